What follows belongs to an exercise in optimizing a design on an open flow for small area; a production flow would make more cautious choices.
RTL that was checked went through simulation tests only; none was proved equivalent to the original.
Order is by start time. A run may have started before the one above it ended, and the first run may already hold edits.
Not every run is shown, and edits may drop behaviour that the tests do not exercise.
Function not checked in runs 1, 7, 14 and 17: the RTL went through the layout flow alone.
The flow treats the clock pin as an ideal source, which a real chip does not have.
Power figures rest on the tool's default switching activity, not on a simulated workload.

$ cat flow/design.v
package rvv_backend_div_rs_pkg;
  localparam int NUM_DIV      = 2;
  localparam int DIV_RS_DEPTH = 8;
  localparam int RS_MAX_PORTS = 8;
  typedef struct packed {
    logic [3:0]  uop_index;
    logic [4:0]  vd_addr;
    logic [31:0] src1;
    logic [31:0] src2;
  } DIV_RS_t;
  localparam int DIV_RS_W     = 4 + 5 + 32 + 32;
  function automatic int unsigned rs_prefix_count(input logic [RS_MAX_PORTS-1:0] vld);
    int unsigned n;
    logic        run;
    n   = 0;
    run = 1'b1;
    for (int i = 0; i < RS_MAX_PORTS; i++) begin
      run = run & vld[i];
      if (run) n = n + 1;
    end
    rs_prefix_count = n;
  endfunction
endpackage
module rvv_backend_div_rs #(
  parameter int DEPTH     = rvv_backend_div_rs_pkg::DIV_RS_DEPTH,
  parameter int PUSH_NUM  = 2,
  parameter int POP_NUM   = rvv_backend_div_rs_pkg::NUM_DIV
) (
  input  logic                                            clk,
  input  logic                                            rst_n,
  input  logic                                            trap_flush_rvv,
  input  logic [PUSH_NUM-1:0]                             push,
  input  logic [PUSH_NUM*rvv_backend_div_rs_pkg::DIV_RS_W-1:0] push_data,
  output logic                                            fifo_full,
  output logic [PUSH_NUM-1:1]                             fifo_almost_full,
  input  logic [POP_NUM-1:0]                              pop,
  output logic [POP_NUM*rvv_backend_div_rs_pkg::DIV_RS_W-1:0]  pop_data,
  output logic                                            fifo_empty,
  output logic [POP_NUM-1:1]                              fifo_almost_empty,
  output logic [$clog2(DEPTH):0]                          remain
);
  localparam int PW = $clog2(DEPTH);
  localparam int CW = PW + 1;
  localparam int DW = rvv_backend_div_rs_pkg::DIV_RS_W;
  logic [PW-1:0]             r_wrPtr;
  logic [PW-1:0]             r_rdPtr;
  logic [CW-1:0]             r_count;
  logic [DEPTH-1:0][DW-1:0]  r_mem;
  logic [CW-1:0] w_free;
  logic [CW-1:0] w_pushReq;
  logic [CW-1:0] w_popReq;
  logic [CW-1:0] w_npush;
  logic [CW-1:0] w_npop;
  always_comb begin
    w_free    = CW'(DEPTH) - r_count;
    w_pushReq = CW'(rvv_backend_div_rs_pkg::rs_prefix_count(rvv_backend_div_rs_pkg::RS_MAX_PORTS'(push)));
    w_popReq  = CW'(rvv_backend_div_rs_pkg::rs_prefix_count(rvv_backend_div_rs_pkg::RS_MAX_PORTS'(pop)));
    w_npush   = (w_pushReq > w_free) ? w_free : w_pushReq;
    w_npop    = (w_popReq > r_count) ? r_count : w_popReq;
  end
  always_ff @(posedge clk or negedge rst_n) begin
    if (!rst_n) begin
      r_wrPtr <= '0;
      r_rdPtr <= '0;
      r_count <= '0;
    end else if (trap_flush_rvv) begin
      r_wrPtr <= '0;
      r_rdPtr <= '0;
      r_count <= '0;
    end else begin
      r_wrPtr <= r_wrPtr + PW'(w_npush);
      r_rdPtr <= r_rdPtr + PW'(w_npop);
      r_count <= r_count + w_npush - w_npop;
    end
  end
  for (genvar e = 0; e < DEPTH; e++) begin : g_mem
    always_ff @(posedge clk or negedge rst_n) begin
      if (!rst_n) begin
        r_mem[e] <= '0;
      end else if (!trap_flush_rvv) begin
        for (int i = 0; i < PUSH_NUM; i++) begin
          if ((CW'(i) < w_npush) && (PW'(r_wrPtr + PW'(i)) == PW'(e)))
            r_mem[e] <= push_data[i*DW +: DW];
        end
      end
    end
  end
  assign fifo_full  = (r_count == CW'(DEPTH));
  assign fifo_empty = (r_count == '0);
  assign remain     = r_count;
  for (genvar i = 1; i < PUSH_NUM; i++) begin : g_almostFull
    assign fifo_almost_full[i] = (w_free <= CW'(i));
  end
  for (genvar i = 1; i < POP_NUM; i++) begin : g_almostEmpty
    assign fifo_almost_empty[i] = (r_count <= CW'(i));
  end
  for (genvar i = 0; i < POP_NUM; i++) begin : g_popData
    assign pop_data[i*DW +: DW] = r_mem[PW'(r_rdPtr + PW'(i))];
  end
endmodule
$ cat flow/config.mk
export PLATFORM = sky130hd
export DESIGN_NAME = rvv_backend_div_rs
export DESIGN_NICKNAME = rvv_backend_div_rs
export VERILOG_FILES = /design/flow/design.v
export SDC_FILE = /design/flow/constraint.sdc
export NUM_CORES = 4
export LEC_CHECK = 0
export CAP_MARGIN = 20
export CORE_MARGIN = 2
export CORE_UTILIZATION = 40
export SLEW_MARGIN = 20
$ cat flow/run.sh
#!/bin/bash
# synth_recipe.tcl (not shown) runs the flow's synth.tcl, then flattens the netlist and writes it again
# the make line also repeats each setting of config.mk as NAME=value (left out here)
make -C /OpenROAD-flow-scripts/flow DESIGN_CONFIG=/design/flow/config.mk WORK_HOME=/design/flow/orfs CLKGATE_MAP_FILE= SYNTH_SCRIPT=/design/flow/synth_recipe.tcl finish
$ cat flow/constraint.sdc
create_clock -name core_clock -period 5.0 [get_ports {clk}]
set_input_delay 1.0000 -clock core_clock [delete_from_list [all_inputs] [get_ports {clk}]]
set_output_delay 1.0000 -clock core_clock [all_outputs]
set_load 0.01 [all_outputs]
==> results of run 1 <==
report_power, final:
group          switching, µW  internal [µW]  total, µW
Sequential              1990           7030       9020
Clock                   2200           3220       5420
Combinational           7730           9870      17600
how the worst max path moves through the flow:
stage	start	endpoint	slack (ns)	cells past startpoint
after floorplan	push[0]	r_count[3]	1.16	16
after global placement	push[0]	r_count[3]	0.41	16
after detailed placement	push[0]	r_mem[231]	0.32	12
after CTS	r_rdPtr[0]	pop_data[132]	0.48	4
after global routing	r_rdPtr[0]	pop_data[123]	0.41	4
final	r_rdPtr[0]	pop_data[76]	0.50	5
layer usage:
metal	wire length, µm	share of wire	up-vias	track usage
li1	-	-	11900	-
met3	13500	0.096	396	0.0722
met5	136	0.00097	-	0
met1	54100	0.38	16000	0.381
met2	67700	0.48	1949	0.485
met4	5520	0.039	22	0.121
kinds of logic after synthesis:
kind of cell | Yosys count | synth area share
other | 1 | 0.000103
xor gates and xnor gates | 6 | 0.00145
DFF | 594 | 0.410
muxes | 440 | 0.227
adders and majority gates | 21 | 0.00808
buffers and inverters | 353 | 0.0423
and+or+nand+nor | 341 | 0.0479
AOI/OAI and AO/OA | 1071 | 0.262
cell usage after synthesis (17+ instances only):
master                     instances  share of area
sky130_fd_sc_hd__ha_1             17         0.0059
sky130_fd_sc_hd__buf_1            39         0.0040
sky130_fd_sc_hd__clkbuf_1        149          0.015
sky130_fd_sc_hd__nor2b_1          83          0.014
sky130_fd_sc_hd__o22a_1          876           0.21
sky130_fd_sc_hd__mux2_2          146          0.045
sky130_fd_sc_hd__dfrtp_1         594           0.41
sky130_fd_sc_hd__nand2b_1         76          0.013
sky130_fd_sc_hd__buf_2           145          0.020
sky130_fd_sc_hd__a221o_1         146          0.040
sky130_fd_sc_hd__nor2_1          154          0.016
sky130_fd_sc_hd__mux4_2          292           0.18
through the flow:
| step | setup slack, ns | instance area, µm² | power [µW] |
|---|---|---|---|
| 3_5_place_dp | 0.322 | 40900 | 26500 |
| 4_1_cts | 0.481 | 43300 | 32000 |
| 3_3_place_gp | 0.414 | 40900 | 25900 |
| 6_report | 0.499 | 43400 | 32000 |
| 5_1_grt | 0.408 | 43300 | 33400 |
| 2_1_floorplan | 1.16 | 36200 | 19200 |
layout make-up:
| class | count | area, µm² | area share |
|---|---|---|---|
| multi-input cells | 1880 | 20200 | 0.465 |
| flip-flops and latches | 594 | 14900 | 0.343 |
| repair buffers | 402 | 4360 | 0.100 |
| clock buffers | 106 | 2090 | 0.0482 |
| well taps | 1176 | 1470 | 0.0339 |
| clock inverters | 23 | 317 | 0.00730 |
| inverters | 14 | 52.6 | 0.00121 |
| diodes | 7 | 17.5 | 0.000404 |
flip-flops by register name (all words and copies together), names as in the netlist:
register / flops
r_count: 4
r_mem: 584
r_wrPtr: 3
r_rdPtr: 3
worst reg2reg max path, delay by kind of cell (launching register included):
kind,cells,cell delay (ns)
compound gates,3,1.01
fa+ha+maj,2,0.91
buf+inv,4,1.00
flops,1,0.54
mux,1,0.36
simple gates,2,0.41
==> impl_metrics.py, run 1 <==
metrics = {
    "run_status": {
        "result_of_the_run": "finished clean",
    },
    "sta": {
        "hold_violations": 0,
        "grt_setup_unrepaired": "false",
        "finClkSkew_ns": 0.0222,
        "tightest_slew_ns": 1.04,
        "final.min_clock_period_ns": 4.50,
        "hold-worst-slack_ns": 0.331,
        "setup_viol": 0,
        "min_period_over_period": 0.900,
        "slew_violations": 0,
        "fmaxAchievable_mhz": 222,
        "timing.slew.headroom": 0.305,
        "tns_ns": 0,
    },
    "pwr": {
        "leakagePower_uw": 0.0154,
        "power-per-cell-area_nw_per_um2": 739,
        "ir_drop_v": 0.000632,
    },
    "route": {
        "drc": 0,
        "firstDrtPassIters": 5,
        "final_antenna_net_count": 0,
        "postRouteWirelength_mm": 141,
        "detailedRoute.firstIterationViolations": 3689,
        "detail_route.vias_per_cell": 7.21,
        "detail_route.wl_per_cell_um": 33.5,
        "num_vias": 30300,
    },
    "global_routing": {
        "largest_net_degree_at_the_start_of_global_routing": 137,
        "remaining_overflow_grt": 0,
        "first_pass_grt_wire_length_mm": 210,
        "grt_use_total": 0.298,
        "antenna_found_initial": 16,
        "grt_pass1_vias": 31800,
    },
    "worst_setup_path": {
        "path_cells": "ha_4 > xor2_4 > buf_4 > mux2_2 > clkdlybuf4s50_1",
        "cell_type_group_with_the_largest_total_delay_on_the_critical_path": "buffers and inverters",
        "ff2ff_setup_slack_ns": 0.70,
        "worst_ep_arrival_time_ns": 3.50,
        "worst-path-buf-inv": 2,
        "critical-path-max-stage-delay_ns": 0.77,
        "worst_r2r_path_depth": 12,
        "timing.critical_path.slowest_stage_cell": "sky130_fd_sc_hd__dfrtp_4",
        "critPathLaunchType": "register",
        "r2r_end": "r_mem[231]",
        "timing.critical_path.fanout_max": 33,
        "cp_data_required_time_ns": 4.00,
        "crit_type": "register to output pin",
        "worstSetupEndpointType": "output pin",
        "crit-reg2reg-launch": "r_count[1]",
    },
    "floorplan": {
        "die_height_um": 305,
        "rows": 110,
        "io_pins": 307,
        "core_region_area_um2": 89900,
        "start_util": 0.403,
        "die-width_um": 305,
        "die_area_um2": 93000,
    },
    "final_layout": {
        "final.fill_count": 7745,
        "nets": 3138,
        "most-common-layout-cells": "876 x sky130_fd_sc_hd__o22a_1, 591 x sky130_fd_sc_hd__dfrtp_1, 304 x sky130_fd_sc_hd__clkdlybuf4s50_1",
        "finalNonFillerCells": 4202,
        "layout-drive-gt1-share": 0.226,
        "final_util": 0.482,
        "synthToLayoutAreaGrowth_pct": 19.6,
        "most_frequent_standard_cell_in_the_layout_excluding_fill_and_tap_cells": "sky130_fd_sc_hd__o22a_1",
    },
    "synthesis": {
        "synth.lib_cells_used.distinct": 47,
        "syn_inst": 2827,
        "post_synth_edffs": 0,
        "syn_nets": 3001,
        "yosysWarningCount": 1,
        "synth.avg_cell_area_um2": 12.8,
        "post_synth_top_flop": "sky130_fd_sc_hd__dfrtp_1",
        "postSynthRegisterBits": 594,
        "netlist_area_um2": 36200,
        "postSynth.asyncResetShare": 1.00,
        "seq_area_frac_synth": 0.410,
    },
    "worst_hold_path": {
        "hp-class": "input port to async pin",
    },
    "placement": {
        "place.port_buffers": 306,
        "finalWeightedCongestion": 0.856,
        "dp.cells": 4066,
        "detailed_place_hpwl_mm": 77.9,
    },
    "cts": {
        "cts_tree": "done",
        "insertion_delay_ns": 0.63,
        "clock_path_buffers": 3,
        "cts_resized": 0,
        "cts.sink_count": 594,
        "cts_max_level": 3,
        "post_cts_hold_buffer_count": 0,
        "clock_tree.root_cell": "sky130_fd_sc_hd__clkbuf_16",
        "cts_made_buffers": 72,
        "post-cts-setup-buffer-count": 0,
        "cts.reportedPaths.clkPinSlew_ns": 0.06,
    },
    "flow_run": {
        "timing.max_cap.violations": 0,
    },
}
==> run 2, diff against run 1 <==
==> flow/design.v (replaced) <==
package rvv_backend_div_rs_pkg;
  localparam int NUM_DIV      = 2;
  localparam int DIV_RS_DEPTH = 8;
  localparam int RS_MAX_PORTS = 8;
  typedef struct packed {
    logic [3:0]  uop_index;
    logic [4:0]  vd_addr;
    logic [31:0] src1;
    logic [31:0] src2;
  } DIV_RS_t;
  localparam int DIV_RS_W     = 4 + 5 + 32 + 32;
  function automatic int unsigned rs_prefix_count(input logic [RS_MAX_PORTS-1:0] vld);
    int unsigned n;
    logic        run;
    n   = 0;
    run = 1'b1;
    for (int i = 0; i < RS_MAX_PORTS; i++) begin
      run = run & vld[i];
      if (run) n = n + 1;
    end
    rs_prefix_count = n;
  endfunction
endpackage
module rvv_backend_div_rs #(
  parameter int DEPTH     = rvv_backend_div_rs_pkg::DIV_RS_DEPTH,
  parameter int PUSH_NUM  = 2,
  parameter int POP_NUM   = rvv_backend_div_rs_pkg::NUM_DIV
) (
  input  logic                                            clk,
  input  logic                                            rst_n,
  input  logic                                            trap_flush_rvv,
  input  logic [PUSH_NUM-1:0]                             push,
  input  logic [PUSH_NUM*rvv_backend_div_rs_pkg::DIV_RS_W-1:0] push_data,
  output logic                                            fifo_full,
  output logic [PUSH_NUM-1:1]                             fifo_almost_full,
  input  logic [POP_NUM-1:0]                              pop,
  output logic [POP_NUM*rvv_backend_div_rs_pkg::DIV_RS_W-1:0]  pop_data,
  output logic                                            fifo_empty,
  output logic [POP_NUM-1:1]                              fifo_almost_empty,
  output logic [$clog2(DEPTH):0]                          remain
);
  localparam int DW = rvv_backend_div_rs_pkg::DIV_RS_W;
  logic [2:0]        r_wrPtr;
  logic [2:0]        r_rdPtr;
  logic [3:0]        r_count;
  logic [3:0][DW-1:0] r_even;    
  logic [3:0][DW-1:0] r_odd;     
  logic push1, push2, pop1, pop2;
  always_comb begin
    push1 = push[0] & (r_count != 4'd8);
    push2 = push[0] & push[1] & (r_count < 4'd7);
    pop1  = pop[0] & (r_count != 4'd0);
    pop2  = pop[0] & pop[1] & (r_count > 4'd1);
  end
  logic [1:0] npush, npop;
  assign npush = {push2, push1 & ~push2};
  assign npop  = {pop2,  pop1  & ~pop2};
  always_ff @(posedge clk or negedge rst_n) begin
    if (!rst_n) begin
      r_wrPtr <= '0;
      r_rdPtr <= '0;
      r_count <= '0;
    end else if (trap_flush_rvv) begin
      r_wrPtr <= '0;
      r_rdPtr <= '0;
      r_count <= '0;
    end else begin
      r_wrPtr <= r_wrPtr + 3'(npush);
      r_rdPtr <= r_rdPtr + 3'(npop);
      r_count <= r_count + 4'(npush) - 4'(npop);
    end
  end
  logic [DW-1:0] w_evenIn, w_oddIn;
  assign w_evenIn = r_wrPtr[0] ? push_data[DW +: DW] : push_data[0 +: DW];
  assign w_oddIn  = r_wrPtr[0] ? push_data[0 +: DW]  : push_data[DW +: DW];
  logic [1:0] w_row0, w_row1;
  assign w_row0 = r_wrPtr[2:1];
  assign w_row1 = r_wrPtr[0] ? r_wrPtr[2:1] + 2'd1 : r_wrPtr[2:1];
  logic [3:0] w_evenWe, w_oddWe;
  always_comb begin
    for (int k = 0; k < 4; k++) begin
      w_evenWe[k] = ~trap_flush_rvv & (r_wrPtr[0] ? (push2 & (w_row1 == 2'(k)))
                                                  : (push1 & (w_row0 == 2'(k))));
      w_oddWe[k]  = ~trap_flush_rvv & (r_wrPtr[0] ? (push1 & (w_row0 == 2'(k)))
                                                  : (push2 & (w_row1 == 2'(k))));
    end
  end
  for (genvar k = 0; k < 4; k++) begin : g_mem
    always_ff @(posedge clk) begin
      if (w_evenWe[k]) r_even[k] <= w_evenIn;
      if (w_oddWe[k])  r_odd[k]  <= w_oddIn;
    end
  end
  logic [1:0] r_evenRow, r_oddRow;
  assign r_oddRow  = r_rdPtr[2:1];
  assign r_evenRow = r_rdPtr[2:1] + 2'(r_rdPtr[0]);
  logic [3:0] w_evenSel, w_oddSel;
  always_comb begin
    for (int k = 0; k < 4; k++) begin
      w_evenSel[k] = (r_evenRow == 2'(k));
      w_oddSel[k]  = (r_oddRow  == 2'(k));
    end
  end
  logic [DW-1:0] w_evenOut, w_oddOut;
  always_comb begin
    w_evenOut = '0;
    w_oddOut  = '0;
    for (int k = 0; k < 4; k++) begin
      w_evenOut = w_evenOut | ({DW{w_evenSel[k]}} & r_even[k]);
      w_oddOut  = w_oddOut  | ({DW{w_oddSel[k]}}  & r_odd[k]);
    end
  end
  assign pop_data[0  +: DW] = r_rdPtr[0] ? w_oddOut  : w_evenOut;
  assign pop_data[DW +: DW] = r_rdPtr[0] ? w_evenOut : w_oddOut;
  assign fifo_full            = (r_count == 4'd8);
  assign fifo_empty           = (r_count == 4'd0);
  assign remain               = r_count;
  assign fifo_almost_full[1]  = (r_count >= 4'd7);
  assign fifo_almost_empty[1] = (r_count <= 4'd1);
endmodule
==> run 2 against run 1 <==
Net effect:
- critical endpoint is now pop_data[30]
- cell count is 43% lower
- sequential power shrank 31%
- still clean
- wire length down 60%
- highest routed layer unchanged
==> impl_metrics.py, run 2 <==
metrics = {
    "worst_hold_path": {
        "timing.hold.worst_endpoint": "r_wrPtr[2]",
        "hp-class": "register to register",
        "timing.hold.worst.start": "r_wrPtr[2]",
        "hold_depth": 2,
    },
    "worst_setup_path": {
        "crit-reg2reg-launch": "r_count[3]",
        "crit_type": "register to output pin",
        "worst_r2r_path_depth": 6,
        "timing.critical_path.slowest_stage_cell": "sky130_fd_sc_hd__ha_4",
        "critical-path-max-stage-delay_ns": 0.70,
        "cp_data_required_time_ns": 4.00,
        "r2r_end": "r_odd[34]",
        "worst-path-buf-inv": 2,
        "path_cells": "ha_4 > buf_12 > mux4_2 > mux2_2 > clkdlybuf4s50_1",
        "worst_ep_arrival_time_ns": 3.59,
        "worstSetupEndpointType": "output pin",
        "ff2ff_setup_slack_ns": 2.05,
        "cp_num_cells": 5,
        "critPathLaunchType": "register",
        "timing.critical_path.fanout_max": 26,
        "cell_type_group_with_the_largest_total_delay_on_the_critical_path": "multiplexers",
    },
    "synthesis": {
        "post_synth_most_frequent_cells": "584 x sky130_fd_sc_hd__edfxtp_1, 293 x sky130_fd_sc_hd__mux2_2, 146 x sky130_fd_sc_hd__mux4_2",
        "syn_inst": 1177,
        "yosysWarningCount": 1,
        "postSynthRegisterBits": 594,
        "syn_nets": 1348,
        "synth_most_common_cell": "sky130_fd_sc_hd__edfxtp_1",
        "synth.avg_cell_area_um2": 21.5,
        "synth_largest_type_area_fraction": 0.694,
        "post_synth_edffs": 584,
        "netlist_area_um2": 25300,
        "synth.largest_area_cell": "sky130_fd_sc_hd__edfxtp_1",
        "synth.lib_cells_used.distinct": 30,
        "post_synth_top_flop": "sky130_fd_sc_hd__edfxtp_1",
        "seq_area_frac_synth": 0.704,
        "synth.top_cells.by_area": "sky130_fd_sc_hd__edfxtp_1 69%, sky130_fd_sc_hd__mux2_2 13%, sky130_fd_sc_hd__mux4_2 13%",
        "postSynth.asyncResetShare": 0.0168,
    },
    "global_routing": {
        "grt_use_total": 0.172,
        "remaining_overflow_grt": 0,
        "largest_net_degree_at_the_start_of_global_routing": 75,
        "first_pass_grt_wire_length_mm": 83.8,
        "grt_pass1_vias": 13400,
        "antenna_found_initial": 3,
    },
    "route": {
        "detail_route.vias_per_cell": 5.25,
        "postRouteWirelength_mm": 56.1,
        "num_vias": 12600,
        "detailedRoute.firstIterationViolations": 769,
        "firstDrtPassIters": 4,
        "drc": 0,
        "final_antenna_net_count": 0,
        "detail_route.wl_per_cell_um": 23.4,
    },
    "sta": {
        "grt_setup_unrepaired": "false",
        "hold_violations": 0,
        "fmaxAchievable_mhz": 218,
        "timing.slew.headroom": 0.320,
        "finClkSkew_ns": 0.0168,
        "min_period_over_period": 0.918,
        "setup_viol": 0,
        "tightest_slew_ns": 1.02,
        "slew_violations": 0,
        "final.min_clock_period_ns": 4.59,
    },
    "floorplan": {
        "start_util": 0.403,
        "die_area_um2": 65200,
        "io_pins": 307,
        "rows": 92,
        "core_region_area_um2": 62700,
        "die-width_um": 255,
        "die_height_um": 255,
    },
    "cts": {
        "clock_tree.root_cell": "sky130_fd_sc_hd__clkbuf_16",
        "cts_max_level": 2,
        "cts.sink_count": 594,
        "insertion_delay_ns": 0.62,
        "clock_path_buffers": 3,
        "cts_tree": "done",
        "cts_made_buffers": 60,
        "post_cts_hold_buffer_count": 0,
        "post-cts-setup-buffer-count": 0,
        "cts_resized": 0,
        "cts.reportedPaths.clkPinSlew_ns": 0.06,
    },
    "final_layout": {
        "final.fill_count": 5059,
        "final_area_um2": 31500,
        "synthToLayoutAreaGrowth_pct": 24.7,
        "multi_input_comb_area_um2": 7290,
        "layout.area.seq_um2": 17800,
        "layout-drive-gt1-share": 0.364,
        "most_frequent_standard_cell_in_the_layout_excluding_fill_and_tap_cells": "sky130_fd_sc_hd__edfxtp_1",
        "registers_with_the_most_flip_flops": "r_even: 292 flops, r_odd: 292 flops, r_count: 4 flops",
        "most-common-layout-cells": "584 x sky130_fd_sc_hd__edfxtp_1, 306 x sky130_fd_sc_hd__clkdlybuf4s50_1, 293 x sky130_fd_sc_hd__mux2_2",
        "nets": 1676,
    },
    "placement": {
        "place.port_buffers": 306,
        "postPlaceCellArea_um2": 29600,
        "detailed_place_hpwl_mm": 33.9,
        "finalWeightedCongestion": 0.735,
    },
    "pwr": {
        "power-per-cell-area_nw_per_um2": 551,
        "ir_drop_v": 0.000330,
        "report.power.total_uw": 17400,
        "leakagePower_uw": 0.00987,
    },
    "run_status": {
        "result_of_the_run": "finished clean",
    },
    "flow_run": {
        "timing.max_cap.violations": 0,
    },
}
run 2: cell count changes in the layout (fill, tap and decap cells not counted), moves of 146 or more:
cell,change
sky130_fd_sc_hd__dfrtp_1,-585
sky130_fd_sc_hd__edfxtp_1,+584
sky130_fd_sc_hd__nor2_1,-147
sky130_fd_sc_hd__o22a_1,-876
sky130_fd_sc_hd__mux4_2,-146
sky130_fd_sc_hd__mux2_2,+147
sky130_fd_sc_hd__a221o_1,-146
run 2: metrics by stage:
step / cells / hold slack [ns] / worst slack, ns / setup TNS (ns) / util
2_1_floorplan: 1177 / 0.559 / -0.760 / -203.57 / -
3_3_place_gp: 2289 / 0.610 / 0.975 / 0 / 0.471
3_5_place_dp: 2289 / 0.634 / 0.936 / 0 / 0.471
4_1_cts: 2402 / 0.647 / 0.282 / 0 / 0.502
5_1_grt: 2403 / 0.680 / 0.192 / 0 / 0.502
6_report: 2403 / 0.636 / 0.411 / 0 / 0.502
run 2: cells by family after synthesis:
group                      Yosys count  synth area share
AOI/OAI and AO/OA                   13           0.00347
and+or+nand+nor                     31           0.00673
DFF                                594             0.704
xor gates and xnor gates             4           0.00168
adders and majority gates           18            0.0101
buffers and inverters               78            0.0133
muxes                              439             0.261
run 2: metal layers:
layer,share of wire,vias up,GRT usage
met5,0.00043,-,0
met4,0.019,4,0.0462
met3,0.049,69,0.0310
met2,0.51,317,0.294
met1,0.42,6649,0.226
li1,-,5584,-
run 2: final cells by class:
| class | count | share of cell area |
|---|---|---|
| Antenna cell | 1 | 0.0000794 |
| Clock buffer | 73 | 0.0499 |
| Clock inverter | 40 | 0.0117 |
| Inverter | 12 | 0.00143 |
| Multi-Input combinational cell | 505 | 0.231 |
| Sequential cell | 594 | 0.565 |
| Tap cell | 846 | 0.0336 |
| Timing Repair Buffer | 332 | 0.107 |
run 2: power breakdown:
group          internal (µW)  switching [µW]  leakage (µW)
registers               6050             157       0.00541
clock network           2580            1800      0.000952
logic                   3790            2990       0.00350
run 2: worst min-delay path, cell delays in order, from the launching register on:
cell                      delay, ns
sky130_fd_sc_hd__dfrtp_1       0.43
sky130_fd_sc_hd__xnor2_1       0.08
sky130_fd_sc_hd__nor2_1        0.08
run 2: worst max path at each step:
stage | from | to | slack, ns
after floorplan | trap_flush_rvv | r_odd[146] | -0.76
after global placement | r_rdPtr[0] | pop_data[12] | 0.98
after global routing | r_rdPtr[0] | pop_data[105] | 0.19
after detailed placement | r_rdPtr[0] | pop_data[119] | 0.94
final | r_rdPtr[0] | pop_data[30] | 0.41
after CTS | r_rdPtr[0] | pop_data[119] | 0.28
==> run 3, diff against run 2 <==
==> flow/flow/run.sh (new file) <==
#!/bin/bash
# Standard ORFS layout (standard.sh, unchanged synthesis) with area-oriented
# settings: small port buffers, smaller clock buffers without dummy loads,
# and power recovery (downsizing of non-critical cells) after global routing.
set -uo pipefail
export BUFFER_PORTS_ARGS="-buffer_cell sky130_fd_sc_hd__buf_1"
export CTS_ARGS="-sink_clustering_enable -repair_clock_nets -dont_use_dummy_load -buf_list {sky130_fd_sc_hd__clkbuf_4 sky130_fd_sc_hd__clkbuf_8} -sink_clustering_size 20 -sink_clustering_max_diameter 80"
export RECOVER_POWER=100
bash standard.sh > standard.log 2>&1
==> flow/standard.sh (new file) <==
#!/bin/bash
# synth_recipe.tcl (not shown) runs the flow's synth.tcl, then flattens the netlist and writes it again
# the make line also repeats each setting of config.mk as NAME=value (left out here)
make -C /OpenROAD-flow-scripts/flow DESIGN_CONFIG=/design/flow/config.mk WORK_HOME=/design/flow/orfs CLKGATE_MAP_FILE= SYNTH_SCRIPT=/design/flow/synth_recipe.tcl "${@:-finish}"
--- a/flow/config.mk
+++ b/flow/config.mk
@@ -9,3 +9,3 @@
 export CORE_MARGIN = 2
-export CORE_UTILIZATION = 40
+export CORE_UTILIZATION = 65
 export SLEW_MARGIN = 20
removed: flow/run.sh
==> run 3 against run 2 <==
Net effect:
- the layout now fails its checks (capacitance limit, slew limit)
- critical path depth is 1 higher
- utilization is 21 points higher
- synthesized area stayed put
- cell count is 17% lower
- die area is 38% lower
- synthesized cell count stayed put
- wire length is 12% lower
- via count is 2.1% lower
- critical endpoint is now pop_data[123]
==> impl_metrics.py, run 3 <==
metrics = {
    "run_status": {
        "result_of_the_run": "failed layout checks",
        "check.faults": "capacitance limit, slew limit",
    },
    "synthesis": {
        "yosysWarningCount": 1,
        "synth_largest_type_area_fraction": 0.694,
        "synth_xor_area_frac": 0.00168,
        "postSynthRegisterBits": 594,
        "synth.largest_area_cell": "sky130_fd_sc_hd__edfxtp_1",
        "syn_inst": 1177,
        "multiplexer_fraction_of_the_synthesized_cell_area": 0.261,
        "synth.avg_cell_area_um2": 21.5,
        "postSynth.asyncResetShare": 0.0168,
        "syn_nets": 1348,
        "share_of_the_synthesized_area_in_compound_gates_ao_oa_aoi_oai": 0.00347,
        "synth_simple_gate_area_share": 0.00673,
        "post_synth_top_flop": "sky130_fd_sc_hd__edfxtp_1",
        "synth_most_common_cell": "sky130_fd_sc_hd__edfxtp_1",
        "post_synth_most_frequent_cells": "584 x sky130_fd_sc_hd__edfxtp_1, 293 x sky130_fd_sc_hd__mux2_2, 146 x sky130_fd_sc_hd__mux4_2",
        "dominant_combinational_cell_family_by_area_after_synthesis": "multiplexers",
        "synth.top_cells.by_area": "sky130_fd_sc_hd__edfxtp_1 69%, sky130_fd_sc_hd__mux2_2 13%, sky130_fd_sc_hd__mux4_2 13%",
        "post_synth_edffs": 584,
        "synth.lib_cells_used.distinct": 30,
        "synthAdderAreaFrac": 0.0101,
        "seq_area_frac_synth": 0.704,
        "netlist_area_um2": 25300,
    },
    "global_routing": {
        "first_pass_grt_wire_length_mm": 74.2,
        "antenna_found_initial": 4,
        "remaining_overflow_grt": 0,
        "largest_net_degree_at_the_start_of_global_routing": 75,
        "grt_pass1_vias": 12500,
        "grt_use_total": 0.248,
    },
    "pwr": {
        "leakagePower_uw": 0.00833,
        "ir_drop_v": 0.000491,
        "power-per-cell-area_nw_per_um2": 490,
    },
    "worst_setup_path": {
        "worst-path-buf-inv": 2,
        "worstSetupEndpointType": "output pin",
        "timing.critical_path.slowest_stage_cell": "sky130_fd_sc_hd__dfrtp_4",
        "critPathLaunchType": "register",
        "crit_type": "register to output pin",
        "critical-path-max-stage-delay_ns": 0.65,
        "ff2ff_setup_slack_ns": 0.81,
        "worst_ep_arrival_time_ns": 3.28,
        "cp_data_required_time_ns": 4.00,
        "timing.critical_path.fanout_max": 48,
        "cell_type_group_with_the_largest_total_delay_on_the_critical_path": "buffers and inverters",
        "path_cells": "ha_1 > xor2_4 > buf_4 > mux4_2 > mux2_1 > buf_1",
    },
    "sta": {
        "timing.slew.headroom": -0.189,
        "tns_ns": 0,
        "finClkSkew_ns": 0.0190,
        "grt_setup_unrepaired": "false",
        "fmaxAchievable_mhz": 234,
        "hold_violations": 0,
        "min_period_over_period": 0.856,
        "final.min_clock_period_ns": 4.28,
        "hold-worst-slack_ns": 0.405,
        "setup_viol": 0,
        "tightest_slew_ns": 1.78,
        "slew_violations": 155,
    },
    "route": {
        "drc": 0,
        "detail_route.wl_per_cell_um": 24.8,
        "num_vias": 12400,
        "final_antenna_net_count": 0,
        "detailedRoute.firstIterationViolations": 1020,
        "firstDrtPassIters": 5,
        "postRouteWirelength_mm": 49.4,
        "detail_route.vias_per_cell": 6.19,
    },
    "worst_hold_path": {
        "hp-class": "input port to async pin",
    },
    "final_layout": {
        "most_frequent_standard_cell_in_the_layout_excluding_fill_and_tap_cells": "sky130_fd_sc_hd__edfxtp_1",
        "synthToLayoutAreaGrowth_pct": 8.93,
        "finalNonFillerCells": 1995,
        "final.fill_count": 2418,
        "most-common-layout-cells": "584 x sky130_fd_sc_hd__edfxtp_1, 305 x sky130_fd_sc_hd__buf_1, 160 x sky130_fd_sc_hd__mux2_1",
        "final_area_um2": 27500,
        "registers_with_the_most_flip_flops": "r_even: 292 flops, r_odd: 292 flops, r_count: 4 flops",
        "nets": 1649,
        "layout-drive-gt1-share": 0.236,
    },
    "cts": {
        "clock_tree.root_cell": "sky130_fd_sc_hd__clkbuf_8",
        "cts_made_buffers": 35,
        "cts_max_level": 2,
        "cts.reportedPaths.clkPinSlew_ns": 0.11,
        "cts.sink_count": 594,
        "insertion_delay_ns": 0.57,
        "post_cts_hold_buffer_count": 0,
        "clock_path_buffers": 3,
        "cts_resized": 0,
        "cts_tree": "done",
        "post-cts-setup-buffer-count": 0,
    },
    "placement": {
        "place.port_buffers": 306,
        "dp.cells": 1959,
        "detailed_place_hpwl_mm": 31.6,
        "finalWeightedCongestion": 0.756,
        "postPlaceCellArea_um2": 27200,
    },
    "floorplan": {
        "die_area_um2": 40500,
        "start_util": 0.657,
        "die-width_um": 201,
        "die_height_um": 201,
        "core_region_area_um2": 38500,
        "io_pins": 307,
        "rows": 72,
    },
    "flow_run": {
        "timing.max_cap.violations": 4,
    },
}
-- run 3: cell counts after synthesis --
No cell type changed its count.
-- run 3: area by class of cell --
type	count	area (µm²)	area share
Clock buffer	35	482	0.0175
Multi-Input combinational cell	505	7220	0.262
Sequential cell	594	17800	0.647
Antenna cell	1	2.50	0.0000909
Inverter	12	45.0	0.00164
Tap cell	518	648	0.0235
Timing Repair Buffer	330	1330	0.0484
-- run 3: logic make-up (layout without fill, tap and decap cells) --
kind of cell / after synthesis / after routing
multiplexers: 439 / 439
adder cells (fa/ha/maj): 18 / 18
XOR/XNOR: 4 / 4
other: 0 / 1
buffers and inverters: 78 / 377
AND/OR/NAND/NOR: 31 / 31
flip-flops: 594 / 594
AO/OA/AOI/OAI: 13 / 13
-- run 3: final timing paths --
| path | from | endpoint | depth (start not counted) |
|---|---|---|---|
| min | rst_n | r_rdPtr[1] | 1 |
| min reg2reg | r_wrPtr[2] | r_wrPtr[2] | 2 |
| max in group asynchronous | rst_n | r_rdPtr[2] | 1 |
| max reg2reg | r_wrPtr[0] | r_odd[38] | 3 |
| max | r_rdPtr[0] | pop_data[123] | 6 |
| min in group core_clock | r_wrPtr[2] | r_wrPtr[2] | 2 |
-- run 3: metal layers --
layer	global-route usage	vias up	share of wire	wire [µm]
met2	0.410	401	0.50	24800
li1	-	5444	-	-
met4	0.0492	6	0.016	812
met5	0	-	0.00081	40
met1	0.361	6446	0.42	20700
met3	0.0376	55	0.061	3030
-- run 3: report_power, final --
part           internal (µW)  leakage (µW)  switching (µW)
Clock                    639      0.000252            1320
Sequential              6050       0.00541             154
Combinational           2460       0.00267            2850
-- run 3: stage by stage --
stage	setup WS [ns]	utilization	total power (µW)
2_1_floorplan	-0.760	-	10200
3_3_place_gp	1.42	0.706	11700
3_5_place_dp	1.41	0.706	11800
4_1_cts	0.758	0.719	13800
5_1_grt	0.498	0.715	14200
6_report	0.718	0.716	13500
==> run 4, diff against run 3 <==
==> flow/flow/run.sh (replaced) <==
#!/bin/bash
# Standard ORFS layout (standard.sh, unchanged synthesis) with area-oriented
# settings: small port buffers and smaller clock buffers without dummy loads.
set -uo pipefail
export BUFFER_PORTS_ARGS="-buffer_cell sky130_fd_sc_hd__buf_1"
export CTS_ARGS="-sink_clustering_enable -repair_clock_nets -dont_use_dummy_load -buf_list {sky130_fd_sc_hd__clkbuf_4 sky130_fd_sc_hd__clkbuf_8} -sink_clustering_size 20 -sink_clustering_max_diameter 80"
bash standard.sh > standard.log 2>&1
==> run 4 against run 3 <==
Net effect:
- the run now finishes clean
- non-clock buffer count unchanged
- sequential share of layout area down 0.30 points
- register-to-register slack better by 1.0 ns
- synthesized cell count unchanged
- cell area up 0.49%
- utilization up 0.35 points
- count of clock-buffer cells in the layout unchanged
- clock power about the same
- via count up 0.45%
- sequential power about the same
- global-route usage unchanged
- synthesized area unchanged
- critical endpoint is now pop_data[95]
==> impl_metrics.py, run 4 <==
metrics = {
    "run_status": {
        "result_of_the_run": "finished clean",
    },
    "global_routing": {
        "largest_net_degree_at_the_start_of_global_routing": 75,
        "antenna_found_initial": 4,
        "grt_pass1_vias": 12500,
        "remaining_overflow_grt": 0,
        "first_pass_grt_wire_length_mm": 74.2,
        "grt_use_total": 0.248,
    },
    "pwr": {
        "ir_drop_v": 0.000497,
        "power-per-cell-area_nw_per_um2": 492,
        "power.sequential.fraction": 0.456,
        "power.net_switching_uw": 4340,
        "leakagePower_uw": 0.00831,
        "clock_network_fraction_of_design_power": 0.144,
        "switching_part_of_the_total": 0.319,
        "power.internal_uw": 9260,
        "combinationalPowerShare": 0.400,
    },
    "cts": {
        "cts_made_buffers": 35,
        "cts_tree": "done",
        "cts_max_level": 2,
        "clock_tree.root_cell": "sky130_fd_sc_hd__clkbuf_8",
        "post_cts_hold_buffer_count": 0,
        "cts.reportedPaths.clkPinSlew_ns": 0.12,
        "insertion_delay_ns": 0.57,
        "cts.sink_count": 594,
        "clock_path_buffers": 3,
        "post-cts-setup-buffer-count": 0,
        "cts_resized": 0,
    },
    "synthesis": {
        "post_synth_edffs": 584,
        "synth_largest_type_area_fraction": 0.694,
        "postSynthRegisterBits": 594,
        "synth_most_common_cell": "sky130_fd_sc_hd__edfxtp_1",
        "post_synth_top_flop": "sky130_fd_sc_hd__edfxtp_1",
        "synth.largest_area_cell": "sky130_fd_sc_hd__edfxtp_1",
        "seq_area_frac_synth": 0.704,
        "synth.avg_cell_area_um2": 21.5,
        "netlist_area_um2": 25300,
        "post_synth_most_frequent_cells": "584 x sky130_fd_sc_hd__edfxtp_1, 293 x sky130_fd_sc_hd__mux2_2, 146 x sky130_fd_sc_hd__mux4_2",
        "postSynth.asyncResetShare": 0.0168,
        "synth.top_cells.by_area": "sky130_fd_sc_hd__edfxtp_1 69%, sky130_fd_sc_hd__mux2_2 13%, sky130_fd_sc_hd__mux4_2 13%",
        "yosysWarningCount": 1,
        "syn_inst": 1177,
        "synth.lib_cells_used.distinct": 30,
        "syn_nets": 1348,
    },
    "worst_hold_path": {
        "hp-class": "input port to async pin",
    },
    "route": {
        "detail_route.vias_per_cell": 6.22,
        "detailedRoute.firstIterationViolations": 931,
        "final_antenna_net_count": 0,
        "postRouteWirelength_mm": 49.5,
        "firstDrtPassIters": 5,
        "detail_route.wl_per_cell_um": 24.8,
        "drc": 0,
        "num_vias": 12400,
    },
    "worst_setup_path": {
        "crit_type": "register to output pin",
        "worst_r2r_path_depth": 6,
        "ff2ff_setup_slack_ns": 1.81,
        "worstSetupEndpointType": "output pin",
        "r2r_end": "r_odd[49]",
        "critical-path-max-stage-delay_ns": 0.65,
        "crit-reg2reg-launch": "r_count[3]",
        "worst_ep_arrival_time_ns": 3.17,
        "path_cells": "ha_4 > buf_4 > mux4_2 > mux2_2 > buf_1",
        "timing.critical_path.fanout_max": 28,
        "cp_data_required_time_ns": 4.00,
        "critPathLaunchType": "register",
        "timing.critical_path.slowest_stage_cell": "sky130_fd_sc_hd__dfrtp_4",
    },
    "sta": {
        "timing.slew.headroom": 0.299,
        "hold-worst-slack_ns": 0.405,
        "min_period_over_period": 0.833,
        "finClkSkew_ns": 0.0174,
        "grt_setup_unrepaired": "false",
        "slew_violations": 0,
        "final.min_clock_period_ns": 4.17,
        "hold_violations": 0,
        "fmaxAchievable_mhz": 240,
        "tightest_slew_ns": 1.05,
        "setup_viol": 0,
    },
    "final_layout": {
        "nets": 1649,
        "layout-drive-gt1-share": 0.349,
        "synthToLayoutAreaGrowth_pct": 9.46,
        "most_frequent_standard_cell_in_the_layout_excluding_fill_and_tap_cells": "sky130_fd_sc_hd__edfxtp_1",
        "final_area_um2": 27700,
        "most-common-layout-cells": "584 x sky130_fd_sc_hd__edfxtp_1, 306 x sky130_fd_sc_hd__buf_1, 293 x sky130_fd_sc_hd__mux2_2",
        "finalNonFillerCells": 1995,
        "registers_with_the_most_flip_flops": "r_even: 292 flops, r_odd: 292 flops, r_count: 4 flops",
    },
    "floorplan": {
        "core_region_area_um2": 38500,
        "die_height_um": 201,
        "rows": 72,
        "io_pins": 307,
        "start_util": 0.657,
        "die-width_um": 201,
        "die_area_um2": 40500,
    },
    "flow_run": {
        "timing.max_cap.violations": 0,
    },
    "placement": {
        "dp.cells": 1959,
        "postPlaceCellArea_um2": 27200,
        "place.port_buffers": 306,
        "detailed_place_hpwl_mm": 31.6,
        "finalWeightedCongestion": 0.756,
    },
}
==> run 4: changes by cell type in the layout (fill, tap and decap cells not counted), sizes merged <==
cell	before	now
clkbuf	51	35
buf	314	330
==> run 4: routing by layer <==
layer,vias to the layer above,global-route usage,wire length (µm),part of all wire
met2,403,0.410,24700,0.50
met5,-,0,40,0.00081
met4,6,0.0492,848,0.017
met3,61,0.0376,3060,0.062
met1,6488,0.361,20800,0.42
li1,5449,-,-,-
==> run 4: cell families after synthesis <==
| group | synth area share |
|---|---|
| flip-flops | 0.704 |
| multiplexers | 0.261 |
| buffers and inverters | 0.0133 |
| AND/OR/NAND/NOR | 0.00673 |
| adder cells (fa/ha/maj) | 0.0101 |
| AO/OA/AOI/OAI | 0.00347 |
| XOR/XNOR | 0.00168 |
==> run 4: power groups by stage <==
stage	Clock [µW]	Combinational, µW	Sequential [µW]
finish	1960	5440	6200
global route	2180	5900	6230
CTS	2020	5530	6200
detailed placement	0	5500	6320
global placement	0	5440	6300
floorplan	0	3980	6240
==> run 4: worst max path at each step <==
stage              startpoint            to  slack (ns)
6_report           r_rdPtr[0]  pop_data[95]        0.83
5_1_grt            r_rdPtr[0]  pop_data[22]        0.67
4_1_cts            r_rdPtr[0]  pop_data[95]        0.76
3_5_place_dp       r_rdPtr[0]  pop_data[95]        1.41
3_3_place_gp       r_rdPtr[0]  pop_data[91]        1.42
2_1_floorplan  trap_flush_rvv    r_odd[146]       -0.76
==> run 4: area by class of cell <==
| type | instances | area [µm²] |
|---|---|---|
| Sequential cell | 594 | 17800 |
| Fill cell | 2394 | 10800 |
| Multi-Input combinational cell | 505 | 7290 |
| Timing Repair Buffer | 330 | 1390 |
| Tap cell | 518 | 648 |
| Clock buffer | 35 | 482 |
| Inverter | 12 | 45.0 |
| Antenna cell | 1 | 2.50 |
==> run 4: critical path, delay by kind of cell, from the launching register on <==
kind,cells,cell delay [ns]
muxes,2,0.91
adders and majority gates,1,0.35
buffers and inverters,2,0.64
DFF,1,0.65
==> run 4: metrics by stage <==
step                      setup TNS (ns)  setup WS (ns)  total power [µW]  utilization
final                                  0          0.833             13600        0.719
after floorplan                  -203.57         -0.760             10200            -
after CTS                              0          0.758             13800        0.719
after detailed placement               0           1.41             11800        0.706
after global routing                   0          0.669             14300        0.719
after global placement                 0           1.42             11700        0.706
==> run 5, diff against run 4 <==
==> flow/flow/run.sh (replaced) <==
#!/bin/bash
# Standard ORFS layout (standard.sh, unchanged synthesis) with area-oriented
# settings: small port buffers, smaller clock buffers without dummy loads,
# and, after clock tree synthesis, downsizing of non-critical cells followed
# by a fresh slew/capacitance repair (flow/post_cts.tcl).
set -uo pipefail
export BUFFER_PORTS_ARGS="-buffer_cell sky130_fd_sc_hd__buf_1"
export CTS_ARGS="-sink_clustering_enable -repair_clock_nets -dont_use_dummy_load -buf_list {sky130_fd_sc_hd__clkbuf_4 sky130_fd_sc_hd__clkbuf_8} -sink_clustering_size 20 -sink_clustering_max_diameter 80"
export POST_CTS_TCL="$PWD/flow/post_cts.tcl"
bash standard.sh > standard.log 2>&1
==> flow/flow/post_cts.tcl (new file) <==
# Downsize cells off the critical paths, then repair slew and capacitance.
log_cmd repair_timing -recover_power 100 -verbose
log_cmd repair_design -slew_margin $::env(SLEW_MARGIN) -cap_margin $::env(CAP_MARGIN)
detailed_placement
estimate_parasitics -placement
check_placement -verbose
==> run 5 against run 4 <==
Net effect:
- still clean on timing, DRC and antenna
- hold slack got worse by 0.0028 ns
- flip-flop and latch count unchanged
- non-clock buffer count increased by 8
- synthesized cell count unchanged
==> impl_metrics.py, run 5 <==
metrics = {
    "final_layout": {
        "most-common-layout-cells": "584 x sky130_fd_sc_hd__edfxtp_1, 305 x sky130_fd_sc_hd__buf_1, 156 x sky130_fd_sc_hd__mux2_1",
        "registers_with_the_most_flip_flops": "r_even: 292 flops, r_odd: 292 flops, r_count: 4 flops",
        "final_util": 0.720,
        "multi_input_comb_area_um2": 7220,
        "layout-drive-gt1-share": 0.245,
        "nets": 1657,
        "synthToLayoutAreaGrowth_pct": 9.67,
        "layout.area.seq_um2": 17800,
        "most_frequent_standard_cell_in_the_layout_excluding_fill_and_tap_cells": "sky130_fd_sc_hd__edfxtp_1",
        "final_area_um2": 27700,
        "final.fill_count": 2398,
    },
    "route": {
        "detail_route.vias_per_cell": 6.19,
        "num_vias": 12400,
        "detailedRoute.firstIterationViolations": 1021,
        "final_antenna_net_count": 0,
        "postRouteWirelength_mm": 49.4,
        "detail_route.wl_per_cell_um": 24.7,
        "drc": 0,
        "firstDrtPassIters": 5,
    },
    "worst_setup_path": {
        "timing.critical_path.fanout_max": 48,
        "cp_data_required_time_ns": 4.00,
        "ff2ff_setup_slack_ns": 1.37,
        "r2r_end": "r_odd[43]",
        "crit-reg2reg-launch": "r_count[3]",
        "worst_ep_arrival_time_ns": 3.27,
        "crit_type": "register to output pin",
        "crit_path_start": "r_rdPtr[0]",
        "timing.critical_path.slowest_stage_cell": "sky130_fd_sc_hd__dfrtp_4",
        "worstSetupEndpointType": "output pin",
        "timing.critical_path.to": "pop_data[135]",
        "critical-path-max-stage-delay_ns": 0.65,
        "critPathLaunchType": "register",
        "path_cells": "ha_1 > xor2_4 > buf_4 > mux4_2 > mux2_1 > buf_1",
        "worst_r2r_path_depth": 6,
    },
    "floorplan": {
        "io_pins": 307,
        "start_util": 0.657,
        "die_height_um": 201,
        "die_area_um2": 40500,
        "die-width_um": 201,
        "core_region_area_um2": 38500,
        "rows": 72,
    },
    "global_routing": {
        "antenna_found_initial": 4,
        "grt_use_total": 0.248,
        "globalRoute.busiestLayer": "met2",
        "global_route.usage.met1": 0.360,
        "largest_net_degree_at_the_start_of_global_routing": 75,
        "grt_pass1_vias": 12600,
        "grtUsageMet2": 0.411,
        "remaining_overflow_grt": 0,
        "use_met3": 0.0376,
        "first_pass_grt_wire_length_mm": 74.5,
    },
    "run_status": {
        "result_of_the_run": "finished clean",
    },
    "synthesis": {
        "post_synth_edffs": 584,
        "synth_largest_type_area_fraction": 0.694,
        "netlist_area_um2": 25300,
        "synth.top_cells.by_area": "sky130_fd_sc_hd__edfxtp_1 69%, sky130_fd_sc_hd__mux2_2 13%, sky130_fd_sc_hd__mux4_2 13%",
        "seq_area_frac_synth": 0.704,
        "yosysWarningCount": 1,
        "post_synth_most_frequent_cells": "584 x sky130_fd_sc_hd__edfxtp_1, 293 x sky130_fd_sc_hd__mux2_2, 146 x sky130_fd_sc_hd__mux4_2",
        "synth.avg_cell_area_um2": 21.5,
        "postSynthRegisterBits": 594,
        "postSynth.asyncResetShare": 0.0168,
        "syn_nets": 1348,
        "syn_inst": 1177,
        "synth.lib_cells_used.distinct": 30,
        "synth.largest_area_cell": "sky130_fd_sc_hd__edfxtp_1",
        "synth_most_common_cell": "sky130_fd_sc_hd__edfxtp_1",
        "post_synth_top_flop": "sky130_fd_sc_hd__edfxtp_1",
    },
    "placement": {
        "post_placement_setup_slack_ns": 1.41,
        "finalWeightedCongestion": 0.756,
        "detailed_place_hpwl_mm": 31.6,
        "place.port_buffers": 306,
        "postPlaceCellArea_um2": 27200,
    },
    "flow_run": {
        "timing.max_cap.violations": 0,
    },
    "sta": {
        "grt_setup_unrepaired": "false",
        "fmaxAchievable_mhz": 234,
        "min_period_over_period": 0.855,
        "tightest_slew_ns": 1.05,
        "final.min_clock_period_ns": 4.27,
        "hold_violations": 0,
        "setup_viol": 0,
        "finClkSkew_ns": 0.0225,
        "setup_ws_post_layout_ns": 0.725,
        "tns_ns": 0,
        "timing.slew.headroom": 0.302,
        "slew_violations": 0,
    },
    "pwr": {
        "power-per-cell-area_nw_per_um2": 488,
        "report.power.total_uw": 13500,
        "leakagePower_uw": 0.00841,
        "ir_drop_v": 0.000491,
    },
    "cts": {
        "cts.reportedPaths.clkPinSlew_ns": 0.11,
        "cts_tree": "done",
        "insertion_delay_ns": 0.56,
        "cts.sink_count": 594,
    },
    "worst_hold_path": {
        "hp-class": "input port to async pin",
    },
}
[run 5: cell counts after synthesis]
Identical to the previous run, type by type.
[run 5: layout make-up]
cell class                 instances  share of cell area
multi-input combinational        505               0.261
timing repair buffer             338              0.0545
sequential                       594               0.642
antenna                            1           0.0000903
tap                              518              0.0234
clock buffer                      35              0.0174
inverter                          12             0.00163
[run 5: cells by family after synthesis]
family,after synthesis,share of synthesized area
flops,594,0.704
mux,439,0.261
buf+inv,78,0.0133
simple gates,31,0.00673
fa+ha+maj,18,0.0101
compound gates,13,0.00347
xor+xnor,4,0.00168
[run 5: how the worst min path moves through the flow]
stage,start,end,slack (ns),depth (start not counted)
after detailed placement,r_wrPtr[2],r_wrPtr[2],0.60,2
after global routing,rst_n,r_rdPtr[0],0.44,1
final,rst_n,r_rdPtr[1],0.40,1
after floorplan,r_wrPtr[2],r_wrPtr[2],0.56,2
after global placement,r_wrPtr[2],r_wrPtr[2],0.60,2
[run 5: routing by layer]
layer  up-vias  wire (µm)
li1       5458          -
met1      6491      20900
met2       382      24700
met3        60       2940
met4         6        874
met5         -         40
[run 5: stage by stage]
stage,std cells,hold WS (ns)
floorplan,1177,0.559
global placement,1959,0.602
detailed placement,1959,0.602
global route,2002,0.441
finish,2003,0.402
[run 5: report_power, final]
group          internal [µW]  switching, µW
sequential              6050            130
combinational           2490           2880
clock                    639           1320
[run 5: critical path, delay by kind of cell (launching register included)]
family                     cells  cell delay [ns]
xor gates and xnor gates       1             0.16
adders and majority gates      1             0.31
buffers and inverters          2             0.78
DFF                            1             0.65
muxes                          2             0.78
==> run 6, diff against run 5 <==
==> flow/flow/run.sh (replaced) <==
#!/bin/bash
# Standard ORFS layout (standard.sh, unchanged synthesis) with area-oriented
# settings: small port buffers, smaller clock buffers without dummy loads,
# and after floorplanning every combinational cell set to its smallest drive
# strength (flow/downsize.tcl); the placement's repair_design then fixes any
# slew or capacitance this leaves.
set -uo pipefail
export BUFFER_PORTS_ARGS="-buffer_cell sky130_fd_sc_hd__buf_1"
export CTS_ARGS="-sink_clustering_enable -repair_clock_nets -dont_use_dummy_load -buf_list {sky130_fd_sc_hd__clkbuf_4 sky130_fd_sc_hd__clkbuf_8} -sink_clustering_size 18 -sink_clustering_max_diameter 70"
export POST_FLOORPLAN_TCL="$PWD/flow/downsize.tcl"
bash standard.sh > standard.log 2>&1
==> flow/flow/downsize.tcl (new file) <==
# Replace each combinational cell by the smallest-area cell of the same
# function family (sky130_fd_sc_hd__<fn>_<drive>), registers and clock cells
# excepted.
set db [ord::get_db]
proc master_area {name} {
  set m [[ord::get_db] findMaster $name]
  if {$m eq "NULL"} { return -1 }
  return [expr {[$m getWidth] * [$m getHeight]}]
}
set dont_use $::env(DONT_USE_CELLS)
set n 0
foreach inst [[ord::get_db_block] getInsts] {
  set mname [[$inst getMaster] getName]
  if {![regexp {^sky130_fd_sc_hd__([a-z0-9]+)_([0-9]+)$} $mname -> fn drive]} { continue }
  if {[regexp {^(df|edf|sdf|sedf|dl|clk|tap|conb|fill|decap|diode|lpflow|probe)} $fn]} { continue }
  set best $mname
  set best_area [master_area $mname]
  foreach d {0 1 2 4} {
    set cand sky130_fd_sc_hd__${fn}_$d
    if {[lsearch -exact $dont_use $cand] >= 0} { continue }
    set a [master_area $cand]
    if {$a > 0 && $a < $best_area} { set best $cand; set best_area $a }
  }
  if {$best ne $mname} {
    replace_cell [$inst getName] $best
    incr n
  }
}
puts "downsize.tcl: replaced $n cells"
--- a/flow/config.mk
+++ b/flow/config.mk
@@ -9,3 +9,3 @@
 export CORE_MARGIN = 2
-export CORE_UTILIZATION = 65
+export CORE_UTILIZATION = 80
 export SLEW_MARGIN = 20
removed: flow/flow/post_cts.tcl
==> run 6 against run 5 <==
Net effect:
- synthesized cell count stayed put
- power is 2.8% higher
- first-iteration DRC count is 59% higher
- still clean on timing, DRC and antenna
- clock power rose by 3%
- worst setup slack improved by 0.088 ns
- critical endpoint is now pop_data[127]
- utilization rose by 16 points
- count of clock-buffer cells in the layout grew 3
==> impl_metrics.py, run 6 <==
metrics = {
    "cts": {
        "post-cts-setup-buffer-count": 0,
        "cts_resized": 0,
        "cts.reportedPaths.clkPinSlew_ns": 0.11,
        "clock_tree.root_cell": "sky130_fd_sc_hd__clkbuf_8",
        "clock_path_buffers": 3,
        "post_cts_hold_buffer_count": 0,
        "insertion_delay_ns": 0.56,
        "cts_made_buffers": 38,
        "cts.sink_count": 594,
        "cts_max_level": 2,
        "cts_tree": "done",
    },
    "synthesis": {
        "seq_area_frac_synth": 0.704,
        "synth.largest_area_cell": "sky130_fd_sc_hd__edfxtp_1",
        "post_synth_most_frequent_cells": "584 x sky130_fd_sc_hd__edfxtp_1, 293 x sky130_fd_sc_hd__mux2_2, 146 x sky130_fd_sc_hd__mux4_2",
        "syn_nets": 1348,
        "post_synth_edffs": 584,
        "synth.avg_cell_area_um2": 21.5,
        "yosysWarningCount": 1,
        "synth_most_common_cell": "sky130_fd_sc_hd__edfxtp_1",
        "netlist_area_um2": 25300,
        "postSynthRegisterBits": 594,
        "synth.lib_cells_used.distinct": 30,
        "synth.top_cells.by_area": "sky130_fd_sc_hd__edfxtp_1 69%, sky130_fd_sc_hd__mux2_2 13%, sky130_fd_sc_hd__mux4_2 13%",
        "syn_inst": 1177,
        "synth_largest_type_area_fraction": 0.694,
        "post_synth_top_flop": "sky130_fd_sc_hd__edfxtp_1",
        "postSynth.asyncResetShare": 0.0168,
    },
    "sta": {
        "fmaxAchievable_mhz": 239,
        "hold-worst-slack_ns": 0.434,
        "setup_ws_post_layout_ns": 0.813,
        "setup_viol": 0,
        "timing.slew.headroom": 0.237,
        "hold_violations": 0,
        "final.min_clock_period_ns": 4.19,
        "tns_ns": 0,
        "grt_setup_unrepaired": "false",
        "slew_violations": 0,
        "tightest_slew_ns": 1.14,
        "min_period_over_period": 0.837,
        "finClkSkew_ns": 0.0156,
    },
    "floorplan": {
        "die_height_um": 182,
        "die-width_um": 182,
        "io_pins": 307,
        "die_area_um2": 33000,
        "start_util": 0.807,
        "rows": 65,
        "core_region_area_um2": 31300,
    },
    "worst_setup_path": {
        "cp_data_required_time_ns": 4.00,
        "critPathLaunchType": "register",
        "timing.critical_path.slowest_stage_cell": "sky130_fd_sc_hd__mux4_2",
        "timing.critical_path.fanout_max": 39,
        "worstSetupEndpointType": "output pin",
        "worst_ep_arrival_time_ns": 3.19,
        "crit_type": "register to output pin",
        "ff2ff_setup_slack_ns": 1.61,
        "crit_path_start": "r_rdPtr[0]",
        "path_cells": "ha_4 > buf_12 > mux4_2 > mux2_2 > buf_1",
        "crit-reg2reg-launch": "r_wrPtr[0]",
        "critical-path-max-stage-delay_ns": 0.62,
    },
    "global_routing": {
        "first_pass_grt_wire_length_mm": 83.7,
        "grt_pass1_vias": 13800,
        "antenna_found_initial": 3,
        "remaining_overflow_grt": 0,
        "grt_use_total": 0.347,
        "largest_net_degree_at_the_start_of_global_routing": 80,
    },
    "route": {
        "num_vias": 13300,
        "detail_route.vias_per_cell": 7.09,
        "detail_route.wl_per_cell_um": 29.7,
        "drc": 0,
        "postRouteWirelength_mm": 55.9,
        "final_antenna_net_count": 0,
        "firstDrtPassIters": 5,
        "detailedRoute.firstIterationViolations": 1623,
    },
    "placement": {
        "finalWeightedCongestion": 0.779,
        "post_placement_setup_slack_ns": 1.37,
        "detailed_place_hpwl_mm": 35.5,
        "place.port_buffers": 306,
    },
    "final_layout": {
        "synthToLayoutAreaGrowth_pct": 9.21,
        "most-common-layout-cells": "584 x sky130_fd_sc_hd__edfxtp_1, 306 x sky130_fd_sc_hd__buf_1, 293 x sky130_fd_sc_hd__mux2_2",
        "final.fill_count": 1119,
        "most_frequent_standard_cell_in_the_layout_excluding_fill_and_tap_cells": "sky130_fd_sc_hd__edfxtp_1",
        "layout-drive-gt1-share": 0.349,
        "nets": 1650,
        "registers_with_the_most_flip_flops": "r_even: 292 flops, r_odd: 292 flops, r_count: 4 flops",
    },
    "pwr": {
        "report.power.total_uw": 13900,
        "power-per-cell-area_nw_per_um2": 503,
        "ir_drop_v": 0.000437,
        "leakagePower_uw": 0.00833,
    },
    "worst_hold_path": {
        "hp-class": "input port to async pin",
    },
    "run_status": {
        "result_of_the_run": "finished clean",
    },
    "flow_run": {
        "timing.max_cap.violations": 0,
    },
}
run 6: area by class of cell:
type / count / area (µm²) / area share
sequential: 594 / 17800 / 0.645
multi-input combinational: 505 / 7290 / 0.264
timing repair buffer: 328 / 1430 / 0.0517
clock buffer: 38 / 523 / 0.0190
tap: 402 / 503 / 0.0182
inverter: 12 / 45.0 / 0.00163
antenna: 3 / 7.51 / 0.000272
run 6: metal layers:
layer / up-vias / wire [µm] / global-route usage
li1: 5464 / - / -
met1: 6805 / 20100 / 0.491
met2: 943 / 29000 / 0.585
met3: 125 / 5180 / 0.0457
met4: 2 / 1660 / 0.106
met5: - / 13 / 0
run 6: cell families after synthesis:
logic type,share of synthesized area
AO/OA/AOI/OAI,0.00347
XOR/XNOR,0.00168
adder cells (fa/ha/maj),0.0101
buffers and inverters,0.0133
flip-flops,0.704
multiplexers,0.261
AND/OR/NAND/NOR,0.00673
run 6: final timing paths:
path                            cells past startpoint             to
worst max-delay path                                5  pop_data[127]
worst min-delay path                                1     r_count[1]
worst max register to register                      3     r_odd[179]
worst min register to register                      2     r_wrPtr[2]
max in group asynchronous                           1     r_rdPtr[1]
min in group core_clock                             2     r_wrPtr[2]
run 6: power by group:
group	internal [µW]	switching (µW)
Combinational	2610	3010
Clock	690	1330
Sequential	6050	207
Total	9340	4550
run 6: critical path, delay by kind of cell, from the launching register on:
family / cells / cell delay, ns
DFF: 1 / 0.57
muxes: 2 / 0.92
adders and majority gates: 1 / 0.57
buffers and inverters: 2 / 0.54
run 6: stage by stage:
step	instance area (µm²)	util	cells
after global placement	27100	0.864	1841
after floorplan	25300	-	1177
after global routing	27600	0.881	1880
after detailed placement	27100	0.864	1841
after CTS	27600	0.881	1879
final	27600	0.881	1882
==> run 7, diff against run 6 <==
--- a/flow/design.v
+++ b/flow/design.v
@@ -73,4 +73,4 @@
   logic [DW-1:0] w_evenIn, w_oddIn;
-  assign w_evenIn = r_wrPtr[0] ? push_data[DW +: DW] : push_data[0 +: DW];
-  assign w_oddIn  = r_wrPtr[0] ? push_data[0 +: DW]  : push_data[DW +: DW];
+  assign w_evenIn = ~(r_wrPtr[0] ? push_data[DW +: DW] : push_data[0 +: DW]);
+  assign w_oddIn  = ~(r_wrPtr[0] ? push_data[0 +: DW]  : push_data[DW +: DW]);
   logic [1:0] w_row0, w_row1;
@@ -112,4 +112,4 @@
   end
-  assign pop_data[0  +: DW] = r_rdPtr[0] ? w_oddOut  : w_evenOut;
-  assign pop_data[DW +: DW] = r_rdPtr[0] ? w_evenOut : w_oddOut;
+  assign pop_data[0  +: DW] = ~(r_rdPtr[0] ? w_oddOut  : w_evenOut);
+  assign pop_data[DW +: DW] = ~(r_rdPtr[0] ? w_evenOut : w_oddOut);
   assign fifo_full            = (r_count == 4'd8);
==> flow/flow/run.sh (replaced) <==
#!/bin/bash
# Standard ORFS layout (standard.sh, unchanged synthesis) with area-oriented
# settings: small port buffers and smaller clock buffers without dummy loads.
set -uo pipefail
export BUFFER_PORTS_ARGS="-buffer_cell sky130_fd_sc_hd__buf_1"
export CTS_ARGS="-sink_clustering_enable -repair_clock_nets -dont_use_dummy_load -buf_list {sky130_fd_sc_hd__clkbuf_4 sky130_fd_sc_hd__clkbuf_8} -sink_clustering_size 20 -sink_clustering_max_diameter 80"
bash standard.sh > standard.log 2>&1
--- a/flow/config.mk
+++ b/flow/config.mk
@@ -9,3 +9,3 @@
 export CORE_MARGIN = 2
-export CORE_UTILIZATION = 80
+export CORE_UTILIZATION = 65
 export SLEW_MARGIN = 20
removed: flow/flow/downsize.tcl
==> run 7 against run 6 <==
Net effect:
- combinational power is 5.0% lower
- power is 2.5% lower
- clock skew is 0.030 ns higher
- critical path depth stayed put
- first-iteration DRC count is 42% lower
- wire length is 9.6% lower
- register-to-register slack better by 0.23 ns
- sequential power is 0.6% lower
- synthesized area is 1.3% lower
- clock power hardly changed
- synthesized cell count stayed put
- count of clock-buffer cells in the layout is 2 lower
- critical endpoint is now pop_data[138]
- largest cell class unchanged
- largest power group unchanged
==> impl_metrics.py, run 7 <==
metrics = {
    "pwr": {
        "leakagePower_uw": 0.00817,
        "power-per-cell-area_nw_per_um2": 494,
        "report.power.total_uw": 13500,
        "ir_drop_v": 0.000621,
    },
    "floorplan": {
        "start_util": 0.660,
        "die_area_um2": 39900,
        "die-width_um": 200,
        "die_height_um": 200,
        "rows": 71,
        "core_region_area_um2": 37800,
        "io_pins": 307,
    },
    "synthesis": {
        "synth_simple_gate_area_share": 0.00683,
        "share_of_the_synthesized_area_in_compound_gates_ao_oa_aoi_oai": 0.00351,
        "postSynth.asyncResetShare": 0.0168,
        "synth_most_common_cell": "sky130_fd_sc_hd__edfxtp_1",
        "post_synth_top_flop": "sky130_fd_sc_hd__edfxtp_1",
        "postSynthRegisterBits": 594,
        "synth.top_cells.by_area": "sky130_fd_sc_hd__edfxtp_1 70%, sky130_fd_sc_hd__mux4_2 13%, sky130_fd_sc_hd__mux2i_1 12%",
        "syn_nets": 1348,
        "synth_largest_type_area_fraction": 0.704,
        "synthAdderAreaFrac": 0.0102,
        "synth.lib_cells_used.distinct": 32,
        "synth.largest_area_cell": "sky130_fd_sc_hd__edfxtp_1",
        "yosysWarningCount": 1,
        "synth_xor_area_frac": 0.00171,
        "multiplexer_fraction_of_the_synthesized_cell_area": 0.250,
        "seq_area_frac_synth": 0.714,
        "post_synth_edffs": 584,
        "post_synth_most_frequent_cells": "584 x sky130_fd_sc_hd__edfxtp_1, 292 x sky130_fd_sc_hd__mux2i_1, 146 x sky130_fd_sc_hd__mux4_2",
        "syn_inst": 1177,
        "synth.avg_cell_area_um2": 21.2,
        "netlist_area_um2": 24900,
        "dominant_combinational_cell_family_by_area_after_synthesis": "multiplexers",
    },
    "cts": {
        "cts_made_buffers": 36,
        "clock_path_buffers": 3,
        "post-cts-setup-buffer-count": 0,
        "insertion_delay_ns": 0.57,
        "post_cts_hold_buffer_count": 0,
        "cts.sink_count": 594,
        "cts.reportedPaths.clkPinSlew_ns": 0.11,
        "clock_tree.root_cell": "sky130_fd_sc_hd__clkbuf_8",
        "cts_resized": 0,
        "cts_max_level": 2,
        "cts_tree": "done",
    },
    "final_layout": {
        "most_frequent_standard_cell_in_the_layout_excluding_fill_and_tap_cells": "sky130_fd_sc_hd__edfxtp_1",
        "final_util": 0.725,
        "synthToLayoutAreaGrowth_pct": 9.87,
        "registers_with_the_most_flip_flops": "r_even: 292 flops, r_odd: 292 flops, r_count: 4 flops",
        "nets": 1652,
        "most-common-layout-cells": "584 x sky130_fd_sc_hd__edfxtp_1, 306 x sky130_fd_sc_hd__buf_1, 292 x sky130_fd_sc_hd__mux2i_1",
        "final_area_um2": 27400,
        "layout-drive-gt1-share": 0.153,
        "final.fill_count": 2353,
    },
    "worst_setup_path": {
        "ff2ff_setup_slack_ns": 1.84,
        "timing.critical_path.to": "pop_data[138]",
        "r2r_end": "r_even[47]",
        "crit_type": "register to output pin",
        "critPathLaunchType": "register",
        "cp_data_required_time_ns": 4.00,
        "critical-path-max-stage-delay_ns": 0.58,
        "worstSetupEndpointType": "output pin",
        "timing.critical_path.fanout_max": 20,
        "cp_num_cells": 5,
        "worst-path-buf-inv": 2,
        "worst_ep_arrival_time_ns": 2.99,
        "crit_path_start": "r_rdPtr[1]",
        "path_cells": "ha_4 > buf_4 > mux4_2 > mux2i_1 > buf_1",
        "crit-reg2reg-launch": "r_wrPtr[0]",
        "worst_r2r_path_depth": 3,
        "timing.critical_path.slowest_stage_cell": "sky130_fd_sc_hd__ha_4",
        "cell_type_group_with_the_largest_total_delay_on_the_critical_path": "multiplexers",
    },
    "run_status": {
        "result_of_the_run": "finished clean",
    },
    "placement": {
        "place.port_buffers": 306,
        "detailed_place_hpwl_mm": 31.1,
        "post_placement_setup_slack_ns": 1.52,
        "finalWeightedCongestion": 0.772,
        "postPlaceCellArea_um2": 26900,
    },
    "sta": {
        "fmaxAchievable_mhz": 251,
        "hold_violations": 0,
        "final.min_clock_period_ns": 3.99,
        "tns_ns": 0,
        "setup_ws_post_layout_ns": 1.01,
        "min_period_over_period": 0.798,
        "setup_viol": 0,
        "grt_setup_unrepaired": "false",
        "timing.slew.headroom": 0.286,
        "tightest_slew_ns": 1.07,
        "slew_violations": 0,
        "finClkSkew_ns": 0.0455,
    },
    "global_routing": {
        "first_pass_grt_wire_length_mm": 74.2,
        "remaining_overflow_grt": 0,
        "grt_pass1_vias": 12700,
        "global_route.usage.met1": 0.359,
        "globalRoute.busiestLayer": "met2",
        "grt_use_total": 0.257,
        "grtUsageMet2": 0.432,
        "antenna_found_initial": 5,
        "largest_net_degree_at_the_start_of_global_routing": 115,
        "use_met3": 0.0410,
    },
    "route": {
        "drc": 0,
        "detailedRoute.firstIterationViolations": 948,
        "firstDrtPassIters": 7,
        "detail_route.wl_per_cell_um": 25.4,
        "postRouteWirelength_mm": 50.6,
        "final_antenna_net_count": 0,
        "detail_route.vias_per_cell": 6.27,
        "num_vias": 12500,
    },
    "worst_hold_path": {
        "hp-class": "input port to async pin",
    },
    "flow_run": {
        "timing.max_cap.violations": 0,
    },
}
## run 7: changes by cell type in the layout (fill, tap and decap cells not counted), sizes merged
cell,delta
mux2,-292
buf,+4
clkbuf,-2
diode,-2
mux2i,+292
## run 7: metal layers
layer	part of all wire	wire length (µm)
met4	0.023	1180
met1	0.41	20600
met3	0.064	3250
met2	0.50	25500
met5	0.0010	52
## run 7: worst min path at each step
stage / to / depth (start not counted)
detailed placement: r_wrPtr[2] / 2
global route: r_rdPtr[2] / 1
CTS: r_rdPtr[2] / 1
finish: r_rdPtr[2] / 1
floorplan: r_wrPtr[2] / 2
global placement: r_wrPtr[2] / 2
## run 7: per-stage QoR
stage,cells,hold WS [ns]
after global placement,1954,0.611
after global routing,1990,0.472
after floorplan,1177,0.559
after CTS,1990,0.438
final,1991,0.451
after detailed placement,1954,0.630
## run 7: kinds of logic after synthesis
kind of cell,after synthesis
compound gates,13
xor+xnor,4
fa+ha+maj,18
mux,439
buf+inv,78
flops,594
simple gates,31
## run 7: report_power, final
| part | leakage [µW] | switching, µW | internal [µW] |
|---|---|---|---|
| Sequential | 0.00541 | 166 | 6050 |
| Combinational | 0.00250 | 3030 | 2290 |
| Clock | 0.000259 | 1340 | 656 |
## run 7: area by class of cell
cell class              instances  area [µm²]  share of cell area
inverters                      12        45.0             0.00164
well taps                     511         639              0.0233
clock buffers                  36         495              0.0181
diodes                          1        2.50           0.0000914
multi-input cells             505        6920               0.253
repair buffers                332        1480              0.0541
flip-flops and latches        594       17800               0.650
==> run 8, diff against run 7 <==
--- a/flow/design.v
+++ b/flow/design.v
@@ -42,3 +42,3 @@
   localparam int DW = rvv_backend_div_rs_pkg::DIV_RS_W;
-  logic [2:0]        r_wrPtr;
+  logic [2:0]        r_wrPtr;   
   logic [2:0]        r_rdPtr;
@@ -47,15 +47,23 @@
   logic [3:0][DW-1:0] r_odd;     
+  logic w_full, w_empty, w_almostFull, w_almostEmpty;
+  assign w_full        = r_count[3];
+  assign w_empty       = ~|r_count;
+  assign w_almostFull  = r_count[3] | (&r_count[2:0]);
+  assign w_almostEmpty = ~r_count[3] & ~r_count[2] & ~r_count[1];
   logic push1, push2, pop1, pop2;
-  always_comb begin
-    push1 = push[0] & (r_count != 4'd8);
-    push2 = push[0] & push[1] & (r_count < 4'd7);
-    pop1  = pop[0] & (r_count != 4'd0);
-    pop2  = pop[0] & pop[1] & (r_count > 4'd1);
-  end
-  logic [1:0] npush, npop;
-  assign npush = {push2, push1 & ~push2};
-  assign npop  = {pop2,  pop1  & ~pop2};
+  assign push1 = push[0] & ~w_full;
+  assign push2 = push[0] & push[1] & ~w_almostFull;
+  assign pop1  = pop[0] & ~w_empty;
+  assign pop2  = pop[0] & pop[1] & ~w_almostEmpty;
+  assign r_wrPtr = r_rdPtr + r_count[2:0];
+  function automatic logic [2:0] ptr_adv(input logic [2:0] p, input logic one, input logic two);
+    logic inc1, cy;
+    inc1 = one & ~two;
+    cy   = two | (inc1 & p[0]);
+    ptr_adv = {p[2] ^ (cy & p[1]), p[1] ^ cy, p[0] ^ inc1};
+  endfunction
+  logic [3:0] w_countNext;
+  assign w_countNext = r_count + {2'b00, push2, push1 & ~push2} - {2'b00, pop2, pop1 & ~pop2};
   always_ff @(posedge clk or negedge rst_n) begin
     if (!rst_n) begin
-      r_wrPtr <= '0;
       r_rdPtr <= '0;
@@ -63,3 +71,2 @@
     end else if (trap_flush_rvv) begin
-      r_wrPtr <= '0;
       r_rdPtr <= '0;
@@ -67,5 +74,4 @@
     end else begin
-      r_wrPtr <= r_wrPtr + 3'(npush);
-      r_rdPtr <= r_rdPtr + 3'(npop);
-      r_count <= r_count + 4'(npush) - 4'(npop);
+      r_rdPtr <= ptr_adv(r_rdPtr, pop1, pop2);
+      r_count <= w_countNext;
     end
@@ -114,7 +120,7 @@
   assign pop_data[DW +: DW] = ~(r_rdPtr[0] ? w_evenOut : w_oddOut);
-  assign fifo_full            = (r_count == 4'd8);
-  assign fifo_empty           = (r_count == 4'd0);
+  assign fifo_full            = w_full;
+  assign fifo_empty           = w_empty;
   assign remain               = r_count;
-  assign fifo_almost_full[1]  = (r_count >= 4'd7);
-  assign fifo_almost_empty[1] = (r_count <= 4'd1);
+  assign fifo_almost_full[1]  = w_almostFull;
+  assign fifo_almost_empty[1] = w_almostEmpty;
 endmodule
==> run 8 against run 7 <==
Net effect:
- still clean on timing, DRC and antenna
- non-clock buffer count grew 3
- wire length fell by 2.4%
- register-to-register slack worse by 0.22 ns
- die area decreased by 0.75%
- synthesized area down 0.77%
- flip-flop and latch count is 3 lower
- fmax down 2.6%
- clock power decreased by 2%
- first-iteration DRC count down 15%
- cell count shrank 0.60%
- critical path depth stayed put
- critical endpoint is now pop_data[130]
==> impl_metrics.py, run 8 <==
metrics = {
    "synthesis": {
        "synth.lib_cells_used.distinct": 32,
        "post_synth_most_frequent_cells": "584 x sky130_fd_sc_hd__edfxtp_1, 294 x sky130_fd_sc_hd__mux2i_1, 146 x sky130_fd_sc_hd__mux4_2",
        "seq_area_frac_synth": 0.716,
        "syn_nets": 1328,
        "synth.largest_area_cell": "sky130_fd_sc_hd__edfxtp_1",
        "postSynth.asyncResetShare": 0.0118,
        "post_synth_edffs": 584,
        "syn_inst": 1163,
        "yosysWarningCount": 1,
        "postSynthRegisterBits": 591,
        "synth.top_cells.by_area": "sky130_fd_sc_hd__edfxtp_1 71%, sky130_fd_sc_hd__mux4_2 13%, sky130_fd_sc_hd__mux2i_1 12%",
        "synth_most_common_cell": "sky130_fd_sc_hd__edfxtp_1",
        "synth_largest_type_area_fraction": 0.709,
        "synth.avg_cell_area_um2": 21.3,
        "post_synth_top_flop": "sky130_fd_sc_hd__edfxtp_1",
        "netlist_area_um2": 24700,
    },
    "global_routing": {
        "remaining_overflow_grt": 0,
        "grt_pass1_vias": 12000,
        "grt_use_total": 0.253,
        "antenna_found_initial": 4,
        "largest_net_degree_at_the_start_of_global_routing": 75,
        "first_pass_grt_wire_length_mm": 72.3,
    },
    "route": {
        "detailedRoute.firstIterationViolations": 805,
        "detail_route.wl_per_cell_um": 25.0,
        "postRouteWirelength_mm": 49.4,
        "firstDrtPassIters": 5,
        "final_antenna_net_count": 0,
        "num_vias": 12300,
        "detail_route.vias_per_cell": 6.20,
        "drc": 0,
    },
    "placement": {
        "post_placement_setup_slack_ns": 1.50,
        "place.port_buffers": 306,
        "detailed_place_hpwl_mm": 31.6,
        "finalWeightedCongestion": 0.763,
        "postPlaceCellArea_um2": 26600,
    },
    "floorplan": {
        "rows": 71,
        "core_region_area_um2": 37600,
        "start_util": 0.658,
        "die-width_um": 199,
        "die_area_um2": 39600,
        "die_height_um": 199,
        "io_pins": 307,
    },
    "worst_setup_path": {
        "timing.critical_path.fanout_max": 29,
        "crit_type": "register to output pin",
        "worstSetupEndpointType": "output pin",
        "critical-path-max-stage-delay_ns": 0.69,
        "cp_data_required_time_ns": 4.00,
        "path_cells": "ha_4 > buf_4 > mux4_2 > mux2i_1 > buf_1",
        "timing.critical_path.slowest_stage_cell": "sky130_fd_sc_hd__ha_4",
        "worst_ep_arrival_time_ns": 3.10,
        "critPathLaunchType": "register",
    },
    "run_status": {
        "result_of_the_run": "finished clean",
    },
    "cts": {
        "post-cts-setup-buffer-count": 0,
        "cts.reportedPaths.clkPinSlew_ns": 0.11,
        "cts_tree": "done",
        "cts_max_level": 2,
        "clock_tree.root_cell": "sky130_fd_sc_hd__clkbuf_8",
        "post_cts_hold_buffer_count": 0,
        "cts_resized": 0,
        "insertion_delay_ns": 0.59,
        "cts.sink_count": 591,
        "clock_path_buffers": 3,
        "cts_made_buffers": 35,
    },
    "final_layout": {
        "final_area_um2": 27100,
        "registers_with_the_most_flip_flops": "r_even: 292 flops, r_odd: 292 flops, r_count: 4 flops",
        "layout-drive-gt1-share": 0.154,
        "nets": 1633,
        "most_frequent_standard_cell_in_the_layout_excluding_fill_and_tap_cells": "sky130_fd_sc_hd__edfxtp_1",
        "final.fill_count": 2337,
        "layout.area.seq_um2": 17700,
        "most-common-layout-cells": "584 x sky130_fd_sc_hd__edfxtp_1, 306 x sky130_fd_sc_hd__buf_1, 292 x sky130_fd_sc_hd__mux2i_1",
        "multi_input_comb_area_um2": 6810,
        "synthToLayoutAreaGrowth_pct": 9.70,
    },
    "pwr": {
        "leakagePower_uw": 0.00823,
        "ir_drop_v": 0.000519,
        "power-per-cell-area_nw_per_um2": 566,
    },
    "sta": {
        "final.min_clock_period_ns": 4.10,
        "setup_viol": 0,
        "fmaxAchievable_mhz": 244,
        "hold_violations": 0,
        "min_period_over_period": 0.819,
        "setup_ws_post_layout_ns": 0.903,
        "tightest_slew_ns": 0.952,
        "timing.slew.headroom": 0.365,
        "finClkSkew_ns": 0.0376,
        "slew_violations": 0,
        "grt_setup_unrepaired": "false",
    },
    "worst_hold_path": {
        "hp-class": "input port to async pin",
    },
    "flow_run": {
        "timing.max_cap.violations": 0,
    },
}
[run 8: cell count changes after synthesis, moves of 4 or more]
cell                       before  now
sky130_fd_sc_hd__buf_2         35   30
sky130_fd_sc_hd__buf_4          7    1
sky130_fd_sc_hd__clkbuf_1      18   27
sky130_fd_sc_hd__ha_1          14   10
sky130_fd_sc_hd__nor3b_1        0    4
sky130_fd_sc_hd__o22ai_1        6    0
[run 8: final cells by class]
| cell class | count | area share |
|---|---|---|
| Clock buffer | 35 | 0.0178 |
| Sequential cell | 591 | 0.653 |
| Inverter | 9 | 0.00124 |
| Multi-Input combinational cell | 496 | 0.251 |
| Timing Repair Buffer | 335 | 0.0531 |
| Tap cell | 511 | 0.0236 |
| Antenna cell | 2 | 0.000184 |
[run 8: logic make-up after synthesis]
| logic type | synth area share |
|---|---|
| simple gates | 0.00703 |
| xor+xnor | 0.00233 |
| compound gates | 0.00207 |
| fa+ha+maj | 0.00668 |
| flops | 0.716 |
| buf+inv | 0.0135 |
| mux | 0.252 |
[run 8: stage by stage]
stage	TNS (ns)	cells	hold WS, ns	total power (µW)	utilization
2_1_floorplan	-105.54	1163	0.625	11500	-
3_3_place_gp	0	1941	0.842	13400	0.709
3_5_place_dp	0	1941	0.850	13600	0.709
4_1_cts	0	1976	0.290	15500	0.721
5_1_grt	0	1978	0.299	16200	0.722
6_report	0	1979	0.301	15400	0.722
[run 8: path summary, 6_finish.rpt]
kind                                startpoint       endpoint  slack (ns)  cells past startpoint
worst max register to register      r_count[0]     r_even[62]        1.62                      5
max in group asynchronous                rst_n     r_rdPtr[2]        4.37                      1
worst max-delay path                r_rdPtr[0]  pop_data[130]        0.90                      5
worst min register to register      r_count[0]     r_count[0]        0.88                      2
min in group core_clock         push_data[125]     r_odd[271]        0.79                      2
worst min-delay path                     rst_n     r_count[0]        0.30                      1
[run 8: worst max-delay path: cells and delay by family, from the launching register on]
family                     cells  cell delay [ns]
adders and majority gates      1             0.69
buffers and inverters          2             0.53
muxes                          2             0.74
DFF                            1             0.53
[run 8: metal layers]
layer | share of wire | global-route usage | vias up
met4 | 0.020 | 0.0611 | 4
met3 | 0.068 | 0.0506 | 54
met1 | 0.41 | 0.351 | 6412
met5 | 0.00047 | 0 | -
met2 | 0.50 | 0.422 | 390
li1 | - | - | 5407
[run 8: report_power, final]
part           switching (µW)  internal (µW)
registers                 163           6730
logic                    3840           2660
clock network            1320            638
total                    5330          10000
==> run 9, diff against run 8 <==
--- a/flow/design.v
+++ b/flow/design.v
@@ -110,10 +110,4 @@
   logic [DW-1:0] w_evenOut, w_oddOut;
-  always_comb begin
-    w_evenOut = '0;
-    w_oddOut  = '0;
-    for (int k = 0; k < 4; k++) begin
-      w_evenOut = w_evenOut | ({DW{w_evenSel[k]}} & r_even[k]);
-      w_oddOut  = w_oddOut  | ({DW{w_oddSel[k]}}  & r_odd[k]);
-    end
-  end
+  rvv_backend_div_rs_sel4 #(.W(DW)) u_evenSel (.sel(w_evenSel), .d(r_even), .q(w_evenOut));
+  rvv_backend_div_rs_sel4 #(.W(DW)) u_oddSel  (.sel(w_oddSel),  .d(r_odd),  .q(w_oddOut));
   assign pop_data[0  +: DW] = ~(r_rdPtr[0] ? w_oddOut  : w_evenOut);
@@ -126 +120,11 @@
 endmodule
+module rvv_backend_div_rs_sel4 #(
+  parameter int W = 1
+) (
+  input  logic [3:0]        sel,
+  input  logic [3:0][W-1:0] d,
+  output logic [W-1:0]      q
+);
+  assign q = ({W{sel[0]}} & d[0]) | ({W{sel[1]}} & d[1]) |
+             ({W{sel[2]}} & d[2]) | ({W{sel[3]}} & d[3]);
+endmodule
--- a/flow/config.mk
+++ b/flow/config.mk
@@ -7,5 +7,7 @@
 export LEC_CHECK = 0
-export CAP_MARGIN = 20
+export CAP_MARGIN = 5
 export CORE_MARGIN = 2
 export CORE_UTILIZATION = 65
-export SLEW_MARGIN = 20
+export SLEW_MARGIN = 5
+export SYNTH_HIERARCHICAL = 1
+export SYNTH_MINIMUM_KEEP_SIZE = 0
==> run 9 against run 8 <==
Net effect:
- combinational power rose by 6.0%
- global-route usage rose by 2.0 points
- highest routed layer unchanged
- still clean
- critical path type unchanged
- critical path depth is 2 higher
- die area up 0.35%
- largest power group is now combinational cells
- wire length up 10%
- register-to-register slack worse by 0.13 ns
- synthesized area grew 0.35%
- via count up 16%
- first-iteration DRC count rose by 27%
- cell count rose by 15%
- sequential share of layout area grew 0.96 points
- hold slack worse by 0.0048 ns
==> impl_metrics.py, run 9 <==
metrics = {
    "run_status": {
        "result_of_the_run": "finished clean",
    },
    "global_routing": {
        "remaining_overflow_grt": 0,
        "largest_net_degree_at_the_start_of_global_routing": 125,
        "grt_pass1_vias": 13700,
        "grt_use_total": 0.273,
        "antenna_found_initial": 3,
        "first_pass_grt_wire_length_mm": 79.8,
    },
    "final_layout": {
        "layout-drive-gt1-share": 0.0498,
        "number_of_diodes": 0,
        "registers_with_the_most_flip_flops": "r_even: 292 flops, r_odd: 292 flops, r_count: 4 flops",
        "synthToLayoutAreaGrowth_pct": 7.69,
        "most_frequent_standard_cell_in_the_layout_excluding_fill_and_tap_cells": "sky130_fd_sc_hd__edfxtp_1",
        "final_util": 0.710,
        "most-common-layout-cells": "584 x sky130_fd_sc_hd__edfxtp_1, 306 x sky130_fd_sc_hd__buf_1, 292 x sky130_fd_sc_hd__mux2i_1",
        "nets": 1935,
    },
    "sta": {
        "final.min_clock_period_ns": 4.28,
        "setup_viol": 0,
        "min_period_over_period": 0.857,
        "grt_setup_unrepaired": "false",
        "slew_violations": 0,
        "hold_violations": 0,
        "timing.slew.headroom": 0.250,
        "fmaxAchievable_mhz": 233,
        "finClkSkew_ns": 0.0320,
        "tightest_slew_ns": 1.13,
    },
    "worst_setup_path": {
        "path_cells": "ha_1 > xor2_1 > and2_4 > a22oi_1 > nand2_1 > mux2i_1 > buf_1",
        "critPathLaunchType": "register",
        "timing.critical_path.slowest_stage_cell": "sky130_fd_sc_hd__and2_4",
        "crit_type": "register to output pin",
        "timing.critical_path.fanout_max": 73,
        "cell_type_group_with_the_largest_total_delay_on_the_critical_path": "simple AND/OR/NAND/NOR gates",
        "critical-path-max-stage-delay_ns": 0.87,
        "cp_data_required_time_ns": 4.00,
        "worstSetupEndpointType": "output pin",
        "worst_ep_arrival_time_ns": 3.28,
        "worst-path-buf-inv": 1,
    },
    "synthesis": {
        "synth.top_cells.by_area": "sky130_fd_sc_hd__edfxtp_1 71%, sky130_fd_sc_hd__mux2i_1 12%, sky130_fd_sc_hd__a22oi_1 8.8%",
        "post_synth_edffs": 584,
        "synth.avg_cell_area_um2": 16.6,
        "synth.largest_area_cell": "sky130_fd_sc_hd__edfxtp_1",
        "post_synth_top_flop": "sky130_fd_sc_hd__edfxtp_1",
        "postSynth.asyncResetShare": 0.0118,
        "yosysWarningCount": 7,
        "netlist_area_um2": 24800,
        "synth_largest_type_area_fraction": 0.706,
        "seq_area_frac_synth": 0.714,
        "syn_nets": 1662,
        "synth_most_common_cell": "sky130_fd_sc_hd__edfxtp_1",
        "synth.lib_cells_used.distinct": 33,
        "post_synth_most_frequent_cells": "584 x sky130_fd_sc_hd__edfxtp_1, 294 x sky130_fd_sc_hd__mux2i_1, 290 x sky130_fd_sc_hd__a22oi_1",
        "syn_inst": 1497,
        "postSynthRegisterBits": 591,
    },
    "pwr": {
        "power.sequential.fraction": 0.437,
        "clock_network_fraction_of_design_power": 0.125,
        "ir_drop_v": 0.000598,
        "report.power.total_uw": 15800,
        "combinationalPowerShare": 0.438,
        "power-per-cell-area_nw_per_um2": 590,
        "power.internal_uw": 9690,
        "switching_part_of_the_total": 0.386,
        "power.net_switching_uw": 6080,
        "leakagePower_uw": 0.00854,
    },
    "flow_run": {
        "timing.max_cap.violations": 0,
    },
    "cts": {
        "cts_made_buffers": 35,
        "clock_path_buffers": 3,
        "cts.sink_count": 591,
        "post_cts_hold_buffer_count": 0,
        "post-cts-setup-buffer-count": 0,
        "cts_tree": "done",
        "insertion_delay_ns": 0.58,
        "cts_max_level": 2,
        "clock_tree.root_cell": "sky130_fd_sc_hd__clkbuf_8",
        "cts.reportedPaths.clkPinSlew_ns": 0.12,
        "cts_resized": 0,
    },
    "floorplan": {
        "die-width_um": 199,
        "io_pins": 307,
        "start_util": 0.659,
        "core_region_area_um2": 37700,
        "rows": 71,
        "die_height_um": 199,
        "die_area_um2": 39800,
    },
    "route": {
        "firstDrtPassIters": 6,
        "detailedRoute.firstIterationViolations": 1025,
        "drc": 0,
        "num_vias": 14300,
        "detail_route.vias_per_cell": 6.25,
        "final_antenna_net_count": 0,
        "postRouteWirelength_mm": 54.5,
        "detail_route.wl_per_cell_um": 23.9,
    },
    "worst_hold_path": {
        "hp-class": "input port to async pin",
    },
    "placement": {
        "finalWeightedCongestion": 0.748,
        "place.port_buffers": 306,
        "detailed_place_hpwl_mm": 32.6,
    },
}
-- run 9: cell count changes after synthesis, moves of 2 or more --
cell | previous run | this run
sky130_fd_sc_hd__a22oi_1 | 0 | 290
sky130_fd_sc_hd__nor2_1 | 7 | 11
sky130_fd_sc_hd__nand2_1 | 4 | 150
sky130_fd_sc_hd__clkbuf_1 | 27 | 5
sky130_fd_sc_hd__mux4_2 | 146 | 0
sky130_fd_sc_hd__buf_6 | 1 | 65
sky130_fd_sc_hd__a22oi_2 | 0 | 2
sky130_fd_sc_hd__buf_1 | 8 | 16
sky130_fd_sc_hd__and2_1 | 1 | 4
sky130_fd_sc_hd__buf_2 | 30 | 13
-- run 9: power by group through the flow --
stage          Sequential, µW  Combinational (µW)  Clock, µW
2_1_floorplan            6990                4830          0
3_3_place_gp             6980                6810          0
3_5_place_dp             7010                6940          0
4_1_cts                  6890                6950       2010
5_1_grt                  6940                7510       2170
6_report                 6890                6900       1970
-- run 9: area by class of cell --
cell class                      instances  area, µm²
Multi-Input combinational cell        797       6340
Fill cell                            2574      10900
Tap cell                              511        639
Timing Repair Buffer                  336       1520
Sequential cell                       591      17700
Inverter                                9       33.8
Clock buffer                           35        482
-- run 9: layer usage --
layer | global-route usage | vias to the layer above | part of all wire
met1 | 0.375 | 7212 | 0.41
met3 | 0.0419 | 68 | 0.067
li1 | - | 6454 | -
met4 | 0.0590 | 6 | 0.018
met5 | 0 | - | 0.00077
met2 | 0.469 | 511 | 0.50
-- run 9: final timing paths --
check / start / end / slack (ns) / depth (start not counted)
min: rst_n / r_count[1] / 0.30 / 1
max in group asynchronous: rst_n / r_count[0] / 4.39 / 1
min reg2reg: r_rdPtr[2] / r_rdPtr[2] / 0.84 / 2
max reg2reg: r_rdPtr[1] / r_odd[269] / 1.49 / 6
min in group core_clock: push_data[86] / r_odd[232] / 0.80 / 2
max: r_rdPtr[1] / pop_data[81] / 0.72 / 7
-- run 9: cells by family (layout without fill, tap and decap cells) --
family,count (synthesis),count (layout),share of synthesized area
AOI/OAI and AO/OA,300,300,0.0908
xor gates and xnor gates,5,5,0.00242
adders and majority gates,12,12,0.00665
buffers and inverters,109,380,0.0369
DFF,591,591,0.714
muxes,295,295,0.119
and+or+nand+nor,185,185,0.0307
-- run 9: stage by stage --
step           setup slack, ns  std cells  hold WS [ns]  instance area (µm²)  setup TNS, ns
5_1_grt                  0.500       2279         0.297                26700              0
3_5_place_dp              1.35       2244         0.812                26300              0
4_1_cts                  0.696       2279         0.287                26700              0
6_report                 0.717       2279         0.296                26700              0
2_1_floorplan           -0.178       1497         0.613                24900         -14.53
3_3_place_gp              1.41       2244         0.816                26300              0
==> run 10, diff against run 9 <==
--- a/flow/config.mk
+++ b/flow/config.mk
@@ -7,6 +7,6 @@
 export LEC_CHECK = 0
-export CAP_MARGIN = 5
+export CAP_MARGIN = 20
 export CORE_MARGIN = 2
 export CORE_UTILIZATION = 65
-export SLEW_MARGIN = 5
+export SLEW_MARGIN = 20
 export SYNTH_HIERARCHICAL = 1
==> run 10 against run 9 <==
Net effect:
- clock skew stayed put
- largest power group unchanged
- first-iteration DRC count stayed put
- clock power hardly changed
- largest cell class unchanged
- register-to-register slack hardly changed
- synthesized area stayed put
==> impl_metrics.py, run 10 <==
metrics = {
    "synthesis": {
        "seq_area_frac_synth": 0.714,
        "post_synth_top_flop": "sky130_fd_sc_hd__edfxtp_1",
        "netlist_area_um2": 24800,
        "postSynthRegisterBits": 591,
        "synth.lib_cells_used.distinct": 33,
        "synth.largest_area_cell": "sky130_fd_sc_hd__edfxtp_1",
        "post_synth_edffs": 584,
        "post_synth_most_frequent_cells": "584 x sky130_fd_sc_hd__edfxtp_1, 294 x sky130_fd_sc_hd__mux2i_1, 290 x sky130_fd_sc_hd__a22oi_1",
        "yosysWarningCount": 7,
        "syn_inst": 1497,
        "synth.top_cells.by_area": "sky130_fd_sc_hd__edfxtp_1 71%, sky130_fd_sc_hd__mux2i_1 12%, sky130_fd_sc_hd__a22oi_1 8.8%",
        "synth_most_common_cell": "sky130_fd_sc_hd__edfxtp_1",
        "postSynth.asyncResetShare": 0.0118,
        "synth.avg_cell_area_um2": 16.6,
        "synth_largest_type_area_fraction": 0.706,
        "syn_nets": 1662,
    },
    "run_status": {
        "result_of_the_run": "finished clean",
    },
    "route": {
        "firstDrtPassIters": 6,
        "drc": 0,
        "postRouteWirelength_mm": 54.5,
        "final_antenna_net_count": 0,
        "detail_route.vias_per_cell": 6.25,
        "num_vias": 14300,
        "detailedRoute.firstIterationViolations": 1025,
        "detail_route.wl_per_cell_um": 23.9,
    },
    "placement": {
        "place.port_buffers": 306,
        "detailed_place_hpwl_mm": 32.6,
        "finalWeightedCongestion": 0.748,
        "post_placement_setup_slack_ns": 1.35,
    },
    "floorplan": {
        "rows": 71,
        "io_pins": 307,
        "die-width_um": 199,
        "start_util": 0.659,
        "core_region_area_um2": 37700,
        "die_height_um": 199,
        "die_area_um2": 39800,
    },
    "cts": {
        "cts_tree": "done",
        "clock_tree.root_cell": "sky130_fd_sc_hd__clkbuf_8",
        "cts_made_buffers": 35,
        "cts.reportedPaths.clkPinSlew_ns": 0.12,
        "clock_path_buffers": 3,
        "cts_resized": 0,
        "insertion_delay_ns": 0.58,
        "cts.sink_count": 591,
        "cts_max_level": 2,
        "post-cts-setup-buffer-count": 0,
        "post_cts_hold_buffer_count": 0,
    },
    "sta": {
        "min_period_over_period": 0.857,
        "setup_viol": 0,
        "slew_violations": 0,
        "setup_ws_post_layout_ns": 0.717,
        "final.min_clock_period_ns": 4.28,
        "tightest_slew_ns": 1.13,
        "fmaxAchievable_mhz": 233,
        "hold_violations": 0,
        "finClkSkew_ns": 0.0320,
        "grt_setup_unrepaired": "false",
        "timing.slew.headroom": 0.250,
    },
    "final_layout": {
        "most_frequent_standard_cell_in_the_layout_excluding_fill_and_tap_cells": "sky130_fd_sc_hd__edfxtp_1",
        "number_of_diodes": 0,
        "most-common-layout-cells": "584 x sky130_fd_sc_hd__edfxtp_1, 306 x sky130_fd_sc_hd__buf_1, 292 x sky130_fd_sc_hd__mux2i_1",
        "nets": 1935,
        "synthToLayoutAreaGrowth_pct": 7.69,
        "registers_with_the_most_flip_flops": "r_even: 292 flops, r_odd: 292 flops, r_count: 4 flops",
        "final_util": 0.710,
        "layout-drive-gt1-share": 0.0498,
        "final.fill_count": 2574,
    },
    "worst_setup_path": {
        "cp_num_cells": 7,
        "cp_data_required_time_ns": 4.00,
        "critical-path-max-stage-delay_ns": 0.87,
        "ff2ff_setup_slack_ns": 1.49,
        "worst-path-buf-inv": 1,
        "timing.critical_path.slowest_stage_cell": "sky130_fd_sc_hd__and2_4",
        "worstSetupEndpointType": "output pin",
        "crit_path_start": "r_rdPtr[1]",
        "r2r_end": "r_odd[269]",
        "timing.critical_path.to": "pop_data[81]",
        "path_cells": "ha_1 > xor2_1 > and2_4 > a22oi_1 > nand2_1 > mux2i_1 > buf_1",
        "cell_type_group_with_the_largest_total_delay_on_the_critical_path": "simple AND/OR/NAND/NOR gates",
        "worst_r2r_path_depth": 6,
        "timing.critical_path.fanout_max": 73,
        "critPathLaunchType": "register",
        "worst_ep_arrival_time_ns": 3.28,
        "crit_type": "register to output pin",
        "crit-reg2reg-launch": "r_rdPtr[1]",
    },
    "global_routing": {
        "antenna_found_initial": 3,
        "first_pass_grt_wire_length_mm": 79.8,
        "remaining_overflow_grt": 0,
        "grt_pass1_vias": 13700,
        "grt_use_total": 0.273,
        "largest_net_degree_at_the_start_of_global_routing": 125,
    },
    "pwr": {
        "leakagePower_uw": 0.00854,
        "power-per-cell-area_nw_per_um2": 590,
        "report.power.total_uw": 15800,
        "ir_drop_v": 0.000598,
    },
    "worst_hold_path": {
        "hp-class": "input port to async pin",
    },
    "flow_run": {
        "timing.max_cap.violations": 0,
    },
}
[run 10: cell counts after synthesis]
No cell type changed its count.
[run 10: worst min path at each step]
stage,from,endpoint,slack (ns),cells past startpoint
final,rst_n,r_count[1],0.30,1
after detailed placement,r_count[0],r_count[0],0.81,2
after global routing,rst_n,r_count[1],0.30,1
after global placement,r_rdPtr[2],r_rdPtr[2],0.82,2
after floorplan,r_rdPtr[2],r_rdPtr[2],0.61,3
after CTS,rst_n,r_count[1],0.29,1
[run 10: layout make-up]
type	count	area [µm²]	share of cell area
clock buffer	35	482	0.0180
inverter	9	33.8	0.00126
timing repair buffer	336	1520	0.0570
tap	511	639	0.0239
sequential	591	17700	0.663
multi-input combinational	797	6340	0.237
[run 10: metal layers]
layer  part of all wire  up-vias  track usage
met4              0.018        6       0.0590
met2               0.50      511        0.469
met1               0.41     7212        0.375
met3              0.067       68       0.0419
li1                   -     6454            -
met5            0.00077        -            0
[run 10: kinds of logic after synthesis]
group                    count (synthesis)  synth area share
AO/OA/AOI/OAI                          300            0.0908
XOR/XNOR                                 5           0.00242
adder cells (fa/ha/maj)                 12           0.00665
buffers and inverters                  109            0.0369
flip-flops                             591             0.714
multiplexers                           295             0.119
AND/OR/NAND/NOR                        185            0.0307
[run 10: per-stage QoR]
step / instances / hold slack [ns] / TNS [ns] / area [µm²]
3_3_place_gp: 2244 / 0.816 / 0 / 26300
6_report: 2279 / 0.296 / 0 / 26700
3_5_place_dp: 2244 / 0.812 / 0 / 26300
4_1_cts: 2279 / 0.287 / 0 / 26700
5_1_grt: 2279 / 0.297 / 0 / 26700
2_1_floorplan: 1497 / 0.613 / -14.53 / 24900
[run 10: power by group]
group	internal, µW	switching (µW)
Clock	639	1330
Combinational	2320	4580
Sequential	6730	168
==> run 11, diff against run 10 <==
--- a/flow/config.mk
+++ b/flow/config.mk
@@ -9,3 +9,3 @@
 export CORE_MARGIN = 2
-export CORE_UTILIZATION = 65
+export CORE_UTILIZATION = 50
 export SLEW_MARGIN = 20
==> run 11 against run 10 <==
Net effect:
- first-iteration DRC count up 2.5%
- count of clock-buffer cells in the layout stayed put
- synthesized area stayed put
- combinational power is essentially flat
- hold slack got worse by 0.0082 ns
- still clean on timing, DRC and antenna
- worst setup slack worse by 0.062 ns
- power is 0.68% higher
- register-to-register slack improved by 0.04 ns
- largest cell class unchanged
- clock skew grew 0.0040 ns
==> impl_metrics.py, run 11 <==
metrics = {
    "floorplan": {
        "core_region_area_um2": 49000,
        "rows": 81,
        "die_area_um2": 51400,
        "die-width_um": 227,
        "io_pins": 307,
        "start_util": 0.507,
        "die_height_um": 227,
    },
    "cts": {
        "cts_max_level": 2,
        "post-cts-setup-buffer-count": 0,
        "cts.reportedPaths.clkPinSlew_ns": 0.10,
        "cts.sink_count": 591,
        "cts_resized": 0,
        "clock_tree.root_cell": "sky130_fd_sc_hd__clkbuf_8",
        "cts_made_buffers": 35,
        "post_cts_hold_buffer_count": 0,
        "insertion_delay_ns": 0.63,
        "cts_tree": "done",
        "clock_path_buffers": 3,
    },
    "sta": {
        "hold_violations": 0,
        "tns_ns": 0,
        "min_period_over_period": 0.869,
        "finClkSkew_ns": 0.0360,
        "fmaxAchievable_mhz": 230,
        "slew_violations": 0,
        "setup_ws_post_layout_ns": 0.654,
        "tightest_slew_ns": 1.02,
        "final.min_clock_period_ns": 4.35,
        "grt_setup_unrepaired": "false",
        "timing.slew.headroom": 0.319,
        "setup_viol": 0,
    },
    "synthesis": {
        "syn_nets": 1662,
        "seq_area_frac_synth": 0.714,
        "synth.largest_area_cell": "sky130_fd_sc_hd__edfxtp_1",
        "synth_most_common_cell": "sky130_fd_sc_hd__edfxtp_1",
        "yosysWarningCount": 7,
        "post_synth_most_frequent_cells": "584 x sky130_fd_sc_hd__edfxtp_1, 294 x sky130_fd_sc_hd__mux2i_1, 290 x sky130_fd_sc_hd__a22oi_1",
        "synth.avg_cell_area_um2": 16.6,
        "post_synth_edffs": 584,
        "synth.lib_cells_used.distinct": 33,
        "syn_inst": 1497,
        "postSynthRegisterBits": 591,
        "netlist_area_um2": 24800,
        "postSynth.asyncResetShare": 0.0118,
        "post_synth_top_flop": "sky130_fd_sc_hd__edfxtp_1",
        "synth_largest_type_area_fraction": 0.706,
        "synth.top_cells.by_area": "sky130_fd_sc_hd__edfxtp_1 71%, sky130_fd_sc_hd__mux2i_1 12%, sky130_fd_sc_hd__a22oi_1 8.8%",
    },
    "flow_run": {
        "timing.max_cap.violations": 0,
    },
    "placement": {
        "post_placement_setup_slack_ns": 1.30,
        "dp.cells": 2402,
        "finalWeightedCongestion": 0.767,
        "postPlaceCellArea_um2": 26500,
        "detailed_place_hpwl_mm": 36.1,
        "place.port_buffers": 306,
    },
    "route": {
        "highest_layer": "met5",
        "detailedRoute.firstIterationViolations": 1051,
        "met2_wirelength_mm": 29.0,
        "detail_route.wl_per_cell_um": 24.2,
        "drc": 0,
        "m1WireLength_mm": 25.3,
        "postRouteWirelength_mm": 59.1,
        "num_vias": 14300,
        "final_antenna_net_count": 0,
        "dr_wl_met3_mm": 3.84,
        "detail_route.vias_per_cell": 5.87,
        "firstDrtPassIters": 5,
    },
    "global_routing": {
        "remaining_overflow_grt": 0,
        "grt_use_total": 0.228,
        "first_pass_grt_wire_length_mm": 86.1,
        "grt_pass1_vias": 13900,
        "antenna_found_initial": 8,
        "largest_net_degree_at_the_start_of_global_routing": 74,
    },
    "worst_setup_path": {
        "timing.critical_path.fanout_max": 22,
        "cp_data_required_time_ns": 4.00,
        "worstSetupEndpointType": "output pin",
        "crit_type": "register to output pin",
        "worst_ep_arrival_time_ns": 3.35,
        "critPathLaunchType": "register",
    },
    "final_layout": {
        "final.fill_count": 3993,
        "registers_with_the_most_flip_flops": "r_even: 292 flops, r_odd: 292 flops, r_count: 4 flops",
        "synthToLayoutAreaGrowth_pct": 8.63,
        "most_frequent_standard_cell_in_the_layout_excluding_fill_and_tap_cells": "sky130_fd_sc_hd__edfxtp_1",
        "finalNonFillerCells": 2441,
        "layout-drive-gt1-share": 0.0525,
        "nets": 1940,
        "most-common-layout-cells": "584 x sky130_fd_sc_hd__edfxtp_1, 306 x sky130_fd_sc_hd__buf_1, 292 x sky130_fd_sc_hd__mux2i_1",
        "final_area_um2": 27000,
    },
    "pwr": {
        "power-per-cell-area_nw_per_um2": 589,
        "ir_drop_v": 0.000421,
        "leakagePower_uw": 0.00856,
        "report.power.total_uw": 15900,
    },
    "worst_hold_path": {
        "hp-class": "input port to async pin",
    },
    "run_status": {
        "result_of_the_run": "finished clean",
    },
}
-- run 11: changes by cell type in the layout (fill, tap and decap cells not counted) --
cell                      change
sky130_fd_sc_hd__buf_4        +5
sky130_fd_sc_hd__and2_2       +3
sky130_fd_sc_hd__diode_2      +4
sky130_fd_sc_hd__and2_4       -3
-- run 11: metal layers --
| metal | global-route usage | vias up |
|---|---|---|
| li1 | - | 6474 |
| met1 | 0.316 | 7386 |
| met2 | 0.377 | 409 |
| met3 | 0.0430 | 61 |
| met4 | 0.0497 | 6 |
| met5 | 0 | - |
-- run 11: cell families (layout without fill, tap and decap cells) --
logic type / Yosys count / in the layout / synth area share
DFF: 591 / 591 / 0.714
AOI/OAI and AO/OA: 300 / 300 / 0.0908
muxes: 295 / 295 / 0.119
and+or+nand+nor: 185 / 185 / 0.0307
buffers and inverters: 109 / 385 / 0.0369
adders and majority gates: 12 / 12 / 0.00665
xor gates and xnor gates: 5 / 5 / 0.00242
other: 0 / 4 / 0
-- run 11: layout make-up --
class,instances,area [µm²],share of cell area
flip-flops and latches,591,17700,0.657
multi-input cells,797,6330,0.235
repair buffers,341,1560,0.0579
well taps,664,831,0.0308
clock buffers,35,482,0.0179
inverters,9,33.8,0.00125
diodes,4,10.0,0.000371
-- run 11: path summary, 6_finish.rpt --
kind / end / cells after the start / slack, ns / startpoint
min in group core_clock: r_odd[277] / 2 / 0.76 / push_data[58]
max in group asynchronous: r_rdPtr[0] / 1 / 4.40 / rst_n
min: r_count[3] / 1 / 0.29 / rst_n
max: pop_data[145] / 8 / 0.65 / r_rdPtr[0]
min reg2reg: r_count[0] / 2 / 0.81 / r_count[0]
max reg2reg: r_even[223] / 7 / 1.53 / r_rdPtr[0]
-- run 11: through the flow --
stage	hold slack, ns	util
after floorplan	0.613	-
after global placement	0.796	0.541
after detailed placement	0.788	0.541
after CTS	0.248	0.551
after global routing	0.263	0.551
final	0.288	0.551
-- run 11: report_power, final --
part           internal [µW]  leakage (µW)  switching [µW]
sequential              6730       0.00537             200
combinational           2300       0.00294            4610
clock                    639      0.000252            1390
-- run 11: critical path, cell delays in order (launching register included) --
cell and delay (ns):
sky130_fd_sc_hd__dfrtp_4 0.68, sky130_fd_sc_hd__ha_1 0.27, sky130_fd_sc_hd__xor2_1 0.27, sky130_fd_sc_hd__and2_2 0.58, sky130_fd_sc_hd__buf_4 0.37, sky130_fd_sc_hd__a22oi_1 0.11
sky130_fd_sc_hd__nand2_1 0.19, sky130_fd_sc_hd__mux2i_1 0.10, sky130_fd_sc_hd__buf_1 0.15
==> run 12, diff against run 11 <==
==> flow/flow/run.sh (replaced) <==
#!/bin/bash
# Standard ORFS layout (standard.sh, unchanged synthesis) with area-oriented
# settings: small port buffers, smaller clock buffers without dummy loads,
# synthesis buffers removed before placement (flow/pre_place.tcl) and left to
# the post-placement repair_design.
set -uo pipefail
export BUFFER_PORTS_ARGS="-buffer_cell sky130_fd_sc_hd__buf_1"
export CTS_ARGS="-sink_clustering_enable -repair_clock_nets -dont_use_dummy_load -buf_list {sky130_fd_sc_hd__clkbuf_4 sky130_fd_sc_hd__clkbuf_8} -sink_clustering_size 18 -sink_clustering_max_diameter 80"
export PRE_GLOBAL_PLACE_TCL="$PWD/flow/pre_place.tcl"
bash standard.sh > standard.log 2>&1
==> flow/flow/pre_place.tcl (new file) <==
# Drop the buffers synthesis inserted; placement repair re-buffers as needed.
remove_buffers
--- a/flow/config.mk
+++ b/flow/config.mk
@@ -9,3 +9,4 @@
 export CORE_MARGIN = 2
-export CORE_UTILIZATION = 50
+export CORE_UTILIZATION = 65
+export GPL_TIMING_DRIVEN = 0
 export SLEW_MARGIN = 20
==> run 12 against run 11 <==
Net effect:
- cell count down 4.5%
- worst setup slack lost 0.40 ns
- critical endpoint is now pop_data[134]
- flip-flop and latch count did not move
- critical path type unchanged
- sequential power barely moved
- non-clock buffer count is 36 higher
- utilization grew 19 points
- still clean
- via count is 1.7% higher
- clock skew fell by 0.015 ns
==> impl_metrics.py, run 12 <==
metrics = {
    "worst_setup_path": {
        "critPathLaunchType": "register",
        "cp_num_cells": 9,
        "path_cells": "buf_16 > ha_1 > xor2_1 > and2_4 > buf_12 > a22oi_1 > nand2_1 > mux2i_1 > buf_1",
        "worstSetupEndpointType": "output pin",
        "critical-path-max-stage-delay_ns": 0.80,
        "worst_r2r_path_depth": 11,
        "crit_type": "register to output pin",
        "cp_data_required_time_ns": 4.00,
        "worst_ep_arrival_time_ns": 3.75,
        "timing.critical_path.fanout_max": 40,
        "timing.critical_path.slowest_stage_cell": "sky130_fd_sc_hd__dfrtp_4",
        "cell_type_group_with_the_largest_total_delay_on_the_critical_path": "buffers and inverters",
        "worst-path-buf-inv": 3,
        "ff2ff_setup_slack_ns": 0.85,
    },
    "cts": {
        "cts_tree": "done",
        "cts_made_buffers": 38,
        "insertion_delay_ns": 0.59,
        "cts.sink_count": 591,
        "cts_resized": 0,
        "clock_tree.root_cell": "sky130_fd_sc_hd__clkbuf_8",
        "clock_path_buffers": 3,
        "cts_max_level": 2,
        "post_cts_hold_buffer_count": 0,
        "cts.reportedPaths.clkPinSlew_ns": 0.11,
        "post-cts-setup-buffer-count": 0,
    },
    "floorplan": {
        "start_util": 0.659,
        "io_pins": 307,
        "die-width_um": 199,
        "die_area_um2": 39800,
        "core_region_area_um2": 37700,
        "die_height_um": 199,
        "rows": 71,
    },
    "final_layout": {
        "registers_with_the_most_flip_flops": "r_even: 292 flops, r_odd: 292 flops, r_count: 4 flops",
        "final_util": 0.740,
        "synthToLayoutAreaGrowth_pct": 12.3,
        "layout-drive-gt1-share": 0.0728,
        "final_area_um2": 27900,
        "final.fill_count": 2394,
        "nets": 1979,
        "most_frequent_standard_cell_in_the_layout_excluding_fill_and_tap_cells": "sky130_fd_sc_hd__edfxtp_1",
        "most-common-layout-cells": "584 x sky130_fd_sc_hd__edfxtp_1, 306 x sky130_fd_sc_hd__buf_1, 292 x sky130_fd_sc_hd__mux2i_1",
    },
    "sta": {
        "finClkSkew_ns": 0.0208,
        "timing.slew.headroom": 0.421,
        "setup_ws_post_layout_ns": 0.251,
        "tightest_slew_ns": 0.869,
        "setup_viol": 0,
        "final.min_clock_period_ns": 4.75,
        "fmaxAchievable_mhz": 211,
        "slew_violations": 0,
        "hold_violations": 0,
        "grt_setup_unrepaired": "false",
        "min_period_over_period": 0.950,
    },
    "flow_run": {
        "timing.max_cap.violations": 0,
    },
    "global_routing": {
        "largest_net_degree_at_the_start_of_global_routing": 46,
        "first_pass_grt_wire_length_mm": 83.4,
        "antenna_found_initial": 14,
        "remaining_overflow_grt": 0,
        "grt_pass1_vias": 14300,
        "grt_use_total": 0.286,
    },
    "synthesis": {
        "syn_nets": 1662,
        "netlist_area_um2": 24800,
        "post_synth_most_frequent_cells": "584 x sky130_fd_sc_hd__edfxtp_1, 294 x sky130_fd_sc_hd__mux2i_1, 290 x sky130_fd_sc_hd__a22oi_1",
        "post_synth_edffs": 584,
        "synth.avg_cell_area_um2": 16.6,
        "postSynth.asyncResetShare": 0.0118,
        "synth.lib_cells_used.distinct": 33,
        "synth.top_cells.by_area": "sky130_fd_sc_hd__edfxtp_1 71%, sky130_fd_sc_hd__mux2i_1 12%, sky130_fd_sc_hd__a22oi_1 8.8%",
        "synth_most_common_cell": "sky130_fd_sc_hd__edfxtp_1",
        "syn_inst": 1497,
        "postSynthRegisterBits": 591,
        "yosysWarningCount": 7,
        "seq_area_frac_synth": 0.714,
        "synth_largest_type_area_fraction": 0.706,
        "post_synth_top_flop": "sky130_fd_sc_hd__edfxtp_1",
        "synth.largest_area_cell": "sky130_fd_sc_hd__edfxtp_1",
    },
    "placement": {
        "post_placement_setup_slack_ns": 0.815,
        "place.port_buffers": 306,
        "detailed_place_hpwl_mm": 38.9,
        "postPlaceCellArea_um2": 27300,
        "finalWeightedCongestion": 0.737,
    },
    "route": {
        "postRouteWirelength_mm": 57.0,
        "detail_route.vias_per_cell": 6.26,
        "final_antenna_net_count": 0,
        "firstDrtPassIters": 5,
        "detail_route.wl_per_cell_um": 24.5,
        "detailedRoute.firstIterationViolations": 1240,
        "drc": 0,
        "num_vias": 14600,
    },
    "pwr": {
        "leakagePower_uw": 0.00902,
        "power-per-cell-area_nw_per_um2": 590,
        "report.power.total_uw": 16400,
        "ir_drop_v": 0.000442,
    },
    "worst_hold_path": {
        "hp-class": "input port to async pin",
    },
    "run_status": {
        "result_of_the_run": "finished clean",
    },
}
run 12: cell count changes in the layout (fill, tap and decap cells not counted), sizes merged:
cell and delta:
buf +36, clkbuf +3, diode +4
run 12: cell families (layout without fill, tap and decap cells):
family,after synthesis,count (layout),share of synthesized area
xor gates and xnor gates,5,5,0.00242
other,0,8,0
and+or+nand+nor,185,185,0.0307
DFF,591,591,0.714
AOI/OAI and AO/OA,300,300,0.0908
adders and majority gates,12,12,0.00665
muxes,295,295,0.119
buffers and inverters,109,424,0.0369
run 12: path summary, 6_finish.rpt:
check                                from             to
max in group asynchronous           rst_n     r_rdPtr[0]
setup / recovery               r_rdPtr[0]  pop_data[134]
setup reg to reg               r_rdPtr[0]     r_odd[279]
min in group core_clock    push_data[120]     r_odd[120]
hold reg to reg                r_count[0]     r_count[0]
hold / removal                      rst_n     r_rdPtr[0]
run 12: per-stage QoR:
stage	TNS [ns]	hold WS (ns)	std cells
after floorplan	-14.53	0.613	1497
after detailed placement	0	0.804	2285
final	0	0.309	2331
after global placement	-	0.703	2214
after CTS	0	0.284	2323
after global routing	0	0.333	2329
run 12: layout make-up:
cell class | instances | area [µm²] | area share
inverter | 9 | 33.8 | 0.00121
tap | 511 | 639 | 0.0229
antenna | 8 | 20.0 | 0.000718
clock buffer | 38 | 523 | 0.0188
sequential | 591 | 17700 | 0.635
multi-input combinational | 797 | 6340 | 0.227
timing repair buffer | 377 | 2610 | 0.0936
run 12: report_power, final:
| part | switching [µW] | internal [µW] |
|---|---|---|
| sequential | 220 | 6720 |
| combinational | 4700 | 2760 |
| clock | 1350 | 690 |
| total | 6280 | 10200 |
run 12: metal layers:
layer  part of all wire  track usage  vias to the layer above
met5             0.0012            0                        -
met1               0.39        0.368                     7343
met4              0.030       0.0936                       10
li1                   -            -                     6575
met2               0.50        0.493                      540
met3              0.074       0.0565                      116
==> run 13, diff against run 12 <==
==> flow/flow/run.sh (replaced) <==
#!/bin/bash
# Standard ORFS layout (standard.sh, unchanged synthesis) with area-oriented
# settings: small port buffers and smaller clock buffers without dummy loads.
set -uo pipefail
export BUFFER_PORTS_ARGS="-buffer_cell sky130_fd_sc_hd__buf_1"
export CTS_ARGS="-sink_clustering_enable -repair_clock_nets -dont_use_dummy_load -buf_list {sky130_fd_sc_hd__clkbuf_4 sky130_fd_sc_hd__clkbuf_8} -sink_clustering_size 18 -sink_clustering_max_diameter 80"
bash standard.sh > standard.log 2>&1
--- a/flow/config.mk
+++ b/flow/config.mk
@@ -10,3 +10,2 @@
 export CORE_UTILIZATION = 65
-export GPL_TIMING_DRIVEN = 0
 export SLEW_MARGIN = 20
removed: flow/flow/pre_place.tcl
==> run 13 against run 12 <==
Net effect:
- still clean on timing, DRC and antenna
- worst setup slack better by 0.45 ns
- flip-flop and latch count stayed put
- first-iteration DRC count shrank 16%
- synthesized cell count unchanged
- wire length shrank 4.0%
- critical path type unchanged
- largest cell class unchanged
- highest routed layer unchanged
==> impl_metrics.py, run 13 <==
metrics = {
    "run_status": {
        "result_of_the_run": "finished clean",
    },
    "synthesis": {
        "synth_simple_gate_area_share": 0.0307,
        "post_synth_top_flop": "sky130_fd_sc_hd__edfxtp_1",
        "yosysWarningCount": 7,
        "synth_xor_area_frac": 0.00242,
        "synth.largest_area_cell": "sky130_fd_sc_hd__edfxtp_1",
        "synth_largest_type_area_fraction": 0.706,
        "synthAdderAreaFrac": 0.00665,
        "dominant_combinational_cell_family_by_area_after_synthesis": "multiplexers",
        "share_of_the_synthesized_area_in_compound_gates_ao_oa_aoi_oai": 0.0908,
        "post_synth_most_frequent_cells": "584 x sky130_fd_sc_hd__edfxtp_1, 294 x sky130_fd_sc_hd__mux2i_1, 290 x sky130_fd_sc_hd__a22oi_1",
        "postSynthRegisterBits": 591,
        "post_synth_edffs": 584,
        "synth_most_common_cell": "sky130_fd_sc_hd__edfxtp_1",
        "multiplexer_fraction_of_the_synthesized_cell_area": 0.119,
        "netlist_area_um2": 24800,
        "seq_area_frac_synth": 0.714,
        "synth.lib_cells_used.distinct": 33,
        "syn_inst": 1497,
        "synth.avg_cell_area_um2": 16.6,
        "syn_nets": 1662,
        "synth.top_cells.by_area": "sky130_fd_sc_hd__edfxtp_1 71%, sky130_fd_sc_hd__mux2i_1 12%, sky130_fd_sc_hd__a22oi_1 8.8%",
        "postSynth.asyncResetShare": 0.0118,
    },
    "sta": {
        "fmaxAchievable_mhz": 232,
        "finClkSkew_ns": 0.0202,
        "min_period_over_period": 0.861,
        "timing.slew.headroom": 0.263,
        "grt_setup_unrepaired": "false",
        "final.min_clock_period_ns": 4.30,
        "hold_violations": 0,
        "hold-worst-slack_ns": 0.290,
        "slew_violations": 0,
        "tightest_slew_ns": 1.11,
        "setup_viol": 0,
    },
    "final_layout": {
        "most-common-layout-cells": "584 x sky130_fd_sc_hd__edfxtp_1, 306 x sky130_fd_sc_hd__buf_1, 292 x sky130_fd_sc_hd__mux2i_1",
        "layout.area.seq_um2": 17700,
        "layout-drive-gt1-share": 0.0514,
        "synthToLayoutAreaGrowth_pct": 7.85,
        "registers_with_the_most_flip_flops": "r_even: 292 flops, r_odd: 292 flops, r_count: 4 flops",
        "most_frequent_standard_cell_in_the_layout_excluding_fill_and_tap_cells": "sky130_fd_sc_hd__edfxtp_1",
        "nets": 1938,
        "finalNonFillerCells": 2282,
        "number_of_diodes": 0,
        "multi_input_comb_area_um2": 6340,
        "final.fill_count": 2573,
    },
    "pwr": {
        "power-per-cell-area_nw_per_um2": 592,
        "leakagePower_uw": 0.00856,
        "ir_drop_v": 0.000597,
    },
    "worst_setup_path": {
        "path_cells": "ha_1 > xor2_1 > and2_4 > a22oi_1 > nand2_1 > mux2i_1 > buf_1",
        "crit_type": "register to output pin",
        "critical-path-max-stage-delay_ns": 0.88,
        "critPathLaunchType": "register",
        "cp_data_required_time_ns": 4.00,
        "timing.critical_path.fanout_max": 73,
        "worstSetupEndpointType": "output pin",
        "timing.critical_path.slowest_stage_cell": "sky130_fd_sc_hd__and2_4",
        "worst_ep_arrival_time_ns": 3.30,
    },
    "cts": {
        "clock_path_buffers": 3,
        "clock_tree.root_cell": "sky130_fd_sc_hd__clkbuf_8",
        "cts.reportedPaths.clkPinSlew_ns": 0.10,
        "cts.sink_count": 591,
        "post-cts-setup-buffer-count": 0,
        "post_cts_hold_buffer_count": 0,
        "cts_resized": 0,
        "cts_made_buffers": 38,
        "cts_tree": "done",
        "cts_max_level": 2,
        "insertion_delay_ns": 0.58,
    },
    "global_routing": {
        "first_pass_grt_wire_length_mm": 80.1,
        "largest_net_degree_at_the_start_of_global_routing": 125,
        "remaining_overflow_grt": 0,
        "antenna_found_initial": 3,
        "grt_pass1_vias": 13800,
        "grt_use_total": 0.274,
    },
    "floorplan": {
        "rows": 71,
        "die_height_um": 199,
        "die-width_um": 199,
        "core_region_area_um2": 37700,
        "start_util": 0.659,
        "io_pins": 307,
        "die_area_um2": 39800,
    },
    "placement": {
        "place.port_buffers": 306,
        "dp.cells": 2244,
        "detailed_place_hpwl_mm": 32.6,
        "finalWeightedCongestion": 0.748,
    },
    "route": {
        "postRouteWirelength_mm": 54.7,
        "drc": 0,
        "firstDrtPassIters": 5,
        "detail_route.vias_per_cell": 6.26,
        "num_vias": 14300,
        "detailedRoute.firstIterationViolations": 1044,
        "final_antenna_net_count": 0,
        "detail_route.wl_per_cell_um": 24.0,
    },
    "flow_run": {
        "timing.max_cap.violations": 0,
    },
    "worst_hold_path": {
        "hp-class": "input port to async pin",
    },
}
==> run 13: changes by cell type in the layout (fill, tap and decap cells not counted), sizes merged <==
| cell | delta |
|---|---|
| buf | -41 |
| diode | -8 |
==> run 13: kinds of logic (layout without fill, tap and decap cells) <==
group,after synthesis,after routing
AO/OA/AOI/OAI,300,300
XOR/XNOR,5,5
adder cells (fa/ha/maj),12,12
buffers and inverters,109,383
flip-flops,591,591
multiplexers,295,295
AND/OR/NAND/NOR,185,185
==> run 13: routing by layer <==
| layer | routed length [µm] | share of wire | global-route usage |
|---|---|---|---|
| met1 | 22400 | 0.41 | 0.375 |
| met2 | 27500 | 0.50 | 0.471 |
| met3 | 3820 | 0.070 | 0.0400 |
| met4 | 1000 | 0.018 | 0.0636 |
| met5 | 39 | 0.00071 | 0 |
==> run 13: layout make-up <==
class / count / area share
inverters: 9 / 0.00126
well taps: 511 / 0.0239
flip-flops and latches: 591 / 0.662
repair buffers: 336 / 0.0569
clock buffers: 38 / 0.0195
multi-input cells: 797 / 0.237
==> run 13: worst max-delay path, delay by kind of cell (launching register included) <==
kind | cells | cell delay, ns
AO/OA/AOI/OAI | 1 | 0.18
flip-flops | 1 | 0.52
adder cells (fa/ha/maj) | 1 | 0.26
multiplexers | 1 | 0.11
XOR/XNOR | 1 | 0.32
AND/OR/NAND/NOR | 2 | 1.13
buffers and inverters | 1 | 0.16
==> run 13: power by group <==
group          switching [µW]  leakage, µW  internal, µW
combinational            4580      0.00292          2320
sequential                167      0.00537          6730
clock                    1350     0.000273           689
total                    6110      0.00856          9740
==> run 13: through the flow <==
stage	area (µm²)	utilization	TNS [ns]	power, µW	worst slack, ns
after floorplan	24900	-	-14.53	11800	-0.178
after global placement	26300	0.697	0	13800	1.41
after detailed placement	26300	0.697	0	13900	1.35
after CTS	26800	0.711	0	15900	0.683
after global routing	26800	0.711	0	16700	0.487
final	26800	0.711	0	15800	0.696
==> run 13: final timing paths <==
kind                                    start      endpoint  slack [ns]  cells after the start
worst min register to register     r_rdPtr[2]    r_rdPtr[2]        0.83                      2
worst max-delay path               r_rdPtr[1]  pop_data[81]        0.70                      7
min in group core_clock         push_data[12]    r_even[85]        0.79                      2
worst min-delay path                    rst_n    r_count[3]        0.29                      1
max in group asynchronous               rst_n    r_rdPtr[0]        4.40                      1
worst max register to register     r_rdPtr[1]    r_odd[269]        1.48                      6
==> run 14, diff against run 13 <==
--- a/flow/design.v
+++ b/flow/design.v
@@ -93,6 +93,11 @@
   end
+  logic [3:0][DW-1:0] w_evenNext, w_oddNext;
   for (genvar k = 0; k < 4; k++) begin : g_mem
+    rvv_backend_div_rs_hold #(.W(DW)) u_evenHold (
+      .load(w_evenWe[k]), .hold(~w_evenWe[k]), .d(w_evenIn), .q(r_even[k]), .y(w_evenNext[k]));
+    rvv_backend_div_rs_hold #(.W(DW)) u_oddHold (
+      .load(w_oddWe[k]),  .hold(~w_oddWe[k]),  .d(w_oddIn),  .q(r_odd[k]),  .y(w_oddNext[k]));
     always_ff @(posedge clk) begin
-      if (w_evenWe[k]) r_even[k] <= w_evenIn;
-      if (w_oddWe[k])  r_odd[k]  <= w_oddIn;
+      r_even[k] <= w_evenNext[k];
+      r_odd[k]  <= w_oddNext[k];
     end
@@ -130 +135,12 @@
 endmodule
+module rvv_backend_div_rs_hold #(
+  parameter int W = 1
+) (
+  input  logic         load,
+  input  logic         hold,
+  input  logic [W-1:0] d,
+  input  logic [W-1:0] q,
+  output logic [W-1:0] y
+);
+  assign y = ({W{load}} & d) | ({W{hold}} & q);
+endmodule
==> run 14 against run 13 <==
Net effect:
- still clean
- hold slack gained 0.025 ns
- non-clock buffer count up 12
- cell area decreased by 2.0%
- largest cell class unchanged
==> impl_metrics.py, run 14 <==
metrics = {
    "cts": {
        "cts_max_level": 2,
        "clock_path_buffers": 3,
        "cts_tree": "done",
        "cts_made_buffers": 38,
        "insertion_delay_ns": 0.59,
        "cts.sink_count": 591,
        "post-cts-setup-buffer-count": 0,
        "clock_tree.root_cell": "sky130_fd_sc_hd__clkbuf_8",
        "cts.reportedPaths.clkPinSlew_ns": 0.11,
        "post_cts_hold_buffer_count": 0,
        "cts_resized": 0,
    },
    "sta": {
        "tightest_slew_ns": 1.08,
        "timing.slew.headroom": 0.279,
        "setup_ws_post_layout_ns": 0.585,
        "hold_violations": 0,
        "slew_violations": 0,
        "tns_ns": 0,
        "hold-worst-slack_ns": 0.316,
        "fmaxAchievable_mhz": 226,
        "finClkSkew_ns": 0.0306,
        "min_period_over_period": 0.883,
        "final.min_clock_period_ns": 4.42,
        "setup_viol": 0,
        "grt_setup_unrepaired": "false",
    },
    "synthesis": {
        "postSynthRegisterBits": 591,
        "synth_largest_type_area_fraction": 0.456,
        "syn_nets": 2386,
        "seq_area_frac_synth": 0.463,
        "syn_inst": 2221,
        "synth.largest_area_cell": "sky130_fd_sc_hd__dfxtp_1",
        "post_synth_most_frequent_cells": "584 x sky130_fd_sc_hd__a22o_1, 584 x sky130_fd_sc_hd__dfxtp_1, 296 x sky130_fd_sc_hd__mux2i_1",
        "post_synth_top_flop": "sky130_fd_sc_hd__dfxtp_1",
        "post_synth_edffs": 0,
        "yosysWarningCount": 7,
        "postSynth.asyncResetShare": 0.0118,
        "netlist_area_um2": 25600,
        "synth.avg_cell_area_um2": 11.5,
        "synth.top_cells.by_area": "sky130_fd_sc_hd__dfxtp_1 46%, sky130_fd_sc_hd__a22o_1 20%, sky130_fd_sc_hd__mux2i_1 12%",
        "synth.lib_cells_used.distinct": 39,
    },
    "placement": {
        "finalWeightedCongestion": 0.854,
        "place.port_buffers": 306,
        "post_placement_setup_slack_ns": 1.15,
        "detailed_place_hpwl_mm": 43.5,
    },
    "global_routing": {
        "largest_net_degree_at_the_start_of_global_routing": 149,
        "first_pass_grt_wire_length_mm": 113,
        "grt_pass1_vias": 19900,
        "remaining_overflow_grt": 0,
        "grt_use_total": 0.342,
        "antenna_found_initial": 0,
    },
    "pwr": {
        "power-per-cell-area_nw_per_um2": 767,
        "ir_drop_v": 0.000870,
        "report.power.total_uw": 20100,
        "leakagePower_uw": 0.0109,
    },
    "worst_setup_path": {
        "worst_ep_arrival_time_ns": 3.42,
        "critPathLaunchType": "register",
        "cp_data_required_time_ns": 4.00,
        "timing.critical_path.slowest_stage_cell": "sky130_fd_sc_hd__and2_2",
        "critical-path-max-stage-delay_ns": 0.74,
        "timing.critical_path.fanout_max": 29,
        "worstSetupEndpointType": "output pin",
        "path_cells": "ha_1 > xor2_1 > and2_2 > buf_4 > a22oi_1 > nand2_1 > mux2i_1 > buf_1",
        "worst_r2r_path_depth": 9,
        "crit_type": "register to output pin",
    },
    "final_layout": {
        "nets": 2545,
        "synthToLayoutAreaGrowth_pct": 2.37,
        "registers_with_the_most_flip_flops": "r_even: 292 flops, r_odd: 292 flops, r_count: 4 flops",
        "layout-drive-gt1-share": 0.0467,
        "most-common-layout-cells": "584 x sky130_fd_sc_hd__a22o_1, 584 x sky130_fd_sc_hd__dfxtp_1, 306 x sky130_fd_sc_hd__buf_1",
    },
    "floorplan": {
        "core_region_area_um2": 38800,
        "die_area_um2": 41000,
        "die_height_um": 203,
        "io_pins": 307,
        "start_util": 0.660,
        "rows": 72,
        "die-width_um": 203,
    },
    "route": {
        "m1WireLength_mm": 30.8,
        "met2_wirelength_mm": 34.2,
        "firstDrtPassIters": 6,
        "detail_route.vias_per_cell": 6.95,
        "highest_layer": "met4",
        "drc": 0,
        "num_vias": 20100,
        "detailedRoute.firstIterationViolations": 1945,
        "detail_route.wl_per_cell_um": 25.2,
        "postRouteWirelength_mm": 73.1,
        "final_antenna_net_count": 0,
        "dr_wl_met3_mm": 6.08,
    },
    "worst_hold_path": {
        "hp-class": "input port to async pin",
    },
    "flow_run": {
        "timing.max_cap.violations": 0,
    },
    "run_status": {
        "result_of_the_run": "finished clean",
    },
}
-- run 14: changes by cell type after synthesis, sizes merged --
| cell | previous run | this run |
|---|---|---|
| a22o | 0 | 584 |
| dfxtp | 0 | 584 |
| edfxtp | 584 | 0 |
| buf | 95 | 223 |
| or2 | 0 | 3 |
| or3b | 0 | 3 |
| mux2i | 294 | 296 |
| or3 | 0 | 2 |
| and4 | 0 | 1 |
| clkbuf | 5 | 6 |
| nor3b | 4 | 5 |
| or4b | 1 | 0 |
-- run 14: per-layer routing --
metal | up-vias | track usage
li1 | 8901 | -
met1 | 10100 | 0.467
met2 | 1028 | 0.563
met3 | 140 | 0.0499
met4 | 0 | 0.108
met5 | - | 0
-- run 14: cell families after synthesis --
kind of cell	synth area share
AO/OA/AOI/OAI	0.287
XOR/XNOR	0.00234
adder cells (fa/ha/maj)	0.00644
buffers and inverters	0.0925
flip-flops	0.463
multiplexers	0.116
AND/OR/NAND/NOR	0.0322
-- run 14: path summary, 6_finish.rpt --
path | start | to | slack (ns)
worst max-delay path | r_rdPtr[1] | pop_data[143] | 0.58
worst min-delay path | rst_n | r_count[0] | 0.32
worst max register to register | r_rdPtr[0] | r_even[120] | 1.12
worst min register to register | r_odd[138] | r_odd[138] | 0.48
max in group asynchronous | rst_n | r_rdPtr[0] | 4.32
min in group core_clock | r_odd[138] | r_odd[138] | 0.48
-- run 14: layout make-up --
class	count	area (µm²)
Fill cell	3116	12600
Sequential cell	591	11900
Multi-Input combinational cell	1392	11500
Timing Repair Buffer	348	1620
Tap cell	518	648
Clock buffer	38	523
Inverter	9	33.8
Antenna cell	1	2.50
-- run 14: power breakdown --
part           internal [µW]  total (µW)  switching [µW]
combinational           4080        9970            5890
sequential              6870        8050            1180
clock                    691        2100            1410
total                  11600       20100            8480
-- run 14: per-stage QoR --
| stage | util | instance area, µm² | cells |
|---|---|---|---|
| 6_report | 0.676 | 26200 | 2897 |
| 5_1_grt | 0.676 | 26200 | 2896 |
| 4_1_cts | 0.675 | 26200 | 2895 |
| 3_5_place_dp | 0.662 | 25700 | 2857 |
| 3_3_place_gp | 0.662 | 25700 | 2857 |
| 2_1_floorplan | - | 25600 | 2221 |
-- run 14: worst max-delay path: cells and delay by family (launching register included) --
| family | cells | cell delay (ns) |
|---|---|---|
| flops | 1 | 0.54 |
| compound gates | 1 | 0.11 |
| xor+xnor | 1 | 0.28 |
| mux | 1 | 0.11 |
| fa+ha+maj | 1 | 0.26 |
| buf+inv | 2 | 0.58 |
| simple gates | 2 | 0.92 |
==> run 15, diff against run 14 <==
--- a/flow/design.v
+++ b/flow/design.v
@@ -79,4 +79,6 @@
   logic [DW-1:0] w_evenIn, w_oddIn;
-  assign w_evenIn = ~(r_wrPtr[0] ? push_data[DW +: DW] : push_data[0 +: DW]);
-  assign w_oddIn  = ~(r_wrPtr[0] ? push_data[0 +: DW]  : push_data[DW +: DW]);
+  rvv_backend_div_rs_mux2n #(.W(DW)) u_evenIn (
+    .s(r_wrPtr[0]), .sn(~r_wrPtr[0]), .a(push_data[DW +: DW]), .b(push_data[0 +: DW]), .y(w_evenIn));
+  rvv_backend_div_rs_mux2n #(.W(DW)) u_oddIn (
+    .s(r_wrPtr[0]), .sn(~r_wrPtr[0]), .a(push_data[0 +: DW]),  .b(push_data[DW +: DW]), .y(w_oddIn));
   logic [1:0] w_row0, w_row1;
@@ -117,4 +119,6 @@
   rvv_backend_div_rs_sel4 #(.W(DW)) u_oddSel  (.sel(w_oddSel),  .d(r_odd),  .q(w_oddOut));
-  assign pop_data[0  +: DW] = ~(r_rdPtr[0] ? w_oddOut  : w_evenOut);
-  assign pop_data[DW +: DW] = ~(r_rdPtr[0] ? w_evenOut : w_oddOut);
+  rvv_backend_div_rs_mux2n #(.W(DW)) u_pop0 (
+    .s(r_rdPtr[0]), .sn(~r_rdPtr[0]), .a(w_oddOut),  .b(w_evenOut), .y(pop_data[0  +: DW]));
+  rvv_backend_div_rs_mux2n #(.W(DW)) u_pop1 (
+    .s(r_rdPtr[0]), .sn(~r_rdPtr[0]), .a(w_evenOut), .b(w_oddOut),  .y(pop_data[DW +: DW]));
   assign fifo_full            = w_full;
@@ -146 +150,12 @@
 endmodule
+module rvv_backend_div_rs_mux2n #(
+  parameter int W = 1
+) (
+  input  logic         s,
+  input  logic         sn,
+  input  logic [W-1:0] a,
+  input  logic [W-1:0] b,
+  output logic [W-1:0] y
+);
+  assign y = ~(({W{s}} & a) | ({W{sn}} & b));
+endmodule
==> run 15 against run 14 <==
Net effect:
- die area fell by 0.34%
- register-to-register slack improved by 0.18 ns
- highest routed layer is now met5
- fmax fell by 0.18%
- flip-flop and latch count did not move
- count of clock-buffer cells in the layout did not move
- combinational power rose by 4%
- synthesized area fell by 0.35%
==> impl_metrics.py, run 15 <==
metrics = {
    "run_status": {
        "result_of_the_run": "finished clean",
    },
    "synthesis": {
        "synth.largest_area_cell": "sky130_fd_sc_hd__dfxtp_1",
        "seq_area_frac_synth": 0.465,
        "synth.avg_cell_area_um2": 11.3,
        "post_synth_edffs": 0,
        "post_synth_top_flop": "sky130_fd_sc_hd__dfxtp_1",
        "post_synth_most_frequent_cells": "584 x sky130_fd_sc_hd__a22o_1, 584 x sky130_fd_sc_hd__dfxtp_1, 582 x sky130_fd_sc_hd__a22oi_1",
        "postSynth.asyncResetShare": 0.0118,
        "synth.lib_cells_used.distinct": 38,
        "syn_inst": 2253,
        "netlist_area_um2": 25500,
        "synth_largest_type_area_fraction": 0.458,
        "syn_nets": 2418,
        "yosysWarningCount": 7,
        "postSynthRegisterBits": 591,
        "synth.top_cells.by_area": "sky130_fd_sc_hd__dfxtp_1 46%, sky130_fd_sc_hd__a22o_1 20%, sky130_fd_sc_hd__a22oi_1 17%",
    },
    "sta": {
        "min_period_over_period": 0.885,
        "slew_violations": 0,
        "fmaxAchievable_mhz": 226,
        "timing.slew.headroom": 0.346,
        "tightest_slew_ns": 0.981,
        "grt_setup_unrepaired": "false",
        "finClkSkew_ns": 0.0366,
        "final.min_clock_period_ns": 4.42,
        "tns_ns": 0,
        "setup_viol": 0,
        "hold_violations": 0,
    },
    "pwr": {
        "leakagePower_uw": 0.0109,
        "switching_part_of_the_total": 0.445,
        "ir_drop_v": 0.000541,
        "clock_network_fraction_of_design_power": 0.102,
        "combinationalPowerShare": 0.500,
        "power.sequential.fraction": 0.398,
        "power-per-cell-area_nw_per_um2": 814,
        "power.internal_uw": 11500,
        "power.net_switching_uw": 9250,
        "report.power.total_uw": 20800,
    },
    "route": {
        "firstDrtPassIters": 7,
        "detail_route.wl_per_cell_um": 27.5,
        "detail_route.vias_per_cell": 7.37,
        "num_vias": 21400,
        "drc": 0,
        "detailedRoute.firstIterationViolations": 2355,
        "postRouteWirelength_mm": 79.9,
        "final_antenna_net_count": 0,
    },
    "worst_setup_path": {
        "timing.critical_path.slowest_stage_cell": "sky130_fd_sc_hd__buf_4",
        "worstSetupEndpointType": "output pin",
        "crit-reg2reg-launch": "r_rdPtr[1]",
        "worst_ep_arrival_time_ns": 3.42,
        "critical-path-max-stage-delay_ns": 0.77,
        "path_cells": "buf_4 > inv_4 > buf_4 > a22oi_1 > buf_1",
        "cell_type_group_with_the_largest_total_delay_on_the_critical_path": "buffers and inverters",
        "crit_type": "register to output pin",
        "worst_r2r_path_depth": 7,
        "critPathLaunchType": "register",
        "cp_data_required_time_ns": 4.00,
        "ff2ff_setup_slack_ns": 1.30,
        "timing.critical_path.fanout_max": 79,
        "worst-path-buf-inv": 4,
        "critical_path.most_common_cell": "sky130_fd_sc_hd__buf_4",
        "crit_path_start": "r_rdPtr[0]",
        "r2r_end": "r_even[274]",
    },
    "floorplan": {
        "core_region_area_um2": 38700,
        "start_util": 0.659,
        "io_pins": 307,
        "die_height_um": 202,
        "die-width_um": 202,
        "die_area_um2": 40900,
        "rows": 72,
    },
    "placement": {
        "postPlaceCellArea_um2": 25000,
        "place.port_buffers": 306,
        "detailed_place_hpwl_mm": 47.3,
        "finalWeightedCongestion": 0.868,
        "dp.cells": 2864,
    },
    "global_routing": {
        "grt_pass1_vias": 20600,
        "first_pass_grt_wire_length_mm": 121,
        "largest_net_degree_at_the_start_of_global_routing": 80,
        "grt_use_total": 0.373,
        "remaining_overflow_grt": 0,
        "antenna_found_initial": 4,
    },
    "cts": {
        "cts_tree": "done",
        "cts.reportedPaths.clkPinSlew_ns": 0.12,
        "cts_made_buffers": 38,
        "clock_path_buffers": 3,
        "post-cts-setup-buffer-count": 0,
        "cts_max_level": 2,
        "insertion_delay_ns": 0.61,
        "cts_resized": 0,
        "post_cts_hold_buffer_count": 0,
        "cts.sink_count": 591,
        "clock_tree.root_cell": "sky130_fd_sc_hd__clkbuf_8",
    },
    "flow_run": {
        "timing.max_cap.violations": 0,
    },
    "final_layout": {
        "final.fill_count": 3157,
        "registers_with_the_most_flip_flops": "r_even: 292 flops, r_odd: 292 flops, r_count: 4 flops",
        "final_util": 0.659,
        "final_area_um2": 25500,
        "nets": 2552,
        "finalNonFillerCells": 2906,
        "layout-drive-gt1-share": 0.0499,
        "most-common-layout-cells": "584 x sky130_fd_sc_hd__a22o_1, 584 x sky130_fd_sc_hd__dfxtp_1, 582 x sky130_fd_sc_hd__a22oi_1",
        "synthToLayoutAreaGrowth_pct": -0.0147,
    },
    "worst_hold_path": {
        "hp-class": "input port to async pin",
    },
}
-- run 15: cell types whose count changed after synthesis, moves of 4 or more --
cell	previous run	this run
sky130_fd_sc_hd__clkbuf_1	6	2
sky130_fd_sc_hd__buf_2	20	0
sky130_fd_sc_hd__clkbuf_8	0	28
sky130_fd_sc_hd__a22oi_1	290	582
sky130_fd_sc_hd__mux2i_1	296	4
sky130_fd_sc_hd__buf_1	9	0
sky130_fd_sc_hd__buf_6	193	229
-- run 15: logic make-up after synthesis --
logic type,after synthesis,share of synthesized area
adders and majority gates,12,0.00647
DFF,591,0.465
xor gates and xnor gates,5,0.00235
buffers and inverters,271,0.118
and+or+nand+nor,193,0.0320
muxes,5,0.00201
AOI/OAI and AO/OA,1176,0.374
-- run 15: power groups by stage --
stage,clock network (µW),logic (µW),registers [µW]
floorplan,0,8140,7910
finish,2120,10400,8280
detailed placement,0,10100,8270
global placement,0,9800,8220
global route,2300,11100,8450
CTS,2140,10100,8200
-- run 15: metal layers --
layer  vias to the layer above  GRT usage  part of all wire
li1                       9185          -                 -
met1                     10600      0.499              0.41
met2                      1382      0.581              0.45
met3                       210     0.0766              0.10
met4                         2      0.174             0.043
met5                         -          0           0.00016
-- run 15: layout make-up --
class	instances	area (µm²)	area share
Clock buffer	38	523	0.0205
Tap cell	518	648	0.0254
Sequential cell	591	11900	0.465
Inverter	11	46.3	0.00181
Antenna cell	3	7.51	0.000294
Multi-Input combinational cell	1391	10800	0.423
Timing Repair Buffer	354	1640	0.0643
-- run 15: worst max path at each step --
stage	end	slack [ns]	cells past startpoint
floorplan	r_odd[62]	2.23	7
global placement	pop_data[123]	1.11	7
finish	pop_data[81]	0.58	5
detailed placement	pop_data[115]	1.02	8
CTS	pop_data[116]	0.35	7
global route	pop_data[81]	0.46	5
-- run 15: metrics by stage --
step                setup WS [ns]  hold WS (ns)
global route                0.458         0.282
global placement             1.11         0.452
floorplan                    2.23         0.440
finish                      0.577         0.263
detailed placement           1.02         0.453
CTS                         0.353         0.260
==> run 16, diff against run 15 <==
--- a/flow/design.v
+++ b/flow/design.v
@@ -136,4 +136,24 @@
 );
-  assign q = ({W{sel[0]}} & d[0]) | ({W{sel[1]}} & d[1]) |
-             ({W{sel[2]}} & d[2]) | ({W{sel[3]}} & d[3]);
+  logic [W-1:0] w_aoi, w_nand;
+  rvv_backend_div_rs_aoi3 #(.W(W)) u_aoi  (.sel(sel[2:0]), .d(d[2:0]), .y(w_aoi));
+  rvv_backend_div_rs_nand #(.W(W)) u_nand (.sel(sel[3]),   .d(d[3]),   .y(w_nand));
+  assign q = ~(w_aoi & w_nand);
+endmodule
+module rvv_backend_div_rs_nand #(
+  parameter int W = 1
+) (
+  input  logic         sel,
+  input  logic [W-1:0] d,
+  output logic [W-1:0] y
+);
+  assign y = ~({W{sel}} & d);
+endmodule
+module rvv_backend_div_rs_aoi3 #(
+  parameter int W = 1
+) (
+  input  logic [2:0]        sel,
+  input  logic [2:0][W-1:0] d,
+  output logic [W-1:0]      y
+);
+  assign y = ~(({W{sel[0]}} & d[0]) | ({W{sel[1]}} & d[1]) | ({W{sel[2]}} & d[2]));
 endmodule
==> run 16 against run 15 <==
Net effect:
- still clean on timing, DRC and antenna
- worst setup slack got worse by 0.26 ns
- sequential share of layout area rose by 0.44 points
- cell count is 0.17% lower
- critical endpoint is now pop_data[85]
- largest power group unchanged
- highest routed layer is now met4
==> impl_metrics.py, run 16 <==
metrics = {
    "sta": {
        "grt_setup_unrepaired": "false",
        "final.min_clock_period_ns": 4.69,
        "fmaxAchievable_mhz": 213,
        "finClkSkew_ns": 0.0376,
        "setup_viol": 0,
        "min_period_over_period": 0.937,
        "slew_violations": 0,
        "tns_ns": 0,
        "hold_violations": 0,
        "timing.slew.headroom": 0.304,
        "tightest_slew_ns": 1.04,
    },
    "global_routing": {
        "largest_net_degree_at_the_start_of_global_routing": 108,
        "remaining_overflow_grt": 0,
        "antenna_found_initial": 1,
        "grt_use_total": 0.363,
        "grt_pass1_vias": 20200,
        "first_pass_grt_wire_length_mm": 117,
    },
    "synthesis": {
        "yosysWarningCount": 7,
        "synth.lib_cells_used.distinct": 39,
        "postSynthRegisterBits": 591,
        "synthAdderAreaFrac": 0.00653,
        "synth_simple_gate_area_share": 0.0540,
        "seq_area_frac_synth": 0.469,
        "synth.top_cells.by_area": "sky130_fd_sc_hd__dfxtp_1 46%, sky130_fd_sc_hd__a22o_1 20%, sky130_fd_sc_hd__buf_6 8.9%",
        "syn_inst": 2253,
        "share_of_the_synthesized_area_in_compound_gates_ao_oa_aoi_oai": 0.349,
        "post_synth_top_flop": "sky130_fd_sc_hd__dfxtp_1",
        "syn_nets": 2418,
        "post_synth_most_frequent_cells": "584 x sky130_fd_sc_hd__a22o_1, 584 x sky130_fd_sc_hd__dfxtp_1, 296 x sky130_fd_sc_hd__nand2_1",
        "postSynth.asyncResetShare": 0.0118,
        "synth_largest_type_area_fraction": 0.462,
        "netlist_area_um2": 25300,
        "post_synth_edffs": 0,
        "synth_xor_area_frac": 0.00238,
        "dominant_combinational_cell_family_by_area_after_synthesis": "compound AO/OA/AOI/OAI gates",
        "synth.largest_area_cell": "sky130_fd_sc_hd__dfxtp_1",
        "multiplexer_fraction_of_the_synthesized_cell_area": 0.00203,
        "synth.avg_cell_area_um2": 11.2,
    },
    "worst_setup_path": {
        "crit_type": "register to output pin",
        "timing.critical_path.fanout_max": 33,
        "worst_ep_arrival_time_ns": 3.69,
        "critical-path-max-stage-delay_ns": 0.89,
        "critPathLaunchType": "register",
        "cell_type_group_with_the_largest_total_delay_on_the_critical_path": "simple AND/OR/NAND/NOR gates",
        "cp_num_cells": 8,
        "cp_data_required_time_ns": 4.00,
        "worst_r2r_path_depth": 7,
        "worst-path-buf-inv": 2,
        "path_cells": "ha_1 > xnor2_1 > and2_2 > buf_4 > a222oi_1 > nand2_1 > a22oi_1 > buf_1",
        "timing.critical_path.slowest_stage_cell": "sky130_fd_sc_hd__and2_2",
        "worstSetupEndpointType": "output pin",
    },
    "cts": {
        "cts.sink_count": 591,
        "insertion_delay_ns": 0.60,
        "cts_max_level": 2,
        "clock_tree.root_cell": "sky130_fd_sc_hd__clkbuf_8",
        "post-cts-setup-buffer-count": 0,
        "cts_made_buffers": 38,
        "post_cts_hold_buffer_count": 0,
        "cts_resized": 0,
        "clock_path_buffers": 3,
        "cts.reportedPaths.clkPinSlew_ns": 0.11,
        "cts_tree": "done",
    },
    "pwr": {
        "ir_drop_v": 0.000679,
        "leakagePower_uw": 0.0108,
        "power-per-cell-area_nw_per_um2": 826,
    },
    "floorplan": {
        "rows": 72,
        "core_region_area_um2": 38600,
        "die-width_um": 201,
        "start_util": 0.656,
        "die_area_um2": 40500,
        "io_pins": 307,
        "die_height_um": 201,
    },
    "final_layout": {
        "synthToLayoutAreaGrowth_pct": 0.0645,
        "final_area_um2": 25300,
        "most-common-layout-cells": "584 x sky130_fd_sc_hd__a22o_1, 584 x sky130_fd_sc_hd__dfxtp_1, 306 x sky130_fd_sc_hd__buf_1",
        "nets": 2549,
        "layout-drive-gt1-share": 0.0479,
        "final.fill_count": 3219,
        "registers_with_the_most_flip_flops": "r_even: 292 flops, r_odd: 292 flops, r_count: 4 flops",
    },
    "placement": {
        "postPlaceCellArea_um2": 24800,
        "detailed_place_hpwl_mm": 45.2,
        "place.port_buffers": 306,
        "finalWeightedCongestion": 0.862,
    },
    "route": {
        "final_antenna_net_count": 0,
        "num_vias": 21300,
        "detail_route.wl_per_cell_um": 26.7,
        "drc": 0,
        "firstDrtPassIters": 9,
        "detailedRoute.firstIterationViolations": 3117,
        "detail_route.vias_per_cell": 7.33,
        "postRouteWirelength_mm": 77.5,
    },
    "worst_hold_path": {
        "hp-class": "input port to async pin",
    },
    "run_status": {
        "result_of_the_run": "finished clean",
    },
    "flow_run": {
        "timing.max_cap.violations": 0,
    },
}
run 16: cell types whose count changed after synthesis:
cell                       delta
sky130_fd_sc_hd__a22oi_1    -290
sky130_fd_sc_hd__a222oi_1   +146
sky130_fd_sc_hd__nand2_1    +146
sky130_fd_sc_hd__buf_6       -30
sky130_fd_sc_hd__buf_2       +16
sky130_fd_sc_hd__clkbuf_8    +14
sky130_fd_sc_hd__a22oi_2      -2
run 16: worst paths after layout:
| path | from | endpoint | slack [ns] |
|---|---|---|---|
| setup / recovery | r_rdPtr[0] | pop_data[85] | 0.31 |
| hold / removal | rst_n | r_count[2] | 0.30 |
| setup reg to reg | r_rdPtr[1] | r_odd[161] | 1.39 |
| hold reg to reg | r_even[225] | r_even[225] | 0.48 |
| max in group asynchronous | rst_n | r_rdPtr[0] | 4.34 |
| min in group core_clock | r_even[225] | r_even[225] | 0.48 |
run 16: report_power, final:
part / internal, µW / switching (µW)
registers: 6960 / 1250
clock network: 692 / 1440
logic: 4060 / 6500
total: 11700 / 9190
run 16: cell type report:
cell class | instances | area, µm² | area share
Clock buffer | 38 | 523 | 0.0207
Timing Repair Buffer | 351 | 1600 | 0.0632
Tap cell | 518 | 648 | 0.0256
Multi-Input combinational cell | 1391 | 10600 | 0.419
Sequential cell | 591 | 11900 | 0.469
Inverter | 11 | 48.8 | 0.00193
Antenna cell | 1 | 2.50 | 0.0000989
run 16: cells by family (layout without fill, tap and decap cells):
family / count (synthesis) / count (layout)
compound gates: 1030 / 1030
xor+xnor: 5 / 5
fa+ha+maj: 12 / 12
buf+inv: 271 / 400
flops: 591 / 591
mux: 5 / 5
other cells: 0 / 1
simple gates: 339 / 339
run 16: worst register-to-register path, cell delays in order, from the launching register on:
cell and delay [ns]:
sky130_fd_sc_hd__dfrtp_1 0.53, sky130_fd_sc_hd__inv_1 0.16, sky130_fd_sc_hd__fa_1 0.41, sky130_fd_sc_hd__xor3_2 0.40, sky130_fd_sc_hd__or4b_4 0.61, sky130_fd_sc_hd__or3b_4 0.76, sky130_fd_sc_hd__buf_4 0.39, sky130_fd_sc_hd__a22o_1 0.23
run 16: metrics by stage:
stage	util	power [µW]	setup WS, ns	hold WS [ns]	std cells
6_report	0.656	20900	0.314	0.296	2901
5_1_grt	0.656	22000	0.260	0.324	2901
4_1_cts	0.656	20600	0.397	0.282	2900
3_5_place_dp	0.642	18500	1.04	0.452	2862
3_3_place_gp	0.642	18200	1.09	0.451	2862
2_1_floorplan	-	16200	2.11	0.439	2253
run 16: layer usage:
| metal | wire (µm) | up-vias | track usage |
|---|---|---|---|
| li1 | - | 9167 | - |
| met1 | 31900 | 10600 | 0.492 |
| met2 | 35900 | 1331 | 0.593 |
| met3 | 7470 | 151 | 0.0536 |
| met4 | 2290 | 0 | 0.133 |
| met5 | 0 | - | 0 |
==> run 17, diff against run 16 <==
--- a/flow/design.v
+++ b/flow/design.v
@@ -42,7 +42,14 @@
   localparam int DW = rvv_backend_div_rs_pkg::DIV_RS_W;
-  logic [2:0]        r_wrPtr;   
-  logic [2:0]        r_rdPtr;
-  logic [3:0]        r_count;
-  logic [3:0][DW-1:0] r_even;    
-  logic [3:0][DW-1:0] r_odd;     
+  logic [3:0]         r_count;   
+  logic               r_rbBank;  
+  logic [2:0]         r_rbRow;
+  logic               r_wbBank;  
+  logic [2:0]         r_wbRow;
+  logic [DW-1:0]      r_h0;      
+  logic [DW-1:0]      r_h1;      
+  logic [2:0][DW-1:0] r_even;    
+  logic [2:0][DW-1:0] r_odd;     
+  logic [DW-1:0] w_d0, w_d1;
+  assign w_d0 = push_data[0  +: DW];
+  assign w_d1 = push_data[DW +: DW];
   logic w_full, w_empty, w_almostFull, w_almostEmpty;
@@ -57,42 +64,61 @@
   assign pop2  = pop[0] & pop[1] & ~w_almostEmpty;
-  assign r_wrPtr = r_rdPtr + r_count[2:0];
-  function automatic logic [2:0] ptr_adv(input logic [2:0] p, input logic one, input logic two);
-    logic inc1, cy;
-    inc1 = one & ~two;
-    cy   = two | (inc1 & p[0]);
-    ptr_adv = {p[2] ^ (cy & p[1]), p[1] ^ cy, p[0] ^ inc1};
+  logic [1:0] w_npush, w_npop;
+  assign w_npush = {push2, push1 & ~push2};
+  assign w_npop  = {pop2,  pop1  & ~pop2};
+  logic [3:0] w_kept;
+  logic       w_m0, w_m1, w_m2;
+  assign w_kept = r_count - 4'(w_npop);
+  assign w_m0   = (w_kept == 4'd0);
+  assign w_m1   = (w_kept == 4'd1);
+  assign w_m2   = ~w_m0 & ~w_m1;
+  logic w_take1, w_take2;
+  assign w_take2 = pop2 & (r_count >= 4'd4);
+  assign w_take1 = ~w_take2 & pop1 & (r_count >= 4'd3);
+  logic w_wrA, w_wrB;
+  assign w_wrA = (w_m2 & push1) | (w_m1 & push2);
+  assign w_wrB = w_m2 & push2;
+  function automatic logic [3:0] adv(input logic bank, input logic [2:0] row,
+                                     input logic one, input logic two);
+    logic [2:0] rot;
+    rot = {row[1:0], row[2]};
+    if (two)      adv = {bank, rot};
+    else if (one) adv = {~bank, bank ? rot : row};
+    else          adv = {bank, row};
   endfunction
-  logic [3:0] w_countNext;
-  assign w_countNext = r_count + {2'b00, push2, push1 & ~push2} - {2'b00, pop2, pop1 & ~pop2};
   always_ff @(posedge clk or negedge rst_n) begin
     if (!rst_n) begin
-      r_rdPtr <= '0;
-      r_count <= '0;
+      r_count  <= '0;
+      r_rbBank <= 1'b0;
+      r_rbRow  <= 3'b001;
+      r_wbBank <= 1'b0;
+      r_wbRow  <= 3'b001;
     end else if (trap_flush_rvv) begin
-      r_rdPtr <= '0;
-      r_count <= '0;
+      r_count  <= '0;
+      r_rbBank <= 1'b0;
+      r_rbRow  <= 3'b001;
+      r_wbBank <= 1'b0;
+      r_wbRow  <= 3'b001;
     end else begin
-      r_rdPtr <= ptr_adv(r_rdPtr, pop1, pop2);
-      r_count <= w_countNext;
-    end
-  end
+      r_count <= r_count + 4'(w_npush) - 4'(w_npop);
+      {r_rbBank, r_rbRow} <= adv(r_rbBank, r_rbRow, w_take1, w_take2);
+      {r_wbBank, r_wbRow} <= adv(r_wbBank, r_wbRow, w_wrA & ~w_wrB, w_wrB);
+    end
+  end
+  logic [2:0] w_evenWe, w_oddWe;
+  always_comb begin
+    for (int k = 0; k < 3; k++) begin
+      w_evenWe[k] = (~r_wbBank & w_wrA & r_wbRow[k]) | (r_wbBank & w_wrB & r_wbRow[(k+2)%3]);
+      w_oddWe[k]  = ( r_wbBank & w_wrA & r_wbRow[k]) | (~r_wbBank & w_wrB & r_wbRow[k]);
+    end
+  end
+  logic w_evenD0, w_oddD0;
+  assign w_evenD0 = w_m2 & ~r_wbBank;
+  assign w_oddD0  = w_m2 &  r_wbBank;
   logic [DW-1:0] w_evenIn, w_oddIn;
   rvv_backend_div_rs_mux2n #(.W(DW)) u_evenIn (
-    .s(r_wrPtr[0]), .sn(~r_wrPtr[0]), .a(push_data[DW +: DW]), .b(push_data[0 +: DW]), .y(w_evenIn));
+    .s(w_evenD0), .sn(~w_evenD0), .a(w_d0), .b(w_d1), .y(w_evenIn));
   rvv_backend_div_rs_mux2n #(.W(DW)) u_oddIn (
-    .s(r_wrPtr[0]), .sn(~r_wrPtr[0]), .a(push_data[0 +: DW]),  .b(push_data[DW +: DW]), .y(w_oddIn));
-  logic [1:0] w_row0, w_row1;
-  assign w_row0 = r_wrPtr[2:1];
-  assign w_row1 = r_wrPtr[0] ? r_wrPtr[2:1] + 2'd1 : r_wrPtr[2:1];
-  logic [3:0] w_evenWe, w_oddWe;
-  always_comb begin
-    for (int k = 0; k < 4; k++) begin
-      w_evenWe[k] = ~trap_flush_rvv & (r_wrPtr[0] ? (push2 & (w_row1 == 2'(k)))
-                                                  : (push1 & (w_row0 == 2'(k))));
-      w_oddWe[k]  = ~trap_flush_rvv & (r_wrPtr[0] ? (push1 & (w_row0 == 2'(k)))
-                                                  : (push2 & (w_row1 == 2'(k))));
-    end
-  end
-  logic [3:0][DW-1:0] w_evenNext, w_oddNext;
-  for (genvar k = 0; k < 4; k++) begin : g_mem
+    .s(w_oddD0),  .sn(~w_oddD0),  .a(w_d0), .b(w_d1), .y(w_oddIn));
+  logic [2:0][DW-1:0] w_evenNext, w_oddNext;
+  for (genvar k = 0; k < 3; k++) begin : g_mem
     rvv_backend_div_rs_hold #(.W(DW)) u_evenHold (
@@ -106,19 +132,33 @@
   end
-  logic [1:0] r_evenRow, r_oddRow;
-  assign r_oddRow  = r_rdPtr[2:1];
-  assign r_evenRow = r_rdPtr[2:1] + 2'(r_rdPtr[0]);
-  logic [3:0] w_evenSel, w_oddSel;
-  always_comb begin
-    for (int k = 0; k < 4; k++) begin
-      w_evenSel[k] = (r_evenRow == 2'(k));
-      w_oddSel[k]  = (r_oddRow  == 2'(k));
-    end
-  end
-  logic [DW-1:0] w_evenOut, w_oddOut;
-  rvv_backend_div_rs_sel4 #(.W(DW)) u_evenSel (.sel(w_evenSel), .d(r_even), .q(w_evenOut));
-  rvv_backend_div_rs_sel4 #(.W(DW)) u_oddSel  (.sel(w_oddSel),  .d(r_odd),  .q(w_oddOut));
-  rvv_backend_div_rs_mux2n #(.W(DW)) u_pop0 (
-    .s(r_rdPtr[0]), .sn(~r_rdPtr[0]), .a(w_oddOut),  .b(w_evenOut), .y(pop_data[0  +: DW]));
-  rvv_backend_div_rs_mux2n #(.W(DW)) u_pop1 (
-    .s(r_rdPtr[0]), .sn(~r_rdPtr[0]), .a(w_evenOut), .b(w_oddOut),  .y(pop_data[DW +: DW]));
+  logic [2:0] w_evenSel, w_oddSel;
+  assign w_oddSel  = r_rbRow;
+  assign w_evenSel = r_rbBank ? {r_rbRow[1:0], r_rbRow[2]} : r_rbRow;
+  logic [DW-1:0] w_evenOut, w_oddOut;   
+  rvv_backend_div_rs_aoi3 #(.W(DW)) u_evenRd (.sel(w_evenSel), .d(r_even), .y(w_evenOut));
+  rvv_backend_div_rs_aoi3 #(.W(DW)) u_oddRd  (.sel(w_oddSel),  .d(r_odd),  .y(w_oddOut));
+  logic h0Hold, h0H1, h0Even, h0Odd, h0D0;
+  assign h0D0   = w_m0;
+  assign h0Hold = ~w_m0 & ~pop1;
+  assign h0H1   = ~w_m0 & pop1 & ~pop2;
+  assign h0Even = ~w_m0 & pop2 & ~r_rbBank;
+  assign h0Odd  = ~w_m0 & pop2 &  r_rbBank;
+  logic h1Hold, h1Even, h1Odd, h1D0, h1D1;
+  assign h1D1   = w_m0;
+  assign h1D0   = w_m1;
+  assign h1Hold = w_m2 & ~pop1;
+  assign h1Even = w_m2 & ((pop1 & ~pop2 & ~r_rbBank) | (pop2 &  r_rbBank));
+  assign h1Odd  = w_m2 & ((pop1 & ~pop2 &  r_rbBank) | (pop2 & ~r_rbBank));
+  logic [DW-1:0] w_h0Next, w_h1Next;
+  rvv_backend_div_rs_sel5 #(.W(DW)) u_h0 (
+    .sel({h0D0, h0Odd, h0Even, h0H1, h0Hold}),
+    .d({w_d0, w_oddOut, w_evenOut, r_h1, r_h0}), .q(w_h0Next));
+  rvv_backend_div_rs_sel5 #(.W(DW)) u_h1 (
+    .sel({h1D1, h1D0, h1Odd, h1Even, h1Hold}),
+    .d({w_d1, w_d0, w_oddOut, w_evenOut, r_h1}), .q(w_h1Next));
+  always_ff @(posedge clk) begin
+    r_h0 <= w_h0Next;
+    r_h1 <= w_h1Next;
+  end
+  assign pop_data[0  +: DW] = r_h0;
+  assign pop_data[DW +: DW] = r_h1;
   assign fifo_full            = w_full;
@@ -129,22 +169,13 @@
 endmodule
-module rvv_backend_div_rs_sel4 #(
-  parameter int W = 1
-) (
-  input  logic [3:0]        sel,
-  input  logic [3:0][W-1:0] d,
+module rvv_backend_div_rs_sel5 #(
+  parameter int W = 1
+) (
+  input  logic [4:0]        sel,
+  input  logic [4:0][W-1:0] d,
   output logic [W-1:0]      q
 );
-  logic [W-1:0] w_aoi, w_nand;
-  rvv_backend_div_rs_aoi3 #(.W(W)) u_aoi  (.sel(sel[2:0]), .d(d[2:0]), .y(w_aoi));
-  rvv_backend_div_rs_nand #(.W(W)) u_nand (.sel(sel[3]),   .d(d[3]),   .y(w_nand));
-  assign q = ~(w_aoi & w_nand);
-endmodule
-module rvv_backend_div_rs_nand #(
-  parameter int W = 1
-) (
-  input  logic         sel,
-  input  logic [W-1:0] d,
-  output logic [W-1:0] y
-);
-  assign y = ~({W{sel}} & d);
+  logic [W-1:0] w_aoi3, w_aoi2;
+  rvv_backend_div_rs_aoi3  #(.W(W)) u_aoi3 (.sel(sel[2:0]), .d(d[2:0]), .y(w_aoi3));
+  rvv_backend_div_rs_mux2n #(.W(W)) u_aoi2 (.s(sel[3]), .sn(sel[4]), .a(d[3]), .b(d[4]), .y(w_aoi2));
+  assign q = ~(w_aoi3 & w_aoi2);
 endmodule
==> run 17 against run 16 <==
Net effect:
- die area hardly changed
- global-route usage is 2.9 points higher
- cell area grew 1.6%
- count of clock-buffer cells in the layout up 1
- combinational power rose by 11%
- clock power up 2%
- first-iteration DRC count rose by 46%
- flip-flop and latch count is 5 higher
- non-clock buffer count rose by 12
- utilization rose by 1.2 points
- wire length increased by 7.8%
- largest cell class unchanged
==> impl_metrics.py, run 17 <==
metrics = {
    "run_status": {
        "result_of_the_run": "finished clean",
    },
    "worst_setup_path": {
        "crit_type": "register to register",
        "cp_data_required_time_ns": 5.52,
        "r2r_end": "r_h0[5]",
        "worst_r2r_path_depth": 17,
        "worstSetupEndpointType": "register",
        "ff2ff_setup_slack_ns": 0.25,
        "critPathLaunchType": "register",
        "crit-reg2reg-launch": "r_count[2]",
        "timing.critical_path.fanout_max": 75,
        "worst_ep_arrival_time_ns": 5.27,
    },
    "final_layout": {
        "synthToLayoutAreaGrowth_pct": 1.73,
        "most_frequent_standard_cell_in_the_layout_excluding_fill_and_tap_cells": "sky130_fd_sc_hd__dfxtp_1",
        "most-common-layout-cells": "584 x sky130_fd_sc_hd__dfxtp_1, 438 x sky130_fd_sc_hd__a22o_1, 306 x sky130_fd_sc_hd__buf_1",
        "finalNonFillerCells": 2813,
        "layout-drive-gt1-share": 0.0606,
        "nets": 2459,
        "registers_with_the_most_flip_flops": "r_even: 219 flops, r_odd: 219 flops",
        "number_of_diodes": 0,
    },
    "placement": {
        "finalWeightedCongestion": 0.916,
        "place.port_buffers": 306,
        "dp.cells": 2771,
        "detailed_place_hpwl_mm": 47.3,
    },
    "cts": {
        "cts_made_buffers": 39,
        "clock_path_buffers": 3,
        "clock_tree.root_cell": "sky130_fd_sc_hd__clkbuf_8",
        "cts.reportedPaths.clkPinSlew_ns": 0.11,
        "cts.sink_count": 596,
        "cts_max_level": 2,
        "insertion_delay_ns": 0.65,
        "cts_tree": "done",
        "post_cts_hold_buffer_count": 0,
    },
    "synthesis": {
        "synth_most_common_cell": "sky130_fd_sc_hd__dfxtp_1",
        "synth.lib_cells_used.distinct": 58,
        "postSynth.asyncResetShare": 0.0201,
        "synth.top_cells.by_area": "sky130_fd_sc_hd__dfxtp_1 46%, sky130_fd_sc_hd__a22o_1 15%, sky130_fd_sc_hd__a222oi_1 12%",
        "synth_largest_type_area_fraction": 0.463,
        "yosysWarningCount": 7,
        "syn_nets": 2318,
        "synth.avg_cell_area_um2": 11.7,
        "postSynthRegisterBits": 596,
        "post_synth_edffs": 0,
        "seq_area_frac_synth": 0.475,
        "netlist_area_um2": 25300,
        "post_synth_top_flop": "sky130_fd_sc_hd__dfxtp_1",
        "post_synth_most_frequent_cells": "584 x sky130_fd_sc_hd__dfxtp_1, 438 x sky130_fd_sc_hd__a22o_1, 292 x sky130_fd_sc_hd__a222oi_1, 292 x sky130_fd_sc_hd__a22oi_1, 198 x sky130_fd_sc_hd__buf_6",
        "synth.largest_area_cell": "sky130_fd_sc_hd__dfxtp_1",
        "syn_inst": 2156,
    },
    "sta": {
        "setup_viol": 0,
        "grt_setup_unrepaired": "false",
        "slew_violations": 0,
        "fmaxAchievable_mhz": 210,
        "tightest_slew_ns": 1.22,
        "min_period_over_period": 0.951,
        "timing.slew.headroom": 0.183,
        "final.min_clock_period_ns": 4.75,
        "tns_ns": 0,
        "hold_violations": 0,
        "finClkSkew_ns": 0.0470,
    },
    "route": {
        "drc": 0,
        "detail_route.vias_per_cell": 7.91,
        "postRouteWirelength_mm": 83.6,
        "detail_route.wl_per_cell_um": 29.7,
        "final_antenna_net_count": 0,
        "detailedRoute.firstIterationViolations": 4554,
        "num_vias": 22200,
        "firstDrtPassIters": 11,
    },
    "pwr": {
        "ir_drop_v": 0.00103,
        "leakagePower_uw": 0.0102,
        "power-per-cell-area_nw_per_um2": 875,
    },
    "floorplan": {
        "start_util": 0.657,
        "core_region_area_um2": 38500,
        "die-width_um": 201,
        "rows": 72,
        "io_pins": 307,
        "die_area_um2": 40500,
        "die_height_um": 201,
    },
    "global_routing": {
        "antenna_found_initial": 0,
        "grt_pass1_vias": 21600,
        "largest_net_degree_at_the_start_of_global_routing": 76,
        "grt_use_total": 0.393,
        "remaining_overflow_grt": 0,
        "first_pass_grt_wire_length_mm": 126,
    },
    "worst_hold_path": {
        "hp-class": "input port to async pin",
    },
    "flow_run": {
        "timing.max_cap.violations": 0,
    },
}
[run 17: cell count changes in the layout (fill, tap and decap cells not counted), sizes merged, moves of 3 or more]
cell     before  now
mux2          1    5
nand3         3    9
nand2       296  154
a22o        584  438
dfrtp         7   10
a222oi      146  292
o21ai         0    5
o2bb2ai       0    3
a2bb2oi       0    3
o211ai        0    3
buf         351  363
nand2b        1    8
[run 17: cell type report]
| type | instances | area, µm² |
|---|---|---|
| inverters | 10 | 37.5 |
| fillers | 3106 | 12800 |
| repair buffers | 363 | 1860 |
| flip-flops and latches | 596 | 12000 |
| multi-input cells | 1287 | 10600 |
| clock buffers | 39 | 537 |
| well taps | 518 | 648 |
[run 17: worst max-delay path by stage]
| stage | from | slack (ns) | to | cells after the start |
|---|---|---|---|---|
| detailed placement | r_count[2] | 0.20 | r_h0[7] | 17 |
| finish | r_count[2] | 0.25 | r_h0[5] | 17 |
| CTS | r_count[2] | 0.17 | r_h1[48] | 16 |
| floorplan | r_count[2] | 1.45 | r_h1[10] | 18 |
| global placement | pop[1] | 0.34 | r_h0[20] | 15 |
| global route | r_count[2] | 0.05 | r_h0[2] | 17 |
[run 17: kinds of logic after synthesis]
group / after synthesis / share of synthesized area
buf+inv: 273 / 0.112
xor+xnor: 3 / 0.00104
simple gates: 215 / 0.0388
fa+ha+maj: 9 / 0.00475
mux: 11 / 0.00525
flops: 596 / 0.475
compound gates: 1049 / 0.363
[run 17: power breakdown]
part | internal [µW] | total, µW | switching, µW
Combinational | 4670 | 11800 | 7170
Clock | 708 | 2180 | 1470
Sequential | 7020 | 8460 | 1440
[run 17: critical path, cell delays in order, from the launching register on]
cell and delay [ns]:
sky130_fd_sc_hd__dfrtp_1 0.47, sky130_fd_sc_hd__inv_1 0.18, sky130_fd_sc_hd__ha_1 0.32, sky130_fd_sc_hd__nand2b_1 0.16, sky130_fd_sc_hd__nand2b_1 0.19, sky130_fd_sc_hd__and3_1 0.21, sky130_fd_sc_hd__ha_1 0.23, sky130_fd_sc_hd__inv_1 0.07
sky130_fd_sc_hd__ha_1 0.20, sky130_fd_sc_hd__nand2b_1 0.09, sky130_fd_sc_hd__or4_1 0.41, sky130_fd_sc_hd__o211ai_2 0.11, sky130_fd_sc_hd__and3_4 0.29, sky130_fd_sc_hd__buf_6 0.57, sky130_fd_sc_hd__nor2b_4 0.28, sky130_fd_sc_hd__buf_4 0.32
sky130_fd_sc_hd__a222oi_1 0.40, sky130_fd_sc_hd__nand2_1 0.10
[run 17: layer usage]
layer | up-vias | share of wire | track usage | wire length, µm
met2 | 1829 | 0.44 | 0.597 | 36900
met3 | 281 | 0.13 | 0.0750 | 10600
met4 | 2 | 0.044 | 0.205 | 3660
met1 | 10900 | 0.39 | 0.533 | 32400
li1 | 9238 | - | - | -
met5 | - | 0.00078 | 0.0119 | 65
[run 17: timing repair]
action                                  4_1_cts  5_1_grt
setup buffers                                 0        0
gates resized for setup                       0        2
endpoints found under the setup margin        0       98
endpoints found under the hold margin         0        0
[run 17: metrics by stage]
stage / hold WS, ns / setup WS, ns / util / power (µW) / cell area [µm²]
2_1_floorplan: 0.439 / 1.45 / - / 17300 / 25300
3_3_place_gp: 0.451 / 0.338 / 0.653 / 19400 / 25100
3_5_place_dp: 0.453 / 0.200 / 0.653 / 19800 / 25100
4_1_cts: 0.390 / 0.169 / 0.667 / 22000 / 25700
5_1_grt: 0.458 / 0.0462 / 0.668 / 23400 / 25700
6_report: 0.426 / 0.246 / 0.668 / 22500 / 25700
==> run 18, diff against run 17 <==
==> flow/design.v: back to that of run 16 <==
--- a/flow/config.mk
+++ b/flow/config.mk
@@ -9,3 +9,3 @@
 export CORE_MARGIN = 2
-export CORE_UTILIZATION = 65
+export CORE_UTILIZATION = 75
 export SLEW_MARGIN = 20
==> run 18 against run 17 <==
Net effect:
- clock power is 4% lower
- synthesized area hardly changed
- sequential power is 3.0% lower
- largest power group unchanged
- highest routed layer is now met4
- non-clock buffer count is 19 lower
- largest cell class unchanged
- cell count is 0.36% higher
- fmax is 2.7% higher
- die area is 13% lower
- critical path type is now register to output pin
- cell area is 2.2% lower
==> impl_metrics.py, run 18 <==
metrics = {
    "synthesis": {
        "postSynth.asyncResetShare": 0.0118,
        "seq_area_frac_synth": 0.469,
        "post_synth_edffs": 0,
        "synth_simple_gate_area_share": 0.0540,
        "syn_inst": 2253,
        "post_synth_most_frequent_cells": "584 x sky130_fd_sc_hd__a22o_1, 584 x sky130_fd_sc_hd__dfxtp_1, 296 x sky130_fd_sc_hd__nand2_1",
        "postSynthRegisterBits": 591,
        "synth.lib_cells_used.distinct": 39,
        "yosysWarningCount": 7,
        "synth_xor_area_frac": 0.00238,
        "netlist_area_um2": 25300,
        "share_of_the_synthesized_area_in_compound_gates_ao_oa_aoi_oai": 0.349,
        "synth.largest_area_cell": "sky130_fd_sc_hd__dfxtp_1",
        "post_synth_top_flop": "sky130_fd_sc_hd__dfxtp_1",
        "synth.top_cells.by_area": "sky130_fd_sc_hd__dfxtp_1 46%, sky130_fd_sc_hd__a22o_1 20%, sky130_fd_sc_hd__buf_6 8.9%",
        "syn_nets": 2418,
        "dominant_combinational_cell_family_by_area_after_synthesis": "compound AO/OA/AOI/OAI gates",
        "synth_largest_type_area_fraction": 0.462,
        "synthAdderAreaFrac": 0.00653,
        "multiplexer_fraction_of_the_synthesized_cell_area": 0.00203,
        "synth.avg_cell_area_um2": 11.2,
    },
    "final_layout": {
        "layout-drive-gt1-share": 0.0451,
        "synthToLayoutAreaGrowth_pct": -0.539,
        "registers_with_the_most_flip_flops": "r_even: 292 flops, r_odd: 292 flops, r_count: 4 flops",
        "final.fill_count": 2448,
        "nets": 2542,
        "number_of_diodes": 0,
        "most-common-layout-cells": "584 x sky130_fd_sc_hd__a22o_1, 584 x sky130_fd_sc_hd__dfxtp_1, 306 x sky130_fd_sc_hd__buf_1",
        "final_area_um2": 25100,
    },
    "route": {
        "firstDrtPassIters": 8,
        "detailedRoute.firstIterationViolations": 3457,
        "final_antenna_net_count": 0,
        "postRouteWirelength_mm": 73.5,
        "detail_route.vias_per_cell": 7.58,
        "detail_route.wl_per_cell_um": 26.0,
        "drc": 0,
        "num_vias": 21400,
    },
    "worst_setup_path": {
        "timing.critical_path.fanout_max": 48,
        "cp_data_required_time_ns": 4.00,
        "worstSetupEndpointType": "output pin",
        "crit-reg2reg-launch": "r_rdPtr[1]",
        "worst_r2r_path_depth": 7,
        "r2r_end": "r_even[92]",
        "worst_ep_arrival_time_ns": 3.63,
        "critical-path-max-stage-delay_ns": 0.73,
        "path_cells": "ha_1 > nor2_4 > buf_4 > a222oi_1 > nand2_1 > a22oi_1 > buf_1",
        "critPathLaunchType": "register",
        "timing.critical_path.slowest_stage_cell": "sky130_fd_sc_hd__buf_4",
        "crit_type": "register to output pin",
        "ff2ff_setup_slack_ns": 1.10,
    },
    "sta": {
        "grt_setup_unrepaired": "false",
        "finClkSkew_ns": 0.0342,
        "fmaxAchievable_mhz": 216,
        "hold_violations": 0,
        "min_period_over_period": 0.926,
        "timing.slew.headroom": 0.277,
        "tns_ns": 0,
        "tightest_slew_ns": 1.08,
        "setup_viol": 0,
        "slew_violations": 0,
        "final.min_clock_period_ns": 4.63,
    },
    "cts": {
        "clock_tree.root_cell": "sky130_fd_sc_hd__clkbuf_8",
        "insertion_delay_ns": 0.61,
        "cts_made_buffers": 38,
        "clock_path_buffers": 3,
        "cts_tree": "done",
        "post-cts-setup-buffer-count": 0,
        "cts_max_level": 2,
        "cts.reportedPaths.clkPinSlew_ns": 0.11,
        "cts.sink_count": 591,
        "post_cts_hold_buffer_count": 0,
        "cts_resized": 0,
    },
    "global_routing": {
        "grt_use_total": 0.398,
        "antenna_found_initial": 0,
        "remaining_overflow_grt": 0,
        "grt_pass1_vias": 20600,
        "first_pass_grt_wire_length_mm": 113,
        "largest_net_degree_at_the_start_of_global_routing": 112,
    },
    "worst_hold_path": {
        "hp-class": "input port to async pin",
    },
    "pwr": {
        "power-per-cell-area_nw_per_um2": 826,
        "ir_drop_v": 0.000634,
        "leakagePower_uw": 0.0107,
    },
    "floorplan": {
        "die_area_um2": 35200,
        "rows": 67,
        "io_pins": 307,
        "core_region_area_um2": 33400,
        "start_util": 0.758,
        "die-width_um": 188,
        "die_height_um": 188,
    },
    "placement": {
        "place.port_buffers": 306,
        "detailed_place_hpwl_mm": 42.7,
        "postPlaceCellArea_um2": 24600,
        "finalWeightedCongestion": 0.862,
    },
    "flow_run": {
        "timing.max_cap.violations": 0,
    },
    "run_status": {
        "result_of_the_run": "finished clean",
    },
}
[run 18: cell types whose count changed after synthesis, sizes merged, moves of 5 or more]
cell / change
nand3: -6
a222oi: -146
clkbuf: +13
nand2: +142
a22o: +146
o21ai: -5
buf: -16
nand2b: -7
[run 18: cells by family after synthesis]
group,after synthesis
XOR/XNOR,5
adder cells (fa/ha/maj),12
flip-flops,591
AND/OR/NAND/NOR,339
buffers and inverters,271
multiplexers,5
AO/OA/AOI/OAI,1030
[run 18: cell type report]
type                            instances  area, µm²  share of cell area
Sequential cell                       591      11900               0.472
Multi-Input combinational cell       1391      10600               0.422
Timing Repair Buffer                  344       1530              0.0610
Tap cell                              448        561              0.0223
Clock buffer                           38        523              0.0208
Inverter                               11       48.8             0.00194
[run 18: where the power goes]
| part | leakage (µW) | switching (µW) | internal, µW | total (µW) |
|---|---|---|---|---|
| combinational | 0.00547 | 6410 | 4050 | 10500 |
| sequential | 0.00497 | 1250 | 6960 | 8210 |
| clock | 0.000273 | 1410 | 691 | 2100 |
[run 18: worst max-delay path by stage]
stage               start            end  slack (ns)  cells past startpoint
2_1_floorplan  r_rdPtr[0]  pop_data[100]        2.11                      8
3_3_place_gp   r_rdPtr[0]   pop_data[36]        1.17                      7
3_5_place_dp   r_rdPtr[0]   pop_data[36]        1.12                      7
4_1_cts        r_rdPtr[0]   pop_data[36]        0.47                      7
5_1_grt        r_rdPtr[0]  pop_data[106]        0.28                      7
6_report       r_rdPtr[0]   pop_data[87]        0.37                      7
[run 18: worst max-delay path: cells and delay by family (launching register included)]
kind / cells / cell delay (ns)
flops: 1 / 0.52
fa+ha+maj: 1 / 0.40
buf+inv: 2 / 0.91
compound gates: 2 / 0.26
simple gates: 2 / 0.91
[run 18: metal layers]
metal / up-vias / global-route usage / wire [µm]
met3: 195 / 0.0661 / 8540
li1: 9146 / - / -
met2: 1621 / 0.636 / 33100
met4: 0 / 0.162 / 2690
met5: - / 0 / 0
met1: 10400 / 0.539 / 29200
[run 18: per-stage QoR]
| stage | hold WS (ns) | utilization | power (µW) | std cells | setup WS (ns) |
|---|---|---|---|---|---|
| final | 0.303 | 0.754 | 20800 | 2823 | 0.371 |
| after global routing | 0.323 | 0.754 | 21800 | 2823 | 0.282 |
| after CTS | 0.297 | 0.754 | 20400 | 2823 | 0.474 |
| after detailed placement | 0.452 | 0.738 | 18300 | 2785 | 1.12 |
| after global placement | 0.451 | 0.738 | 18000 | 2785 | 1.17 |
| after floorplan | 0.439 | - | 16200 | 2253 | 2.11 |

-- separate check: timing with driven ports --
How much do the figures lean on ideal ports? The routed layouts below were timed once more, with nothing changed but the port constraints.
Step 1, drivers: a clkbuf_16 drives clk and a buf_2 each remaining input, both assumed.
Step 2 adds t to the input delays and takes it off the output delays; t is the mean of the earliest and latest rising clock arrival at the registers after step 1. Input paths then give back, and output paths get back, about the clock's delay inside the block.
Three values: ideal, step 1, step 2; two values: the first two.
run	shift t [ns]	slack for setup (ns)	latest minus earliest clock arrival (ns)
run 1	0.681	0.499 / 0.432 / 0.209	0.024 / 0.024
run 2	0.659	0.411 / 0.354 / 1.013	0.029 / 0.028
run 3	0.611	0.718 / 0.664 / 0.805	0.023 / 0.023
run 4	0.611	0.833 / 0.779 / 1.389	0.022 / 0.021
run 5	0.607	0.725 / 0.673 / 1.008	0.027 / 0.027
run 6	0.599	0.813 / 0.762 / 1.361	0.028 / 0.028
run 7	0.595	1.011 / 0.958 / 1.548	0.057 / 0.056
run 8	0.621	0.903 / 0.852 / 1.472	0.041 / 0.041
run 9	0.617	0.717 / 0.662 / 1.279	0.032 / 0.032
run 10	0.617	0.717 / 0.662 / 1.279	0.032 / 0.032
run 11	0.662	0.654 / 0.601 / 1.263	0.036 / 0.036
run 12	0.627	0.251 / 0.199 / 0.826	0.021 / 0.021
run 13	0.628	0.696 / 0.644 / 1.272	0.024 / 0.024
run 14	0.628	0.585 / 0.529 / 1.124	0.034 / 0.034
run 15	0.651	0.577 / 0.523 / 1.174	0.037 / 0.037
run 16	0.643	0.314 / 0.259 / 0.901	0.041 / 0.041
run 17	0.682	0.246 / 0.246 / 0.246	0.048 / 0.048
run 18	0.638	0.371 / 0.316 / 0.954	0.056 / 0.056
The setup slack of run 1, which loses most, moves by -0.067 ns with the drivers and by -0.290 ns with both steps.
